From an optimization exercise on the open Yosys and OpenROAD flow, aimed at small area; shortcuts taken in it are not production practice.
At most, simulation tests tie the RTL to the original design; equivalence was not proved.
Runs are listed by start time; runs that overlapped did not see each other's results, and the first one shown may already differ from the original design.
The series may have gaps, and a smaller design here may also do less where the tests do not look.
Function not checked in runs 3, 9 and 14: the RTL went through the layout flow alone.
No activity file was given, so power comes from the tool's default toggle rates.

===== design.v =====
`timescale 1ns/1ps
package udp_app_pkg;
    typedef logic [7:0]  byte_t;      
    typedef logic [15:0] pkt_len_t;   
    typedef logic [31:0] pixel_t;     
    typedef logic [15:0] seq_t;       
    typedef struct packed {
        byte_t    data;
        logic     last;   
        pkt_len_t len;    
    } app_beat_t;
    typedef enum logic {IDLE, SEND} tx_state_t;
    typedef enum logic [1:0] {FREE, LOCK_MODE, LOCK_IMG, LOCK_LED} arb_state_t;
    localparam int       DEBOUNCE_CYCLES   = 16;   
    localparam int       DEBOUNCE_CNT_W    = $clog2(DEBOUNCE_CYCLES + 2);
    localparam byte_t    LED_CMD_TAG       = 8'hA5;
    localparam pkt_len_t LED_CMD_LEN       = 16'd4;
    localparam int       LED_PATTERNS      = 4;
    localparam int       LED_IDX_W         = $clog2(LED_PATTERNS);
    localparam pkt_len_t MODE_CMD_LEN      = 16'd2;
    localparam logic [15:0] MODE_CMD_A     = 16'h0001;
    localparam logic [15:0] MODE_CMD_B     = 16'h0003;
    localparam int       IMG_WORDS_PER_PKT = 4;
    localparam pkt_len_t IMG_PKT_LEN       = 16'd18;   
    localparam int       IMG_FIFO_DEPTH    = 16;
    localparam int       IMG_PTR_W         = $clog2(IMG_FIFO_DEPTH);
    localparam int       IMG_CNT_W         = IMG_PTR_W + 1;
endpackage
`timescale 1ns/1ps
module key_debounce (
    input  logic clk_25_out,
    input  logic key1,
    input  logic key,     
    output logic press    
);
    logic                      key_meta;
    logic                      key_sync;
    logic [udp_app_pkg::DEBOUNCE_CNT_W-1:0] low_cnt;
    always_ff @(posedge clk_25_out or negedge key1)
    begin
        if (!key1)
        begin
            key_meta <= 1'b1;
            key_sync <= 1'b1;
        end
        else
        begin
            key_meta <= key;
            key_sync <= key_meta;
        end
    end
    always_ff @(posedge clk_25_out or negedge key1)
    begin
        if (!key1)
        begin
            low_cnt <= '0;
            press   <= 1'b0;
        end
        else
        begin
            press <= !key_sync && (low_cnt == udp_app_pkg::DEBOUNCE_CNT_W'(udp_app_pkg::DEBOUNCE_CYCLES));
            if (key_sync)
                low_cnt <= '0;                                 
            else if (low_cnt != udp_app_pkg::DEBOUNCE_CNT_W'(udp_app_pkg::DEBOUNCE_CYCLES + 1))
                low_cnt <= low_cnt + 1'b1;
        end
    end
endmodule
`timescale 1ns/1ps
module led_cmd_tx (
    input  logic                   clk_25_out,
    input  logic                   key1,
    input  logic                   press,
    output udp_app_pkg::app_beat_t beat,
    output logic                   valid,
    input  logic                   ready
);
    udp_app_pkg::tx_state_t            state;
    udp_app_pkg::pkt_len_t             byte_cnt;
    logic [udp_app_pkg::LED_IDX_W-1:0] led_idx;      
    udp_app_pkg::byte_t                idx_byte;
    assign idx_byte = {{(8 - udp_app_pkg::LED_IDX_W){1'b0}}, led_idx};
    assign valid    = (state == udp_app_pkg::SEND);
    always_comb
    begin
        beat.len  = udp_app_pkg::LED_CMD_LEN;
        beat.last = (byte_cnt == udp_app_pkg::LED_CMD_LEN - 16'd1);
        case (byte_cnt[1:0])
            2'd0:    beat.data = udp_app_pkg::LED_CMD_TAG;
            2'd1:    beat.data = 8'h01;
            2'd2:    beat.data = idx_byte;
            default: beat.data = ~idx_byte;
        endcase
    end
    always_ff @(posedge clk_25_out or negedge key1)
    begin
        if (!key1)
        begin
            state    <= udp_app_pkg::IDLE;
            byte_cnt <= '0;
            led_idx  <= '0;
        end
        else if (state == udp_app_pkg::IDLE)
        begin
            if (press)
            begin
                led_idx  <= (led_idx == udp_app_pkg::LED_IDX_W'(udp_app_pkg::LED_PATTERNS - 1)) ? '0 : led_idx + 1'b1;
                byte_cnt <= '0;
                state    <= udp_app_pkg::SEND;
            end
        end
        else if (valid && ready)
        begin
            if (beat.last)
                state <= udp_app_pkg::IDLE;
            else
                byte_cnt <= byte_cnt + 16'd1;
        end
    end
endmodule
`timescale 1ns/1ps
module mode_cmd_tx (
    input  logic                   clk_25_out,
    input  logic                   key1,
    input  logic                   press,
    output udp_app_pkg::app_beat_t beat,
    output logic                   valid,
    input  logic                   ready
);
    udp_app_pkg::tx_state_t   state;
    udp_app_pkg::pkt_len_t    byte_cnt;
    logic        use_b;       
    logic [15:0] cmd;
    assign cmd   = use_b ? udp_app_pkg::MODE_CMD_B : udp_app_pkg::MODE_CMD_A;
    assign valid = (state == udp_app_pkg::SEND);
    always_comb
    begin
        beat.len  = udp_app_pkg::MODE_CMD_LEN;
        beat.last = (byte_cnt == udp_app_pkg::MODE_CMD_LEN - 16'd1);
        beat.data = (byte_cnt == 16'd0) ? cmd[15:8] : cmd[7:0];
    end
    always_ff @(posedge clk_25_out or negedge key1)
    begin
        if (!key1)
        begin
            state    <= udp_app_pkg::IDLE;
            byte_cnt <= '0;
            use_b    <= 1'b0;
        end
        else if (state == udp_app_pkg::IDLE)
        begin
            if (press)
            begin
                byte_cnt <= '0;
                state    <= udp_app_pkg::SEND;
            end
        end
        else if (valid && ready)
        begin
            if (beat.last)
            begin
                use_b <= !use_b;                 
                state <= udp_app_pkg::IDLE;
            end
            else
                byte_cnt <= byte_cnt + 16'd1;
        end
    end
endmodule
`timescale 1ns/1ps
module img_packet_tx (
    input  logic                   clk_25_out,
    input  logic                   key1,
    input  logic                   press,
    input  udp_app_pkg::pixel_t    word,
    input  logic                   word_valid,
    output logic                   word_ready,
    output udp_app_pkg::app_beat_t beat,
    output logic                   valid,
    input  logic                   ready,
    output logic                   img_mode
);
    udp_app_pkg::pixel_t               fifo_mem [udp_app_pkg::IMG_FIFO_DEPTH];
    logic [udp_app_pkg::IMG_PTR_W-1:0] wr_ptr;
    logic [udp_app_pkg::IMG_PTR_W-1:0] rd_ptr;
    logic [udp_app_pkg::IMG_CNT_W-1:0] fifo_cnt;
    logic                 push;
    logic                 pop;
    logic                 toggle;
    udp_app_pkg::tx_state_t            state;
    udp_app_pkg::pkt_len_t             byte_cnt;
    udp_app_pkg::pkt_len_t             word_off;    
    udp_app_pkg::seq_t                 seq;
    udp_app_pkg::pixel_t               head;
    assign toggle     = press && (state == udp_app_pkg::IDLE);
    assign word_ready = (fifo_cnt != udp_app_pkg::IMG_CNT_W'(udp_app_pkg::IMG_FIFO_DEPTH));
    assign push       = word_valid && word_ready && img_mode;   
    assign word_off   = byte_cnt - 16'd2;
    assign pop        = valid && ready && (byte_cnt >= 16'd2) && (word_off[1:0] == 2'b11);
    assign head       = fifo_mem[rd_ptr];
    assign valid      = (state == udp_app_pkg::SEND);
    always_ff @(posedge clk_25_out)
    begin
        if (push)
            fifo_mem[wr_ptr] <= word;
    end
    always_ff @(posedge clk_25_out or negedge key1)
    begin
        if (!key1)
        begin
            wr_ptr   <= '0;
            rd_ptr   <= '0;
            fifo_cnt <= '0;
        end
        else if (toggle)
        begin
            wr_ptr   <= '0;
            rd_ptr   <= '0;
            fifo_cnt <= '0;
        end
        else
        begin
            if (push)
                wr_ptr <= wr_ptr + 1'b1;
            if (pop)
                rd_ptr <= rd_ptr + 1'b1;
            if (push && !pop)
                fifo_cnt <= fifo_cnt + 1'b1;
            else if (pop && !push)
                fifo_cnt <= fifo_cnt - 1'b1;
        end
    end
    always_comb
    begin
        beat.len  = udp_app_pkg::IMG_PKT_LEN;
        beat.last = (byte_cnt == udp_app_pkg::IMG_PKT_LEN - 16'd1);
        if (byte_cnt == 16'd0)
            beat.data = seq[15:8];
        else if (byte_cnt == 16'd1)
            beat.data = seq[7:0];
        else
            case (word_off[1:0])
                2'd0:    beat.data = head[31:24];
                2'd1:    beat.data = head[23:16];
                2'd2:    beat.data = head[15:8];
                default: beat.data = head[7:0];
            endcase
    end
    always_ff @(posedge clk_25_out or negedge key1)
    begin
        if (!key1)
        begin
            state    <= udp_app_pkg::IDLE;
            byte_cnt <= '0;
            seq      <= '0;
            img_mode <= 1'b0;
        end
        else if (state == udp_app_pkg::IDLE)
        begin
            if (toggle)
            begin
                img_mode <= !img_mode;
                if (!img_mode)
                    seq <= '0;                   
            end
            else if (img_mode && fifo_cnt >= udp_app_pkg::IMG_CNT_W'(udp_app_pkg::IMG_WORDS_PER_PKT))
            begin
                byte_cnt <= '0;
                state    <= udp_app_pkg::SEND;
            end
        end
        else if (valid && ready)
        begin
            if (beat.last)
            begin
                seq   <= seq + 16'd1;
                state <= udp_app_pkg::IDLE;
            end
            else
                byte_cnt <= byte_cnt + 16'd1;
        end
    end
endmodule
`timescale 1ns/1ps
module tx_arbiter (
    input  logic                   clk_25_out,
    input  logic                   key1,
    input  udp_app_pkg::app_beat_t mode_beat,
    input  udp_app_pkg::app_beat_t img_beat,
    input  udp_app_pkg::app_beat_t led_beat,
    input  logic                   mode_valid,
    input  logic                   img_valid,
    input  logic                   led_valid,
    output logic                   mode_ready,
    output logic                   img_ready,
    output logic                   led_ready,
    input  logic                   img_mode,
    output udp_app_pkg::app_beat_t out_beat,
    output logic                   out_valid,
    input  logic                   out_ready
);
    udp_app_pkg::arb_state_t state;
    udp_app_pkg::arb_state_t grant;    
    always_comb
    begin
        grant = state;
        if (state == udp_app_pkg::FREE)
        begin
            if (mode_valid)
                grant = udp_app_pkg::LOCK_MODE;
            else if (img_mode)
                grant = img_valid ? udp_app_pkg::LOCK_IMG : udp_app_pkg::FREE;
            else if (led_valid)
                grant = udp_app_pkg::LOCK_LED;
        end
    end
    always_comb
    begin
        out_beat   = '0;
        out_valid  = 1'b0;
        mode_ready = 1'b0;
        img_ready  = 1'b0;
        led_ready  = 1'b0;
        case (grant)
            udp_app_pkg::LOCK_MODE:
            begin
                out_beat   = mode_beat;
                out_valid  = mode_valid;
                mode_ready = out_ready;
            end
            udp_app_pkg::LOCK_IMG:
            begin
                out_beat  = img_beat;
                out_valid = img_valid;
                img_ready = out_ready;
            end
            udp_app_pkg::LOCK_LED:
            begin
                out_beat  = led_beat;
                out_valid = led_valid;
                led_ready = out_ready;
            end
            default:
            begin
                out_valid = 1'b0;
            end
        endcase
    end
    always_ff @(posedge clk_25_out or negedge key1)
    begin
        if (!key1)
            state <= udp_app_pkg::FREE;
        else if (out_valid && out_ready && out_beat.last)
            state <= udp_app_pkg::FREE;
        else if (out_valid)
            state <= grant;
    end
endmodule
`timescale 1ns/1ps
module udp_app_top (
    input  logic                   clk_25_out,
    input  logic                   key1,             
    input  logic                   key2,             
    input  logic                   key3,             
    input  logic                   key4,             
    input  udp_app_pkg::pixel_t    img_word,
    input  logic                   img_word_valid,
    output logic                   img_word_ready,
    output udp_app_pkg::app_beat_t udp_tx,
    output logic                   udp_tx_valid,
    input  logic                   udp_tx_ready,
    output logic                   img_mode
);
    logic      key2_press;
    logic      key3_press;
    logic      key4_press;
    udp_app_pkg::app_beat_t led_beat;
    udp_app_pkg::app_beat_t mode_beat;
    udp_app_pkg::app_beat_t img_beat;
    logic      led_valid;
    logic      mode_valid;
    logic      img_valid;
    logic      led_ready;
    logic      mode_ready;
    logic      img_ready;
    key_debounce u_key2_db (.clk_25_out(clk_25_out), .key1(key1), .key(key2), .press(key2_press));
    key_debounce u_key3_db (.clk_25_out(clk_25_out), .key1(key1), .key(key3), .press(key3_press));
    key_debounce u_key4_db (.clk_25_out(clk_25_out), .key1(key1), .key(key4), .press(key4_press));
    led_cmd_tx u_led_tx (
        .clk_25_out (clk_25_out), .key1 (key1), .press (key2_press),
        .beat       (led_beat),   .valid(led_valid), .ready (led_ready)
    );
    mode_cmd_tx u_mode_tx (
        .clk_25_out (clk_25_out), .key1 (key1), .press (key4_press),
        .beat       (mode_beat),  .valid(mode_valid), .ready (mode_ready)
    );
    img_packet_tx u_img_tx (
        .clk_25_out (clk_25_out), .key1       (key1),           .press (key3_press),
        .word       (img_word),   .word_valid (img_word_valid), .word_ready (img_word_ready),
        .beat       (img_beat),   .valid      (img_valid),      .ready (img_ready),
        .img_mode   (img_mode)
    );
    tx_arbiter u_arbiter (
        .clk_25_out (clk_25_out), .key1       (key1),
        .mode_beat  (mode_beat),  .img_beat   (img_beat),   .led_beat  (led_beat),
        .mode_valid (mode_valid), .img_valid  (img_valid),  .led_valid (led_valid),
        .mode_ready (mode_ready), .img_ready  (img_ready),  .led_ready (led_ready),
        .img_mode   (img_mode),
        .out_beat   (udp_tx),     .out_valid  (udp_tx_valid), .out_ready (udp_tx_ready)
    );
endmodule

===== run.sh =====
#!/bin/bash
# synth_recipe.tcl (not shown) runs the flow's synth.tcl, then flattens the netlist and writes it again
# the make line also repeats each setting of config.mk as NAME=value (left out here)
make -C /OpenROAD-flow-scripts/flow DESIGN_CONFIG=/design/flow/config.mk WORK_HOME=/design/flow/orfs CLKGATE_MAP_FILE= SYNTH_SCRIPT=/design/flow/synth_recipe.tcl finish

===== config.mk =====
export PLATFORM = sky130hd
export DESIGN_NAME = udp_app_top
export DESIGN_NICKNAME = udp_app_top
export VERILOG_FILES = /design/flow/design.v
export SDC_FILE = /design/flow/constraint.sdc
export NUM_CORES = 4
export LEC_CHECK = 0
export CAP_MARGIN = 20
export CORE_MARGIN = 2
export CORE_UTILIZATION = 40
export SLEW_MARGIN = 20

===== constraint.sdc =====
create_clock -name core_clock -period 5.0 [get_ports {clk_25_out}]
set_input_delay 1.0000 -clock core_clock [delete_from_list [all_inputs] [get_ports {clk_25_out}]]
set_output_delay 1.0000 -clock core_clock [all_outputs]
set_load 0.01 [all_outputs]

==> key figures, run 1 <==
Outcome
  – Status: complete, no violations

Finish
  – Antenna diodes: 0
  – Fill cells: 5,608
  – Layout cell share with drive strength beyond 1: 14.4%
  – Reg area: 18,100 sq um
  – Fin area: 30,300 sq um
  – Synthesis-to-finish area growth: 14.9%
  – Finished Core Util: 46.3%
  – Commonest non-fill, non-tap cell in the layout: edfxtp_1
  – Final std cells w/o fill: 2,654
  – Multi-input gate area: 7590 sq um
  – Commonest cells after routing, fill and taps aside: edfxtp_1 (512), mux2i_1 (153), nor2_1 (118)
  – Post-layout net count: 1,814

Critical path
  – Worst setup path class: register to output pin
  – Startpoint Class: register
  – FF-to-FF Start: u_led_tx.state$_DFF_PN0_
  – Critical Path Slowest Stage Cell: clkdlybuf4s50_1
  – Worst R2R Path Depth: 18
  – CP endpoint kind: output pin
  – Crit-path max FO: 9
  – Worst Path Required: 4000 ps
  – CP top delay family: simple AND/OR/NAND/NOR gates
  – Cells along the critical path: nor2b_1 -> a21oi_1 -> nor3_1 -> or2_2 -> ha_1 -> nand2_2 -> nand3_2 -> or3_1 -> o31ai_4 -> a31oi_1 -> clkdlybuf4s50_1
  – Worst EP arrival: 3830 ps
  – Register-to-register setup slack: 1000 ps
  – Worst R2R End: u_img_tx.fifo_cnt[4]$_DFFE_PN0P_
  – Launch point of the worst path: u_led_tx.state$_DFF_PN0_
  – Worst Path Buf+Inv: 1
  – CP peak stage delay: 540 ps

Timing
  – Worst Skew: 15.3 ps
  – RSZ-0062 raised after global routing: false
  – Fin worst setup slack: 166 ps
  – Final critical-path required period: 4830 ps
  – Setup TNS: 0 ps
  – Max Freq: 207 MHz
  – Worst Tran Pin Value: 1020 ps
  – Setup violators final: 0
  – Max-slew violations: 0
  – Final hold viol count: 0
  – Slew margin rel.: 31.8%
  – Hold slack final: 358 ps
  – Final Cycle Share: 96.7%

Min path
  – Hold path depth: 0
  – HP Start: u_key4_db.key_meta$_DFF_PN1_
  – Min-delay worst type: register to register
  – Endpoint, Worst Hold: u_key4_db.key_sync$_DFF_PN1_

GRT
  – Antenna violations before repair: 1
  – Met2 Use GR: 30.3%
  – Layer with the highest usage: met2
  – First-pass GRT wire length: 93.3 mm
  – Number of global-route vias before repair: 14,500
  – Largest net degree at the start of global routing: 80
  – Grt total ovfl: 0
  – GR Util met1: 25.8%
  – Total global-route track usage: 18.6%
  – Met3 Use GR: 2.92%

Power and ir drop
  – Power Density: 437 nW/um^2
  – Clk pwr share: 38.6%
  – Total power draw: 13.2 mW
  – Seq pwr share: 44.1%
  – Internal: 9.78 mW
  – Leakage: 10.2 nW
  – Comb pwr share: 17.3%
  – NetSw: 3.47 mW
  – Peak VDD IR: 260 uV
  – Switch share: 26.2%

Logic synthesis
  – Mapped Area: 26,400 sq um
  – Syn Area/Cell: 16.2 sq um
  – Cell variety after synth: 77
  – FF+latch count, synth: 622
  – EDFF count, synth: 512
  – Post-Syn Instances: 1,628
  – Synth top area share: 58.3%
  – Post-synth top flop: edfxtp_1
  – Sequential area share after synthesis: 68.7%
  – Fraction of registers with async set/reset: 17.7%
  – Top cells by area in the synthesized netlist: edfxtp_1 (58%), dfrtp_1 (9.9%), mux2i_1 (5.8%)
  – Synth warn: 5
  – Post-synth top area cell: edfxtp_1

Clock tree
  – TritonCTS clock tree: done
  – Clock Latency Late Sink: 600 ps
  – CTS clk-pin slew, worst paths: 60 ps
  – CTS sink count: 622
  – Max Buffers Root-to-Sink: 3
  – CTS Root Cell: clkbuf_16
  – CTS H-Tree Depth: 3
  – Inserted Clock Buffers: 68

Placed design
  – Dpl ws: 357 ps
  – Port bufs: 53
  – Routability-driven placement congestion ratio: 0.875
  – Placed cell count: 2,529
  – Dpl cell area: 27,900 sq um
  – Dpl hpwl: 38.2 mm

Floorplanning
  – Area of the core: 65,500 sq um
  – Die area: 68,000 sq um
  – Ports: 67
  – Row cnt: 94
  – Initial core utilization: 40.3%
  – Die W: 261 um
  – Die Height: 261 um

Drt
  – Starting DRT DRC Count: 1,240
  – DRT antenna net count: 0
  – Vias per cell: 5.46
  – Wire per inst: 23.7 um
  – Final WL: 62.9 mm
  – Residual DRC: 0
  – Drt pass-1 iters: 5
  – Vias: 14,500

Flow run
  – # Max-Cap Violations: 0
per-layer routing:
layer	vias up	part of all wire (%)
li1	6511	-
met1	7477	44
met2	391	48
met3	102	4.5
met4	2	2.9
met5	-	0.021
power groups by stage:
stage / clock network, mW / logic [mW] / registers [mW]
floorplan: 0 / 1.66 / 5.88
global placement: 0 / 2.19 / 5.96
detailed placement: 0 / 2.22 / 5.97
CTS: 5.19 / 2.28 / 5.84
global route: 5.41 / 2.48 / 5.86
finish: 5.11 / 2.29 / 5.84
final cells by class:
class,count,area share (%)
inverter,30,0.372
sequential,622,59.9
clock inverter,41,1.65
multi-input combinational,904,25.0
timing repair buffer,112,3.63
clock buffer,81,5.88
tap,864,3.57
synthesized netlist by cell type, types with 5 or more instances:
| cell | count |
|---|---|
| o22ai_1 | 7 |
| dfstp_2 | 6 |
| clkbuf_8 | 5 |
| and2_1 | 20 |
| and3_1 | 11 |
| a211oi_1 | 9 |
| a22o_1 | 8 |
| ha_1 | 36 |
| a31oi_1 | 10 |
| xnor2_1 | 33 |
| mux4_1 | 26 |
| o21ai_0 | 19 |
| nor3_1 | 14 |
| or3_1 | 6 |
| nor4_1 | 10 |
| edfxtp_1 | 512 |
| a221oi_1 | 6 |
| nand4_1 | 21 |
| dfrtp_1 | 104 |
| nor3b_1 | 6 |
| buf_12 | 5 |
| buf_6 | 9 |
| clkbuf_1 | 20 |
| nor2_1 | 119 |
| buf_2 | 17 |
| nand2_1 | 66 |
| mux2i_1 | 153 |
| and4_1 | 7 |
| buf_4 | 21 |
| nor2b_1 | 16 |
| mux2_2 | 5 |
| xor2_1 | 42 |
| a22oi_1 | 36 |
| inv_1 | 30 |
| nand3_1 | 52 |
| a21oi_1 | 47 |
| mux4_2 | 42 |
| nand2b_1 | 6 |
registers in the layout, summed over array words and instances, names as in the netlist, 2 cells and up:
signal	count
u_led_tx.byte_cnt	16
u_led_tx.led_idx	2
u_img_tx.seq	16
u_img_tx.fifo_cnt	5
u_arbiter.state	2
u_img_tx.fifo_mem	512
u_img_tx.wr_ptr	4
u_key3_db.low_cnt	5
u_img_tx.byte_cnt	16
u_img_tx.rd_ptr	4
u_key2_db.low_cnt	5
u_key4_db.low_cnt	5
u_mode_tx.byte_cnt	16
how the worst max path moves through the flow:
| stage | cells after the start | end | slack, ps |
|---|---|---|---|
| after floorplan | 10 | udp_tx[23] | 1490 |
| after global placement | 7 | udp_tx[17] | 380 |
| after detailed placement | 7 | udp_tx[17] | 360 |
| after CTS | 11 | udp_tx[21] | 30 |
| after global routing | 11 | udp_tx[21] | 4 |
| final | 11 | udp_tx[21] | 170 |
cells by family (layout without fill, tap and decap cells):
kind of cell	after synthesis	in the layout	synth area share, %
mux	226	226	12.2
compound gates	172	172	4.37
buf+inv	114	264	2.93
xor+xnor	75	75	2.49
fa+ha+maj	37	37	1.78
other cells	1	13	0.0142
simple gates	381	381	7.49
flops	622	622	68.7
what timing repair did:
action,4_1_cts,5_1_grt
gates resized for setup,4,4
hold buffers,0,0
setup buffers,1,2
gates cloned,0,0
setup endpoints to repair,4,3
==> run 2, diff against run 1 <==
==> design.v (replaced) <==
`timescale 1ns/1ps
package udp_app_pkg;
    typedef logic [7:0]  byte_t;      
    typedef logic [15:0] pkt_len_t;   
    typedef logic [31:0] pixel_t;     
    typedef logic [15:0] seq_t;       
    typedef struct packed {
        byte_t    data;
        logic     last;   
        pkt_len_t len;    
    } app_beat_t;
    typedef enum logic {IDLE, SEND} tx_state_t;
    typedef enum logic [1:0] {FREE, LOCK_MODE, LOCK_IMG, LOCK_LED} arb_state_t;
    localparam int       DEBOUNCE_CYCLES   = 16;   
    localparam int       DEBOUNCE_CNT_W    = $clog2(DEBOUNCE_CYCLES + 2);
    localparam byte_t    LED_CMD_TAG       = 8'hA5;
    localparam pkt_len_t LED_CMD_LEN       = 16'd4;
    localparam int       LED_PATTERNS      = 4;
    localparam int       LED_IDX_W         = $clog2(LED_PATTERNS);
    localparam pkt_len_t MODE_CMD_LEN      = 16'd2;
    localparam logic [15:0] MODE_CMD_A     = 16'h0001;
    localparam logic [15:0] MODE_CMD_B     = 16'h0003;
    localparam int       IMG_WORDS_PER_PKT = 4;
    localparam pkt_len_t IMG_PKT_LEN       = 16'd18;   
    localparam int       IMG_FIFO_DEPTH    = 16;
    localparam int       IMG_PTR_W         = $clog2(IMG_FIFO_DEPTH);
    localparam int       IMG_CNT_W         = IMG_PTR_W + 1;
endpackage
`timescale 1ns/1ps
module key_debounce (
    input  logic clk_25_out,
    input  logic key1,
    input  logic key,     
    output logic press    
);
    logic       key_meta;
    logic       key_sync;
    logic [4:0] cnt;
    always_ff @(posedge clk_25_out or negedge key1)
    begin
        if (!key1)
        begin
            key_meta <= 1'b1;
            key_sync <= 1'b1;
        end
        else
        begin
            key_meta <= key;
            key_sync <= key_meta;
        end
    end
    always_ff @(posedge clk_25_out or negedge key1)
    begin
        if (!key1)
            cnt <= '0;
        else if (key_sync)
            cnt <= '0;
        else if (cnt != 5'd18)
            cnt <= cnt + 1'b1;
    end
    assign press = (cnt == 5'd17);
endmodule
`timescale 1ns/1ps
`timescale 1ns/1ps
`timescale 1ns/1ps
`timescale 1ns/1ps
`timescale 1ns/1ps
module udp_app_top (
    input  logic                   clk_25_out,
    input  logic                   key1,             
    input  logic                   key2,             
    input  logic                   key3,             
    input  logic                   key4,             
    input  udp_app_pkg::pixel_t    img_word,
    input  logic                   img_word_valid,
    output logic                   img_word_ready,
    output udp_app_pkg::app_beat_t udp_tx,
    output logic                   udp_tx_valid,
    input  logic                   udp_tx_ready,
    output logic                   img_mode
);
    logic key2_press;
    logic key3_press;
    logic key4_press;
    key_debounce u_key2_db (.clk_25_out(clk_25_out), .key1(key1), .key(key2), .press(key2_press));
    key_debounce u_key3_db (.clk_25_out(clk_25_out), .key1(key1), .key(key3), .press(key3_press));
    key_debounce u_key4_db (.clk_25_out(clk_25_out), .key1(key1), .key(key4), .press(key4_press));
    logic [31:0] fifo_mem [16];
    logic [4:0]  wr_ptr;       
    logic [4:0]  rd_ptr;       
    logic        mode_pend;    
    logic        led_pend;
    logic        img_pend;
    logic        use_b;
    logic [1:0]  led_idx;
    logic [15:0] seq;
    logic [1:0]  lock;         
    logic [1:0]  cnt;          
    logic        dph;          
    logic free, g_mode, g_img, g_led, acc, last, toggle, push, pop, start;
    assign free   = (lock == 2'd0);
    assign g_mode = (lock == 2'd1) || (free && mode_pend);
    assign g_img  = (lock == 2'd2) || (free && !mode_pend && img_mode && img_pend);
    assign g_led  = (lock == 2'd3) || (free && !mode_pend && !img_mode && led_pend);
    assign udp_tx_valid = g_mode || g_img || g_led;
    assign acc    = udp_tx_valid && udp_tx_ready;
    always_comb
    begin
        if (g_img)
            last = dph && (cnt == 2'd1) && (rd_ptr[1:0] == 2'd3);
        else if (g_led)
            last = (cnt == 2'd3);
        else
            last = cnt[0];
    end
    assign toggle = key3_press && !img_pend;
    assign img_word_ready = !((wr_ptr[3:0] == rd_ptr[3:0]) && (wr_ptr[4] != rd_ptr[4]));
    assign push   = img_word_valid && img_word_ready && img_mode;
    assign pop    = acc && g_img && dph && (cnt == 2'd1);
    assign start  = (wr_ptr[4:2] != rd_ptr[4:2]);    
    logic [31:0] head;
    logic [7:0]  img_byte;
    assign head = fifo_mem[rd_ptr[3:0]];
    always_comb
    begin
        case ({~cnt[1], cnt[0]})
            2'd0:    img_byte = head[31:24];
            2'd1:    img_byte = head[23:16];
            2'd2:    img_byte = head[15:8];
            default: img_byte = head[7:0];
        endcase
    end
    always_comb
    begin
        udp_tx.last = last;
        udp_tx.len  = {11'd0, g_img, 1'b0, g_led && !g_img, !g_led || g_img, 1'b0};
        if (g_img)
            udp_tx.data = dph ? img_byte : (cnt[0] ? seq[7:0] : seq[15:8]);
        else if (g_led)
            case (cnt)
                2'd0:    udp_tx.data = 8'hA5;
                2'd1:    udp_tx.data = 8'h01;
                2'd2:    udp_tx.data = {6'd0, led_idx};
                default: udp_tx.data = {6'h3f, ~led_idx};
            endcase
        else
            udp_tx.data = cnt[0] ? {6'd0, use_b, 1'b1} : 8'h00;
    end
    always_ff @(posedge clk_25_out)
    begin
        if (push)
            fifo_mem[wr_ptr[3:0]] <= img_word;
    end
    always_ff @(posedge clk_25_out or negedge key1)
    begin
        if (!key1)
        begin
            wr_ptr    <= '0;
            rd_ptr    <= '0;
            mode_pend <= 1'b0;
            led_pend  <= 1'b0;
            img_pend  <= 1'b0;
            use_b     <= 1'b0;
            led_idx   <= '0;
            seq       <= '0;
            img_mode  <= 1'b0;
            lock      <= '0;
            cnt       <= '0;
            dph       <= 1'b0;
        end
        else
        begin
            if (toggle)
            begin
                wr_ptr <= '0;
                rd_ptr <= '0;
            end
            else
            begin
                if (push)
                    wr_ptr <= wr_ptr + 1'b1;
                if (pop)
                    rd_ptr <= rd_ptr + 1'b1;
            end
            if (acc && last)
                lock <= 2'd0;
            else if (udp_tx_valid)
                lock <= g_mode ? 2'd1 : g_img ? 2'd2 : 2'd3;
            if (acc)
            begin
                cnt <= last ? 2'd0 : cnt + 1'b1;
                dph <= !last && (dph || cnt[0]);
            end
            if (!mode_pend)
                mode_pend <= key4_press;
            else if (acc && g_mode && last)
            begin
                mode_pend <= 1'b0;
                use_b     <= !use_b;
            end
            if (!led_pend)
            begin
                if (key2_press)
                begin
                    led_pend <= 1'b1;
                    led_idx  <= led_idx + 1'b1;
                end
            end
            else if (acc && g_led && last)
                led_pend <= 1'b0;
            if (!img_pend)
            begin
                if (toggle)
                begin
                    img_mode <= !img_mode;
                    if (!img_mode)
                        seq <= '0;
                end
                else if (img_mode && start)
                    img_pend <= 1'b1;
            end
            else if (acc && g_img && last)
            begin
                img_pend <= 1'b0;
                seq      <= seq + 1'b1;
            end
        end
    end
endmodule
==> run 2 against run 1 <==
Compared with the run above:
- sequential share of layout area increased by 3.0 points
- non-clock buffer count fell by 13
- largest power group unchanged
- routed wire length fell by 6.8%
- critical path depth fell by 4
- largest cell class unchanged
- global-route usage is 0.75 points higher
- final area down 11%
- clock skew up 10 ps
==> key figures, run 2 <==
Clock tree
  – TritonCTS clock tree: done
  – CTS H-Tree Depth: 2 (-1)
  – Clock Latency Late Sink: 630 ps (+30 ps)
  – CTS sink count: 571 (-8.2%)
  – Max Buffers Root-to-Sink: 3 (unchanged)
  – CTS Root Cell: clkbuf_16
  – CTS clk-pin slew, worst paths: 60 ps (about the same)
  – Inserted Clock Buffers: 56 (-18%)

Timing
  – Max-slew violations: 0 (unchanged)
  – Worst Tran Pin Value: 966 ps (-52.5 ps)
  – Final hold viol count: 0 (unchanged)
  – Max Freq: 208 MHz (+0.62%)
  – Final critical-path required period: 4800 ps (-30.0 ps)
  – Setup TNS: 0 ps (unchanged)
  – Worst Skew: 25.6 ps (+10.3 ps)
  – RSZ-0062 raised after global routing: false
  – Setup violators final: 0 (unchanged)
  – Slew margin rel.: 35.4% (+3.6 points)
  – Hold slack final: 355 ps (-2.92 ps)
  – Final Cycle Share: 96.1% (-0.60 points)

Logic synthesis
  – Mapped Area: 23,500 sq um (-11%)
  – Fraction of registers with async set/reset: 10.3% (-7.4 points)
  – Main combinational cell family by area after synthesis: multiplexers
  – Post-synthesis simple-gate area fraction: 5.56% (-1.9 points)
  – EDFF count, synth: 512 (unchanged)
  – FF+latch count, synth: 571 (-8.2%)
  – Synth top cells by count: edfxtp_1 (512), mux4_2 (93), mux2i_1 (76)
  – Compound-Gate Fraction of Synth Area: 4.73% (+0.36 points)
  – Adder-Cell Fraction of Synth Area: 1.12% (-0.66 points)
  – Post-synthesis mux area share: 12.8% (+0.60 points)
  – Post-synth top flop: edfxtp_1
  – Count leader, synth: edfxtp_1
  – Post-Syn Instances: 1,314 (-19%)
  – Sequential area share after synthesis: 71.9% (+3.1 points)
  – Synth warn: 2 (-3)
  – Top cells by area in the synthesized netlist: edfxtp_1 (66%), mux4_2 (8.9%), dfrtp_1 (5.7%)
  – XOR/XNOR Fraction of Synth Area: 1.34% (-1.1 points)
  – Post-synth top area cell: edfxtp_1
  – Syn Area/Cell: 17.9 sq um (+10%)
  – Synth top area share: 65.5% (+7.3 points)
  – Cell variety after synth: 75 (-2.6%)

Critical path
  – Worst setup path class: register to output pin
  – Critical Path Slowest Stage Cell: a222oi_1
  – CP peak stage delay: 770 ps (+230 ps)
  – Cells along the critical path: or2_0 -> o31a_1 -> inv_2 -> a222oi_1 -> and4_1 -> a21oi_1 -> clkdlybuf4s50_1
  – Crit-path max FO: 12 (+3)
  – Startpoint Class: register
  – Worst EP arrival: 3800 ps (-30 ps)
  – Worst Path Required: 4000 ps (about the same)
  – CP endpoint kind: output pin

Floorplanning
  – Die area: 60,600 sq um (-11%)
  – Row cnt: 88 (-6.4%)
  – Die W: 246 um (-5.6%)
  – Ports: 67 (unchanged)
  – Area of the core: 57,800 sq um (-12%)
  – Initial core utilization: 40.6% (+0.31 points)
  – Die Height: 246 um (-5.6%)

Drt
  – Final WL: 58.6 mm (-6.8%)
  – Top Layer Used: met5
  – DRT antenna net count: 0 (unchanged)
  – Drt pass-1 iters: 6 (+1)
  – WL met2: 26.9 mm (-12%)
  – Met3 WL: 4.44 mm (+56%)
  – Residual DRC: 0 (unchanged)
  – Vias per cell: 5.62 (+3.1%)
  – Vias: 12,500 (-14%)
  – Post-Route M1 WL: 25.7 mm (-7.4%)
  – Starting DRT DRC Count: 1,490 (+20%)
  – Wire per inst: 26.5 um (+12%)

GRT
  – Number of global-route vias before repair: 12,200 (-16%)
  – Grt total ovfl: 0 (unchanged)
  – Antenna violations before repair: 4 (+3)
  – Largest net degree at the start of global routing: 44 (-45%)
  – First-pass GRT wire length: 85.0 mm (-8.9%)
  – Total global-route track usage: 19.4% (+0.75 points)

Power and ir drop
  – Leakage: 8.80 nW (-13%)
  – Power Density: 473 nW/um^2 (+8.2%)
  – Comb pwr share: 23.6% (+6.3 points)
  – Clk pwr share: 33.0% (-5.6 points)
  – Switch share: 29.4% (+3.2 points)
  – Internal: 8.96 mW (-8.3%)
  – NetSw: 3.73 mW (+7.5%)
  – Seq pwr share: 43.4% (-0.7 points)
  – Peak VDD IR: 283 uV (+8.8%)

Outcome
  – Status: complete, no violations

Finish
  – Max reg flops: 512 (unchanged)
  – Fill cells: 4,897 (-13%)
  – Commonest non-fill, non-tap cell in the layout: edfxtp_1
  – Synthesis-to-finish area growth: 14.4%
  – Post-layout net count: 1,465 (-19%)
  – Layout cell share with drive strength beyond 1: 18.8% (+4.4 points)
  – Commonest cells after routing, fill and taps aside: edfxtp_1 (512), mux4_2 (93), mux2i_1 (76)

Placed design
  – Dpl hpwl: 35.5 mm (-7.2%)
  – Routability-driven placement congestion ratio: 0.874 (-0.17%)
  – Port bufs: 53 (unchanged)

Min path
  – Min-delay worst type: register to register

Flow run
  – # Max-Cap Violations: 0 (unchanged)
==> run 2: area by class of cell <==
cell class                      count  area [sq um]  share of cell area, %
Antenna cell                        1          2.50                0.00932
Clock buffer                       63          1430                   5.32
Clock inverter                     39           390                   1.45
Inverter                           23          86.3                  0.322
Multi-Input combinational cell    654          6160                   22.9
Sequential cell                   571         16900                   62.8
Tap cell                          765           957                   3.56
Timing Repair Buffer               99           958                   3.57
==> run 2: path summary, 6_finish.rpt <==
| path | startpoint | to | slack [ps] | depth (start not counted) |
|---|---|---|---|---|
| worst min-delay path | u_key4_db.key_meta$_DFF_PN1_ | u_key4_db.key_sync$_DFF_PN1_ | 350 | 0 |
| min in group asynchronous | key1 | rd_ptr[2]$_DFFE_PN0P_ | 370 | 1 |
| worst max-delay path | lock[0]$_DFFE_PN0P_ | udp_tx[18] | 200 | 7 |
| worst min register to register | u_key4_db.key_meta$_DFF_PN1_ | u_key4_db.key_sync$_DFF_PN1_ | 350 | 0 |
| max in group asynchronous | key1 | u_key4_db.key_sync$_DFF_PN1_ | 3720 | 2 |
| worst max register to register | rd_ptr[3]$_DFFE_PN0P_ | fifo_mem[6][30]$_DFFE_PP_ | 1380 | 7 |
==> run 2: timing repair <==
action,4_1_cts,5_1_grt
gates resized for setup,0,2
hold buffers,0,0
endpoints found under the setup margin,0,5
setup buffers,0,2
==> run 2: power groups by stage <==
stage | logic [mW] | registers (mW) | clock network, mW
3_3_place_gp | 2.87 | 5.66 | 0
2_1_floorplan | 2.14 | 5.40 | 0
3_5_place_dp | 2.87 | 5.67 | 0
5_1_grt | 3.18 | 5.53 | 4.47
6_report | 2.99 | 5.51 | 4.19
4_1_cts | 2.88 | 5.56 | 4.27
==> run 2: through the flow <==
stage          total power [mW]  area [sq um]  std cells  setup WS [ps]  utilization (%)
2_1_floorplan              7.54         23500       1326            827                -
6_report                   12.7         26900       2215            196             46.5
4_1_cts                    12.7         26800       2212           4.78             46.4
5_1_grt                    13.2         26800       2214            115             46.4
3_5_place_dp               8.53         25000       2110            680             43.2
3_3_place_gp               8.54         25000       2110            666             43.2
==> run 2: layer usage <==
layer,track usage [%],vias to the layer above
met5,0,-
met4,5.69,6
met3,4.25,96
met2,29.3,456
met1,28.2,6466
li1,-,5433
==> run 2: worst max-delay path, delay by kind of cell (launching register included) <==
family / cells / cell delay (ps)
compound gates: 3 / 1370
flops: 1 / 600
buf+inv: 2 / 740
simple gates: 2 / 480
==> run 2: kinds of logic (layout without fill, tap and decap cells) <==
logic type / Yosys count / count (layout)
simple gates: 252 / 252
fa+ha+maj: 21 / 21
compound gates: 150 / 150
mux: 182 / 182
xor+xnor: 36 / 36
other cells: 1 / 14
buf+inv: 101 / 224
flops: 571 / 571
==> run 3, diff against run 2 <==
--- a/design.v
+++ b/design.v
@@ -118,9 +118,19 @@
     assign push   = img_word_valid && img_word_ready && img_mode;
     assign pop    = acc && g_img && dph && (cnt == 2'd1);
     assign start  = (wr_ptr[4:2] != rd_ptr[4:2]);    
-    logic [31:0] head;
-    logic [7:0]  img_byte;
-    assign head = fifo_mem[rd_ptr[3:0]];
+    logic [15:0]  wsel;
+    logic [511:0] mem_flat;
+    logic [31:0]  head;
+    logic [7:0]   img_byte;
+    always_comb
+    begin
+        for (int i = 0; i < 16; i++)
+        begin
+            wsel[i] = (rd_ptr[3:0] == 4'(i));
+            mem_flat[32 * i +: 32] = fifo_mem[i];
+        end
+    end
+    word_mux u_word_mux (.words(mem_flat), .sel(wsel), .word(head));
     always_comb
     begin
         case ({~cnt[1], cnt[0]})
@@ -227,3 +237,30 @@
         end
     end
 endmodule
+module word_mux (
+    input  logic [511:0] words,
+    input  logic [15:0]  sel,
+    output logic [31:0]  word
+);
+    logic [5:0] grp_n [32];
+    for (genvar b = 0; b < 32; b++)
+    begin : g_bit
+        for (genvar g = 0; g < 5; g++)
+        begin : g_grp
+            aoi222 u_aoi (
+                .a0(sel[3 * g]),     .b0(words[32 * (3 * g) + b]),
+                .a1(sel[3 * g + 1]), .b1(words[32 * (3 * g + 1) + b]),
+                .a2(sel[3 * g + 2]), .b2(words[32 * (3 * g + 2) + b]),
+                .y(grp_n[b][g])
+            );
+        end
+        assign grp_n[b][5] = !(sel[15] && words[32 * 15 + b]);
+        assign word[b] = !(&grp_n[b]);
+    end
+endmodule
+module aoi222 (
+    input  logic a0, b0, a1, b1, a2, b2,
+    output logic y
+);
+    assign y = !((a0 && b0) || (a1 && b1) || (a2 && b2));
+endmodule
--- a/config.mk
+++ b/config.mk
@@ -7,5 +7,8 @@
 export LEC_CHECK = 0
 export CAP_MARGIN = 20
 export CORE_MARGIN = 2
-export CORE_UTILIZATION = 40
+export CORE_UTILIZATION = 65
+export CTS_BUF_LIST = sky130_fd_sc_hd__clkbuf_4
+export PLACE_DENSITY = 0.72
 export SLEW_MARGIN = 20
+export SYNTH_HIERARCHICAL = 1
==> run 3 against run 2 <==
Compared with the run above:
- now fails the layout checks on negative setup slack
- clock power is about 10% lower
- routed wire length is 5.0% lower
- non-clock buffer count is 24 higher
- synthesized cell count is 7.2% lower
==> key figures, run 3 <==
Finish
  – Synthesis-to-finish area growth: 16.1%
  – Layout cell share with drive strength beyond 1: 23.6% (+4.8 points)
  – Commonest non-fill, non-tap cell in the layout: edfxtp_1
  – Commonest cells after routing, fill and taps aside: edfxtp_1 (512), clkbuf_4 (202), a222oi_1 (168)
  – Fill cells: 1,930 (-61%)
  – Post-layout net count: 1,519 (+3.7%)
  – Finished Core Util: 77.2% (+31 points)
  – Max reg flops: 512 (unchanged)

Logic synthesis
  – Count leader, synth: edfxtp_1
  – Syn Area/Cell: 17.8 sq um (-0.22%)
  – Top cells by area in the synthesized netlist: edfxtp_1 (71%), a222oi_1 (7.7%), dfrtp_1 (6.1%)
  – Post-synth top flop: edfxtp_1
  – Synth top area share: 70.7% (+5.2 points)
  – EDFF count, synth: 512 (unchanged)
  – Mapped Area: 21,700 sq um (-7.4%)
  – Cell variety after synth: 62 (-17%)
  – FF+latch count, synth: 571 (unchanged)
  – Sequential area share after synthesis: 77.6% (+5.7 points)
  – Post-Syn Instances: 1,220 (-7.2%)
  – Post-synth top area cell: edfxtp_1
  – Fraction of registers with async set/reset: 10.3% (unchanged)
  – Synth top cells by count: edfxtp_1 (512), a222oi_1 (168), nand2_1 (62)
  – Synth warn: 11 (+9)

GRT
  – First-pass GRT wire length: 80.4 mm (-5.5%)
  – Met2 Use GR: 49.3% (+20 points)
  – Total global-route track usage: 31.1% (+12 points)
  – Layer with the highest usage: met2
  – Grt total ovfl: 0 (unchanged)
  – Met3 Use GR: 7.13% (+2.9 points)
  – Antenna violations before repair: 3 (-1)
  – GR Util met1: 43.2% (+15 points)
  – Number of global-route vias before repair: 13,300 (+9.4%)
  – Largest net degree at the start of global routing: 60 (+36%)

Min path
  – Min-delay worst type: primary input to async pin

Floorplanning
  – Die area: 34,900 sq um (-42%)
  – Initial core utilization: 66.5% (+26 points)
  – Die Height: 187 um (-24%)
  – Area of the core: 32,700 sq um (-43%)
  – Die W: 187 um (-24%)
  – Ports: 67 (unchanged)
  – Row cnt: 66 (-25%)

Timing
  – Max Freq: 195 MHz (-6.1%)
  – Fin worst setup slack: -115 ps (-311 ps)
  – Hold slack final: 344 ps (-10.8 ps)
  – Final critical-path required period: 5120 ps (+311 ps)
  – Max-slew violations: 0 (unchanged)
  – Final Cycle Share: 102% (+6.2 points)
  – Worst Tran Pin Value: 1140 ps (+174 ps)
  – Setup violators final: 3 (+3)
  – Worst Skew: 51.1 ps (+25.4 ps)
  – Slew margin rel.: 24.0% (-11 points)
  – RSZ-0062 raised after global routing: true
  – Final hold viol count: 0 (unchanged)

Drt
  – Vias per cell: 6.89 (+23%)
  – Starting DRT DRC Count: 2,463 (+65%)
  – Final WL: 55.7 mm (-5.0%)
  – DRT antenna net count: 0 (unchanged)
  – Drt pass-1 iters: 9 (+3)
  – Wire per inst: 27.9 um (+5.5%)
  – Residual DRC: 0 (unchanged)
  – Vias: 13,800 (+10%)

Clock tree
  – CTS sink count: 571 (unchanged)
  – CTS clk-pin slew, worst paths: 70 ps (about the same)
  – Max Buffers Root-to-Sink: 3 (unchanged)
  – Clock Latency Late Sink: 820 ps (+190 ps)
  – Inserted Clock Buffers: 141 (+150%)
  – CTS Root Cell: clkbuf_4
  – CTS H-Tree Depth: 4 (+2)
  – TritonCTS clock tree: done
  – Hold buffers post-CTS: 0 (unchanged)

Placed design
  – Routability-driven placement congestion ratio: 0.849 (-2.8%)
  – Dpl hpwl: 30.3 mm (-14%)
  – Port bufs: 53 (unchanged)

Critical path
  – CP endpoint kind: output pin
  – Worst EP arrival: 4120 ps (+320 ps)
  – Crit-path max FO: 32 (+20)
  – Startpoint Class: register
  – Worst Path Required: 4000 ps (about the same)
  – Worst setup path class: register to output pin

Power and ir drop
  – Power Density: 436 nW/um^2 (-7.7%)
  – Leakage: 8.57 nW (-2.6%)
  – Peak VDD IR: 296 uV (+4.5%)

Flow run
  – # Max-Cap Violations: 0 (unchanged)

Outcome
  – Failing Checks: negative setup slack
  – Status: failed layout checks
run 3: cell count changes after synthesis, moves of 21 or more:
cell	before	now
nor2_1	60	29
nand4_1	18	39
a222oi_1	1	168
and3_1	13	45
nand3_1	40	19
mux4_2	93	0
a22oi_1	28	3
mux2i_1	76	18
run 3: through the flow:
step	power [mW]	area, sq um	TNS, ps	setup slack [ps]	std cells
final	11.0	25200	-261	-115	1996
after global routing	11.4	25200	-967	-220	1995
after global placement	7.13	23100	0	64.5	1738
after floorplan	6.38	21800	0	1050	1232
after detailed placement	7.16	23100	0	39.2	1738
after CTS	10.9	24900	-384	-141	1976
run 3: area by class of cell:
| type | instances | area [sq um] | area share [%] |
|---|---|---|---|
| Tap cell | 442 | 553 | 2.19 |
| Clock buffer | 202 | 1520 | 6.01 |
| Antenna cell | 3 | 7.51 | 0.0297 |
| Inverter | 24 | 90.1 | 0.357 |
| Timing Repair Buffer | 123 | 1210 | 4.81 |
| Clock inverter | 34 | 236 | 0.937 |
| Sequential cell | 571 | 16900 | 66.8 |
| Multi-Input combinational cell | 597 | 4750 | 18.8 |
run 3: worst max-delay path: stages, from the launching register on:
cell	delay, ps
dfrtp_2	470
ha_4	180
and2_1	160
buf_12	190
a222oi_1	510
and3_1	240
nand4_1	120
a222oi_1	560
nor2_1	110
a21oi_2	150
o221ai_1	130
clkdlybuf4s50_1	500
run 3: path summary, 6_finish.rpt:
check                                        startpoint                      endpoint  slack (ps)  depth (start not counted)
min                                                key1  u_key2_db.cnt[4]$_DFFE_PN0P_         340                          2
min reg2reg                u_key3_db.key_meta$_DFF_PN1_  u_key3_db.key_sync$_DFF_PN1_         350                          0
min in group core_clock    u_key3_db.key_meta$_DFF_PN1_  u_key3_db.key_sync$_DFF_PN1_         350                          0
max in group asynchronous                          key1         rd_ptr[0]$_DFFE_PN0P_        4020                          2
max reg2reg                       wr_ptr[2]$_DFFE_PN0P_     fifo_mem[4][11]$_DFFE_PP_        2010                          6
max                               rd_ptr[1]$_DFFE_PN0P_                    udp_tx[21]        -120                         11
run 3: logic make-up (layout without fill, tap and decap cells):
kind of cell	Yosys count	after routing	share of synthesized area, %
adder cells (fa/ha/maj)	22	22	1.27
XOR/XNOR	21	21	0.846
multiplexers	18	18	0.829
flip-flops	571	571	77.6
AO/OA/AOI/OAI	254	254	10.5
other	1	16	0.0173
AND/OR/NAND/NOR	268	269	7.45
buffers and inverters	65	383	1.57
run 3: power breakdown:
group	total [mW]	switching, mW	internal [mW]
logic	1.91	1.12	0.788
registers	5.34	0.0857	5.25
clock network	3.76	1.75	2.01
total	11.0	2.96	8.05
run 3: layer usage:
layer,routed length (um),vias to the layer above,share of wire [%]
met1,20400,6803,37
met3,7260,134,13
met2,26300,1021,47
li1,-,5798,-
met5,0,-,0
met4,1710,0,3.1
run 3: what timing repair did:
| action | in CTS | in global routing |
|---|---|---|
| gates resized for setup | 30 | 45 |
| setup buffers | 2 | 10 |
| endpoints found under the setup margin | 8 | 7 |
| pin swaps | 25 | 42 |
| gates cloned | 0 | 7 |
run 3: per-module statistics from Yosys, one instance, submodules excluded:
module / cell area [sq um] / cells inside / times used / flip-flops and latches
udp_app_top: 18500 / 880 / 1 / 550
key_debounce: 353 / 27 / 3 / 7
aoi222: 10.0 / 1 / 160 / 0
word_mux: 554 / 99 / 1 / 0
==> run 4, diff against run 3 <==
--- a/design.v
+++ b/design.v
@@ -36,6 +36,7 @@
     logic       key_meta;
     logic       key_sync;
     logic [4:0] cnt;
+    logic       nxt;
     always_ff @(posedge clk_25_out or negedge key1)
     begin
         if (!key1)
@@ -48,6 +49,31 @@
             key_meta <= key;
             key_sync <= key_meta;
         end
+    end
+    always_comb
+    begin
+        case (cnt)
+            5'b00000:  nxt = 1'b1;
+            5'b00001:  nxt = 1'b1;
+            5'b00011:  nxt = 1'b0;
+            5'b00110:  nxt = 1'b0;
+            5'b01100:  nxt = 1'b1;
+            5'b11001:  nxt = 1'b0;
+            5'b10010:  nxt = 1'b0;
+            5'b00100:  nxt = 1'b1;
+            5'b01001:  nxt = 1'b1;
+            5'b10011:  nxt = 1'b1;
+            5'b00111:  nxt = 1'b0;
+            5'b01110:  nxt = 1'b1;
+            5'b11101:  nxt = 1'b0;
+            5'b11010:  nxt = 1'b1;
+            5'b10101:  nxt = 1'b1;
+            5'b01011:  nxt = 1'b1;
+            5'b10111:  nxt = 1'b1;
+            5'b01111:  nxt = 1'b1;
+            5'b11111:  nxt = 1'b1;
+            default: nxt = 1'bx;
+        endcase
     end
     always_ff @(posedge clk_25_out or negedge key1)
     begin
@@ -55,10 +81,10 @@
             cnt <= '0;
         else if (key_sync)
             cnt <= '0;
-        else if (cnt != 5'd18)
-            cnt <= cnt + 1'b1;
-    end
-    assign press = (cnt == 5'd17);
+        else
+            cnt <= {cnt[3:0], nxt};
+    end
+    assign press = (cnt == 5'b01111);
 endmodule
 `timescale 1ns/1ps
 `timescale 1ns/1ps
==> flow/run.sh (new file) <==
#!/bin/bash
# The standard layout, with every port buffered by a plain buf_1 instead of
# the delay-cell buffer buffer_ports picks by default.
set -euo pipefail
export BUFFER_PORTS_ARGS="-buffer_cell sky130_fd_sc_hd__buf_1"
bash standard.sh > layout.log 2>&1
==> standard.sh (new file) <==
#!/bin/bash
# synth_recipe.tcl (not shown) runs the flow's synth.tcl, then flattens the netlist and writes it again
# the make line also repeats each setting of config.mk as NAME=value (left out here)
make -C /OpenROAD-flow-scripts/flow DESIGN_CONFIG=/design/flow/config.mk WORK_HOME=/design/flow/orfs CLKGATE_MAP_FILE= SYNTH_SCRIPT=/design/flow/synth_recipe.tcl "${@:-finish}"
--- a/config.mk
+++ b/config.mk
@@ -7,8 +7,11 @@
 export LEC_CHECK = 0
 export CAP_MARGIN = 20
 export CORE_MARGIN = 2
-export CORE_UTILIZATION = 65
-export CTS_BUF_LIST = sky130_fd_sc_hd__clkbuf_4
-export PLACE_DENSITY = 0.72
+export CORE_UTILIZATION = 60
+export CTS_BUF_LIST = sky130_fd_sc_hd__clkbuf_8
+export CTS_CLUSTER_DIAMETER = 50
+export CTS_CLUSTER_SIZE = 18
+export PLACE_DENSITY = 0.68
+export SETUP_SLACK_MARGIN = 0.1
 export SLEW_MARGIN = 20
 export SYNTH_HIERARCHICAL = 1
removed: run.sh
==> run 4 against run 3 <==
Compared with the run above:
- now clean on timing, DRC and antenna
- worst setup slack better by 230 ps
- critical path type unchanged
- critical path depth is 1 higher
- via count is 8.2% lower
- core utilization is 10 points lower
- first-iteration DRC count is 16% lower
- sequential power hardly changed
- flip-flop and latch count stayed put
- register-to-register slack worse by 50 ps
- clock power is 28% lower
- routed wire length is 2.6% lower
==> key figures, run 4 <==
Clock tree
  – Hold buffers post-CTS: 0 (unchanged)
  – TritonCTS clock tree: done
  – CTS H-Tree Depth: 2 (-2)
  – Clock Latency Late Sink: 650 ps (-170 ps)
  – CTS clk-pin slew, worst paths: 100 ps (+30 ps)
  – CTS Root Cell: clkbuf_8
  – Inserted Clock Buffers: 47 (-67%)
  – CTS sink count: 571 (unchanged)
  – Max Buffers Root-to-Sink: 3 (unchanged)

Logic synthesis
  – Synth top cells by count: edfxtp_1 (512), a222oi_1 (168), nand2_1 (62)
  – Post-Syn Instances: 1,193 (-2.2%)
  – Fraction of registers with async set/reset: 10.3% (unchanged)
  – Mapped Area: 21,400 sq um (-1.6%)
  – Post-synth top flop: edfxtp_1
  – Synth top area share: 71.9% (+1.2 points)
  – Post-synth top area cell: edfxtp_1
  – Syn Area/Cell: 17.9 sq um (+0.60%)
  – Synth warn: 11 (unchanged)
  – EDFF count, synth: 512 (unchanged)
  – Top cells by area in the synthesized netlist: edfxtp_1 (72%), a222oi_1 (7.9%), dfrtp_1 (6.2%)
  – Count leader, synth: edfxtp_1
  – FF+latch count, synth: 571 (unchanged)
  – Cell variety after synth: 59 (-4.8%)
  – Sequential area share after synthesis: 78.8% (+1.3 points)

Outcome
  – Status: complete, no violations

Finish
  – Fin area: 23,600 sq um (-6.4%)
  – Layout cell share with drive strength beyond 1: 14.5% (-9.1 points)
  – Post-layout net count: 1,377 (-9.3%)
  – Commonest non-fill, non-tap cell in the layout: edfxtp_1
  – Synthesis-to-finish area growth: 10.5%
  – Commonest cells after routing, fill and taps aside: edfxtp_1 (512), a222oi_1 (168), nand2_1 (62)
  – Finished Core Util: 66.9% (-10 points)
  – Max reg flops: 512 (unchanged)

GRT
  – Largest net degree at the start of global routing: 60 (unchanged)
  – Number of global-route vias before repair: 12,100 (-9.2%)
  – First-pass GRT wire length: 76.9 mm (-4.3%)
  – Total global-route track usage: 28.9% (-2.2 points)
  – Antenna violations before repair: 3 (unchanged)
  – Grt total ovfl: 0 (unchanged)

Min path
  – Min-delay worst type: register to register

Floorplanning
  – Die area: 37,200 sq um (+6.4%)
  – Initial core utilization: 60.6% (-5.9 points)
  – Ports: 67 (unchanged)
  – Row cnt: 69 (+4.5%)
  – Area of the core: 35,300 sq um (+8.0%)
  – Die W: 193 um (+3.2%)
  – Die Height: 193 um (+3.2%)

Timing
  – Worst Tran Pin Value: 1090 ps (-46.3 ps)
  – Worst Skew: 24.1 ps (-26.9 ps)
  – Final Cycle Share: 97.6% (-4.7 points)
  – Slew margin rel.: 27.1% (+3.1 points)
  – RSZ-0062 raised after global routing: true
  – Hold slack final: 361 ps (+16.7 ps)
  – Final critical-path required period: 4880 ps (-233 ps)
  – Setup TNS: 0 ps (+261 ps)
  – Final hold viol count: 0 (unchanged)
  – Max-slew violations: 0 (unchanged)
  – Fin worst setup slack: 118 ps (+233 ps)
  – Setup violators final: 0 (-3)
  – Max Freq: 205 MHz (+4.8%)

Critical path
  – Most common cell on crit path: a222oi_1
  – Critical Path Slowest Stage Cell: a222oi_1
  – Worst setup path class: register to output pin
  – Worst Path Required: 4000 ps (about the same)
  – CP endpoint kind: output pin
  – Crit-path max FO: 19 (-41%)
  – CP peak stage delay: 720 ps (+160 ps)
  – Cells along the critical path: inv_1 -> ha_2 -> and2_4 -> buf_8 -> a222oi_1 -> and3_1 -> nand4_1 -> a222oi_1 -> nor2_1 -> a21oi_2 -> o221ai_1 -> buf_1
  – Startpoint Class: register
  – Worst EP arrival: 3880 ps (-240 ps)
  – Worst Path Buf+Inv: 3 (+1)
  – CP top delay family: compound AO/OA/AOI/OAI gates

Drt
  – Wire per inst: 29.8 um (+7.0%)
  – Starting DRT DRC Count: 2,070 (-16%)
  – Final WL: 54.3 mm (-2.6%)
  – Vias per cell: 6.95 (+0.80%)
  – Vias: 12,600 (-8.2%)
  – Drt pass-1 iters: 10 (+1)
  – DRT antenna net count: 0 (unchanged)
  – Residual DRC: 0 (unchanged)

Power and ir drop
  – Peak VDD IR: 442 uV (+49%)
  – Leakage: 7.63 nW (-11%)
  – Power Density: 413 nW/um^2 (-5.3%)

Placed design
  – Port bufs: 53 (unchanged)
  – Dpl hpwl: 29.4 mm (-3.1%)
  – Dpl ws: 450 ps (+411 ps)
  – Routability-driven placement congestion ratio: 0.804 (-5.3%)
  – Dpl cell area: 22,300 sq um (-3.3%)

Flow run
  – # Max-Cap Violations: 0 (unchanged)
[run 4: cell families after synthesis]
| logic type | after synthesis | share of synthesized area, % |
|---|---|---|
| multiplexers | 18 | 0.843 |
| flip-flops | 571 | 78.8 |
| buffers and inverters | 62 | 1.54 |
| AO/OA/AOI/OAI | 257 | 10.6 |
| other | 1 | 0.0175 |
| AND/OR/NAND/NOR | 259 | 6.87 |
| XOR/XNOR | 12 | 0.491 |
| adder cells (fa/ha/maj) | 13 | 0.761 |
[run 4: what timing repair did]
item	CTS	global route
endpoints found under the setup margin	8	8
setup buffers	0	11
endpoints found under the hold margin	0	0
cloned	0	5
gates resized for setup	27	30
pin swaps	9	22
[run 4: path summary, 6_finish.rpt]
path | depth (start not counted) | slack, ps | start | to
worst max-delay path | 12 | 120 | rd_ptr[0]$_DFFE_PN0P_ | udp_tx[20]
worst min-delay path | 0 | 360 | u_key2_db.key_meta$_DFF_PN1_ | u_key2_db.key_sync$_DFF_PN1_
worst max register to register | 6 | 1960 | wr_ptr[2]$_DFFE_PN0P_ | fifo_mem[7][23]$_DFFE_PP_
worst min register to register | 0 | 360 | u_key2_db.key_meta$_DFF_PN1_ | u_key2_db.key_sync$_DFF_PN1_
max in group asynchronous | 2 | 3930 | key1 | rd_ptr[0]$_DFFE_PN0P_
min in group asynchronous | 2 | 510 | key1 | u_key4_db.cnt[2]$_DFF_PN0_
[run 4: final cells by class]
type                    instances  area (sq um)
diodes                          2          5.00
clock buffers                  49           674
clock inverters                30           295
fillers                      2333         11700
inverters                      21          78.8
multi-input cells             576          4420
flip-flops and latches        571         16900
well taps                     461           577
repair buffers                108           712
[run 4: per-layer routing]
| layer | global-route usage (%) | vias to the layer above | share of wire [%] |
|---|---|---|---|
| li1 | - | 5373 | - |
| met1 | 39.6 | 6381 | 38 |
| met2 | 47.7 | 774 | 49 |
| met3 | 4.49 | 99 | 11 |
| met4 | 9.84 | 2 | 2.4 |
| met5 | 0 | - | 0.020 |
[run 4: power breakdown]
| part | total [mW] | switching [mW] | leakage, nW | internal [mW] |
|---|---|---|---|---|
| Sequential | 5.33 | 0.0832 | 5.33 | 5.24 |
| Clock | 2.70 | 1.61 | 0.489 | 1.09 |
| Combinational | 1.73 | 1.08 | 1.81 | 0.652 |
[run 4: worst register-to-register path, stage by stage, from the launching register on]
cell and delay [ps]:
dfrtp_1 730, xor2_1 350, nor4_4 120, a21boi_1 170, buf_4 220, and4b_2 840, buf_4 330
[run 4: per-module statistics from Yosys, one instance, submodules excluded]
module | copies in the design | cells | area, sq um
udp_app_top | 1 | 880 | 18500
word_mux | 1 | 99 | 554
key_debounce | 3 | 18 | 235
aoi222 | 160 | 1 | 10.0
[run 4: stage by stage]
step | total power, mW | std cells
floorplan | 6.35 | 1205
global placement | 6.97 | 1721
detailed placement | 7.00 | 1721
CTS | 9.68 | 1800
global route | 10.1 | 1818
finish | 9.76 | 1818
==> run 5, diff against run 4 <==
--- a/config.mk
+++ b/config.mk
@@ -8,9 +8,9 @@
 export CAP_MARGIN = 20
 export CORE_MARGIN = 2
 export CORE_UTILIZATION = 60
-export CTS_BUF_LIST = sky130_fd_sc_hd__clkbuf_8
-export CTS_CLUSTER_DIAMETER = 50
-export CTS_CLUSTER_SIZE = 18
+export CTS_BUF_LIST = sky130_fd_sc_hd__clkbuf_16
+export CTS_CLUSTER_DIAMETER = 60
+export CTS_CLUSTER_SIZE = 30
 export PLACE_DENSITY = 0.68
 export SETUP_SLACK_MARGIN = 0.1
 export SLEW_MARGIN = 20
==> run 5 against run 4 <==
Compared with the run above:
- maximum frequency barely moved
- flip-flop and latch count stayed put
- global-route usage up 0.14 points
- power rose by 5.0%
- register-to-register slack better by 20 ps
- first-iteration DRC count shrank 14%
- critical path depth shrank 1
- core utilization grew 0.22 points
- largest power group unchanged
- clock power grew 21%
- sequential power is essentially flat
- clock skew is 4.1 ps higher
==> key figures, run 5 <==
Placed design
  – Placed cell count: 1,721 (unchanged)
  – Dpl cell area: 22,300 sq um (unchanged)
  – Dpl hpwl: 29.4 mm (unchanged)
  – Port bufs: 53 (unchanged)
  – Routability-driven placement congestion ratio: 0.804 (unchanged)
  – Dpl ws: 450 ps (unchanged)

Finish
  – Final std cells w/o fill: 1,788 (-1.7%)
  – Commonest cells after routing, fill and taps aside: edfxtp_1 (512), a222oi_1 (168), nand2_1 (62)
  – Commonest non-fill, non-tap cell in the layout: edfxtp_1
  – Layout cell share with drive strength beyond 1: 12.1% (-2.3 points)
  – Max reg flops: 512 (unchanged)
  – Synthesis-to-finish area growth: 10.8%
  – Fill cells: 2,308 (-1.1%)
  – Fin area: 23,700 sq um (+0.33%)
  – Post-layout net count: 1,352 (-1.8%)

Logic synthesis
  – Post-Syn Instances: 1,193 (unchanged)
  – Sequential area share after synthesis: 78.8% (unchanged)
  – Top cells by area in the synthesized netlist: edfxtp_1 (72%), a222oi_1 (7.9%), dfrtp_1 (6.2%)
  – Synth top area share: 71.9% (unchanged)
  – Synth warn: 11 (unchanged)
  – Post-synth top area cell: edfxtp_1
  – Post-synth top flop: edfxtp_1
  – EDFF count, synth: 512 (unchanged)
  – Fraction of registers with async set/reset: 10.3% (unchanged)
  – Count leader, synth: edfxtp_1
  – Cell variety after synth: 59 (unchanged)
  – Mapped Area: 21,400 sq um (unchanged)
  – Synth top cells by count: edfxtp_1 (512), a222oi_1 (168), nand2_1 (62)
  – Syn Area/Cell: 17.9 sq um (unchanged)
  – FF+latch count, synth: 571 (unchanged)

GRT
  – Antenna violations before repair: 1 (-2)
  – First-pass GRT wire length: 77.2 mm (+0.38%)
  – Number of global-route vias before repair: 12,100 (+0.60%)
  – Grt total ovfl: 0 (unchanged)
  – Total global-route track usage: 29.0% (+0.14 points)
  – Largest net degree at the start of global routing: 60 (unchanged)

Critical path
  – CP peak stage delay: 720 ps (about the same)
  – CP endpoint kind: output pin
  – Crit-path max FO: 22 (+3)
  – Worst Path Required: 4000 ps (about the same)
  – Worst setup path class: register to output pin
  – Most common cell on crit path: a222oi_1
  – Cells along the critical path: inv_1 -> ha_1 -> and3_2 -> buf_6 -> a222oi_1 -> nand4_1 -> a222oi_1 -> nor2_1 -> a21oi_2 -> o221ai_1 -> buf_1
  – Critical Path Slowest Stage Cell: a222oi_1
  – Worst EP arrival: 3880 ps (about the same)
  – Startpoint Class: register

Floorplanning
  – Row cnt: 69 (unchanged)
  – Area of the core: 35,300 sq um (unchanged)
  – Initial core utilization: 60.6% (unchanged)
  – Die area: 37,200 sq um (unchanged)
  – Die Height: 193 um (unchanged)
  – Ports: 67 (unchanged)
  – Die W: 193 um (unchanged)

Drt
  – Starting DRT DRC Count: 1,779 (-14%)
  – DRT antenna net count: 0 (unchanged)
  – Vias per cell: 7.00 (+0.75%)
  – Wire per inst: 29.6 um (-0.93%)
  – Residual DRC: 0 (unchanged)
  – Vias: 12,500 (-0.91%)
  – Final WL: 52.9 mm (-2.6%)
  – Drt pass-1 iters: 7 (-3)

Power and ir drop
  – Total power draw: 10.2 mW (+5.0%)
  – Leakage: 7.67 nW (+0.48%)
  – Power Density: 432 nW/um^2 (+4.6%)
  – Peak VDD IR: 415 uV (-6.0%)

Timing
  – Final Cycle Share: 97.6% (about the same)
  – Max Freq: 205 MHz (about the same)
  – RSZ-0062 raised after global routing: true
  – Setup TNS: 0 ps (unchanged)
  – Worst Skew: 28.2 ps (+4.06 ps)
  – Slew margin rel.: 24.8% (-2.4 points)
  – Setup violators final: 0 (unchanged)
  – Final critical-path required period: 4880 ps (-0.492 ps)
  – Final hold viol count: 0 (unchanged)
  – Fin worst setup slack: 119 ps (+0.492 ps)
  – Max-slew violations: 0 (unchanged)
  – Worst Tran Pin Value: 1130 ps (+35.3 ps)

Clock tree
  – Clock Latency Late Sink: 580 ps (-70 ps)
  – Inserted Clock Buffers: 36 (-23%)
  – CTS H-Tree Depth: 2 (unchanged)
  – CTS clk-pin slew, worst paths: 80 ps (-20 ps)
  – Hold buffers post-CTS: 0 (unchanged)
  – CTS sink count: 571 (unchanged)
  – CTS Root Cell: clkbuf_16
  – Max Buffers Root-to-Sink: 3 (unchanged)
  – TritonCTS clock tree: done

Flow run
  – # Max-Cap Violations: 0 (unchanged)

Min path
  – Min-delay worst type: register to register

Outcome
  – Status: complete, no violations
run 5: cell counts after synthesis:
No cell type changed its count.
run 5: critical path: cells and delay by family (launching register included):
| family | cells | cell delay, ps |
|---|---|---|
| and+or+nand+nor | 3 | 630 |
| DFF | 1 | 430 |
| buffers and inverters | 3 | 460 |
| adders and majority gates | 1 | 250 |
| AOI/OAI and AO/OA | 4 | 1530 |
run 5: modules after synthesis (local to each module, per instance):
| module | times used | cells inside |
|---|---|---|
| aoi222 | 160 | 1 |
| key_debounce | 3 | 18 |
| udp_app_top | 1 | 880 |
| word_mux | 1 | 99 |
run 5: path summary, 6_finish.rpt:
check                                              from                      endpoint  slack, ps  cells past startpoint
min in group asynchronous                          key1    u_key4_db.cnt[4]$_DFF_PN0_        600                      2
max                               rd_ptr[0]$_DFFE_PN0P_                    udp_tx[20]        120                     11
min                        u_key2_db.key_meta$_DFF_PN1_  u_key2_db.key_sync$_DFF_PN1_        360                      0
min reg2reg                u_key2_db.key_meta$_DFF_PN1_  u_key2_db.key_sync$_DFF_PN1_        360                      0
max in group asynchronous                          key1         rd_ptr[1]$_DFFE_PN0P_       3830                      2
max reg2reg                       wr_ptr[2]$_DFFE_PN0P_     fifo_mem[7][30]$_DFFE_PP_       1980                      6
run 5: layout make-up:
type	instances	area [sq um]	share of cell area (%)
clock buffer	38	951	4.01
tap	461	577	2.43
clock inverter	26	323	1.36
sequential	571	16900	71.1
inverter	21	78.8	0.333
multi-input combinational	573	4360	18.4
timing repair buffer	97	549	2.32
antenna	1	2.50	0.0106
run 5: layer usage:
metal | track usage, % | share of wire [%]
met1 | 39.7 | 38
met2 | 47.7 | 49
met3 | 5.35 | 10
met4 | 9.19 | 2.6
met5 | 0 | 0
run 5: where the power goes:
group | leakage, nW | internal, mW | total (mW) | switching (mW)
sequential | 5.33 | 5.24 | 5.33 | 0.0843
clock | 0.617 | 1.59 | 3.27 | 1.69
combinational | 1.72 | 0.603 | 1.64 | 1.04
run 5: timing repair:
action | 4_1_cts | 5_1_grt
gates cloned | 0 | 1
setup buffers | 0 | 1
setup endpoints to repair | 8 | 8
pin swaps | 6 | 11
gates resized for setup | 15 | 17
run 5: through the flow:
stage,hold slack (ps),utilization (%)
3_3_place_gp,346,63.3
2_1_floorplan,345,-
6_report,359,67.1
3_5_place_dp,348,63.3
5_1_grt,362,67.1
4_1_cts,360,67.0
run 5: logic make-up after synthesis:
kind of cell    count (synthesis)  synth area share (%)
xor+xnor                       12                 0.491
flops                         571                  78.8
buf+inv                        62                  1.54
other cells                     1                0.0175
compound gates                257                  10.6
mux                            18                 0.843
simple gates                  259                  6.87
fa+ha+maj                      13                 0.761
==> run 6, diff against run 5 <==
==> flow/run.sh (replaced) <==
#!/bin/bash
# The standard layout (standard.sh, standard synthesis included) with
# two changes: every port is buffered by a plain buf_1 instead of the
# delay-cell buffer buffer_ports picks by default, and clock tree synthesis
# adds no dummy load cells.
set -euo pipefail
export BUFFER_PORTS_ARGS="-buffer_cell sky130_fd_sc_hd__buf_1"
export CTS_ARGS="-sink_clustering_enable -repair_clock_nets -sink_clustering_size 18 -sink_clustering_max_diameter 50 -buf_list sky130_fd_sc_hd__clkbuf_8 -dont_use_dummy_load"
bash standard.sh > layout.log 2>&1
--- a/config.mk
+++ b/config.mk
@@ -8,9 +8,9 @@
 export CAP_MARGIN = 20
 export CORE_MARGIN = 2
 export CORE_UTILIZATION = 60
-export CTS_BUF_LIST = sky130_fd_sc_hd__clkbuf_16
-export CTS_CLUSTER_DIAMETER = 60
-export CTS_CLUSTER_SIZE = 30
+export CTS_BUF_LIST = sky130_fd_sc_hd__clkbuf_8
+export CTS_CLUSTER_DIAMETER = 50
+export CTS_CLUSTER_SIZE = 18
 export PLACE_DENSITY = 0.68
 export SETUP_SLACK_MARGIN = 0.1
 export SLEW_MARGIN = 20
==> run 6 against run 5 <==
Compared with the run above:
- synthesized cell count stayed put
- via count up 0.38%
- count of clock-buffer cells in the layout up 9
- combinational power increased by 5%
- first-iteration DRC count rose by 8.8%
- clock power down 32%
- power down 9.5%
- clock skew up 21 ps
- critical path depth up 1
- critical endpoint unchanged
- highest routed layer is now met5
==> key figures, run 6 <==
Outcome
  – Status: complete, no violations

Min path
  – Hold path depth: 0 (unchanged)
  – Min-delay worst type: register to register

Timing
  – Setup violators final: 0 (unchanged)
  – Worst Tran Pin Value: 1100 ps (-31.7 ps)
  – Max-slew violations: 0 (unchanged)
  – Final Cycle Share: 97.8% (+0.17 points)
  – Worst Skew: 49.0 ps (+20.8 ps)
  – RSZ-0062 raised after global routing: false
  – Setup TNS: 0 ps (unchanged)
  – Final hold viol count: 0 (unchanged)
  – Slew margin rel.: 26.9% (+2.1 points)
  – Max Freq: 205 MHz (-0.17%)
  – Hold slack final: 358 ps (-1.85 ps)
  – Final critical-path required period: 4890 ps (+8.38 ps)

GRT
  – First-pass GRT wire length: 76.5 mm (-0.92%)
  – Grt total ovfl: 0 (unchanged)
  – Total global-route track usage: 28.7% (-0.26 points)
  – Antenna violations before repair: 3 (+2)
  – Largest net degree at the start of global routing: 60 (unchanged)
  – Number of global-route vias before repair: 12,000 (-0.93%)

Logic synthesis
  – Top cells by area in the synthesized netlist: edfxtp_1 (72%), a222oi_1 (7.9%), dfrtp_1 (6.2%)
  – Post-synth top flop: edfxtp_1
  – Sequential area share after synthesis: 78.8% (unchanged)
  – Synth top cells by count: edfxtp_1 (512), a222oi_1 (168), nand2_1 (62)
  – Cell variety after synth: 59 (unchanged)
  – Post-synth top area cell: edfxtp_1
  – Mapped Area: 21,400 sq um (unchanged)
  – Synth warn: 11 (unchanged)
  – EDFF count, synth: 512 (unchanged)
  – Count leader, synth: edfxtp_1
  – Syn Area/Cell: 17.9 sq um (unchanged)
  – Synth top area share: 71.9% (unchanged)
  – FF+latch count, synth: 571 (unchanged)
  – Fraction of registers with async set/reset: 10.3% (unchanged)
  – Post-Syn Instances: 1,193 (unchanged)

Placed design
  – Port bufs: 53 (unchanged)
  – Routability-driven placement congestion ratio: 0.804 (unchanged)
  – Dpl cell area: 22,300 sq um (unchanged)
  – Dpl hpwl: 29.4 mm (unchanged)

Drt
  – Drt pass-1 iters: 9 (+2)
  – Vias per cell: 7.03 (+0.44%)
  – DRT antenna net count: 0 (unchanged)
  – Final WL: 54.0 mm (+2.3%)
  – Wire per inst: 30.2 um (+2.3%)
  – Residual DRC: 0 (unchanged)
  – Starting DRT DRC Count: 1,935 (+8.8%)
  – Vias: 12,600 (+0.38%)

Floorplanning
  – Initial core utilization: 60.6% (unchanged)
  – Die area: 37,200 sq um (unchanged)
  – Row cnt: 69 (unchanged)
  – Area of the core: 35,300 sq um (unchanged)
  – Ports: 67 (unchanged)
  – Die W: 193 um (unchanged)
  – Die Height: 193 um (unchanged)

Finish
  – Fin area: 23,300 sq um (-1.5%)
  – Commonest cells after routing, fill and taps aside: edfxtp_1 (512), a222oi_1 (168), nand2_1 (62)
  – Max reg flops: 512 (unchanged)
  – Synthesis-to-finish area growth: 9.16%
  – Fill cells: 2,361 (+2.3%)
  – Reg area: 16,900 sq um (unchanged)
  – Layout cell share with drive strength beyond 1: 13.0% (+0.85 points)
  – Commonest non-fill, non-tap cell in the layout: edfxtp_1
  – Post-layout net count: 1,378 (+1.9%)
  – Multi-input gate area: 4420 sq um (+1.4%)

Clock tree
  – TritonCTS clock tree: done
  – Clock Latency Late Sink: 650 ps (+70 ps)
  – Inserted Clock Buffers: 47 (+31%)
  – CTS H-Tree Depth: 2 (unchanged)
  – Max Buffers Root-to-Sink: 3 (unchanged)
  – CTS Root Cell: clkbuf_8
  – CTS clk-pin slew, worst paths: 70 ps (about the same)
  – Hold buffers post-CTS: 0 (unchanged)
  – CTS sink count: 571 (unchanged)

Power and ir drop
  – Peak VDD IR: 430 uV (+3.6%)
  – Leakage: 7.50 nW (-2.2%)
  – Power Density: 397 nW/um^2 (-8.1%)

Critical path
  – Crit-path max FO: 6 (-73%)
  – CP endpoint kind: output pin
  – Startpoint Class: register
  – Worst R2R Path Depth: 6 (unchanged)
  – Worst EP arrival: 3890 ps (about the same)
  – Worst setup path class: register to output pin
  – Worst Path Required: 4000 ps (about the same)

Flow run
  – # Max-Cap Violations: 0 (unchanged)
==> run 6: cell counts after synthesis <==
Identical to the previous run, type by type.
==> run 6: what timing repair did <==
action	4_1_cts	5_1_grt
setup endpoints to repair	8	8
resized for setup	22	38
pin swaps	9	18
gates cloned	0	3
setup buffers	0	14
==> run 6: layout make-up <==
type	count	share of cell area, %
antenna	2	0.0214
clock buffer	47	2.77
inverter	21	0.338
multi-input combinational	574	18.9
sequential	571	72.2
tap	461	2.47
timing repair buffer	111	3.22
==> run 6: metrics by stage <==
step	worst slack, ps	std cells	power [mW]	util [%]
CTS	115	1768	9.18	65.2
global route	51.0	1787	9.58	66.1
detailed placement	450	1721	7.00	63.3
finish	110	1787	9.27	66.1
global placement	427	1721	6.97	63.3
floorplan	1050	1205	6.35	-
==> run 6: routing by layer <==
layer  track usage, %  part of all wire (%)  up-vias
met1             39.1                    38     6347
met4             10.1                   2.9        2
li1                 -                     -     5344
met3             4.78                    10      119
met2             47.5                    49      750
met5                0                 0.020        -
==> run 6: report_power, final <==
part | switching [mW] | internal [mW]
sequential | 0.0876 | 5.24
clock | 1.37 | 0.840
combinational | 1.07 | 0.658
==> run 6: worst paths after layout <==
| check | start | to | slack (ps) |
|---|---|---|---|
| max | rd_ptr[1]$_DFFE_PN0P_ | udp_tx[20] | 110 |
| min | u_key2_db.key_meta$_DFF_PN1_ | u_key2_db.key_sync$_DFF_PN1_ | 360 |
| max reg2reg | wr_ptr[2]$_DFFE_PN0P_ | fifo_mem[7][23]$_DFFE_PP_ | 1990 |
| min reg2reg | u_key2_db.key_meta$_DFF_PN1_ | u_key2_db.key_sync$_DFF_PN1_ | 360 |
| max in group asynchronous | key1 | rd_ptr[1]$_DFFE_PN0P_ | 3900 |
| min in group asynchronous | key1 | u_key4_db.cnt[2]$_DFF_PN0_ | 510 |
==> run 6: cell families after synthesis <==
logic type | count (synthesis) | synth area share, %
multiplexers | 18 | 0.843
XOR/XNOR | 12 | 0.491
flip-flops | 571 | 78.8
AO/OA/AOI/OAI | 257 | 10.6
other | 1 | 0.0175
adder cells (fa/ha/maj) | 13 | 0.761
AND/OR/NAND/NOR | 259 | 6.87
buffers and inverters | 62 | 1.54
==> run 6: Yosys stat by module (local to each module, per instance) <==
| module | cells inside | cell area (sq um) |
|---|---|---|
| aoi222 | 1 | 10.0 |
| udp_app_top | 880 | 18500 |
| word_mux | 99 | 554 |
| key_debounce | 18 | 235 |
==> run 6: critical path: stages, from the launching register on <==
cell,delay (ps)
dfrtp_2,450
buf_4,170
ha_4,180
and2_4,240
buf_6,190
a222oi_1,350
and3_1,240
nand4_1,160
a222oi_1,660
nor2_1,110
a21oi_2,210
o221ai_1,150
buf_1,150
==> run 7, diff against run 6 <==
==> config.mk (replaced) <==
export PLATFORM = sky130hd
export DESIGN_NAME = udp_app_top
export DESIGN_NICKNAME = udp_app_top
export VERILOG_FILES = /design/flow/design.v
export SDC_FILE = /design/flow/constraint.sdc
export NUM_CORES = 4
export LEC_CHECK = 0
export CAP_MARGIN = 10
export CORE_MARGIN = 2
export CORE_UTILIZATION = 68
export PLACE_DENSITY = 0.76
export SETUP_SLACK_MARGIN = 0.1
export SLEW_MARGIN = 10
export SYNTH_HIERARCHICAL = 1
==> run 7 against run 6 <==
Compared with the run above:
- still clean on timing, DRC and antenna
- routed wire length decreased by 5.4%
- core utilization increased by 8.6 points
- count of clock-buffer cells in the layout decreased by 2
- highest routed layer unchanged
==> key figures, run 7 <==
Outcome
  – Status: complete, no violations

Placed design
  – Routability-driven placement congestion ratio: 0.842 (+4.8%)
  – Dpl hpwl: 29.9 mm (+1.8%)
  – Dpl ws: 461 ps (+10.3 ps)
  – Port bufs: 53 (unchanged)
  – Dpl cell area: 22,300 sq um (-0.37%)
  – Placed cell count: 1,650 (-4.1%)

Floorplanning
  – Die Height: 181 um (-5.9%)
  – Die W: 181 um (-5.9%)
  – Ports: 67 (unchanged)
  – Die area: 32,900 sq um (-12%)
  – Row cnt: 64 (-7.2%)
  – Initial core utilization: 69.5% (+9.0 points)
  – Area of the core: 30,700 sq um (-13%)

Clock tree
  – CTS H-Tree Depth: 2 (unchanged)
  – Hold buffers post-CTS: 0 (unchanged)
  – Max Buffers Root-to-Sink: 3 (unchanged)
  – CTS Root Cell: clkbuf_8
  – CTS sink count: 571 (unchanged)
  – CTS clk-pin slew, worst paths: 70 ps (about the same)
  – TritonCTS clock tree: done
  – Inserted Clock Buffers: 45 (-4.3%)
  – Clock Latency Late Sink: 630 ps (-20 ps)

Critical path
  – Most common cell on crit path: a222oi_1
  – Critical Path Slowest Stage Cell: a222oi_1
  – CP peak stage delay: 690 ps (+30 ps)
  – Worst Path Required: 4000 ps (about the same)
  – CP top delay family: compound AO/OA/AOI/OAI gates
  – Worst Path Buf+Inv: 2 (-1)
  – CP endpoint kind: output pin
  – Crit-path max FO: 12 (+6)
  – Startpoint Class: register
  – Worst EP arrival: 3800 ps (-90 ps)
  – Cells along the critical path: nor2b_1 -> and2_2 -> buf_4 -> a222oi_1 -> and3_1 -> nand4_1 -> a222oi_1 -> and2_1 -> o22ai_1 -> a21o_1 -> buf_1
  – Worst setup path class: register to output pin

GRT
  – Largest net degree at the start of global routing: 39 (-35%)
  – Grt total ovfl: 0 (unchanged)
  – First-pass GRT wire length: 76.1 mm (-0.59%)
  – Antenna violations before repair: 2 (-1)
  – Total global-route track usage: 31.7% (+3.0 points)
  – Number of global-route vias before repair: 12,200 (+1.6%)

Logic synthesis
  – Post-synthesis simple-gate area fraction: 6.87% (unchanged)
  – Post-synth top area cell: edfxtp_1
  – Post-synth top flop: edfxtp_1
  – Main combinational cell family by area after synthesis: compound AO/OA/AOI/OAI gates
  – Sequential area share after synthesis: 78.8% (unchanged)
  – Fraction of registers with async set/reset: 10.3% (unchanged)
  – FF+latch count, synth: 571 (unchanged)
  – EDFF count, synth: 512 (unchanged)
  – Mapped Area: 21,400 sq um (unchanged)
  – Post-Syn Instances: 1,193 (unchanged)
  – Compound-Gate Fraction of Synth Area: 10.6% (unchanged)
  – XOR/XNOR Fraction of Synth Area: 0.491% (unchanged)
  – Top cells by area in the synthesized netlist: edfxtp_1 (72%), a222oi_1 (7.9%), dfrtp_1 (6.2%)
  – Count leader, synth: edfxtp_1
  – Synth top cells by count: edfxtp_1 (512), a222oi_1 (168), nand2_1 (62)
  – Syn Area/Cell: 17.9 sq um (unchanged)
  – Cell variety after synth: 59 (unchanged)
  – Synth warn: 11 (unchanged)
  – Synth top area share: 71.9% (unchanged)
  – Post-synthesis mux area share: 0.843% (unchanged)
  – Adder-Cell Fraction of Synth Area: 0.761% (unchanged)

Timing
  – Fin worst setup slack: 199 ps (+88.3 ps)
  – Setup violators final: 0 (unchanged)
  – Final critical-path required period: 4800 ps (-88.3 ps)
  – Final hold viol count: 0 (unchanged)
  – Max-slew violations: 0 (unchanged)
  – Final Cycle Share: 96.0% (-1.8 points)
  – Slew margin rel.: 22.3% (-4.5 points)
  – Max Freq: 208 MHz (+1.8%)
  – RSZ-0062 raised after global routing: false
  – Setup TNS: 0 ps (unchanged)
  – Worst Skew: 61.9 ps (+12.9 ps)
  – Worst Tran Pin Value: 1160 ps (+68.0 ps)

Finish
  – Max reg flops: 512 (unchanged)
  – Reg area: 16,900 sq um (unchanged)
  – Finished Core Util: 74.7% (+8.6 points)
  – Fin area: 23,000 sq um (-1.5%)
  – Commonest cells after routing, fill and taps aside: edfxtp_1 (512), a222oi_1 (168), nand2_1 (62)
  – Layout cell share with drive strength beyond 1: 10.9% (-2.1 points)
  – Multi-input gate area: 4330 sq um (-2.0%)
  – Post-layout net count: 1,359 (-1.4%)
  – Final std cells w/o fill: 1,702 (-4.8%)
  – Synthesis-to-finish area growth: 7.48%
  – Commonest non-fill, non-tap cell in the layout: edfxtp_1
  – Fill cells: 1,764 (-25%)

Min path
  – Min-delay worst type: register to register

Drt
  – Final WL: 51.1 mm (-5.4%)
  – Residual DRC: 0 (unchanged)
  – Vias per cell: 7.39 (+5.1%)
  – Wire per inst: 30.0 um (-0.65%)
  – Vias: 12,600 (+0.096%)
  – Starting DRT DRC Count: 2,450 (+27%)
  – DRT antenna net count: 0 (unchanged)
  – Drt pass-1 iters: 7 (-2)

Flow run
  – # Max-Cap Violations: 0 (unchanged)

Power and ir drop
  – Power Density: 398 nW/um^2 (+0.20%)
  – Leakage: 7.37 nW (-1.6%)
  – Peak VDD IR: 328 uV (-24%)
[run 7: cell counts after synthesis]
Identical to the previous run, type by type.
[run 7: kinds of logic after synthesis]
kind of cell | Yosys count
mux | 18
flops | 571
buf+inv | 62
other cells | 1
compound gates | 257
fa+ha+maj | 13
simple gates | 259
xor+xnor | 12
[run 7: per-stage QoR]
step,total power [mW],hold slack [ps]
after floorplan,6.35,345
after global placement,6.97,346
after detailed placement,7.00,348
after CTS,9.09,362
after global routing,9.42,368
final,9.15,361
[run 7: repair_timing]
| item | 4_1_cts | 5_1_grt |
|---|---|---|
| cloned | 0 | 0 |
| resized for setup | 15 | 15 |
| pin swaps | 5 | 12 |
| endpoints found under the setup margin | 8 | 6 |
| setup buffers | 0 | 6 |
[run 7: modules after synthesis (local to each module, per instance)]
| module | cells inside | flip-flops and latches | copies in the design |
|---|---|---|---|
| key_debounce | 18 | 7 | 3 |
| word_mux | 99 | 0 | 1 |
| aoi222 | 1 | 0 | 160 |
| udp_app_top | 880 | 550 | 1 |
[run 7: area by class of cell]
class,count,share of cell area [%]
Clock buffer,45,2.69
Sequential cell,571,73.4
Inverter,21,0.343
Antenna cell,1,0.0109
Multi-Input combinational cell,572,18.9
Tap cell,396,2.16
Timing Repair Buffer,96,2.57
[run 7: where the power goes]
group | switching [mW] | internal (mW)
sequential | 0.0777 | 5.24
clock | 1.35 | 0.806
combinational | 1.04 | 0.625
[run 7: worst register-to-register path, cell delays in order (launching register included)]
cell      delay, ps
dfrtp_1         720
xor2_1          330
nor4_4          130
a21boi_1        840
and4b_2        1170
[run 7: path summary, 6_finish.rpt]
path | endpoint | depth (start not counted) | slack [ps] | from
min reg2reg | u_key3_db.key_sync$_DFF_PN1_ | 0 | 360 | u_key3_db.key_meta$_DFF_PN1_
min | u_key3_db.key_sync$_DFF_PN1_ | 0 | 360 | u_key3_db.key_meta$_DFF_PN1_
max | udp_tx[18] | 11 | 200 | rd_ptr[2]$_DFFE_PN0P_
max reg2reg | fifo_mem[7][20]$_DFFE_PP_ | 4 | 1390 | wr_ptr[2]$_DFFE_PN0P_
max in group asynchronous | u_key3_db.key_meta$_DFF_PN1_ | 2 | 3520 | key1
min in group asynchronous | u_key4_db.cnt[0]$_DFFE_PN0P_ | 1 | 510 | key1
[run 7: layer usage]
layer / up-vias / GRT usage [%] / share of wire [%]
met5: - / 0 / 0.031
met4: 2 / 12.0 / 3.2
met3: 108 / 7.62 / 13
met2: 919 / 47.6 / 46
met1: 6252 / 46.3 / 38
li1: 5293 / - / -
==> run 8, diff against run 7 <==
--- a/design.v
+++ b/design.v
@@ -123,7 +123,7 @@
     logic [1:0]  lock;         
     logic [1:0]  cnt;          
     logic        dph;          
-    logic free, g_mode, g_img, g_led, acc, last, toggle, push, pop, start;
+    logic free, g_mode, g_img, g_led, acc, last, toggle, push, pop, start, img_end, mode_end, led_end;
     assign free   = (lock == 2'd0);
     assign g_mode = (lock == 2'd1) || (free && mode_pend);
     assign g_img  = (lock == 2'd2) || (free && !mode_pend && img_mode && img_pend);
@@ -143,6 +143,9 @@
     assign img_word_ready = !((wr_ptr[3:0] == rd_ptr[3:0]) && (wr_ptr[4] != rd_ptr[4]));
     assign push   = img_word_valid && img_word_ready && img_mode;
     assign pop    = acc && g_img && dph && (cnt == 2'd1);
+    assign img_end  = acc && g_img && last;
+    assign mode_end = acc && g_mode && last;
+    assign led_end  = acc && g_led && last;
     assign start  = (wr_ptr[4:2] != rd_ptr[4:2]);    
     logic [15:0]  wsel;
     logic [511:0] mem_flat;
@@ -206,18 +209,8 @@
         end
         else
         begin
-            if (toggle)
-            begin
-                wr_ptr <= '0;
-                rd_ptr <= '0;
-            end
-            else
-            begin
-                if (push)
-                    wr_ptr <= wr_ptr + 1'b1;
-                if (pop)
-                    rd_ptr <= rd_ptr + 1'b1;
-            end
+            wr_ptr <= toggle ? 5'd0 : wr_ptr + {4'd0, push};
+            rd_ptr <= toggle ? 5'd0 : rd_ptr + {4'd0, pop};
             if (acc && last)
                 lock <= 2'd0;
             else if (udp_tx_valid)
@@ -244,22 +237,16 @@
             end
             else if (acc && g_led && last)
                 led_pend <= 1'b0;
+            seq <= (toggle && !img_mode) ? 16'd0 : seq + {15'd0, img_end};
             if (!img_pend)
             begin
                 if (toggle)
-                begin
                     img_mode <= !img_mode;
-                    if (!img_mode)
-                        seq <= '0;
-                end
                 else if (img_mode && start)
                     img_pend <= 1'b1;
             end
-            else if (acc && g_img && last)
-            begin
+            else if (img_end)
                 img_pend <= 1'b0;
-                seq      <= seq + 1'b1;
-            end
         end
     end
 endmodule
==> flow/run.sh (replaced) <==
#!/bin/bash
# The standard layout (standard.sh, standard synthesis included) with
# two changes: every port is buffered by a plain buf_1 instead of the
# delay-cell buffer buffer_ports picks by default, and clock tree synthesis
# adds no dummy load cells.
set -euo pipefail
export BUFFER_PORTS_ARGS="-buffer_cell sky130_fd_sc_hd__buf_1"
export CTS_ARGS="-sink_clustering_enable -repair_clock_nets -sink_clustering_size 16 -sink_clustering_max_diameter 100 -buf_list sky130_fd_sc_hd__clkbuf_8 -dont_use_dummy_load"
bash standard.sh > layout.log 2>&1
--- a/config.mk
+++ b/config.mk
@@ -7,8 +7,8 @@
 export LEC_CHECK = 0
 export CAP_MARGIN = 10
 export CORE_MARGIN = 2
-export CORE_UTILIZATION = 68
-export PLACE_DENSITY = 0.76
+export CORE_UTILIZATION = 75
+export PLACE_DENSITY = 0.82
 export SETUP_SLACK_MARGIN = 0.1
 export SLEW_MARGIN = 10
 export SYNTH_HIERARCHICAL = 1
==> run 8 against run 7 <==
Compared with the run above:
- synthesized area fell by 2.1%
- worst setup slack got worse by 87 ps
- clock skew fell by 20 ps
- power fell by 0.22%
- largest power group unchanged
- via count fell by 1.5%
- core utilization rose by 7.3 points
- non-clock buffer count rose by 5
- synthesized cell count fell by 4.1%
==> key figures, run 8 <==
Critical path
  – Worst EP arrival: 3890 ps (+90 ps)
  – Worst setup path class: register to output pin
  – Crit-path max FO: 32 (+20)
  – Worst R2R Path Depth: 6 (+2)
  – Crit path to: udp_tx[20]
  – Register-to-register setup slack: 1570 ps (+180 ps)
  – FF-to-FF Start: wr_ptr[2]$_DFF_PN0_
  – Startpoint Class: register
  – Cells along the critical path: buf_4 -> nand2b_2 -> nor3_2 -> buf_4 -> a222oi_1 -> and3_1 -> nand4_1 -> a222oi_1 -> nor2_1 -> a21oi_1 -> o221ai_1 -> buf_1
  – Worst R2R End: fifo_mem[12][8]$_DFFE_PP_
  – Worst Path Required: 4000 ps (about the same)
  – Launch point of the worst path: rd_ptr[0]$_DFF_PN0_
  – CP endpoint kind: output pin
  – Critical Path Slowest Stage Cell: a222oi_1
  – CP peak stage delay: 510 ps (-180 ps)

Logic synthesis
  – Top cells by area in the synthesized netlist: edfxtp_1 (73%), a222oi_1 (8.0%), dfrtp_1 (6.3%)
  – Synth top cells by count: edfxtp_1 (512), a222oi_1 (168), nor2_1 (56)
  – Post-synth top flop: edfxtp_1
  – Synth warn: 11 (unchanged)
  – Fraction of registers with async set/reset: 10.3% (unchanged)
  – Post-synth top area cell: edfxtp_1
  – Cell variety after synth: 45 (-24%)
  – Mapped Area: 20,900 sq um (-2.1%)
  – EDFF count, synth: 512 (unchanged)
  – Synth top area share: 73.4% (+1.5 points)
  – Post-Syn Instances: 1,144 (-4.1%)
  – Syn Area/Cell: 18.3 sq um (+2.1%)
  – FF+latch count, synth: 571 (unchanged)
  – Count leader, synth: edfxtp_1
  – Sequential area share after synthesis: 80.5% (+1.7 points)

Power and ir drop
  – Total power draw: 9.13 mW (-0.22%)
  – Power Density: 403 nW/um^2 (+1.2%)
  – Leakage: 7.21 nW (-2.3%)
  – Peak VDD IR: 275 uV (-16%)

Timing
  – Final hold viol count: 0 (unchanged)
  – Hold slack final: 364 ps (+2.60 ps)
  – Max-slew violations: 0 (unchanged)
  – Setup violators final: 0 (unchanged)
  – Final Cycle Share: 97.8% (+1.7 points)
  – Slew margin rel.: 21.3% (-1.0 points)
  – Setup TNS: 0 ps (unchanged)
  – Max Freq: 205 MHz (-1.8%)
  – Worst Tran Pin Value: 1180 ps (+12.2 ps)
  – RSZ-0062 raised after global routing: false
  – Worst Skew: 41.4 ps (-20.5 ps)
  – Final critical-path required period: 4890 ps (+87.5 ps)

Floorplanning
  – Row cnt: 61 (-4.7%)
  – Die Height: 171 um (-5.6%)
  – Initial core utilization: 75.8% (+6.2 points)
  – Die area: 29,300 sq um (-11%)
  – Area of the core: 27,600 sq um (-10%)
  – Die W: 171 um (-5.6%)
  – Ports: 67 (unchanged)

Finish
  – Post-layout net count: 1,316 (-3.2%)
  – Fill cells: 1,362 (-23%)
  – Reg area: 16,900 sq um (unchanged)
  – Layout cell share with drive strength beyond 1: 11.3% (+0.44 points)
  – Fin area: 22,700 sq um (-1.4%)
  – Multi-input gate area: 4110 sq um (-5.3%)
  – Commonest cells after routing, fill and taps aside: edfxtp_1 (512), a222oi_1 (168), nand2_1 (52), buf_1 (52), dfrtp_1 (49)
  – Commonest non-fill, non-tap cell in the layout: edfxtp_1
  – Finished Core Util: 82.0% (+7.3 points)
  – Antenna diodes: 0 (-1)
  – Synthesis-to-finish area growth: 8.23%
  – Max reg flops: 512 (unchanged)

Clock tree
  – Max Buffers Root-to-Sink: 3 (unchanged)
  – CTS Root Cell: clkbuf_8
  – Clock Latency Late Sink: 590 ps (-40 ps)
  – CTS H-Tree Depth: 2 (unchanged)
  – CTS sink count: 571 (unchanged)
  – Inserted Clock Buffers: 41 (-8.9%)
  – Hold buffers post-CTS: 0 (unchanged)
  – CTS clk-pin slew, worst paths: 100 ps (+30 ps)
  – TritonCTS clock tree: done

Flow run
  – # Max-Cap Violations: 0 (unchanged)

Drt
  – DRT antenna net count: 0 (unchanged)
  – Starting DRT DRC Count: 2,392 (-2.4%)
  – Drt pass-1 iters: 10 (+3)
  – Residual DRC: 0 (unchanged)
  – Vias per cell: 7.55 (+2.2%)
  – Final WL: 49.1 mm (-4.0%)
  – Wire per inst: 29.9 um (-0.48%)
  – Vias: 12,400 (-1.5%)

Placed design
  – Routability-driven placement congestion ratio: 0.841 (-0.14%)
  – Port bufs: 53 (unchanged)
  – Dpl hpwl: 27.3 mm (-8.7%)
  – Dpl cell area: 22,000 sq um (-1.4%)

GRT
  – Number of global-route vias before repair: 12,100 (-1.2%)
  – First-pass GRT wire length: 72.1 mm (-5.2%)
  – Antenna violations before repair: 1 (-1)
  – Grt total ovfl: 0 (unchanged)
  – Largest net degree at the start of global routing: 60 (+54%)
  – Total global-route track usage: 34.2% (+2.4 points)

Min path
  – Min-delay worst type: register to register

Outcome
  – Status: complete, no violations
==> run 8: cell count changes after synthesis, moves of 9 or more <==
cell     delta
a31oi_1    -10
and2_1     -15
inv_1      -10
mux2i_1     -9
nand2_1     -9
nor2_1     +27
nor3_1     +13
xor2_1     +11
==> run 8: worst min-delay path by stage <==
stage                                 start                           end  slack (ps)  cells past startpoint
3_3_place_gp   u_key3_db.key_meta$_DFF_PN1_  u_key3_db.key_sync$_DFF_PN1_         350                      0
6_report       u_key4_db.key_meta$_DFF_PN1_  u_key4_db.key_sync$_DFF_PN1_         360                      0
5_1_grt        u_key3_db.key_meta$_DFF_PN1_  u_key3_db.key_sync$_DFF_PN1_         370                      0
3_5_place_dp   u_key3_db.key_meta$_DFF_PN1_  u_key3_db.key_sync$_DFF_PN1_         350                      0
2_1_floorplan  u_key2_db.key_meta$_DFF_PN1_  u_key2_db.key_sync$_DFF_PN1_         350                      0
4_1_cts        u_key3_db.key_meta$_DFF_PN1_  u_key3_db.key_sync$_DFF_PN1_         360                      0
==> run 8: logic make-up after synthesis <==
family	after synthesis	share of synthesized area, %
buffers and inverters	47	1.25
AO/OA/AOI/OAI	217	9.47
AND/OR/NAND/NOR	260	6.48
multiplexers	9	0.430
adder cells (fa/ha/maj)	12	0.717
other	1	0.0179
XOR/XNOR	27	1.13
flip-flops	571	80.5
==> run 8: per-layer routing <==
layer,up-vias,GRT usage [%],share of wire (%)
met1,6151,46.2,34
met3,152,6.82,13
met5,-,0,0.022
li1,5092,-,-
met2,987,55.5,48
met4,2,14.7,3.9
==> run 8: final cells by class <==
class,count,area share (%)
clock buffers,41,2.49
inverters,11,0.182
multi-input cells,539,18.1
flip-flops and latches,571,74.4
well taps,378,2.09
repair buffers,101,2.72
==> run 8: Yosys stat by module, one instance, submodules excluded <==
module	cells inside	times used	flip-flops and latches
key_debounce	18	3	7
word_mux	99	1	0
udp_app_top	831	1	550
aoi222	1	160	0
==> run 8: repair_timing <==
action	in CTS	in global routing
pin swaps	1	4
gates cloned	1	0
setup endpoints to repair	8	8
setup buffers	0	12
gates resized for setup	5	9
==> run 8: per-stage QoR <==
stage               cells  setup slack, ps
detailed placement   1586              545
finish               1641              111
global placement     1586              705
floorplan            1156            -63.8
CTS                  1628             98.2
global route         1641             68.1
==> run 8: where the power goes <==
group          total (mW)  internal (mW)  switching (mW)
combinational        1.75          0.624            1.12
sequential           5.34           5.24          0.0975
clock                2.04          0.739            1.30
total                9.13           6.61            2.52
==> run 8: critical path: cells and delay by family, from the launching register on <==
kind | cells | cell delay [ps]
DFF | 1 | 470
and+or+nand+nor | 5 | 710
buffers and inverters | 3 | 640
AOI/OAI and AO/OA | 4 | 1470
==> run 9, diff against run 8 <==
--- a/design.v
+++ b/design.v
@@ -147,19 +147,20 @@
     assign mode_end = acc && g_mode && last;
     assign led_end  = acc && g_led && last;
     assign start  = (wr_ptr[4:2] != rd_ptr[4:2]);    
-    logic [15:0]  wsel;
-    logic [511:0] mem_flat;
     logic [31:0]  head;
     logic [7:0]   img_byte;
+    logic [255:0] mem_hi;
+    logic [255:0] mem_lo;
     always_comb
     begin
         for (int i = 0; i < 16; i++)
         begin
-            wsel[i] = (rd_ptr[3:0] == 4'(i));
-            mem_flat[32 * i +: 32] = fifo_mem[i];
-        end
-    end
-    word_mux u_word_mux (.words(mem_flat), .sel(wsel), .word(head));
+            mem_hi[16 * i +: 16] = fifo_mem[i][31:16];
+            mem_lo[16 * i +: 16] = fifo_mem[i][15:0];
+        end
+    end
+    half_mux u_mux_hi (.words(mem_hi), .ptr(rd_ptr[3:0]), .word(head[31:16]));
+    half_mux u_mux_lo (.words(mem_lo), .ptr(rd_ptr[3:0]), .word(head[15:0]));
     always_comb
     begin
         case ({~cnt[1], cnt[0]})
@@ -250,24 +251,30 @@
         end
     end
 endmodule
-module word_mux (
-    input  logic [511:0] words,
-    input  logic [15:0]  sel,
-    output logic [31:0]  word
-);
-    logic [5:0] grp_n [32];
-    for (genvar b = 0; b < 32; b++)
+module half_mux (
+    input  logic [255:0] words,
+    input  logic [3:0]   ptr,
+    output logic [15:0]  word
+);
+    logic [15:0] sel;
+    logic [5:0]  grp_n [16];
+    always_comb
+    begin
+        for (int i = 0; i < 16; i++)
+            sel[i] = (ptr == 4'(i));
+    end
+    for (genvar b = 0; b < 16; b++)
     begin : g_bit
         for (genvar g = 0; g < 5; g++)
         begin : g_grp
             aoi222 u_aoi (
-                .a0(sel[3 * g]),     .b0(words[32 * (3 * g) + b]),
-                .a1(sel[3 * g + 1]), .b1(words[32 * (3 * g + 1) + b]),
-                .a2(sel[3 * g + 2]), .b2(words[32 * (3 * g + 2) + b]),
+                .a0(sel[3 * g]),     .b0(words[16 * (3 * g) + b]),
+                .a1(sel[3 * g + 1]), .b1(words[16 * (3 * g + 1) + b]),
+                .a2(sel[3 * g + 2]), .b2(words[16 * (3 * g + 2) + b]),
                 .y(grp_n[b][g])
             );
         end
-        assign grp_n[b][5] = !(sel[15] && words[32 * 15 + b]);
+        assign grp_n[b][5] = !(sel[15] && words[16 * 15 + b]);
         assign word[b] = !(&grp_n[b]);
     end
 endmodule
==> run 9 against run 8 <==
Compared with the run above:
- critical path depth is the same
- register-to-register slack gained 360 ps
- sequential power about the same
- cell count grew 3.1%
- flip-flop and latch count did not move
- maximum frequency grew 0.94%
- sequential share of layout area fell by 1.2 points
- clock power about the same
- synthesized cell count increased by 2.9%
- clock skew fell by 13 ps
- power decreased by 3.7%
- largest cell class unchanged
==> key figures, run 9 <==
Finish
  – Final std cells w/o fill: 1,692 (+3.1%)
  – Max reg flops: 512 (unchanged)
  – Commonest non-fill, non-tap cell in the layout: edfxtp_1
  – Commonest cells after routing, fill and taps aside: edfxtp_1 (512), a222oi_1 (168), buf_4 (66)
  – Fill cells: 1,336 (-1.9%)
  – Antenna diodes: 0 (unchanged)
  – Layout cell share with drive strength beyond 1: 13.5% (+2.2 points)
  – Synthesis-to-finish area growth: 8.33% (about the same)
  – Post-layout net count: 1,367 (+3.9%)

Min path
  – Endpoint, Worst Hold: u_key2_db.key_sync$_DFF_PN1_
  – Min-delay worst type: register to register
  – Hold path depth: 0 (unchanged)
  – HP Start: u_key2_db.key_meta$_DFF_PN1_

GRT
  – Met2 Use GR: 54.9% (-0.62 points)
  – Number of global-route vias before repair: 12,300 (+1.7%)
  – Layer with the highest usage: met2
  – Total global-route track usage: 34.4% (+0.16 points)
  – GR Util met1: 48.3% (+2.0 points)
  – Largest net degree at the start of global routing: 60 (unchanged)
  – Antenna violations before repair: 0 (-1)
  – Grt total ovfl: 0 (unchanged)
  – Met3 Use GR: 5.95% (-0.87 points)
  – First-pass GRT wire length: 73.7 mm (+2.2%)

Timing
  – Max Freq: 206 MHz (+0.94%)
  – Worst Skew: 28.0 ps (-13.5 ps)
  – Max-slew violations: 0 (unchanged)
  – RSZ-0062 raised after global routing: true
  – Slew margin rel.: 31.6% (+10 points)
  – Worst Tran Pin Value: 1020 ps (-155 ps)
  – Final critical-path required period: 4840 ps (-45.8 ps)
  – Setup violators final: 0 (unchanged)
  – Final Cycle Share: 96.9% (-0.92 points)
  – Final hold viol count: 0 (unchanged)

Clock tree
  – TritonCTS clock tree: done
  – Hold buffers post-CTS: 0 (unchanged)
  – Clock Latency Late Sink: 580 ps (about the same)
  – CTS clk-pin slew, worst paths: 100 ps (about the same)
  – CTS Root Cell: clkbuf_8
  – CTS sink count: 571 (unchanged)
  – Inserted Clock Buffers: 41 (unchanged)
  – Max Buffers Root-to-Sink: 3 (unchanged)
  – CTS H-Tree Depth: 2 (unchanged)

Logic synthesis
  – Synth warn: 11 (unchanged)
  – Adder-Cell Fraction of Synth Area: 0.706% (-0.011 points)
  – Synth top area share: 72.3% (-1.2 points)
  – EDFF count, synth: 512 (unchanged)
  – Top cells by area in the synthesized netlist: edfxtp_1 (72%), a222oi_1 (7.9%), dfrtp_1 (6.2%)
  – Post-Syn Instances: 1,177 (+2.9%)
  – Sequential area share after synthesis: 79.2% (-1.3 points)
  – FF+latch count, synth: 571 (unchanged)
  – Synth top cells by count: edfxtp_1 (512), a222oi_1 (168), nor2_1 (58)
  – Syn Area/Cell: 18.1 sq um (-1.3%)
  – Main combinational cell family by area after synthesis: compound AO/OA/AOI/OAI gates
  – Post-synthesis mux area share: 0.435% (+0.0050 points)
  – Mapped Area: 21,300 sq um (+1.6%)
  – Compound-Gate Fraction of Synth Area: 11.2% (+1.8 points)
  – Count leader, synth: edfxtp_1
  – Post-synth top area cell: edfxtp_1
  – XOR/XNOR Fraction of Synth Area: 0.988% (-0.14 points)
  – Post-synth top flop: edfxtp_1
  – Cell variety after synth: 63 (+40%)
  – Fraction of registers with async set/reset: 10.3% (unchanged)
  – Post-synthesis simple-gate area fraction: 5.89% (-0.59 points)

Power and ir drop
  – Switch share: 26.2% (-1.4 points)
  – Clk pwr share: 23.2% (+0.9 points)
  – Peak VDD IR: 421 uV (+53%)
  – Internal: 6.49 mW (-1.8%)
  – Seq pwr share: 60.7% (+2.2 points)
  – Power Density: 381 nW/um^2 (-5.3%)
  – Total power draw: 8.79 mW (-3.7%)
  – NetSw: 2.30 mW (-8.6%)
  – Leakage: 7.73 nW (+7.3%)
  – Comb pwr share: 16.2% (-2.9 points)

Floorplanning
  – Area of the core: 27,900 sq um (+0.83%)
  – Initial core utilization: 76.4% (+0.58 points)
  – Die W: 172 um (+0.77%)
  – Row cnt: 61 (unchanged)
  – Die Height: 172 um (+0.77%)
  – Ports: 67 (unchanged)
  – Die area: 29,700 sq um (+1.6%)

Critical path
  – Worst setup path class: register to output pin
  – Crit-path max FO: 14 (-56%)
  – Worst Path Buf+Inv: 3 (unchanged)
  – Startpoint Class: register
  – Worst R2R End: wr_ptr[4]$_DFF_PN0_
  – Worst R2R Path Depth: 9 (+3)
  – Critical Path Slowest Stage Cell: dfrtp_4
  – CP endpoint kind: output pin
  – FF-to-FF Start: wr_ptr[2]$_DFF_PN0_
  – Worst Path Required: 4000 ps (about the same)
  – Worst EP arrival: 3840 ps (-50 ps)
  – Register-to-register setup slack: 1930 ps (+360 ps)
  – CP peak stage delay: 590 ps (+80 ps)
  – CP top delay family: compound AO/OA/AOI/OAI gates
  – Cells along the critical path: buf_4 -> nand2_1 -> nor2_2 -> buf_4 -> a222oi_1 -> nand2_1 -> a211o_1 -> a222oi_1 -> nor2_1 -> a21oi_1 -> o221ai_1 -> buf_1

Flow run
  – # Max-Cap Violations: 0 (unchanged)

Drt
  – Wire per inst: 29.3 um (-2.1%)
  – Drt pass-1 iters: 10 (unchanged)
  – Final WL: 49.5 mm (+0.90%)
  – Vias: 12,500 (+1.0%)
  – DRT antenna net count: 0 (unchanged)
  – Residual DRC: 0 (unchanged)
  – Vias per cell: 7.40 (-2.0%)
  – Starting DRT DRC Count: 2,375 (-0.71%)

Placed design
  – Port bufs: 53 (unchanged)
  – Routability-driven placement congestion ratio: 0.857 (+1.9%)
  – Dpl hpwl: 29.3 mm (+7.0%)
  – Placed cell count: 1,639 (+3.3%)

Outcome
  – Status: complete, no violations
[run 9: timing repair]
action / in CTS / in global routing
pin swaps: 1 / 6
setup buffers: 0 / 12
gates resized for setup: 6 / 15
setup endpoints to repair: 8 / 7
[run 9: routing by layer]
layer | routed length (um) | part of all wire, %
met1 | 17700 | 36
met2 | 24100 | 49
met3 | 5960 | 12
met4 | 1760 | 3.6
met5 | 0 | 0
[run 9: power groups by stage]
stage	registers, mW	clock network, mW	logic, mW
global route	5.34	2.20	1.51
CTS	5.34	2.05	1.33
floorplan	5.40	0	0.810
detailed placement	5.44	0	1.31
finish	5.33	2.04	1.42
global placement	5.44	0	1.28
[run 9: area by class of cell]
cell class | instances | area, sq um | area share, %
Clock buffer | 41 | 564 | 2.45
Inverter | 17 | 68.8 | 0.299
Tap cell | 378 | 473 | 2.05
Timing Repair Buffer | 119 | 696 | 3.02
Sequential cell | 571 | 16900 | 73.2
Multi-Input combinational cell | 566 | 4380 | 19.0
[run 9: how the worst max path moves through the flow]
stage | cells past startpoint | slack, ps | start | to
after floorplan | 4 | -220 | img_word_valid | fifo_mem[0][0]$_DFFE_PP_
after global placement | 11 | 620 | rd_ptr[0]$_DFF_PN0_ | udp_tx[18]
after detailed placement | 11 | 520 | rd_ptr[3]$_DFF_PN0_ | udp_tx[18]
after CTS | 12 | 120 | rd_ptr[1]$_DFF_PN0_ | udp_tx[24]
after global routing | 11 | 80 | rd_ptr[0]$_DFF_PN0_ | udp_tx[18]
final | 12 | 160 | rd_ptr[3]$_DFF_PN0_ | udp_tx[24]
[run 9: kinds of logic (layout without fill, tap and decap cells)]
group / Yosys count / count (layout)
xor+xnor: 24 / 24
simple gates: 249 / 249
other cells: 1 / 13
buf+inv: 52 / 177
fa+ha+maj: 12 / 12
mux: 9 / 9
compound gates: 259 / 259
flops: 571 / 571
[run 9: per-stage QoR]
| stage | TNS [ps] | util (%) | cell area, sq um | worst slack, ps | hold slack [ps] |
|---|---|---|---|---|---|
| after floorplan | -14380 | - | 21300 | -225 | 345 |
| after global placement | 0 | 80.2 | 22300 | 623 | 346 |
| after detailed placement | 0 | 80.2 | 22300 | 516 | 349 |
| after CTS | 0 | 82.2 | 22900 | 116 | 362 |
| after global routing | 0 | 82.7 | 23000 | 84.3 | 364 |
| final | 0 | 82.7 | 23000 | 157 | 361 |
[run 9: modules after synthesis (local to each module, per instance)]
module,cells,cell area (sq um)
aoi222,1,10.0
half_mux,72,413
key_debounce,18,235
udp_app_top,819,18100
==> run 10, diff against run 9 <==
--- a/design.v
+++ b/design.v
@@ -147,20 +147,19 @@
     assign mode_end = acc && g_mode && last;
     assign led_end  = acc && g_led && last;
     assign start  = (wr_ptr[4:2] != rd_ptr[4:2]);    
+    logic [15:0]  wsel;
+    logic [511:0] mem_flat;
     logic [31:0]  head;
     logic [7:0]   img_byte;
-    logic [255:0] mem_hi;
-    logic [255:0] mem_lo;
     always_comb
     begin
         for (int i = 0; i < 16; i++)
         begin
-            mem_hi[16 * i +: 16] = fifo_mem[i][31:16];
-            mem_lo[16 * i +: 16] = fifo_mem[i][15:0];
-        end
-    end
-    half_mux u_mux_hi (.words(mem_hi), .ptr(rd_ptr[3:0]), .word(head[31:16]));
-    half_mux u_mux_lo (.words(mem_lo), .ptr(rd_ptr[3:0]), .word(head[15:0]));
+            wsel[i] = (rd_ptr[3:0] == 4'(i));
+            mem_flat[32 * i +: 32] = fifo_mem[i];
+        end
+    end
+    word_mux u_word_mux (.words(mem_flat), .sel(wsel), .word(head));
     always_comb
     begin
         case ({~cnt[1], cnt[0]})
@@ -251,30 +250,24 @@
         end
     end
 endmodule
-module half_mux (
-    input  logic [255:0] words,
-    input  logic [3:0]   ptr,
-    output logic [15:0]  word
-);
-    logic [15:0] sel;
-    logic [5:0]  grp_n [16];
-    always_comb
-    begin
-        for (int i = 0; i < 16; i++)
-            sel[i] = (ptr == 4'(i));
-    end
-    for (genvar b = 0; b < 16; b++)
+module word_mux (
+    input  logic [511:0] words,
+    input  logic [15:0]  sel,
+    output logic [31:0]  word
+);
+    logic [5:0] grp_n [32];
+    for (genvar b = 0; b < 32; b++)
     begin : g_bit
         for (genvar g = 0; g < 5; g++)
         begin : g_grp
             aoi222 u_aoi (
-                .a0(sel[3 * g]),     .b0(words[16 * (3 * g) + b]),
-                .a1(sel[3 * g + 1]), .b1(words[16 * (3 * g + 1) + b]),
-                .a2(sel[3 * g + 2]), .b2(words[16 * (3 * g + 2) + b]),
+                .a0(sel[3 * g]),     .b0(words[32 * (3 * g) + b]),
+                .a1(sel[3 * g + 1]), .b1(words[32 * (3 * g + 1) + b]),
+                .a2(sel[3 * g + 2]), .b2(words[32 * (3 * g + 2) + b]),
                 .y(grp_n[b][g])
             );
         end
-        assign grp_n[b][5] = !(sel[15] && words[16 * 15 + b]);
+        assign grp_n[b][5] = !(sel[15] && words[32 * 15 + b]);
         assign word[b] = !(&grp_n[b]);
     end
 endmodule
==> flow/run.sh (replaced) <==
#!/bin/bash
# The standard layout (standard.sh, standard synthesis included) with
# two changes: every port is buffered by a plain buf_1 instead of the
# delay-cell buffer buffer_ports picks by default, and clock tree synthesis
# adds no dummy load cells.
set -euo pipefail
export BUFFER_PORTS_ARGS="-buffer_cell sky130_fd_sc_hd__buf_1"
export CTS_ARGS="-sink_clustering_enable -repair_clock_nets -sink_clustering_size 18 -sink_clustering_max_diameter 50 -buf_list sky130_fd_sc_hd__clkbuf_8 -dont_use_dummy_load"
bash standard.sh > layout.log 2>&1
==> run 10 against run 9 <==
Compared with the run above:
- still clean on timing, DRC and antenna
- non-clock buffer count fell by 19
- flip-flop and latch count unchanged
- cell count down 3.0%
- worst setup slack improved by 10 ps
- largest cell class unchanged
==> key figures, run 10 <==
Critical path
  – Most common cell on crit path: a222oi_1
  – CP peak stage delay: 530 ps (-60 ps)
  – Critical Path Slowest Stage Cell: dfrtp_2
  – Register-to-register setup slack: 1600 ps (-330 ps)
  – Worst setup path class: register to output pin
  – Worst Path Required: 4000 ps (about the same)
  – Worst R2R Path Depth: 6 (-3)
  – Startpoint Class: register
  – CP endpoint kind: output pin
  – Worst Path Buf+Inv: 2 (-1)
  – Cells along the critical path: nand2b_4 -> nor2_4 -> buf_4 -> a222oi_1 -> and3_1 -> nand4_1 -> a222oi_1 -> nor2_1 -> a21oi_1 -> o221ai_1 -> buf_1
  – Worst EP arrival: 3830 ps (about the same)
  – Worst R2R End: fifo_mem[12][4]$_DFFE_PP_
  – Crit-path max FO: 15 (+1)
  – CP top delay family: compound AO/OA/AOI/OAI gates
  – FF-to-FF Start: wr_ptr[2]$_DFF_PN0_

Clock tree
  – Clock Latency Late Sink: 600 ps (+20 ps)
  – Inserted Clock Buffers: 42 (+2.4%)
  – TritonCTS clock tree: done
  – CTS clk-pin slew, worst paths: 80 ps (-20 ps)
  – CTS sink count: 571 (unchanged)
  – Hold buffers post-CTS: 0 (unchanged)
  – Max Buffers Root-to-Sink: 3 (unchanged)
  – CTS Root Cell: clkbuf_8
  – CTS H-Tree Depth: 2 (unchanged)

Finish
  – Max reg flops: 512 (unchanged)
  – Post-layout net count: 1,316 (-3.7%)
  – Final std cells w/o fill: 1,641 (-3.0%)
  – Fin area: 22,700 sq um (-1.6%)
  – Antenna diodes: 0 (unchanged)
  – Layout cell share with drive strength beyond 1: 11.4% (-2.1 points)
  – Commonest non-fill, non-tap cell in the layout: edfxtp_1
  – Synthesis-to-finish area growth: 8.30% (about the same)
  – Commonest cells after routing, fill and taps aside: edfxtp_1 (512), a222oi_1 (168), nand2_1 (52), buf_1 (52), dfrtp_1 (49)

Floorplanning
  – Row cnt: 61 (unchanged)
  – Die W: 171 um (-0.77%)
  – Ports: 67 (unchanged)
  – Die Height: 171 um (-0.77%)
  – Die area: 29,300 sq um (-1.5%)
  – Initial core utilization: 75.8% (-0.58 points)
  – Area of the core: 27,600 sq um (-0.82%)

Drt
  – Wire per inst: 29.8 um (+1.9%)
  – Drt pass-1 iters: 8 (-2)
  – Starting DRT DRC Count: 2,214 (-6.8%)
  – Residual DRC: 0 (unchanged)
  – DRT antenna net count: 0 (unchanged)
  – Final WL: 49.0 mm (-1.1%)
  – Vias: 12,300 (-1.6%)
  – Vias per cell: 7.50 (+1.5%)

Placed design
  – Routability-driven placement congestion ratio: 0.841 (-1.9%)
  – Dpl ws: 545 ps (+29.5 ps)
  – Port bufs: 53 (unchanged)
  – Dpl cell area: 22,000 sq um (-1.7%)
  – Dpl hpwl: 27.3 mm (-6.6%)
  – Placed cell count: 1,586 (-3.2%)

Logic synthesis
  – XOR/XNOR Fraction of Synth Area: 1.13% (+0.14 points)
  – Post-Syn Instances: 1,144 (-2.8%)
  – Cell variety after synth: 45 (-29%)
  – Sequential area share after synthesis: 80.5% (+1.3 points)
  – Adder-Cell Fraction of Synth Area: 0.717% (+0.011 points)
  – FF+latch count, synth: 571 (unchanged)
  – Top cells by area in the synthesized netlist: edfxtp_1 (73%), a222oi_1 (8.0%), dfrtp_1 (6.3%)
  – Post-synthesis simple-gate area fraction: 6.48% (+0.59 points)
  – Compound-Gate Fraction of Synth Area: 9.47% (-1.8 points)
  – Synth top cells by count: edfxtp_1 (512), a222oi_1 (168), nor2_1 (56)
  – Post-synth top flop: edfxtp_1
  – Fraction of registers with async set/reset: 10.3% (unchanged)
  – EDFF count, synth: 512 (unchanged)
  – Syn Area/Cell: 18.3 sq um (+1.3%)
  – Mapped Area: 20,900 sq um (-1.6%)
  – Post-synth top area cell: edfxtp_1
  – Main combinational cell family by area after synthesis: compound AO/OA/AOI/OAI gates
  – Count leader, synth: edfxtp_1
  – Synth warn: 11 (unchanged)
  – Post-synthesis mux area share: 0.430% (-0.0050 points)
  – Synth top area share: 73.4% (+1.2 points)

Timing
  – Slew margin rel.: 23.8% (-7.8 points)
  – Final critical-path required period: 4830 ps (-10.0 ps)
  – Fin worst setup slack: 167 ps (+10.0 ps)
  – RSZ-0062 raised after global routing: false
  – Worst Tran Pin Value: 1140 ps (+118 ps)
  – Final hold viol count: 0 (unchanged)
  – Worst Skew: 40.8 ps (+12.8 ps)
  – Setup violators final: 0 (unchanged)
  – Final Cycle Share: 96.7% (-0.20 points)
  – Max Freq: 207 MHz (+0.21%)
  – Max-slew violations: 0 (unchanged)

Power and ir drop
  – Power Density: 403 nW/um^2 (+5.7%)
  – Leakage: 7.21 nW (-6.8%)
  – Peak VDD IR: 268 uV (-36%)
  – Total power draw: 9.14 mW (+4.0%)

Min path
  – Min-delay worst type: register to register
  – Endpoint, Worst Hold: u_key4_db.key_sync$_DFF_PN1_
  – Hold path depth: 0 (unchanged)
  – HP Start: u_key4_db.key_meta$_DFF_PN1_

Outcome
  – Status: complete, no violations

GRT
  – Total global-route track usage: 34.2% (-0.14 points)
  – Antenna violations before repair: 1 (+1)
  – Largest net degree at the start of global routing: 60 (unchanged)
  – Grt total ovfl: 0 (unchanged)
  – First-pass GRT wire length: 72.2 mm (-2.0%)
  – Number of global-route vias before repair: 12,200 (-0.43%)

Flow run
  – # Max-Cap Violations: 0 (unchanged)
## run 10: cells by family (layout without fill, tap and decap cells)
group,after synthesis,in the layout
DFF,571,571
and+or+nand+nor,260,261
AOI/OAI and AO/OA,217,217
buffers and inverters,47,153
xor gates and xnor gates,27,27
adders and majority gates,12,12
muxes,9,9
other,1,13
## run 10: metrics by stage
step                      setup TNS, ps  hold slack [ps]  utilization [%]
after floorplan                   -8160              345                -
after global placement                0              346             79.5
after detailed placement              0              349             79.5
after CTS                             0              364             81.6
after global routing                  0              366             82.1
final                                 0              362             82.1
## run 10: cell type report
type,instances,area [sq um]
fillers,1362,4950
clock buffers,42,578
multi-input cells,539,4110
inverters,11,41.3
repair buffers,100,607
well taps,378,473
flip-flops and latches,571,16900
## run 10: modules after synthesis, one instance, submodules excluded
module	flip-flops and latches	cells
aoi222	0	1
udp_app_top	550	831
word_mux	0	99
key_debounce	7	18
## run 10: worst max-delay path by stage
stage	from	end	slack, ps	depth (start not counted)
after floorplan	img_word_valid	fifo_mem[10][0]$_DFFE_PP_	-60	2
after global placement	rd_ptr[0]$_DFF_PN0_	udp_tx[19]	700	11
after detailed placement	rd_ptr[1]$_DFF_PN0_	udp_tx[17]	550	10
after CTS	rd_ptr[2]$_DFF_PN0_	udp_tx[19]	90	11
after global routing	rd_ptr[0]$_DFF_PN0_	udp_tx[18]	80	12
final	rd_ptr[3]$_DFF_PN0_	udp_tx[19]	170	11
## run 10: what timing repair did
action | CTS | global route
endpoints found under the setup margin | 8 | 7
gates resized for setup | 8 | 7
pin swaps | 1 | 2
cloned | 1 | 0
setup buffers | 0 | 11
## run 10: report_power, final
group | internal, mW | total, mW | switching (mW)
logic | 0.627 | 1.73 | 1.11
clock network | 0.756 | 2.07 | 1.31
registers | 5.24 | 5.34 | 0.0996
total | 6.63 | 9.14 | 2.52
## run 10: routing by layer
layer / GRT usage (%) / up-vias / wire length (um)
li1: - / 5091 / -
met1: 44.9 / 6045 / 16400
met2: 55.2 / 1013 / 23600
met3: 8.42 / 164 / 6800
met4: 15.7 / 2 / 2110
met5: 0 / - / 13
==> run 11, diff against run 10 <==
==> flow/run.sh (replaced) <==
#!/bin/bash
# The standard layout (standard.sh) with three changes:
#  - synthesis maps the logic with an area-oriented ABC script (two rounds of
#    choice computation and area mapping) instead of ORFS's delay-oriented one;
#    everything else in synthesis, registers included, is the standard one.
#  - every port is buffered by a plain buf_1 instead of the delay-cell buffer
#    buffer_ports picks by default.
#  - clock tree synthesis uses clkbuf_8 leaves on clusters of 16 sinks and adds
#    no dummy load cells.
# Each tool's output goes to layout.log (and ORFS's own logs under orfs/logs).
set -euo pipefail
rm -rf scripts_local
cp -r "$FLOW_HOME/scripts" scripts_local
printf 'strash\ndch -f\namap\nstrash\ndch -f\namap\ntopo\nstime -c\nbuffer -c\nupsize -c\ndnsize -c\n' > scripts_local/abc_speed.script
export SCRIPTS_DIR="$PWD/scripts_local"
export BUFFER_PORTS_ARGS="-buffer_cell sky130_fd_sc_hd__buf_1"
export CTS_ARGS="-sink_clustering_enable -repair_clock_nets -sink_clustering_size 16 -sink_clustering_max_diameter 100 -buf_list sky130_fd_sc_hd__clkbuf_8 -dont_use_dummy_load"
bash standard.sh > layout.log 2>&1
==> config.mk (replaced) <==
export PLATFORM = sky130hd
export DESIGN_NAME = udp_app_top
export DESIGN_NICKNAME = udp_app_top
export VERILOG_FILES = /design/flow/design.v
export SDC_FILE = /design/flow/constraint.sdc
export NUM_CORES = 4
export LEC_CHECK = 0
export CAP_MARGIN = 0
export CORE_MARGIN = 2
export CORE_UTILIZATION = 80
export PLACE_DENSITY = 0.86
export SETUP_SLACK_MARGIN = 0.1
export SLEW_MARGIN = 0
export SYNTH_HIERARCHICAL = 1
==> run 11 against run 10 <==
Compared with the run above:
- the layout now fails its checks (negative setup slack)
- first-iteration DRC count grew 60%
- count of clock-buffer cells in the layout decreased by 1
- power grew 11%
- core utilization is 6.3 points higher
- worst hold slack worse by 6.6 ps
- flip-flop and latch count unchanged
==> key figures, run 11 <==
Drt
  – Residual DRC: 0 (unchanged)
  – Wire per inst: 34.5 um (+16%)
  – Drt pass-1 iters: 10 (+2)
  – Starting DRT DRC Count: 3,545 (+60%)
  – Vias: 13,300 (+8.2%)
  – Vias per cell: 8.15 (+8.6%)
  – DRT antenna net count: 0 (unchanged)
  – Final WL: 56.4 mm (+15%)

Clock tree
  – Max Buffers Root-to-Sink: 3 (unchanged)
  – CTS clk-pin slew, worst paths: 120 ps (+40 ps)
  – TritonCTS clock tree: done
  – CTS sink count: 571 (unchanged)
  – Hold buffers post-CTS: 0 (unchanged)
  – Clock Latency Late Sink: 610 ps (about the same)
  – CTS H-Tree Depth: 2 (unchanged)
  – CTS Root Cell: clkbuf_8
  – Inserted Clock Buffers: 41 (-2.4%)

Critical path
  – Crit-path max FO: 14 (-1)
  – FF-to-FF Start: cnt[0]$_DFFE_PN0P_
  – CP endpoint kind: output pin
  – Worst setup path class: register to output pin
  – Worst R2R End: seq[14]$_DFF_PN0_
  – Critical Path Slowest Stage Cell: a222oi_1
  – CP peak stage delay: 480 ps (-50 ps)
  – Most common cell on crit path: a222oi_1
  – Worst EP arrival: 4110 ps (+280 ps)
  – Worst Path Required: 4000 ps (about the same)
  – Cells along the critical path: buf_4 -> nand2_8 -> nor2_2 -> buf_4 -> a222oi_1 -> nand4_1 -> a222oi_1 -> nor2_1 -> a21oi_2 -> o22ai_1 -> a222oi_1 -> inv_1 -> clkbuf_2
  – Register-to-register setup slack: 1030 ps (-570 ps)
  – Startpoint Class: register
  – Worst R2R Path Depth: 17 (+11)

Logic synthesis
  – EDFF count, synth: 512 (unchanged)
  – Count leader, synth: edfxtp_1
  – Cell variety after synth: 43 (-4.4%)
  – Fraction of registers with async set/reset: 10.3% (unchanged)
  – Mapped Area: 20,800 sq um (-0.70%)
  – Post-synth top flop: edfxtp_1
  – Top cells by area in the synthesized netlist: edfxtp_1 (74%), a222oi_1 (8.1%), dfrtp_1 (6.4%)
  – Post-synth top area cell: edfxtp_1
  – FF+latch count, synth: 571 (unchanged)
  – Synth top cells by count: edfxtp_1 (512), a222oi_1 (169), nor2_1 (82)
  – Post-Syn Instances: 1,162 (+1.6%)
  – Sequential area share after synthesis: 81.1% (+0.57 points)
  – Synth top area share: 73.9% (+0.52 points)
  – Syn Area/Cell: 17.9 sq um (-2.2%)
  – Synth warn: 11 (unchanged)

Timing
  – Final critical-path required period: 5110 ps (+273 ps)
  – Max-slew violations: 0 (unchanged)
  – Max Freq: 196 MHz (-5.3%)
  – Hold slack final: 355 ps (-6.61 ps)
  – Final Cycle Share: 102% (+5.5 points)
  – Setup violators final: 2 (+2)
  – Fin worst setup slack: -106 ps (-273 ps)
  – Final hold viol count: 0 (unchanged)
  – Worst Skew: 51.5 ps (+10.7 ps)
  – Slew margin rel.: 16.3% (-7.5 points)
  – Worst Tran Pin Value: 1260 ps (+116 ps)

Finish
  – Final std cells w/o fill: 1,635 (-0.37%)
  – Commonest non-fill, non-tap cell in the layout: edfxtp_1
  – Commonest cells after routing, fill and taps aside: edfxtp_1 (512), a222oi_1 (169), nand2_1 (53)
  – Synthesis-to-finish area growth: 9.50%
  – Max reg flops: 512 (unchanged)
  – Finished Core Util: 88.4% (+6.3 points)
  – Post-layout net count: 1,351 (+2.7%)
  – Fin area: 22,800 sq um (+0.40%)
  – Layout cell share with drive strength beyond 1: 14.1% (+2.7 points)

Placed design
  – Placed cell count: 1,561 (-1.6%)
  – Routability-driven placement congestion ratio: 0.892 (+6.0%)
  – Dpl cell area: 21,800 sq um (-0.92%)
  – Dpl ws: 325 ps (-220 ps)
  – Dpl hpwl: 30.7 mm (+12%)
  – Port bufs: 53 (unchanged)

Min path
  – Endpoint, Worst Hold: u_key3_db.key_sync$_DFF_PN1_
  – Hold path depth: 0 (unchanged)
  – HP Start: u_key3_db.key_meta$_DFF_PN1_
  – Min-delay worst type: register to register

Floorplanning
  – Area of the core: 25,800 sq um (-6.8%)
  – Die Height: 165 um (-3.4%)
  – Initial core utilization: 80.7% (+4.9 points)
  – Ports: 67 (unchanged)
  – Die area: 27,300 sq um (-6.7%)
  – Row cnt: 59 (-3.3%)
  – Die W: 165 um (-3.4%)

Outcome
  – Failing Checks: negative setup slack
  – Status: failed layout checks

GRT
  – Grt total ovfl: 0 (unchanged)
  – Largest net degree at the start of global routing: 60 (unchanged)
  – First-pass GRT wire length: 75.2 mm (+4.3%)
  – Number of global-route vias before repair: 12,500 (+2.0%)
  – Antenna violations before repair: 2 (+1)
  – Total global-route track usage: 39.0% (+4.8 points)

Power and ir drop
  – Clk pwr share: 20.6% (-2.0 points)
  – Switch share: 31.7% (+4.1 points)
  – NetSw: 3.20 mW (+27%)
  – Comb pwr share: 26.2% (+7.2 points)
  – Seq pwr share: 53.2% (-5.2 points)
  – Leakage: 7.33 nW (+1.6%)
  – Power Density: 444 nW/um^2 (+10%)
  – Internal: 6.91 mW (+4.2%)
  – Peak VDD IR: 387 uV (+44%)

Flow run
  – # Max-Cap Violations: 0 (unchanged)
==> run 11: cell count changes in the layout (fill, tap and decap cells not counted), sizes merged, moves of 9 or more <==
cell	change
a21oi	+39
and3	-34
inv	+33
mux2i	-9
nand2b	-10
nor2	+33
o21ai	+10
o22ai	+11
xnor2	-10
xor2	-17
==> run 11: power by group through the flow <==
stage                     registers, mW  clock network [mW]  logic [mW]
after floorplan                    5.43                   0        1.31
after global placement             5.46                   0        1.99
after detailed placement           5.47                   0        2.10
after CTS                          5.37                2.04        2.16
after global routing               5.38                2.22        2.72
final                              5.38                2.09        2.65
==> run 11: cell families (layout without fill, tap and decap cells) <==
| family | Yosys count | in the layout | synth area share [%] |
|---|---|---|---|
| other | 1 | 15 | 0.0180 |
| buffers and inverters | 73 | 193 | 1.70 |
| flip-flops | 571 | 571 | 81.1 |
| AO/OA/AOI/OAI | 288 | 288 | 11.7 |
| AND/OR/NAND/NOR | 217 | 221 | 4.77 |
| adder cells (fa/ha/maj) | 12 | 12 | 0.722 |
==> run 11: area by class of cell <==
cell class,instances,area (sq um)
timing repair buffer,108,753
inverter,44,175
sequential,571,16900
clock buffer,41,564
multi-input combinational,534,3990
antenna,2,5.00
fill,937,3000
tap,335,419
==> run 11: worst max-delay path: cells and delay by family, from the launching register on <==
family          cells  cell delay, ps
compound gates      5            1740
buf+inv             4             660
simple gates        4             630
flops               1             470
==> run 11: worst max-delay path by stage <==
stage | from | to | slack [ps] | depth (start not counted)
floorplan | rd_ptr[2]$_DFF_PN0_ | udp_tx[24] | 1110 | 11
global placement | rd_ptr[2]$_DFF_PN0_ | udp_tx[18] | 680 | 15
detailed placement | rd_ptr[2]$_DFF_PN0_ | udp_tx[18] | 330 | 15
CTS | rd_ptr[2]$_DFF_PN0_ | udp_tx[23] | 110 | 13
global route | rd_ptr[2]$_DFF_PN0_ | udp_tx[18] | -140 | 15
finish | rd_ptr[2]$_DFF_PN0_ | udp_tx[18] | -110 | 13
==> run 11: through the flow <==
step	setup TNS, ps	power, mW
floorplan	0	6.74
global placement	0	7.45
detailed placement	0	7.56
CTS	0	9.57
global route	-275	10.3
finish	-144	10.1
==> run 11: timing repair <==
action / CTS / global route
cloned: 1 / 4
pin swaps: 5 / 35
setup buffers: 1 / 25
setup endpoints to repair: 5 / 8
resized for setup: 10 / 40
==> run 11: per-layer routing <==
metal  share of wire [%]  global-route usage [%]
met1                  31                    51.9
met2                  47                    61.9
met3                  16                    9.72
met4                 5.8                    18.8
met5                   0                       0
==> run 11: per-module statistics from Yosys, one instance, submodules excluded <==
module	flops+latches	area, sq um	copies in the design
udp_app_top	550	18000	1
word_mux	0	514	1
key_debounce	7	238	3
aoi222	0	10.0	160
==> run 12, diff against run 11 <==
==> flow/run.sh (replaced) <==
#!/bin/bash
# The standard layout (standard.sh, standard synthesis included) with
# two changes: every port is buffered by a plain buf_1 instead of the
# delay-cell buffer buffer_ports picks by default, and clock tree synthesis
# adds no dummy load cells.
set -euo pipefail
export BUFFER_PORTS_ARGS="-buffer_cell sky130_fd_sc_hd__buf_1"
export CTS_ARGS="-sink_clustering_enable -repair_clock_nets -sink_clustering_size 10 -sink_clustering_max_diameter 100 -buf_list sky130_fd_sc_hd__clkbuf_4 -dont_use_dummy_load"
bash standard.sh > layout.log 2>&1
--- a/config.mk
+++ b/config.mk
@@ -9,6 +9,6 @@
 export CORE_MARGIN = 2
 export CORE_UTILIZATION = 80
 export PLACE_DENSITY = 0.86
-export SETUP_SLACK_MARGIN = 0.1
+export SETUP_SLACK_MARGIN = 0.05
 export SLEW_MARGIN = 0
 export SYNTH_HIERARCHICAL = 1
==> run 12 against run 11 <==
Compared with the run above:
- now clean on timing, DRC and antenna
- cell count down 0.55%
- worst hold slack better by 11 ps
- sequential power decreased by 1%
- highest routed layer unchanged
- worst setup slack better by 160 ps
- critical endpoint is now udp_tx[17]
- synthesized area rose by 0.70%
==> key figures, run 12 <==
Logic synthesis
  – Mapped Area: 20,900 sq um (+0.70%)
  – Post-synth top flop: edfxtp_1
  – Count leader, synth: edfxtp_1
  – FF+latch count, synth: 571 (unchanged)
  – Syn Area/Cell: 18.3 sq um (+2.3%)
  – Post-Syn Instances: 1,144 (-1.5%)
  – Synth top cells by count: edfxtp_1 (512), a222oi_1 (168), nor2_1 (56)
  – Synth top area share: 73.4% (-0.52 points)
  – EDFF count, synth: 512 (unchanged)
  – Cell variety after synth: 45 (+4.7%)
  – Synth warn: 11 (unchanged)
  – Post-synth top area cell: edfxtp_1
  – Sequential area share after synthesis: 80.5% (-0.57 points)
  – Top cells by area in the synthesized netlist: edfxtp_1 (73%), a222oi_1 (8.0%), dfrtp_1 (6.3%)
  – Fraction of registers with async set/reset: 10.3% (unchanged)

Timing
  – Final Cycle Share: 99.0% (-3.1 points)
  – Worst Skew: 80.6 ps (+29.1 ps)
  – RSZ-0062 raised after global routing: false
  – Final hold viol count: 0 (unchanged)
  – Slew margin rel.: 20.9% (+4.7 points)
  – Hold slack final: 366 ps (+11.4 ps)
  – Final critical-path required period: 4950 ps (-157 ps)
  – Setup violators final: 0 (-2)
  – Worst Tran Pin Value: 1180 ps (-72.6 ps)
  – Max-slew violations: 0 (unchanged)
  – Max Freq: 202 MHz (+3.2%)

Clock tree
  – Clock Latency Late Sink: 740 ps (+130 ps)
  – CTS Root Cell: clkbuf_4
  – TritonCTS clock tree: done
  – Max Buffers Root-to-Sink: 3 (unchanged)
  – CTS H-Tree Depth: 3 (+1)
  – CTS clk-pin slew, worst paths: 110 ps (about the same)
  – CTS sink count: 571 (unchanged)
  – Inserted Clock Buffers: 67 (+63%)

Finish
  – Max reg flops: 512 (unchanged)
  – Synthesis-to-finish area growth: 7.77%
  – Final std cells w/o fill: 1,626 (-0.55%)
  – Fill cells: 1,050 (+12%)
  – Post-layout net count: 1,341 (-0.74%)
  – Finished Core Util: 87.1% (-1.3 points)
  – Commonest non-fill, non-tap cell in the layout: edfxtp_1
  – Commonest cells after routing, fill and taps aside: edfxtp_1 (512), a222oi_1 (168), clkbuf_4 (67)
  – Layout cell share with drive strength beyond 1: 13.2% (-0.90 points)

Drt
  – Residual DRC: 0 (unchanged)
  – Drt pass-1 iters: 10 (unchanged)
  – Final WL: 52.8 mm (-6.3%)
  – Vias: 12,900 (-3.5%)
  – DRT antenna net count: 0 (unchanged)
  – Wire per inst: 32.5 um (-5.7%)
  – Vias per cell: 7.91 (-2.9%)
  – Starting DRT DRC Count: 2,807 (-21%)

Critical path
  – Worst setup path class: register to output pin
  – Worst Path Required: 4000 ps (about the same)
  – Worst EP arrival: 3950 ps (-160 ps)
  – Crit-path max FO: 27 (+13)
  – Startpoint Class: register
  – CP endpoint kind: output pin

Placed design
  – Routability-driven placement congestion ratio: 0.890 (-0.24%)
  – Dpl hpwl: 27.1 mm (-12%)
  – Port bufs: 53 (unchanged)
  – Placed cell count: 1,545 (-1.0%)

Floorplanning
  – Die Height: 166 um (+0.34%)
  – Row cnt: 59 (unchanged)
  – Area of the core: 25,900 sq um (+0.57%)
  – Die area: 27,500 sq um (+0.69%)
  – Initial core utilization: 80.8% (+0.11 points)
  – Ports: 67 (unchanged)
  – Die W: 166 um (+0.34%)

GRT
  – Grt total ovfl: 0 (unchanged)
  – Met2 Use GR: 58.2% (-3.7 points)
  – Met3 Use GR: 10.3% (+0.63 points)
  – Layer with the highest usage: met2
  – Antenna violations before repair: 2 (unchanged)
  – Total global-route track usage: 38.2% (-0.85 points)
  – First-pass GRT wire length: 77.2 mm (+2.6%)
  – Number of global-route vias before repair: 12,800 (+3.0%)
  – Largest net degree at the start of global routing: 60 (unchanged)
  – GR Util met1: 52.1% (+0.22 points)

Outcome
  – Status: complete, no violations

Power and ir drop
  – Leakage: 7.21 nW (-1.5%)
  – Total power draw: 9.00 mW (-11%)
  – Peak VDD IR: 372 uV (-3.8%)
  – Power Density: 399 nW/um^2 (-10%)

Flow run
  – # Max-Cap Violations: 0 (unchanged)

Min path
  – Min-delay worst type: register to register
-- run 12: area by class of cell --
type	count	area, sq um	area share, %
diodes	3	7.51	0.0333
clock buffers	67	503	2.23
inverters	11	41.3	0.183
multi-input cells	539	4110	18.2
flip-flops and latches	571	16900	74.7
well taps	335	419	1.86
repair buffers	100	627	2.78
-- run 12: stage by stage --
stage               setup WS, ps  setup TNS, ps  area (sq um)
floorplan                  -63.8          -8160         21000
global placement             691              0         21900
detailed placement           564              0         21900
global route                6.02              0         22600
finish                      51.0              0         22600
CTS                         70.0              0         22500
-- run 12: worst paths after layout --
check,from,depth (start not counted),endpoint,slack (ps)
worst max-delay path,rd_ptr[0]$_DFF_PN0_,10,udp_tx[17],50
worst min-delay path,u_key4_db.key_meta$_DFF_PN1_,0,u_key4_db.key_sync$_DFF_PN1_,370
worst max register to register,lock[0]$_DFFE_PN0P_,10,seq[15]$_DFF_PN0_,1980
worst min register to register,u_key4_db.key_meta$_DFF_PN1_,0,u_key4_db.key_sync$_DFF_PN1_,370
max in group asynchronous,key1,2,rd_ptr[3]$_DFF_PN0_,3990
min in group asynchronous,key1,2,u_key4_db.cnt[3]$_DFF_PN0_,450
-- run 12: worst max-delay path: stages, from the launching register on --
cell and delay, ps:
dfrtp_2 470, nand2b_2 280, nor2_4 860, a222oi_1 200
and3_1 250, nand4_1 90, a222oi_1 130, o21ai_0 450
a21oi_1 150, a31oi_1 190, buf_1 180
-- run 12: cells by family (layout without fill, tap and decap cells) --
logic type	Yosys count	in the layout	synth area share, %
flip-flops	571	571	80.5
AND/OR/NAND/NOR	260	261	6.48
AO/OA/AOI/OAI	217	217	9.47
buffers and inverters	47	178	1.25
XOR/XNOR	27	27	1.13
adder cells (fa/ha/maj)	12	12	0.717
multiplexers	9	9	0.430
other	1	16	0.0179
-- run 12: repair_timing --
action / CTS / global route
hold buffers: 0 / 0
pin swaps: 3 / 7
gates resized for setup: 8 / 10
setup buffers: 0 / 10
cloned: 1 / 0
setup endpoints to repair: 8 / 7
-- run 12: report_power, final --
| group | switching [mW] | internal (mW) |
|---|---|---|
| registers | 0.0764 | 5.24 |
| logic | 1.12 | 0.588 |
| clock network | 1.35 | 0.620 |
-- run 12: modules after synthesis, one instance, submodules excluded --
| module | area (sq um) | cells | flops+latches | times used |
|---|---|---|---|---|
| aoi222 | 10.0 | 1 | 0 | 160 |
| key_debounce | 235 | 18 | 7 | 3 |
| udp_app_top | 18100 | 831 | 550 | 1 |
| word_mux | 554 | 99 | 0 | 1 |
-- run 12: routing by layer --
metal,vias up,wire (um)
li1,5169,-
met1,6119,16800
met2,1338,24500
met3,235,8850
met4,0,2710
met5,-,0
==> run 13, diff against run 12 <==
==> flow/run.sh (replaced) <==
#!/bin/bash
# The standard layout (standard.sh, standard synthesis included) with
# two changes: every port is buffered by a plain buf_1 instead of the
# delay-cell buffer buffer_ports picks by default, and clock tree synthesis
# adds no dummy load cells.
set -euo pipefail
export BUFFER_PORTS_ARGS="-buffer_cell sky130_fd_sc_hd__buf_1"
export CTS_ARGS="-sink_clustering_enable -repair_clock_nets -sink_clustering_size 16 -sink_clustering_max_diameter 100 -buf_list sky130_fd_sc_hd__clkbuf_8 -dont_use_dummy_load"
bash standard.sh > layout.log 2>&1
--- a/config.mk
+++ b/config.mk
@@ -9,6 +9,6 @@
 export CORE_MARGIN = 2
 export CORE_UTILIZATION = 80
 export PLACE_DENSITY = 0.86
-export SETUP_SLACK_MARGIN = 0.05
+export SETUP_SLACK_MARGIN = 0.1
 export SLEW_MARGIN = 0
 export SYNTH_HIERARCHICAL = 1
==> run 13 against run 12 <==
Compared with the run above:
- combinational power decreased by 3%
- worst hold slack lost 2.5 ps
- cell count is 2.0% lower
- synthesized area did not move
- flip-flop and latch count unchanged
- register-to-register slack about the same
- critical path depth is the same
- clock power grew 4%
- synthesized cell count unchanged
- sequential power about the same
- via count decreased by 2.6%
- first-iteration DRC count rose by 4.9%
==> key figures, run 13 <==
Logic synthesis
  – Post-synthesis mux area share: 0.430% (unchanged)
  – EDFF count, synth: 512 (unchanged)
  – Main combinational cell family by area after synthesis: compound AO/OA/AOI/OAI gates
  – Syn Area/Cell: 18.3 sq um (unchanged)
  – Adder-Cell Fraction of Synth Area: 0.717% (unchanged)
  – XOR/XNOR Fraction of Synth Area: 1.13% (unchanged)
  – Post-Syn Instances: 1,144 (unchanged)
  – FF+latch count, synth: 571 (unchanged)
  – Post-synth top flop: edfxtp_1
  – Top cells by area in the synthesized netlist: edfxtp_1 (73%), a222oi_1 (8.0%), dfrtp_1 (6.3%)
  – Compound-Gate Fraction of Synth Area: 9.47% (unchanged)
  – Post-synth top area cell: edfxtp_1
  – Cell variety after synth: 45 (unchanged)
  – Mapped Area: 20,900 sq um (unchanged)
  – Sequential area share after synthesis: 80.5% (unchanged)
  – Synth warn: 11 (unchanged)
  – Fraction of registers with async set/reset: 10.3% (unchanged)
  – Count leader, synth: edfxtp_1
  – Synth top area share: 73.4% (unchanged)
  – Post-synthesis simple-gate area fraction: 6.48% (unchanged)
  – Synth top cells by count: edfxtp_1 (512), a222oi_1 (168), nor2_1 (56)

Drt
  – Starting DRT DRC Count: 2,944 (+4.9%)
  – Final WL: 51.6 mm (-2.4%)
  – Vias: 12,500 (-2.6%)
  – Vias per cell: 7.86 (-0.58%)
  – DRT antenna net count: 0 (unchanged)
  – Drt pass-1 iters: 8 (-2)
  – Wire per inst: 32.4 um (-0.39%)
  – Residual DRC: 0 (unchanged)

Critical path
  – Worst R2R End: seq[15]$_DFF_PN0_
  – Crit path to: udp_tx[21]
  – Crit-path max FO: 16 (-41%)
  – Launch point of the worst path: rd_ptr[1]$_DFF_PN0_
  – Worst setup path class: register to output pin
  – CP endpoint kind: output pin
  – Worst R2R Path Depth: 10 (unchanged)
  – Register-to-register setup slack: 1990 ps (about the same)
  – Worst Path Required: 4000 ps (about the same)
  – Startpoint Class: register
  – FF-to-FF Start: lock[0]$_DFFE_PN0P_
  – Worst EP arrival: 3860 ps (-90 ps)

Timing
  – Hold slack final: 364 ps (-2.51 ps)
  – Max Freq: 206 MHz (+1.9%)
  – Final critical-path required period: 4860 ps (-91.8 ps)
  – Final Cycle Share: 97.1% (-1.8 points)
  – Final hold viol count: 0 (unchanged)
  – Worst Tran Pin Value: 1260 ps (+75.9 ps)
  – Setup violators final: 0 (unchanged)
  – Max-slew violations: 0 (unchanged)
  – RSZ-0062 raised after global routing: true
  – Worst Skew: 28.4 ps (-52.2 ps)
  – Slew margin rel.: 16.0% (-5.0 points)

GRT
  – First-pass GRT wire length: 75.5 mm (-2.2%)
  – Grt total ovfl: 0 (unchanged)
  – Total global-route track usage: 37.1% (-1.0 points)
  – Number of global-route vias before repair: 12,500 (-2.6%)
  – Largest net degree at the start of global routing: 60 (unchanged)
  – Antenna violations before repair: 2 (unchanged)

Placed design
  – Dpl hpwl: 27.1 mm (unchanged)
  – Routability-driven placement congestion ratio: 0.890 (unchanged)
  – Port bufs: 53 (unchanged)
  – Dpl cell area: 21,900 sq um (unchanged)

Power and ir drop
  – Internal: 6.55 mW (+1.5%)
  – Switch share: 27.5% (-0.83 points)
  – Clk pwr share: 22.6% (+0.7 points)
  – Peak VDD IR: 371 uV (-0.27%)
  – NetSw: 2.48 mW (-2.6%)
  – Leakage: 7.17 nW (-0.55%)
  – Power Density: 400 nW/um^2 (+0.30%)
  – Seq pwr share: 59.0% (about the same)
  – Comb pwr share: 18.4% (-0.6 points)
  – Total power draw: 9.03 mW (+0.33%)

Flow run
  – # Max-Cap Violations: 0 (unchanged)

Clock tree
  – Clock Latency Late Sink: 580 ps (-160 ps)
  – Hold buffers post-CTS: 0 (unchanged)
  – CTS H-Tree Depth: 2 (-1)
  – Inserted Clock Buffers: 41 (-39%)
  – CTS Root Cell: clkbuf_8
  – CTS clk-pin slew, worst paths: 100 ps (about the same)
  – TritonCTS clock tree: done
  – CTS sink count: 571 (unchanged)
  – Max Buffers Root-to-Sink: 3 (unchanged)

Floorplanning
  – Die area: 27,500 sq um (unchanged)
  – Initial core utilization: 80.8% (unchanged)
  – Die Height: 166 um (unchanged)
  – Area of the core: 25,900 sq um (unchanged)
  – Ports: 67 (unchanged)
  – Row cnt: 59 (unchanged)
  – Die W: 166 um (unchanged)

Finish
  – Fin area: 22,600 sq um (about the same)
  – Commonest non-fill, non-tap cell in the layout: edfxtp_1
  – Commonest cells after routing, fill and taps aside: edfxtp_1 (512), a222oi_1 (168), buf_1 (52)
  – Synthesis-to-finish area growth: 7.81% (about the same)
  – Layout cell share with drive strength beyond 1: 10.7% (-2.5 points)
  – Post-layout net count: 1,309 (-2.4%)
  – Max reg flops: 512 (unchanged)

Outcome
  – Status: complete, no violations

Min path
  – Min-delay worst type: register to register
[run 13: cell counts after synthesis]
No cell type changed its count.
[run 13: layer usage]
| metal | wire (um) | global-route usage (%) | share of wire [%] | up-vias |
|---|---|---|---|---|
| met5 | 0 | 0 | 0 | - |
| met4 | 2410 | 18.4 | 4.7 | 0 |
| met1 | 16300 | 51.3 | 32 | 5923 |
| met2 | 24200 | 56.6 | 47 | 1318 |
| li1 | - | - | - | 5075 |
| met3 | 8650 | 9.91 | 17 | 211 |
[run 13: what timing repair did]
action	in CTS	in global routing
endpoints found under the setup margin	6	8
resized for setup	4	8
hold endpoints to repair	0	0
pin swaps	2	7
gates cloned	0	1
setup buffers	0	4
[run 13: power by group through the flow]
stage / registers (mW) / clock network (mW) / logic [mW]
after floorplan: 5.39 / 0 / 0.970
after global routing: 5.34 / 2.19 / 1.73
after CTS: 5.33 / 2.04 / 1.56
final: 5.33 / 2.04 / 1.66
after detailed placement: 5.43 / 0 / 1.55
after global placement: 5.43 / 0 / 1.49
[run 13: area by class of cell]
cell class	count	area, sq um
antenna	2	5.00
clock buffer	41	564
fill	1036	3340
inverter	11	41.3
multi-input combinational	539	4100
sequential	571	16900
tap	335	419
timing repair buffer	94	587
[run 13: cells by family (layout without fill, tap and decap cells)]
family          Yosys count  after routing
xor+xnor                 27             27
buf+inv                  47            146
fa+ha+maj                12             12
flops                   571            571
compound gates          217            217
simple gates            260            261
mux                       9              9
other cells               1             15
[run 13: modules after synthesis, one instance, submodules excluded]
module        cells  times used  area (sq um)
aoi222            1         160          10.0
key_debounce     18           3           235
udp_app_top     831           1         18100
word_mux         99           1           554
[run 13: worst min path at each step]
stage	end	depth (start not counted)	slack (ps)	from
floorplan	u_key2_db.key_sync$_DFF_PN1_	0	350	u_key2_db.key_meta$_DFF_PN1_
global placement	u_key3_db.key_sync$_DFF_PN1_	0	350	u_key3_db.key_meta$_DFF_PN1_
detailed placement	u_key4_db.key_sync$_DFF_PN1_	0	350	u_key4_db.key_meta$_DFF_PN1_
CTS	u_key4_db.key_sync$_DFF_PN1_	0	370	u_key4_db.key_meta$_DFF_PN1_
global route	u_key3_db.key_sync$_DFF_PN1_	0	370	u_key3_db.key_meta$_DFF_PN1_
finish	u_key4_db.key_sync$_DFF_PN1_	0	360	u_key4_db.key_meta$_DFF_PN1_
[run 13: worst max-delay path, cell delays in order (launching register included)]
cell and delay, ps:
dfrtp_2 510, nand2b_4 240, nor2_2 1000, a222oi_1 320, and3_1 250, nand4_1 100
a222oi_1 150, nor2_1 210, a21oi_1 90, o221ai_1 240, buf_1 170
[run 13: metrics by stage]
stage | cells | setup TNS, ps | util (%) | setup WS [ps]
finish | 1593 | 0 | 87.1 | 143
global route | 1593 | 0 | 87.1 | 94.5
CTS | 1586 | 0 | 86.8 | 115
detailed placement | 1545 | 0 | 84.6 | 564
global placement | 1545 | 0 | 84.6 | 691
floorplan | 1156 | -8160 | - | -63.8
==> run 14, diff against run 13 <==
--- a/design.v
+++ b/design.v
@@ -147,27 +147,37 @@
     assign mode_end = acc && g_mode && last;
     assign led_end  = acc && g_led && last;
     assign start  = (wr_ptr[4:2] != rd_ptr[4:2]);    
+    logic [3:0]   rd_adv;
+    logic [1:0]   cnt_adv;
     logic [15:0]  wsel;
     logic [511:0] mem_flat;
     logic [31:0]  head;
     logic [7:0]   img_byte;
+    logic [7:0]   img_byte_nx;
+    assign rd_adv  = rd_ptr[3:0] + {3'd0, dph && (cnt == 2'd1)};
+    assign cnt_adv = cnt + 1'b1;
     always_comb
     begin
         for (int i = 0; i < 16; i++)
         begin
-            wsel[i] = (rd_ptr[3:0] == 4'(i));
+            wsel[i] = (rd_adv == 4'(i));
             mem_flat[32 * i +: 32] = fifo_mem[i];
         end
     end
     word_mux u_word_mux (.words(mem_flat), .sel(wsel), .word(head));
     always_comb
     begin
-        case ({~cnt[1], cnt[0]})
-            2'd0:    img_byte = head[31:24];
-            2'd1:    img_byte = head[23:16];
-            2'd2:    img_byte = head[15:8];
-            default: img_byte = head[7:0];
+        case ({~cnt_adv[1], cnt_adv[0]})
+            2'd0:    img_byte_nx = head[31:24];
+            2'd1:    img_byte_nx = head[23:16];
+            2'd2:    img_byte_nx = head[15:8];
+            default: img_byte_nx = head[7:0];
         endcase
+    end
+    always_ff @(posedge clk_25_out)
+    begin
+        if (acc)
+            img_byte <= img_byte_nx;
     end
     always_comb
     begin
@@ -190,6 +200,10 @@
         if (push)
             fifo_mem[wr_ptr[3:0]] <= img_word;
     end
+    always_ff @(posedge clk_25_out)
+    begin
+        seq <= img_mode ? seq + {15'd0, img_end} : 16'd0;
+    end
     always_ff @(posedge clk_25_out or negedge key1)
     begin
         if (!key1)
@@ -201,7 +215,6 @@
             img_pend  <= 1'b0;
             use_b     <= 1'b0;
             led_idx   <= '0;
-            seq       <= '0;
             img_mode  <= 1'b0;
             lock      <= '0;
             cnt       <= '0;
@@ -237,7 +250,6 @@
             end
             else if (acc && g_led && last)
                 led_pend <= 1'b0;
-            seq <= (toggle && !img_mode) ? 16'd0 : seq + {15'd0, img_end};
             if (!img_pend)
             begin
                 if (toggle)
==> flow/run.sh (replaced) <==
#!/bin/bash
# The standard layout (standard.sh) with three changes:
#  - synthesis maps the logic with an area-oriented ABC script (two rounds of
#    choice computation and area mapping) instead of ORFS's delay-oriented one;
#    everything else in synthesis, registers included, is the standard one.
#  - every port is buffered by a plain buf_1 instead of the delay-cell buffer
#    buffer_ports picks by default.
#  - clock tree synthesis uses clkbuf_8 leaves on clusters of 16 sinks and adds
#    no dummy load cells.
# Each tool's output goes to layout.log (and ORFS's own logs under orfs/logs).
set -euo pipefail
rm -rf scripts_local
cp -r "$FLOW_HOME/scripts" scripts_local
printf 'strash\ndch -f\namap\nstrash\ndch -f\namap\ntopo\nstime -c\nbuffer -c\nupsize -c\ndnsize -c\n' > scripts_local/abc_speed.script
export SCRIPTS_DIR="$PWD/scripts_local"
export BUFFER_PORTS_ARGS="-buffer_cell sky130_fd_sc_hd__buf_1"
export CTS_ARGS="-sink_clustering_enable -repair_clock_nets -sink_clustering_size 16 -sink_clustering_max_diameter 100 -buf_list sky130_fd_sc_hd__clkbuf_8 -dont_use_dummy_load"
bash standard.sh > layout.log 2>&1
==> run 14 against run 13 <==
Compared with the run above:
- first-iteration DRC count is 8.2% lower
- clock power up 2%
- synthesized cell count is 4.2% higher
- worst hold slack got worse by 15 ps
- final area increased by 0.23%
- non-clock buffer count down 9
- clock skew grew 36 ps
- still clean
==> key figures, run 14 <==
Clock tree
  – Postcts setup bufs: 0 (unchanged)
  – CTS sink count: 579 (+1.4%)
  – Max Buffers Root-to-Sink: 3 (unchanged)
  – Clock Latency Late Sink: 600 ps (+20 ps)
  – TritonCTS clock tree: done
  – Hold buffers post-CTS: 0 (unchanged)
  – CTS clk-pin slew, worst paths: 110 ps (about the same)
  – CTS H-Tree Depth: 2 (unchanged)
  – Inserted Clock Buffers: 42 (+2.4%)
  – CTS Root Cell: clkbuf_8
  – PostCTS Resize Cnt: 0 (-4)

Timing
  – Final hold viol count: 0 (unchanged)
  – Worst Skew: 64.3 ps (+35.9 ps)
  – Setup TNS: 0 ps (unchanged)
  – RSZ-0062 raised after global routing: false
  – Worst Tran Pin Value: 1150 ps (-108 ps)
  – Max-slew violations: 0 (unchanged)
  – Setup violators final: 0 (unchanged)
  – Slew margin rel.: 23.1% (+7.1 points)
  – Final critical-path required period: 4450 ps (-403 ps)
  – Final Cycle Share: 89.1% (-8.1 points)
  – Max Freq: 225 MHz (+9.0%)

GRT
  – Met2 Use GR: 56.8% (+0.22 points)
  – Number of global-route vias before repair: 12,600 (+0.57%)
  – Total global-route track usage: 36.6% (-0.53 points)
  – First-pass GRT wire length: 74.5 mm (-1.3%)
  – Grt total ovfl: 0 (unchanged)
  – GR Util met1: 50.4% (-0.91 points)
  – Largest net degree at the start of global routing: 44 (-27%)
  – Met3 Use GR: 8.72% (-1.2 points)
  – Antenna violations before repair: 0 (-2)
  – Layer with the highest usage: met2

Floorplanning
  – Row cnt: 59 (unchanged)
  – Die Height: 166 um (+0.39%)
  – Initial core utilization: 81.2% (+0.41 points)
  – Die W: 166 um (+0.39%)
  – Area of the core: 26,000 sq um (+0.28%)
  – Die area: 27,700 sq um (+0.77%)
  – Ports: 67 (unchanged)

Logic synthesis
  – FF+latch count, synth: 579 (+1.4%)
  – Fraction of registers with async set/reset: 7.43% (-2.9 points)
  – Count leader, synth: edfxtp_1
  – Synth top area share: 74.0% (+0.56 points)
  – Post-Syn Instances: 1,192 (+4.2%)
  – Post-synth top area cell: edfxtp_1
  – Sequential area share after synthesis: 80.6% (+0.13 points)
  – Synth warn: 11 (unchanged)
  – EDFF count, synth: 520 (+1.6%)
  – Syn Area/Cell: 17.7 sq um (-3.3%)
  – Mapped Area: 21,100 sq um (+0.79%)
  – Post-synth top flop: edfxtp_1
  – Top cells by area in the synthesized netlist: edfxtp_1 (74%), a222oi_1 (8.0%), dfrtp_1 (4.4%)
  – Cell variety after synth: 49 (+8.9%)
  – Synth top cells by count: edfxtp_1 (520), a222oi_1 (168), nand2_1 (76)

Power and ir drop
  – Peak VDD IR: 406 uV (+9.4%)
  – Power Density: 458 nW/um^2 (+15%)
  – Leakage: 7.26 nW (+1.2%)

Finish
  – Final std cells w/o fill: 1,637 (+2.8%)
  – Fill cells: 1,085 (+4.7%)
  – Commonest cells after routing, fill and taps aside: edfxtp_1 (520), a222oi_1 (168), nand2_1 (76)
  – Multi-input gate area: 3940 sq um (-3.8%)
  – Antenna diodes: 0 (-2)
  – Synthesis-to-finish area growth: 7.22%
  – Post-layout net count: 1,356 (+3.6%)
  – Max reg flops: 512 (unchanged)
  – Layout cell share with drive strength beyond 1: 12.1% (+1.3 points)
  – Commonest non-fill, non-tap cell in the layout: edfxtp_1
  – Reg area: 17,000 sq um (+0.93%)

Placed design
  – Placed cell count: 1,595 (+3.2%)
  – Dpl hpwl: 30.1 mm (+11%)
  – Port bufs: 53 (unchanged)
  – Routability-driven placement congestion ratio: 0.839 (-5.7%)

Critical path
  – Worst setup path class: register to register
  – Worst EP arrival: 4710 ps (+850 ps)
  – Worst Path Required: 5250 ps (+1250 ps)
  – CP endpoint kind: register
  – Critical Path Slowest Stage Cell: dfrtp_1
  – Startpoint Class: register
  – Cells along the critical path: ha_1 -> nand2_1 -> inv_1 -> ha_1 -> ha_1 -> nor2_1 -> a21oi_1 -> inv_1 -> nand2_1 -> nor2_4 -> a222oi_1 -> nand2_1 -> a21oi_1 -> nand4_1 -> a222oi_1 -> o21ai_0
  – Crit-path max FO: 32 (+16)
  – CP peak stage delay: 640 ps (-360 ps)

Drt
  – Drt pass-1 iters: 7 (-1)
  – Vias per cell: 7.74 (-1.6%)
  – Vias: 12,700 (+1.1%)
  – Starting DRT DRC Count: 2,703 (-8.2%)
  – Residual DRC: 0 (unchanged)
  – DRT antenna net count: 0 (unchanged)
  – Final WL: 50.4 mm (-2.4%)
  – Wire per inst: 30.8 um (-5.0%)

Outcome
  – Status: complete, no violations

Min path
  – Min-delay worst type: register to register

Flow run
  – # Max-Cap Violations: 0 (unchanged)
-- run 14: cell types whose count changed in the layout (fill, tap and decap cells not counted), sizes merged, moves of 10 or more --
cell / delta
dfxtp: +16
nand2b: -10
o21ai: +12
and3: -37
dfrtp: -16
xnor2: -10
xor2: -17
nor2: +23
inv: +43
a21oi: +23
nand2: +23
-- run 14: area by class of cell --
type / count / area share [%]
clock buffers: 42 / 2.55
inverters: 57 / 0.957
multi-input cells: 539 / 17.4
flip-flops and latches: 579 / 75.2
well taps: 335 / 1.85
repair buffers: 85 / 2.00
-- run 14: worst paths after layout --
| check | startpoint | slack (ps) | endpoint | cells past startpoint |
|---|---|---|---|---|
| min reg2reg | u_key4_db.key_meta$_DFF_PN1_ | 350 | u_key4_db.key_sync$_DFF_PN1_ | 0 |
| max | cnt[0]$_DFFE_PN0P_ | 550 | img_byte[3]$_DFFE_PP_ | 16 |
| min in group asynchronous | key1 | 590 | lock[1]$_DFFE_PN0P_ | 1 |
| max reg2reg | cnt[0]$_DFFE_PN0P_ | 550 | img_byte[3]$_DFFE_PP_ | 16 |
| min | u_key4_db.key_meta$_DFF_PN1_ | 350 | u_key4_db.key_sync$_DFF_PN1_ | 0 |
| max in group asynchronous | key1 | 3750 | u_key2_db.cnt[0]$_DFFE_PN0P_ | 1 |
-- run 14: modules after synthesis, one instance, submodules excluded --
module	cells inside	times used	flip-flops and latches	area, sq um
aoi222	1	160	0	10.0
key_debounce	21	3	7	238
udp_app_top	870	1	558	18300
word_mux	99	1	0	514
-- run 14: kinds of logic (layout without fill, tap and decap cells) --
group,Yosys count,count (layout),synth area share [%]
compound gates,276,276,11.3
fa+ha+maj,13,13,0.771
buf+inv,86,184,1.94
flops,579,579,80.6
other cells,1,13,0.0178
simple gates,237,237,5.35
-- run 14: worst max-delay path, delay by kind of cell, from the launching register on --
family	cells	cell delay, ps
flip-flops	1	640
buffers and inverters	2	190
AO/OA/AOI/OAI	5	1660
adder cells (fa/ha/maj)	3	580
AND/OR/NAND/NOR	6	1050
-- run 14: metal layers --
metal,part of all wire (%),wire length (um)
met1,32,16200
met2,47,23900
met3,15,7760
met4,5.0,2540
met5,0,0
-- run 14: power by group --
| group | leakage [nW] | internal (mW) | switching, mW |
|---|---|---|---|
| clock | 0.302 | 0.755 | 1.32 |
| sequential | 5.34 | 5.40 | 0.107 |
| combinational | 1.62 | 0.871 | 1.92 |
-- run 14: per-stage QoR --
step                      util [%]  area [sq um]  hold slack [ps]  power (mW)  setup WS [ps]
after floorplan                  -         21100              345        7.15           1430
after global placement        84.9         22000              346        8.18            832
final                         87.1         22600              349        10.4            546
after CTS                     87.1         22600              352        10.3            671
after detailed placement      84.9         22000              349        8.28            718
after global routing          87.1         22600              358        10.6            343
==> run 15, diff against run 14 <==
--- a/design.v
+++ b/design.v
@@ -147,37 +147,27 @@
     assign mode_end = acc && g_mode && last;
     assign led_end  = acc && g_led && last;
     assign start  = (wr_ptr[4:2] != rd_ptr[4:2]);    
-    logic [3:0]   rd_adv;
-    logic [1:0]   cnt_adv;
     logic [15:0]  wsel;
     logic [511:0] mem_flat;
     logic [31:0]  head;
     logic [7:0]   img_byte;
-    logic [7:0]   img_byte_nx;
-    assign rd_adv  = rd_ptr[3:0] + {3'd0, dph && (cnt == 2'd1)};
-    assign cnt_adv = cnt + 1'b1;
     always_comb
     begin
         for (int i = 0; i < 16; i++)
         begin
-            wsel[i] = (rd_adv == 4'(i));
+            wsel[i] = (rd_ptr[3:0] == 4'(i));
             mem_flat[32 * i +: 32] = fifo_mem[i];
         end
     end
     word_mux u_word_mux (.words(mem_flat), .sel(wsel), .word(head));
     always_comb
     begin
-        case ({~cnt_adv[1], cnt_adv[0]})
-            2'd0:    img_byte_nx = head[31:24];
-            2'd1:    img_byte_nx = head[23:16];
-            2'd2:    img_byte_nx = head[15:8];
-            default: img_byte_nx = head[7:0];
+        case ({~cnt[1], cnt[0]})
+            2'd0:    img_byte = head[31:24];
+            2'd1:    img_byte = head[23:16];
+            2'd2:    img_byte = head[15:8];
+            default: img_byte = head[7:0];
         endcase
-    end
-    always_ff @(posedge clk_25_out)
-    begin
-        if (acc)
-            img_byte <= img_byte_nx;
     end
     always_comb
     begin
@@ -200,10 +190,6 @@
         if (push)
             fifo_mem[wr_ptr[3:0]] <= img_word;
     end
-    always_ff @(posedge clk_25_out)
-    begin
-        seq <= img_mode ? seq + {15'd0, img_end} : 16'd0;
-    end
     always_ff @(posedge clk_25_out or negedge key1)
     begin
         if (!key1)
@@ -215,6 +201,7 @@
             img_pend  <= 1'b0;
             use_b     <= 1'b0;
             led_idx   <= '0;
+            seq       <= '0;
             img_mode  <= 1'b0;
             lock      <= '0;
             cnt       <= '0;
@@ -250,6 +237,7 @@
             end
             else if (acc && g_led && last)
                 led_pend <= 1'b0;
+            seq <= (toggle && !img_mode) ? 16'd0 : seq + {15'd0, img_end};
             if (!img_pend)
             begin
                 if (toggle)
==> flow/run.sh (replaced) <==
#!/bin/bash
# The standard layout (standard.sh, standard synthesis included) with
# two changes: every port is buffered by a plain buf_1 instead of the
# delay-cell buffer buffer_ports picks by default, and clock tree synthesis
# adds no dummy load cells.
set -euo pipefail
export BUFFER_PORTS_ARGS="-buffer_cell sky130_fd_sc_hd__buf_1"
export CTS_ARGS="-sink_clustering_enable -repair_clock_nets -sink_clustering_size 16 -sink_clustering_max_diameter 100 -buf_list sky130_fd_sc_hd__clkbuf_8 -dont_use_dummy_load"
bash standard.sh > layout.log 2>&1
--- a/config.mk
+++ b/config.mk
@@ -8,6 +8,8 @@
 export CAP_MARGIN = 0
 export CORE_MARGIN = 2
 export CORE_UTILIZATION = 80
+export GPL_ROUTABILITY_DRIVEN = 0
+export GPL_TIMING_DRIVEN = 0
 export PLACE_DENSITY = 0.86
 export SETUP_SLACK_MARGIN = 0.1
 export SLEW_MARGIN = 0
==> run 15 against run 14 <==
Compared with the run above:
- the layout now fails its checks (negative setup slack)
- routed wire length grew 21%
- maximum frequency shrank 11%
- clock skew shrank 36 ps
- core utilization grew 3.9 points
- highest routed layer unchanged
==> key figures, run 15 <==
Logic synthesis
  – Post-Syn Instances: 1,144 (-4.0%)
  – FF+latch count, synth: 571 (-1.4%)
  – Sequential area share after synthesis: 80.5% (-0.13 points)
  – Post-synth top area cell: edfxtp_1
  – Syn Area/Cell: 18.3 sq um (+3.4%)
  – Top cells by area in the synthesized netlist: edfxtp_1 (73%), a222oi_1 (8.0%), dfrtp_1 (6.3%)
  – Fraction of registers with async set/reset: 10.3% (+2.9 points)
  – Post-synth top flop: edfxtp_1
  – Count leader, synth: edfxtp_1
  – Synth top area share: 73.4% (-0.56 points)
  – Mapped Area: 20,900 sq um (-0.78%)
  – Synth warn: 11 (unchanged)
  – Cell variety after synth: 45 (-8.2%)
  – Synth top cells by count: edfxtp_1 (512), a222oi_1 (168), nor2_1 (56)
  – EDFF count, synth: 512 (-1.5%)

Drt
  – Wire per inst: 35.9 um (+17%)
  – Final WL: 60.7 mm (+21%)
  – Starting DRT DRC Count: 3,577 (+32%)
  – Residual DRC: 0 (unchanged)
  – Drt pass-1 iters: 14 (+7)
  – Vias: 14,100 (+11%)
  – DRT antenna net count: 0 (unchanged)
  – Vias per cell: 8.32 (+7.5%)

Placed design
  – Port bufs: 53 (unchanged)
  – Dpl hpwl: 36.2 mm (+20%)
  – Placed cell count: 1,639 (+2.8%)

Outcome
  – Status: failed layout checks
  – Failing Checks: negative setup slack

Clock tree
  – CTS sink count: 571 (-1.4%)
  – Clock Latency Late Sink: 580 ps (-20 ps)
  – CTS H-Tree Depth: 2 (unchanged)
  – Inserted Clock Buffers: 41 (-2.4%)
  – Hold buffers post-CTS: 0 (unchanged)
  – CTS clk-pin slew, worst paths: 110 ps (about the same)
  – Max Buffers Root-to-Sink: 3 (unchanged)
  – CTS Root Cell: clkbuf_8
  – TritonCTS clock tree: done

Min path
  – Min-delay worst type: primary input to async pin

Critical path
  – Worst Path Required: 4000 ps (-1250 ps)
  – Worst R2R Path Depth: 10 (-6)
  – Startpoint Class: register
  – Worst R2R End: fifo_mem[8][20]$_DFFE_PP_
  – Register-to-register setup slack: 1590 ps (+1040 ps)
  – Worst EP arrival: 4020 ps (-690 ps)
  – Launch point of the worst path: rd_ptr[1]$_DFF_PN0_
  – Crit-path max FO: 21 (-34%)
  – FF-to-FF Start: wr_ptr[3]$_DFF_PN0_
  – Crit path to: udp_tx[24]
  – CP endpoint kind: output pin
  – Worst setup path class: register to output pin

Floorplanning
  – Die area: 27,500 sq um (-0.77%)
  – Die Height: 166 um (-0.38%)
  – Ports: 67 (unchanged)
  – Area of the core: 25,900 sq um (-0.28%)
  – Initial core utilization: 80.8% (-0.41 points)
  – Row cnt: 59 (unchanged)
  – Die W: 166 um (-0.38%)

GRT
  – Total global-route track usage: 43.4% (+6.8 points)
  – Number of global-route vias before repair: 13,800 (+9.7%)
  – First-pass GRT wire length: 87.3 mm (+17%)
  – Grt total ovfl: 0 (unchanged)
  – Antenna violations before repair: 1 (+1)
  – Largest net degree at the start of global routing: 41 (-6.8%)

Power and ir drop
  – Peak VDD IR: 340 uV (-16%)
  – Leakage: 7.72 nW (+6.3%)
  – Power Density: 399 nW/um^2 (-13%)

Timing
  – Fin worst setup slack: -15.0 ps (-561 ps)
  – Worst Tran Pin Value: 1190 ps (+38.4 ps)
  – Final Cycle Share: 100% (+11 points)
  – Final hold viol count: 0 (unchanged)
  – Hold slack final: 337 ps (-11.7 ps)
  – Slew margin rel.: 20.5% (-2.6 points)
  – Final critical-path required period: 5020 ps (+561 ps)
  – Max-slew violations: 0 (unchanged)
  – Setup violators final: 1 (+1)
  – Max Freq: 199 MHz (-11%)
  – RSZ-0062 raised after global routing: false
  – Worst Skew: 28.8 ps (-35.5 ps)

Finish
  – Max reg flops: 512 (unchanged)
  – Multi-input gate area: 4120 sq um (+4.4%)
  – Layout cell share with drive strength beyond 1: 16.2% (+4.1 points)
  – Commonest non-fill, non-tap cell in the layout: edfxtp_1
  – Fill cells: 819 (-25%)
  – Reg area: 16,900 sq um (-0.94%)
  – Post-layout net count: 1,407 (+3.8%)
  – Final std cells w/o fill: 1,692 (+3.4%)
  – Commonest cells after routing, fill and taps aside: edfxtp_1 (512), a222oi_1 (168), buf_4 (64)
  – Synthesis-to-finish area growth: 12.6%

Flow run
  – # Max-Cap Violations: 0 (unchanged)
run 15: cell types whose count changed in the layout (fill, tap and decap cells not counted), sizes merged, moves of 23 or more:
cell / previous run / this run
buf: 84 / 181
inv: 54 / 11
nor2: 80 / 56
a21oi: 43 / 20
and3: 1 / 38
nand2: 76 / 53
run 15: repair_timing:
action	CTS	global route
gates resized for setup	12	15
pin swaps	3	9
endpoints found under the setup margin	8	8
setup buffers	0	9
run 15: per-stage QoR:
stage	area [sq um]	power (mW)	setup WS, ps	TNS, ps	utilization, %
CTS	23400	9.16	100	0	90.5
detailed placement	22800	7.14	107	0	88.2
global placement	21600	6.93	-3820	-1182980	83.4
global route	23600	9.55	7.10	0	90.9
floorplan	21000	6.36	-63.8	-8160	-
finish	23600	9.40	-15.0	-15.0	91.0
run 15: how the worst min path moves through the flow:
stage                                             from                      endpoint  slack, ps  cells after the start
after detailed placement  u_key2_db.key_meta$_DFF_PN1_  u_key2_db.key_sync$_DFF_PN1_        350                      0
final                                             key1        led_idx[0]$_DFFE_PN0P_        340                      1
after floorplan           u_key2_db.key_meta$_DFF_PN1_  u_key2_db.key_sync$_DFF_PN1_        350                      0
after CTS                                         key1        led_idx[0]$_DFFE_PN0P_        360                      1
after global placement    u_key3_db.key_meta$_DFF_PN1_  u_key3_db.key_sync$_DFF_PN1_        350                      0
after global routing      u_key3_db.key_meta$_DFF_PN1_  u_key3_db.key_sync$_DFF_PN1_        370                      0
run 15: cells by family after synthesis:
| kind of cell | count (synthesis) | synth area share, % |
|---|---|---|
| adder cells (fa/ha/maj) | 12 | 0.717 |
| AND/OR/NAND/NOR | 260 | 6.48 |
| XOR/XNOR | 27 | 1.13 |
| AO/OA/AOI/OAI | 217 | 9.47 |
| other | 1 | 0.0179 |
| flip-flops | 571 | 80.5 |
| multiplexers | 9 | 0.430 |
| buffers and inverters | 47 | 1.25 |
run 15: routing by layer:
layer  up-vias  share of wire [%]  global-route usage (%)
li1       5283                  -                       -
met1      6617                 30                    56.7
met2      1773                 46                    68.5
met3       401                 17                    12.6
met4         0                6.8                    21.7
met5         -                  0                       0
run 15: where the power goes:
group	internal [mW]	switching, mW
Clock	0.740	1.38
Sequential	5.24	0.0567
Combinational	0.681	1.30
Total	6.66	2.74
run 15: worst max-delay path: stages (launching register included):
cell and delay [ps]:
dfrtp_1 380, buf_6 200, nand2b_4 230, nor2_4 130, buf_12 210, a222oi_1 530
and3_1 290, nand4_1 130, a222oi_1 510, nor2_1 110, a21oi_1 340, o221ai_1 190
buf_1 160
run 15: area by class of cell:
cell class	count	share of cell area, %
diodes	3	0.0319
plain buffers	36	1.05
clock buffers	41	2.39
inverters	11	0.175
multi-input cells	538	17.5
flip-flops and latches	571	71.5
well taps	335	1.78
repair buffers	157	5.58
run 15: Yosys stat by module, one instance, submodules excluded:
module        cells  copies in the design  cell area, sq um
udp_app_top     831                     1             18100
aoi222            1                   160              10.0
key_debounce     18                     3               235
word_mux         99                     1               554

[what the ideal ports hide]
The flow's constraints put no driver on any port. The routed layouts listed below were extracted and timed again, unchanged, in two steps.
Step 1 (the two cells are an assumption about what drives the block):
set clk [get_ports {clk_25_out}]
set_driving_cell -lib_cell sky130_fd_sc_hd__clkbuf_16 $clk
set_driving_cell -lib_cell sky130_fd_sc_hd__buf_2 [delete_from_list [all_inputs] $clk]
Step 2 adds t to the input delays and takes it off the output delays; t is the mean of the earliest and latest rising clock arrival at the registers after step 1. Input paths then give back, and output paths get back, about the clock's delay inside the block.
Slacks: no drivers / after step 1 / after step 2; pairs: no drivers / after step 1.
run	t (ns)	setup slack, ns	slew at the worst register clock pin (ns)
run 1	0.663	0.166 / 0.103 / 0.767	0.06 / 0.06
run 2	0.679	0.196 / 0.133 / 0.812	0.07 / 0.07
run 3	0.843	-0.115 / -0.165 / 0.678	0.07 / 0.07
run 4	0.690	0.118 / 0.066 / 0.756	0.11 / 0.11
run 5	0.615	0.119 / 0.066 / 0.681	0.10 / 0.10
run 6	0.665	0.110 / 0.058 / 0.723	0.10 / 0.10
run 7	0.642	0.199 / 0.145 / 0.787	0.11 / 0.11
run 8	0.614	0.111 / 0.064 / 0.678	0.10 / 0.10
run 9	0.609	0.157 / 0.112 / 0.721	0.10 / 0.10
run 10	0.626	0.167 / 0.120 / 0.746	0.10 / 0.10
run 11	0.619	-0.106 / -0.152 / 0.467	0.12 / 0.12
run 12	0.738	0.051 / 0.004 / 0.741	0.12 / 0.12
run 13	0.606	0.143 / 0.095 / 0.701	0.10 / 0.10
run 14	0.609	0.546 / 0.546 / 0.546	0.11 / 0.11
run 15	0.621	-0.015 / -0.064 / 0.557	0.11 / 0.11
